This design comes from an exercise in tuning for small area, a short achievable clock period and few clock cycles on the open sky130 flow, not from production work.
RTL that was checked went through simulation tests only; none was proved equivalent to the original.
Order is by start time. A run may have started before the one above it ended, and the first run may already hold edits.
The series may have gaps, and a smaller design here may also do less where the tests do not look.
For runs 2, 5, 12, 24 and 25, only the layout was checked, not whether the RTL still works.

[constraint.sdc]
create_clock -name core_clock -period 11.0 [get_ports {i_clk}]
set_input_delay 2.2000 -clock core_clock [delete_from_list [all_inputs] [get_ports {i_clk}]]
set_output_delay 2.2000 -clock core_clock [all_outputs]
set_load 0.01 [all_outputs]
[run.sh]
#!/bin/bash
# synth_recipe.tcl (not shown) runs the flow's synth.tcl, then flattens the netlist and writes it again
# the make line also repeats each setting of config.mk as NAME=value (left out here)
make -C /OpenROAD-flow-scripts/flow DESIGN_CONFIG=/design/flow/config.mk WORK_HOME=/design/flow/orfs CLKGATE_MAP_FILE= SYNTH_SCRIPT=/design/flow/synth_recipe.tcl finish
[config.mk]
export PLATFORM = sky130hd
export DESIGN_NAME = servo_slew_position_controller
export DESIGN_NICKNAME = servo_slew_position_controller
export VERILOG_FILES = /design/flow/design.v
export SDC_FILE = /design/flow/constraint.sdc
export NUM_CORES = 4
export LEC_CHECK = 0
export CAP_MARGIN = 20
export CORE_MARGIN = 2
export CORE_UTILIZATION = 40
export SLEW_MARGIN = 20
[design.v]
`timescale 1ns / 1ps
package sspc_pkg;
    localparam int PULSE_BITS      = 12;
    localparam int ANGLE_FRAC_BITS = 4;
    localparam int PULSE_W   = PULSE_BITS;
    localparam int DEG_W     = 10;
    localparam int ANGLE_W   = 14;
    localparam int DIR_W     = 2;
    localparam int REQ_W     = 3;
    localparam int CFG_IDX_W = 3;
    localparam int CFG_DAT_W = 12;
    localparam int SCL_W   = (ANGLE_W > DEG_W + ANGLE_FRAC_BITS) ? ANGLE_W
                                                                  : DEG_W + ANGLE_FRAC_BITS;
    localparam int X_W     = SCL_W + 1;
    localparam int DEN_W   = DEG_W + 1 + ANGLE_FRAC_BITS;
    localparam int PDIFF_W = PULSE_W + 1;
    localparam int OP_A_W  = (X_W > PULSE_W + 1) ? X_W : PULSE_W + 1;
    localparam int OP_B_W  = (PDIFF_W > DEN_W) ? PDIFF_W : DEN_W;
    localparam int OP_W    = (OP_A_W > OP_B_W) ? OP_A_W : OP_B_W;
    localparam int PROD_W  = 2 * OP_W;
    localparam int NUM_W   = PROD_W + 1;
    localparam int DIV_W   = NUM_W - 1;
    localparam int REM_W   = DEN_W + 1;
    localparam int CNT_W   = $clog2(DIV_W + 1);
    localparam logic signed [DEG_W-1:0] DEG_LOW_RST   = 10'sd0;
    localparam logic signed [DEG_W-1:0] DEG_HIGH_RST  = 10'sd180;
    localparam logic signed [DEG_W-1:0] HOME_DEG_RST  = 10'sd90;
    localparam logic [PULSE_W-1:0]      PLS_LOW_RST   = PULSE_W'(150);
    localparam logic [PULSE_W-1:0]      PLS_HIGH_RST  = PULSE_W'(600);
    localparam logic [PULSE_W-1:0]      STEP_RST      = PULSE_W'(5);
    localparam logic [PULSE_W-1:0]      PULSE_RST     = PULSE_W'(375);
    typedef enum logic [REQ_W-1:0] {
        REQ_TICK   = 3'd0,
        REQ_ABS    = 3'd1,
        REQ_REL    = 3'd2,
        REQ_ROTATE = 3'd3,
        REQ_STOP   = 3'd4,
        REQ_HOME   = 3'd5
    } t_req;
    typedef enum logic [CFG_IDX_W-1:0] {
        CFG_DEG_LOW  = 3'd0,
        CFG_DEG_HIGH = 3'd1,
        CFG_PLS_LOW  = 3'd2,
        CFG_PLS_HIGH = 3'd3,
        CFG_STEP     = 3'd4,
        CFG_HOME_DEG = 3'd5
    } t_cfg_idx;
    typedef enum logic [2:0] {
        ST_IDLE,
        ST_MUL_NUM,
        ST_MUL_OFS,
        ST_PREP,
        ST_DIV,
        ST_POST,
        ST_OUT
    } t_state;
endpackage
`timescale 1ns / 1ps
import sspc_pkg::*;
module servo_slew_position_controller
(
    input  logic                        i_clk,
    input  logic                        i_rst_n,
    input  logic                        i_in_valid,
    output logic                        o_in_stall,
    input  logic [sspc_pkg::REQ_W-1:0] i_req_type,
    input  logic signed [sspc_pkg::ANGLE_W-1:0] i_angle,
    input  logic signed [sspc_pkg::DIR_W-1:0] i_direction,
    output logic                        o_out_valid,
    input  logic                        i_out_stall,
    output logic [sspc_pkg::PULSE_W-1:0] o_pulse_width,
    output logic [sspc_pkg::PULSE_W-1:0] o_target_width,
    output logic                        o_pwm_write,
    input  logic                        i_cfg_valid,
    output logic                        o_cfg_ready,
    input  logic [sspc_pkg::CFG_IDX_W-1:0] i_cfg_index,
    input  logic [sspc_pkg::CFG_DAT_W-1:0] i_cfg_data
);
    sspc_pkg::t_state                       r_state, n_state;
    logic signed [DEG_W-1:0]      r_deg_low, r_deg_high, r_home;
    logic [PULSE_W-1:0]           r_pls_low, r_pls_high, r_step;
    logic [PULSE_W-1:0]           r_cur, n_cur, r_tgt, n_tgt;
    logic                         r_wr, n_wr;
    logic                         r_rel, n_rel;
    logic signed [X_W-1:0]        r_x, n_x;
    logic signed [DEN_W-1:0]      r_den, n_den;
    logic signed [NUM_W-1:0]      r_num, n_num, r_prod, n_prod;
    logic                         r_neg, n_neg;
    logic [REM_W-1:0]             r_rem, n_rem;
    logic [DIV_W-1:0]             r_quo, n_quo;
    logic [CNT_W-1:0]             r_cnt, n_cnt;
    logic                         deg_ok;
    logic signed [X_W-1:0]        ang_x, dl_x, hd_x;
    logic signed [DEN_W-1:0]      den_c;
    logic signed [PDIFF_W-1:0]    pdiff;
    logic signed [OP_W-1:0]       mul_a, mul_b;
    logic signed [PROD_W-1:0]     mul_p;
    logic signed [NUM_W-1:0]      sum, q_s, pl_s, ph_s, clamp_lo, rel_s;
    logic [REM_W-1:0]             trial;
    logic signed [PULSE_W:0]      diff;
    logic [PULSE_W-1:0]           mag;
    assign o_cfg_ready    = 1'b1;
    assign o_in_stall     = (r_state != ST_IDLE);
    assign o_out_valid    = (r_state == ST_OUT);
    assign o_pulse_width  = r_cur;
    assign o_target_width = r_tgt;
    assign o_pwm_write    = r_wr;
    always_ff @(posedge i_clk) begin
        if (!i_rst_n) begin
            r_deg_low  <= DEG_LOW_RST;
            r_deg_high <= DEG_HIGH_RST;
            r_pls_low  <= PLS_LOW_RST;
            r_pls_high <= PLS_HIGH_RST;
            r_step     <= STEP_RST;
            r_home     <= HOME_DEG_RST;
        end else if (i_cfg_valid) begin
            case (i_cfg_index)
                CFG_DEG_LOW:  r_deg_low  <= $signed(i_cfg_data[DEG_W-1:0]);
                CFG_DEG_HIGH: r_deg_high <= $signed(i_cfg_data[DEG_W-1:0]);
                CFG_PLS_LOW:  r_pls_low  <= i_cfg_data[PULSE_W-1:0];
                CFG_PLS_HIGH: r_pls_high <= i_cfg_data[PULSE_W-1:0];
                CFG_STEP:     r_step     <= i_cfg_data[PULSE_W-1:0];
                CFG_HOME_DEG: r_home     <= $signed(i_cfg_data[DEG_W-1:0]);
                default: ;
            endcase
        end
    end
    always_ff @(posedge i_clk) begin
        if (!i_rst_n) begin
            r_state <= ST_IDLE;
            r_cur   <= PULSE_RST;
            r_tgt   <= PULSE_RST;
            r_wr    <= 1'b0;
        end else begin
            r_state <= n_state;
            r_cur   <= n_cur;
            r_tgt   <= n_tgt;
            r_wr    <= n_wr;
        end
    end
    always_ff @(posedge i_clk) begin
        r_rel  <= n_rel;
        r_x    <= n_x;
        r_den  <= n_den;
        r_num  <= n_num;
        r_prod <= n_prod;
        r_neg  <= n_neg;
        r_rem  <= n_rem;
        r_quo  <= n_quo;
        r_cnt  <= n_cnt;
    end
    always_comb begin
        if (r_state == ST_MUL_NUM) begin
            mul_a = OP_W'(r_x);
            mul_b = OP_W'(pdiff);
        end else begin
            mul_a = $signed(OP_W'(r_pls_low));
            mul_b = OP_W'(r_den);
        end
    end
    assign mul_p = mul_a * mul_b;
    assign deg_ok = (r_deg_high != r_deg_low);
    assign ang_x  = X_W'(i_angle);
    assign dl_x   = X_W'(r_deg_low) <<< ANGLE_FRAC_BITS;
    assign hd_x   = X_W'(r_home) <<< ANGLE_FRAC_BITS;
    assign den_c  = ((DEN_W'(r_deg_high)) - (DEN_W'(r_deg_low))) <<< ANGLE_FRAC_BITS;
    assign pdiff  = $signed({1'b0, r_pls_high}) - $signed({1'b0, r_pls_low});
    assign sum    = r_num + r_prod;
    assign trial  = {r_rem[REM_W-2:0], r_quo[DIV_W-1]};
    assign q_s    = r_neg ? -$signed({1'b0, r_quo}) : $signed({1'b0, r_quo});
    assign pl_s   = $signed(NUM_W'(r_pls_low));
    assign ph_s   = $signed(NUM_W'(r_pls_high));
    assign clamp_lo = (q_s < pl_s) ? pl_s : q_s;
    assign rel_s  = q_s + $signed(NUM_W'(r_tgt));
    assign diff   = $signed({1'b0, r_tgt}) - $signed({1'b0, r_cur});
    assign mag    = diff[PULSE_W] ? PULSE_W'(-diff) : diff[PULSE_W-1:0];
    always_comb begin
        n_state = r_state;
        n_cur   = r_cur;
        n_tgt   = r_tgt;
        n_wr    = r_wr;
        n_rel   = r_rel;
        n_x     = r_x;
        n_den   = r_den;
        n_num   = r_num;
        n_prod  = r_prod;
        n_neg   = r_neg;
        n_rem   = r_rem;
        n_quo   = r_quo;
        n_cnt   = r_cnt;
        case (r_state)
            ST_IDLE: begin
                if (i_in_valid) begin
                    n_wr    = 1'b0;
                    n_state = ST_OUT;
                    n_den   = den_c;
                    case (i_req_type)
                        REQ_TICK: begin
                            n_wr = 1'b1;
                            if (mag <= r_step) begin
                                n_cur = r_tgt;
                            end else if (!diff[PULSE_W]) begin
                                n_cur = r_cur + r_step;
                            end else begin
                                n_cur = r_cur - r_step;
                            end
                        end
                        REQ_ABS: begin
                            n_rel = 1'b0;
                            n_x   = ang_x - dl_x;
                            if (deg_ok) begin
                                n_state = ST_MUL_NUM;
                            end
                        end
                        REQ_REL: begin
                            n_rel = 1'b1;
                            n_x   = ang_x;
                            if (deg_ok) begin
                                n_state = ST_MUL_NUM;
                            end
                        end
                        REQ_HOME: begin
                            n_rel = 1'b0;
                            n_x   = hd_x - dl_x;
                            if (deg_ok) begin
                                n_state = ST_MUL_NUM;
                            end
                        end
                        REQ_ROTATE: begin
                            if (i_direction[DIR_W-1]) begin
                                n_tgt = r_pls_low;
                            end else if (i_direction != '0) begin
                                n_tgt = r_pls_high;
                            end else begin
                                n_tgt = r_cur;
                            end
                        end
                        REQ_STOP: begin
                            n_tgt = r_cur;
                        end
                        default: ;
                    endcase
                end
            end
            ST_MUL_NUM: begin
                if (r_den < 0) begin
                    n_num = -(NUM_W'(mul_p));
                    n_den = -r_den;
                end else begin
                    n_num = NUM_W'(mul_p);
                end
                n_state = ST_MUL_OFS;
            end
            ST_MUL_OFS: begin
                n_prod  = r_rel ? '0 : NUM_W'(mul_p);
                n_state = ST_PREP;
            end
            ST_PREP: begin
                n_neg   = sum < 0;
                n_quo   = sum < 0 ? DIV_W'(-sum) : DIV_W'(sum);
                n_rem   = '0;
                n_cnt   = CNT_W'(DIV_W);
                n_state = ST_DIV;
            end
            ST_DIV: begin
                if (trial >= {1'b0, r_den}) begin
                    n_rem = trial - {1'b0, r_den};
                    n_quo = {r_quo[DIV_W-2:0], 1'b1};
                end else begin
                    n_rem = trial;
                    n_quo = {r_quo[DIV_W-2:0], 1'b0};
                end
                n_cnt = r_cnt - 1'b1;
                if (r_cnt == CNT_W'(1)) begin
                    n_state = ST_POST;
                end
            end
            ST_POST: begin
                if (r_rel) begin
                    if (rel_s < 0) begin
                        n_tgt = '0;
                    end else if (rel_s > $signed(NUM_W'({PULSE_W{1'b1}}))) begin
                        n_tgt = '1;
                    end else begin
                        n_tgt = rel_s[PULSE_W-1:0];
                    end
                end else begin
                    n_tgt = (clamp_lo > ph_s) ? r_pls_high : clamp_lo[PULSE_W-1:0];
                end
                n_state = ST_OUT;
            end
            ST_OUT: begin
                if (!i_out_stall) begin
                    n_state = ST_IDLE;
                end
            end
            default: begin
                n_state = ST_IDLE;
            end
        endcase
    end
endmodule
==> results of run 1 <==
## per-layer routing
layer	part of all wire	vias up	wire [um]	global-route usage
met5	0	-	0	0
met4	0.023	0	1870	0.0518
met3	0.073	107	6050	0.0365
met2	0.44	720	36400	0.343
met1	0.46	11600	38000	0.322
li1	-	11600	-	-
## cell families (layout without fill, tap and decap cells)
family	Yosys count	after routing	share of synthesized area
compound gates	741	741	0.168
xor+xnor	230	230	0.0715
fa+ha+maj	468	468	0.269
buf+inv	531	580	0.0715
flops	235	235	0.217
mux	58	58	0.0211
other cells	2	3	0.000266
simple gates	1108	1108	0.182
## cells in the final DEF (no fill, tap or decap), drive strengths merged, types with 12 or more instances in the layout
| cell | instances |
|---|---|
| o21ai | 135 |
| nor3 | 61 |
| o31ai | 27 |
| o41ai | 12 |
| clkbuf | 45 |
| nand2b | 35 |
| fa | 229 |
| nor4 | 21 |
| o21bai | 15 |
| nand2 | 405 |
| xor2 | 65 |
| ha | 239 |
| a21oi | 260 |
| o211ai | 35 |
| clkdlybuf4s50 | 65 |
| nor2 | 288 |
| a31oi | 33 |
| edfxtp | 141 |
| and2 | 53 |
| mux2i | 47 |
| nor2b | 42 |
| a21o | 66 |
| nand4 | 28 |
| o21a | 34 |
| and3 | 24 |
| nand3 | 68 |
| or3 | 15 |
| or2 | 24 |
| xnor2 | 165 |
| inv | 413 |
| a21boi | 16 |
| a211oi | 17 |
| buf | 47 |
| dfxtp | 94 |
## registers in the layout, summed over array words and instances, names as in the netlist, 3 cells and up
| register | flops |
|---|---|
| r_state | 3 |
| r_deg_high | 10 |
| r_step | 12 |
| r_cnt | 5 |
| r_den | 13 |
| r_x | 15 |
| r_rem | 15 |
| r_pls_low | 12 |
| r_deg_low | 10 |
| r_prod | 30 |
| r_pls_high | 12 |
| r_quo | 30 |
| r_tgt | 12 |
| r_cur | 12 |
| r_home | 10 |
| r_num | 31 |
## metrics by stage
stage	cells	instance area, um2	hold slack (ps)	setup slack, ps	utilization
global placement	4303	29900	442	699	0.428
detailed placement	4305	29900	446	639	0.428
global route	4363	31000	471	57.1	0.443
CTS	4363	31000	455	560	0.443
finish	4363	31000	454	702	0.443
floorplan	3374	28200	434	1300	-
## final cells by class
class	instances	share of cell area
clock buffer	45	0.0278
clock inverter	13	0.00517
inverter	410	0.0499
multi-input combinational	2608	0.649
sequential	235	0.197
tap	940	0.0380
timing repair buffer	112	0.0325
## critical path: cells and delay by family, from the launching register on
kind	cells	cell delay, ps
compound gates	15	3650
xor+xnor	1	100
fa+ha+maj	8	3760
flops	1	320
simple gates	6	1560
buf+inv	6	600
## final timing paths
kind,to,depth (start not counted),from,slack [ps]
worst max-delay path,r_num[29],36,r_pls_low[2],700
worst min register to register,r_deg_low[9],2,r_deg_low[9],450
worst min-delay path,r_deg_low[9],2,r_deg_low[9],450
worst max register to register,r_num[29],36,r_pls_low[2],700
==> results.cfg, run 1 <==
[run_status]
status = finished clean

[setup_path]
crit_top_cell = fa_1
worstSetupPathType = register to register
arrival_ps = 10600
worstPathRequired_ps = 11310
slowest_delay_ps = 600
cp_slowest_cell = or4_1
cp-start-kind = register
cp_max_fo = 12
cp-end-kind = register

[layout]
area_delta_synth_final_pct = 9.88
multi_input_area_um2 = 20100
ff_latch_area_um2 = 6120
fin_nets = 3905
fill_cells = 7078
drive_gt1_frac = 0.0479
diodes = 0

[timing]
setup-tns-final_ps = 0
setup_viol = 0
fin_crit_ps = 10300
worst_pin_slew_ps = 1090
rsz0062_at_grt = false
hold_viol_final = 0
drv_slew = 0
fin_crit_sh = 0.936
slew_headroom = 0.268
max_freq_mhz = 97.1
skew_ps = 57.5

[cts]
cts_setup_buffers = 0
cts_tree = done
cts.clk_slew.worst_paths_ps = 60
ctsHtreeMaxLevel = 1
cts_buffers = 31
cts_sinks = 235
cts.root.buffer_cell = clkbuf_16
post_cts_resized = 0
postCtsHoldBufs = 0
clk_latency_ps = 620
cts_buffer_depth = 3

[synthesis]
netlist.top_cell.by_area = fa_1
ys.flop_type = edfxtp_1
synth_area_leaders = fa_1 (16%), edfxtp_1 (15%), ha_1 (11%), dfxtp_1 (6.7%), inv_1 (5.4%)
synthTopCellsByCount = inv_1 (408), nand2_1 (405), nor2_1 (288)
netlist.area_leader.share = 0.163
yosys_warnings = 1
synth_area_um2 = 28200
synth.most_common_cell = inv_1
yosysSeqAreaShare = 0.217
ys_ff_latch = 235
synth_edf_count = 141
yosys.cell_types.count = 89
syn_avg_cell_area_um2 = 8.36
synthArstFlopShare = 0
postSynthCellCount = 3373

[grt]
grt_pass1_vias = 22600
grt_overflow = 0
grt_usage = 0.221
grt_max_degree = 76
antenna_found_initial = 0
grt_pass1_wl_um = 128000

[route]
via_count = 23900
antenna_left = 0
wl_per_cell_um = 18.9
route.detailed.drc = 0
drt-initial-drc-count = 1974
totalWireLength_um = 82300
vias_per_cell = 5.49
first_pass_iters = 6

[die]
die_w_um = 269
rows = 97
core_um2 = 69900
start_util = 0.403
io_pins = 67
die_h_um = 269
die-area_um2 = 72600

[job]
max_cap_viol_count = 0

[place]
place_hpwl_um = 66500
gp_congestion = 0.929
port_buffers = 65

[hold_path]
holdCritPathClass = register to register
Testbench counts, summed over its fixed seeds: cycles 112,796.
Power of run 1 is not shown: default switching activity piles up to over one toggle a cycle in this logic, so the estimate is an artifact.
==> run 2, diff against run 1 <==
==> design.v (replaced) <==
`timescale 1ns / 1ps
package sspc_pkg;
    localparam int PULSE_BITS      = 12;
    localparam int ANGLE_FRAC_BITS = 4;
    localparam int PULSE_W   = PULSE_BITS;
    localparam int DEG_W     = 10;
    localparam int ANGLE_W   = 14;
    localparam int DIR_W     = 2;
    localparam int REQ_W     = 3;
    localparam int CFG_IDX_W = 3;
    localparam int CFG_DAT_W = 12;
    localparam int SCL_W   = (ANGLE_W > DEG_W + ANGLE_FRAC_BITS) ? ANGLE_W
                                                                  : DEG_W + ANGLE_FRAC_BITS;
    localparam int X_W     = SCL_W + 1;
    localparam int DEN_W   = DEG_W + 1 + ANGLE_FRAC_BITS;
    localparam int PDIFF_W = PULSE_W + 1;
    localparam int OP_A_W  = (X_W > PULSE_W + 1) ? X_W : PULSE_W + 1;
    localparam int OP_B_W  = (PDIFF_W > DEN_W) ? PDIFF_W : DEN_W;
    localparam int OP_W    = (OP_A_W > OP_B_W) ? OP_A_W : OP_B_W;
    localparam int PROD_W  = 2 * OP_W;
    localparam int NUM_W   = PROD_W + 1;
    localparam int DIV_W   = NUM_W - 1;
    localparam int REM_W   = DEN_W + 1;
    localparam int CNT_W   = $clog2(DIV_W + 1);
    localparam logic signed [DEG_W-1:0] DEG_LOW_RST   = 10'sd0;
    localparam logic signed [DEG_W-1:0] DEG_HIGH_RST  = 10'sd180;
    localparam logic signed [DEG_W-1:0] HOME_DEG_RST  = 10'sd90;
    localparam logic [PULSE_W-1:0]      PLS_LOW_RST   = PULSE_W'(150);
    localparam logic [PULSE_W-1:0]      PLS_HIGH_RST  = PULSE_W'(600);
    localparam logic [PULSE_W-1:0]      STEP_RST      = PULSE_W'(5);
    localparam logic [PULSE_W-1:0]      PULSE_RST     = PULSE_W'(375);
    typedef enum logic [REQ_W-1:0] {
        REQ_TICK   = 3'd0,
        REQ_ABS    = 3'd1,
        REQ_REL    = 3'd2,
        REQ_ROTATE = 3'd3,
        REQ_STOP   = 3'd4,
        REQ_HOME   = 3'd5
    } t_req;
    typedef enum logic [CFG_IDX_W-1:0] {
        CFG_DEG_LOW  = 3'd0,
        CFG_DEG_HIGH = 3'd1,
        CFG_PLS_LOW  = 3'd2,
        CFG_PLS_HIGH = 3'd3,
        CFG_STEP     = 3'd4,
        CFG_HOME_DEG = 3'd5
    } t_cfg_idx;
    typedef enum logic [2:0] {
        ST_IDLE,
        ST_MUL_NUM,
        ST_MUL_OFS,
        ST_PREP,
        ST_DIV,
        ST_POST,
        ST_OUT
    } t_state;
endpackage
`timescale 1ns / 1ps
import sspc_pkg::*;
module servo_slew_position_controller
(
    input  logic                        i_clk,
    input  logic                        i_rst_n,
    input  logic                        i_in_valid,
    output logic                        o_in_stall,
    input  logic [sspc_pkg::REQ_W-1:0] i_req_type,
    input  logic signed [sspc_pkg::ANGLE_W-1:0] i_angle,
    input  logic signed [sspc_pkg::DIR_W-1:0] i_direction,
    output logic                        o_out_valid,
    input  logic                        i_out_stall,
    output logic [sspc_pkg::PULSE_W-1:0] o_pulse_width,
    output logic [sspc_pkg::PULSE_W-1:0] o_target_width,
    output logic                        o_pwm_write,
    input  logic                        i_cfg_valid,
    output logic                        o_cfg_ready,
    input  logic [sspc_pkg::CFG_IDX_W-1:0] i_cfg_index,
    input  logic [sspc_pkg::CFG_DAT_W-1:0] i_cfg_data
);
    localparam logic [2:0] OP_NOP  = 3'd0;
    localparam logic [2:0] OP_TICK = 3'd1;
    localparam logic [2:0] OP_MAP  = 3'd2;    
    localparam logic [2:0] OP_REL  = 3'd3;    
    localparam logic [2:0] OP_CUR  = 3'd4;    
    localparam logic [2:0] OP_PL   = 3'd5;    
    localparam logic [2:0] OP_PH   = 3'd6;    
    localparam logic [2:0] OP_SET  = 3'd7;    
    logic signed [9:0]  r_deg_low, r_deg_high, r_home;
    logic [11:0]        r_pls_low, r_pls_high, r_step;
    always_ff @(posedge i_clk) begin
        if (!i_rst_n) begin
            r_deg_low  <= DEG_LOW_RST;
            r_deg_high <= DEG_HIGH_RST;
            r_pls_low  <= PLS_LOW_RST;
            r_pls_high <= PLS_HIGH_RST;
            r_step     <= STEP_RST;
            r_home     <= HOME_DEG_RST;
        end else if (i_cfg_valid) begin
            case (i_cfg_index)
                3'd0: r_deg_low  <= $signed(i_cfg_data[9:0]);
                3'd1: r_deg_high <= $signed(i_cfg_data[9:0]);
                3'd2: r_pls_low  <= i_cfg_data;
                3'd3: r_pls_high <= i_cfg_data;
                3'd4: r_step     <= i_cfg_data;
                3'd5: r_home     <= $signed(i_cfg_data[9:0]);
                default: ;
            endcase
        end
    end
    logic signed [10:0] dd_c, hd_c;
    logic signed [12:0] pd_c;
    logic        c_dz, c_dneg, c_pneg, c_hneg;
    logic [9:0]  c_den, c_hmag;
    logic [11:0] c_pmag;
    assign dd_c = 11'(r_deg_high) - 11'(r_deg_low);
    assign hd_c = 11'(r_home) - 11'(r_deg_low);
    assign pd_c = $signed({1'b0, r_pls_high}) - $signed({1'b0, r_pls_low});
    always_ff @(posedge i_clk) begin
        c_dz   <= (dd_c == 11'sd0);
        c_dneg <= dd_c[10];
        c_den  <= dd_c[10] ? 10'(-dd_c) : dd_c[9:0];
        c_hneg <= hd_c[10];
        c_hmag <= hd_c[10] ? 10'(-hd_c) : hd_c[9:0];
        c_pneg <= pd_c[12];
        c_pmag <= pd_c[12] ? 12'(-pd_c) : pd_c[11:0];
    end
    logic [11:0] r_cur, r_tgt;
    logic        r_wr, r_ov;
    logic        k_v;
    logic [2:0]  k_op;
    logic signed [13:0] k_val;
    logic        en;
    assign en = !k_v;
    assign o_cfg_ready    = 1'b1;
    assign o_in_stall     = k_v;
    assign o_out_valid    = r_ov;
    assign o_pulse_width  = r_cur;
    assign o_target_width = r_tgt;
    assign o_pwm_write    = r_wr;
    logic        p0_v;
    logic [2:0]  p0_ty;
    logic signed [13:0] p0_ang;
    logic signed [1:0]  p0_dir;
    always_ff @(posedge i_clk) begin
        if (!i_rst_n) begin
            p0_v <= 1'b0;
        end else if (en) begin
            p0_v <= i_in_valid;
        end
    end
    always_ff @(posedge i_clk) begin
        if (en) begin
            p0_ty  <= i_req_type;
            p0_ang <= i_angle;
            p0_dir <= i_direction;
        end
    end
    logic [2:0] c0_op_1;
    always_comb begin
        case (p0_ty)
            3'd0: c0_op_1 = OP_TICK;
            3'd1, 3'd5: c0_op_1 = c_dz ? OP_NOP : OP_MAP;
            3'd2: c0_op_1 = c_dz ? OP_NOP : OP_REL;
            3'd3: c0_op_1 = p0_dir[1] ? OP_PL : (p0_dir != 2'sd0) ? OP_PH : OP_CUR;
            3'd4: c0_op_1 = OP_CUR;
            default: c0_op_1 = OP_NOP;
        endcase
    end
    logic signed [14:0] c0_x_2;
    assign c0_x_2 = 15'(p0_ang) - (15'(r_deg_low) <<< 4);
    logic [13:0] c0_a_3;
    logic c0_sx_4;
    always_comb begin
        case (p0_ty)
            3'd1: begin c0_a_3 = c0_x_2[14] ? 14'(-c0_x_2) : c0_x_2[13:0]; c0_sx_4 = c0_x_2[14]; end
            3'd5: begin c0_a_3 = {c_hmag, 4'b0}; c0_sx_4 = c_hneg; end
            default: begin c0_a_3 = p0_ang[13] ? 14'(-p0_ang) : p0_ang; c0_sx_4 = p0_ang[13]; end
        endcase
    end
    logic c0_s_5;
    assign c0_s_5 = c0_sx_4 ^ c_dneg ^ c_pneg;
    logic [13:0] p1_a;
    logic [2:0] p1_op;
    logic p1_s;
    logic p1_v;
    always_ff @(posedge i_clk) begin
        if (!i_rst_n) begin
            p1_v <= 1'b0;
        end else if (en) begin
            p1_v <= p0_v;
        end
    end
    always_ff @(posedge i_clk) begin
        if (en) begin
            p1_a <= c0_a_3;
            p1_op <= c0_op_1;
            p1_s <= c0_s_5;
        end
    end
    logic [25:0] c1_prod_6;
    assign c1_prod_6 = 26'(p1_a) * 26'(c_pmag);
    logic [21:0] c1_m_7;
    assign c1_m_7 = c1_prod_6[25:4];
    logic [21:0] p2_m;
    logic [2:0] p2_op;
    logic p2_s;
    logic p2_v;
    always_ff @(posedge i_clk) begin
        if (!i_rst_n) begin
            p2_v <= 1'b0;
        end else if (en) begin
            p2_v <= p1_v;
        end
    end
    always_ff @(posedge i_clk) begin
        if (en) begin
            p2_m <= c1_m_7;
            p2_op <= p1_op;
            p2_s <= p1_s;
        end
    end
    logic c2_ovf_8;
    assign c2_ovf_8 = (p2_m[21:12] >= c_den);
    logic [9:0] c2_rem_9;
    assign c2_rem_9 = p2_m[21:12];
    logic [11:0] c2_ml_10;
    assign c2_ml_10 = p2_m[11:0];
    logic [10:0] c2_t11_11;
    assign c2_t11_11 = {c2_rem_9, c2_ml_10[11]};
    logic [11:0] c2_r11_12;
    assign c2_r11_12 = {1'b0, c2_t11_11} - {2'b0, c_den};
    logic c2_ge11_13;
    assign c2_ge11_13 = !c2_r11_12[11];
    logic c2_q_14;
    assign c2_q_14 = c2_ge11_13;
    logic [9:0] c2_rem_15;
    assign c2_rem_15 = c2_ge11_13 ? c2_r11_12[9:0] : c2_t11_11[9:0];
    logic [10:0] c2_ml_16;
    assign c2_ml_16 = c2_ml_10[10:0];
    logic [10:0] c2_t10_17;
    assign c2_t10_17 = {c2_rem_15, c2_ml_16[10]};
    logic [11:0] c2_r10_18;
    assign c2_r10_18 = {1'b0, c2_t10_17} - {2'b0, c_den};
    logic c2_ge10_19;
    assign c2_ge10_19 = !c2_r10_18[11];
    logic [1:0] c2_q_20;
    assign c2_q_20 = {c2_q_14, c2_ge10_19};
    logic [9:0] c2_rem_21;
    assign c2_rem_21 = c2_ge10_19 ? c2_r10_18[9:0] : c2_t10_17[9:0];
    logic [9:0] c2_ml_22;
    assign c2_ml_22 = c2_ml_16[9:0];
    logic [9:0] p3_ml;
    logic [2:0] p3_op;
    logic p3_ovf;
    logic [1:0] p3_q;
    logic [9:0] p3_rem;
    logic p3_s;
    logic p3_v;
    always_ff @(posedge i_clk) begin
        if (!i_rst_n) begin
            p3_v <= 1'b0;
        end else if (en) begin
            p3_v <= p2_v;
        end
    end
    always_ff @(posedge i_clk) begin
        if (en) begin
            p3_ml <= c2_ml_22;
            p3_op <= p2_op;
            p3_ovf <= c2_ovf_8;
            p3_q <= c2_q_20;
            p3_rem <= c2_rem_21;
            p3_s <= p2_s;
        end
    end
    logic [10:0] c3_t9_23;
    assign c3_t9_23 = {p3_rem, p3_ml[9]};
    logic [11:0] c3_r9_24;
    assign c3_r9_24 = {1'b0, c3_t9_23} - {2'b0, c_den};
    logic c3_ge9_25;
    assign c3_ge9_25 = !c3_r9_24[11];
    logic [2:0] c3_q_26;
    assign c3_q_26 = {p3_q, c3_ge9_25};
    logic [9:0] c3_rem_27;
    assign c3_rem_27 = c3_ge9_25 ? c3_r9_24[9:0] : c3_t9_23[9:0];
    logic [8:0] c3_ml_28;
    assign c3_ml_28 = p3_ml[8:0];
    logic [10:0] c3_t8_29;
    assign c3_t8_29 = {c3_rem_27, c3_ml_28[8]};
    logic [11:0] c3_r8_30;
    assign c3_r8_30 = {1'b0, c3_t8_29} - {2'b0, c_den};
    logic c3_ge8_31;
    assign c3_ge8_31 = !c3_r8_30[11];
    logic [3:0] c3_q_32;
    assign c3_q_32 = {c3_q_26, c3_ge8_31};
    logic [9:0] c3_rem_33;
    assign c3_rem_33 = c3_ge8_31 ? c3_r8_30[9:0] : c3_t8_29[9:0];
    logic [7:0] c3_ml_34;
    assign c3_ml_34 = c3_ml_28[7:0];
    logic [7:0] p4_ml;
    logic [2:0] p4_op;
    logic p4_ovf;
    logic [3:0] p4_q;
    logic [9:0] p4_rem;
    logic p4_s;
    logic p4_v;
    always_ff @(posedge i_clk) begin
        if (!i_rst_n) begin
            p4_v <= 1'b0;
        end else if (en) begin
            p4_v <= p3_v;
        end
    end
    always_ff @(posedge i_clk) begin
        if (en) begin
            p4_ml <= c3_ml_34;
            p4_op <= p3_op;
            p4_ovf <= p3_ovf;
            p4_q <= c3_q_32;
            p4_rem <= c3_rem_33;
            p4_s <= p3_s;
        end
    end
    logic [10:0] c4_t7_35;
    assign c4_t7_35 = {p4_rem, p4_ml[7]};
    logic [11:0] c4_r7_36;
    assign c4_r7_36 = {1'b0, c4_t7_35} - {2'b0, c_den};
    logic c4_ge7_37;
    assign c4_ge7_37 = !c4_r7_36[11];
    logic [4:0] c4_q_38;
    assign c4_q_38 = {p4_q, c4_ge7_37};
    logic [9:0] c4_rem_39;
    assign c4_rem_39 = c4_ge7_37 ? c4_r7_36[9:0] : c4_t7_35[9:0];
    logic [6:0] c4_ml_40;
    assign c4_ml_40 = p4_ml[6:0];
    logic [10:0] c4_t6_41;
    assign c4_t6_41 = {c4_rem_39, c4_ml_40[6]};
    logic [11:0] c4_r6_42;
    assign c4_r6_42 = {1'b0, c4_t6_41} - {2'b0, c_den};
    logic c4_ge6_43;
    assign c4_ge6_43 = !c4_r6_42[11];
    logic [5:0] c4_q_44;
    assign c4_q_44 = {c4_q_38, c4_ge6_43};
    logic [9:0] c4_rem_45;
    assign c4_rem_45 = c4_ge6_43 ? c4_r6_42[9:0] : c4_t6_41[9:0];
    logic [5:0] c4_ml_46;
    assign c4_ml_46 = c4_ml_40[5:0];
    logic [5:0] p5_ml;
    logic [2:0] p5_op;
    logic p5_ovf;
    logic [5:0] p5_q;
    logic [9:0] p5_rem;
    logic p5_s;
    logic p5_v;
    always_ff @(posedge i_clk) begin
        if (!i_rst_n) begin
            p5_v <= 1'b0;
        end else if (en) begin
            p5_v <= p4_v;
        end
    end
    always_ff @(posedge i_clk) begin
        if (en) begin
            p5_ml <= c4_ml_46;
            p5_op <= p4_op;
            p5_ovf <= p4_ovf;
            p5_q <= c4_q_44;
            p5_rem <= c4_rem_45;
            p5_s <= p4_s;
        end
    end
    logic [10:0] c5_t5_47;
    assign c5_t5_47 = {p5_rem, p5_ml[5]};
    logic [11:0] c5_r5_48;
    assign c5_r5_48 = {1'b0, c5_t5_47} - {2'b0, c_den};
    logic c5_ge5_49;
    assign c5_ge5_49 = !c5_r5_48[11];
    logic [6:0] c5_q_50;
    assign c5_q_50 = {p5_q, c5_ge5_49};
    logic [9:0] c5_rem_51;
    assign c5_rem_51 = c5_ge5_49 ? c5_r5_48[9:0] : c5_t5_47[9:0];
    logic [4:0] c5_ml_52;
    assign c5_ml_52 = p5_ml[4:0];
    logic [10:0] c5_t4_53;
    assign c5_t4_53 = {c5_rem_51, c5_ml_52[4]};
    logic [11:0] c5_r4_54;
    assign c5_r4_54 = {1'b0, c5_t4_53} - {2'b0, c_den};
    logic c5_ge4_55;
    assign c5_ge4_55 = !c5_r4_54[11];
    logic [7:0] c5_q_56;
    assign c5_q_56 = {c5_q_50, c5_ge4_55};
    logic [9:0] c5_rem_57;
    assign c5_rem_57 = c5_ge4_55 ? c5_r4_54[9:0] : c5_t4_53[9:0];
    logic [3:0] c5_ml_58;
    assign c5_ml_58 = c5_ml_52[3:0];
    logic [3:0] p6_ml;
    logic [2:0] p6_op;
    logic p6_ovf;
    logic [7:0] p6_q;
    logic [9:0] p6_rem;
    logic p6_s;
    logic p6_v;
    always_ff @(posedge i_clk) begin
        if (!i_rst_n) begin
            p6_v <= 1'b0;
        end else if (en) begin
            p6_v <= p5_v;
        end
    end
    always_ff @(posedge i_clk) begin
        if (en) begin
            p6_ml <= c5_ml_58;
            p6_op <= p5_op;
            p6_ovf <= p5_ovf;
            p6_q <= c5_q_56;
            p6_rem <= c5_rem_57;
            p6_s <= p5_s;
        end
    end
    logic [10:0] c6_t3_59;
    assign c6_t3_59 = {p6_rem, p6_ml[3]};
    logic [11:0] c6_r3_60;
    assign c6_r3_60 = {1'b0, c6_t3_59} - {2'b0, c_den};
    logic c6_ge3_61;
    assign c6_ge3_61 = !c6_r3_60[11];
    logic [8:0] c6_q_62;
    assign c6_q_62 = {p6_q, c6_ge3_61};
    logic [9:0] c6_rem_63;
    assign c6_rem_63 = c6_ge3_61 ? c6_r3_60[9:0] : c6_t3_59[9:0];
    logic [2:0] c6_ml_64;
    assign c6_ml_64 = p6_ml[2:0];
    logic [10:0] c6_t2_65;
    assign c6_t2_65 = {c6_rem_63, c6_ml_64[2]};
    logic [11:0] c6_r2_66;
    assign c6_r2_66 = {1'b0, c6_t2_65} - {2'b0, c_den};
    logic c6_ge2_67;
    assign c6_ge2_67 = !c6_r2_66[11];
    logic [9:0] c6_q_68;
    assign c6_q_68 = {c6_q_62, c6_ge2_67};
    logic [9:0] c6_rem_69;
    assign c6_rem_69 = c6_ge2_67 ? c6_r2_66[9:0] : c6_t2_65[9:0];
    logic [1:0] c6_ml_70;
    assign c6_ml_70 = c6_ml_64[1:0];
    logic [1:0] p7_ml;
    logic [2:0] p7_op;
    logic p7_ovf;
    logic [9:0] p7_q;
    logic [9:0] p7_rem;
    logic p7_s;
    logic p7_v;
    always_ff @(posedge i_clk) begin
        if (!i_rst_n) begin
            p7_v <= 1'b0;
        end else if (en) begin
            p7_v <= p6_v;
        end
    end
    always_ff @(posedge i_clk) begin
        if (en) begin
            p7_ml <= c6_ml_70;
            p7_op <= p6_op;
            p7_ovf <= p6_ovf;
            p7_q <= c6_q_68;
            p7_rem <= c6_rem_69;
            p7_s <= p6_s;
        end
    end
    logic [10:0] c7_t1_71;
    assign c7_t1_71 = {p7_rem, p7_ml[1]};
    logic [11:0] c7_r1_72;
    assign c7_r1_72 = {1'b0, c7_t1_71} - {2'b0, c_den};
    logic c7_ge1_73;
    assign c7_ge1_73 = !c7_r1_72[11];
    logic [10:0] c7_q_74;
    assign c7_q_74 = {p7_q, c7_ge1_73};
    logic [9:0] c7_rem_75;
    assign c7_rem_75 = c7_ge1_73 ? c7_r1_72[9:0] : c7_t1_71[9:0];
    logic c7_ml_76;
    assign c7_ml_76 = p7_ml[0];
    logic [10:0] c7_t0_77;
    assign c7_t0_77 = {c7_rem_75, c7_ml_76};
    logic [11:0] c7_r0_78;
    assign c7_r0_78 = {1'b0, c7_t0_77} - {2'b0, c_den};
    logic c7_ge0_79;
    assign c7_ge0_79 = !c7_r0_78[11];
    logic [11:0] c7_q_80;
    assign c7_q_80 = {c7_q_74, c7_ge0_79};
    logic [2:0] p8_op;
    logic p8_ovf;
    logic [11:0] p8_q;
    logic p8_s;
    logic p8_v;
    always_ff @(posedge i_clk) begin
        if (!i_rst_n) begin
            p8_v <= 1'b0;
        end else if (en) begin
            p8_v <= p7_v;
        end
    end
    always_ff @(posedge i_clk) begin
        if (en) begin
            p8_op <= p7_op;
            p8_ovf <= p7_ovf;
            p8_q <= c7_q_80;
            p8_s <= p7_s;
        end
    end
    logic [12:0] c8_qsat_81;
    assign c8_qsat_81 = p8_ovf ? 13'd4096 : {1'b0, p8_q};
    logic [12:0] c8_pv_82;
    assign c8_pv_82 = {1'b0, r_pls_low} + c8_qsat_81;
    logic [12:0] c8_plo_83;
    assign c8_plo_83 = p8_s ? {1'b0, r_pls_low} : c8_pv_82;
    logic [11:0] c8_tmap_84;
    assign c8_tmap_84 = (c8_plo_83 > {1'b0, r_pls_high}) ? r_pls_high : c8_plo_83[11:0];
    logic signed [13:0] c8_val_85;
    logic [2:0] c8_op2_86;
    always_comb begin
        c8_op2_86 = p8_op;
        c8_val_85 = p8_s ? -$signed({1'b0, c8_qsat_81}) : $signed({1'b0, c8_qsat_81});
        case (p8_op)
            OP_MAP: begin c8_op2_86 = OP_SET; c8_val_85 = $signed({2'b0, c8_tmap_84}); end
            OP_PL:  begin c8_op2_86 = OP_SET; c8_val_85 = $signed({2'b0, r_pls_low}); end
            OP_PH:  begin c8_op2_86 = OP_SET; c8_val_85 = $signed({2'b0, r_pls_high}); end
            default: ;
        endcase
    end
    logic [2:0] p9_op;
    logic p9_v;
    logic signed [13:0] p9_val;
    always_ff @(posedge i_clk) begin
        if (!i_rst_n) begin
            p9_v <= 1'b0;
        end else if (en) begin
            p9_v <= p8_v;
        end
    end
    always_ff @(posedge i_clk) begin
        if (en) begin
            p9_op <= c8_op2_86;
            p9_val <= c8_val_85;
        end
    end
    logic        f_free, i_v;
    logic [2:0]  i_op;
    logic signed [13:0] i_val;
    assign f_free = !r_ov || !i_out_stall;
    assign i_v    = k_v ? 1'b1  : p9_v;
    assign i_op   = k_v ? k_op  : p9_op;
    assign i_val  = k_v ? k_val : p9_val;
    always_ff @(posedge i_clk) begin
        if (!i_rst_n) begin
            k_v <= 1'b0;
        end else begin
            k_v <= i_v && !f_free;
        end
    end
    always_ff @(posedge i_clk) begin
        if (!k_v) begin
            k_op  <= p9_op;
            k_val <= p9_val;
        end
    end
    logic [12:0]        cp;
    logic signed [12:0] cm;
    logic [11:0]        tick_cur;
    assign cp = {1'b0, r_cur} + {1'b0, r_step};
    assign cm = $signed({1'b0, r_cur}) - $signed({1'b0, r_step});
    logic signed [13:0] over_hi, under_lo;
    assign over_hi  = $signed({2'b0, r_tgt}) - $signed({2'b0, r_cur}) - $signed({2'b0, r_step});
    assign under_lo = $signed({2'b0, r_tgt}) - $signed({2'b0, r_cur}) + $signed({2'b0, r_step});
    assign tick_cur = (over_hi > 14'sd0) ? cp[11:0] : under_lo[13] ? cm[11:0] : r_tgt;
    logic signed [13:0] rel_s;
    logic [11:0]        rel_t;
    assign rel_s = $signed({2'b0, r_tgt}) + i_val;
    assign rel_t = rel_s[13] ? 12'd0 : rel_s[12] ? 12'hfff : rel_s[11:0];
    always_ff @(posedge i_clk) begin
        if (!i_rst_n) begin
            r_ov  <= 1'b0;
            r_wr  <= 1'b0;
            r_cur <= PULSE_RST;
            r_tgt <= PULSE_RST;
        end else if (f_free) begin
            r_ov <= i_v;
            if (i_v) begin
                r_wr <= (i_op == OP_TICK);
                case (i_op)
                    OP_TICK: r_cur <= tick_cur;
                    OP_SET:  r_tgt <= i_val[11:0];
                    OP_REL:  r_tgt <= rel_t;
                    OP_CUR:  r_tgt <= r_cur;
                    default: ;
                endcase
            end
        end
    end
endmodule
--- a/config.mk
+++ b/config.mk
@@ -8,4 +8,5 @@
 export CAP_MARGIN = 20
 export CORE_MARGIN = 2
 export CORE_UTILIZATION = 40
+export SETUP_SLACK_MARGIN = 5
 export SLEW_MARGIN = 20
==> results.cfg, run 2 <==
[setup_path]
worstPathRequired_ps = 11340
cp_max_fo = 7
startpoint = p1_a[5]
timing.rr.end = p2_m[21]
cp-endpoint = p2_m[21]
cp-start-kind = register
r2r_slack_ps = 5280
arrival_ps = 6060
reg2regPathDepth = 19
worstReg2RegStart = p1_a[5]
worstSetupPathType = register to register
cp-end-kind = register

[layout]
fin_nets = 3911
largest_reg_flops = 22
drive_gt1_frac = 0.0752
layout.cells.non_filler = 4471
largest_register = p2_m
mostFrequentLayoutCell = nand2_1
area_delta_synth_final_pct = 10.8
layout_common_cells = nand2_1 (402), inv_1 (364), ha_1 (337)
diodes = 0
fill_cells = 7544

[synthesis]
netlist.top_cell.by_area = edfxtp_1
synth_edf_count = 232
muxShareOfSynthArea = 0.0468
synth-simple-area-share = 0.145
ys.flop_type = edfxtp_1
synth.most_common_cell = nand2_1
synth_xor_area_frac = 0.0556
synth_fa_ha_area_frac = 0.224
synthTopCellsByCount = nand2_1 (402), inv_1 (365), ha_1 (337)
postSynthCellCount = 3340
netlist.area_leader.share = 0.221
syn_avg_cell_area_um2 = 9.43
synthArstFlopShare = 0
yosysSeqAreaShare = 0.320
yosys.cell_types.count = 95
synth-compound-area-share = 0.152
yosys_warnings = 1
synth_area_um2 = 31500
synth_comb_area_leader = adder cells
synth_area_leaders = edfxtp_1 (22%), ha_1 (13%), dfxtp_1 (9.9%), fa_1 (9.0%), nand2_1 (4.8%)
ys_ff_latch = 388

[grt]
grt_pass1_wl_um = 121000
antenna_found_initial = 0
grt_max_degree = 105
grt_overflow = 0
grt_pass1_vias = 22600
grt_usage = 0.183

[timing]
drv_slew = 0
max_freq_mhz = 175
skew_ps = 20.8
fin_crit_sh = 0.520
hold_viol_final = 0
fin_crit_ps = 5720
worst_pin_slew_ps = 1090
slew_headroom = 0.274
rsz0062_at_grt = false
setup_viol = 0
setup-tns-final_ps = 0

[run_status]
status = finished clean

[place]
gp_congestion = 0.874
numPlacedInstances = 4368
place_hpwl_um = 56200
port_buffers = 65

[die]
die_h_um = 285
io_pins = 67
start_util = 0.405
core_um2 = 77700
rows = 102
die-area_um2 = 81000
die_w_um = 285

[route]
drt-initial-drc-count = 1632
vias_per_cell = 5.16
first_pass_iters = 6
via_count = 23100
totalWireLength_um = 73600
antenna_left = 0
route.detailed.drc = 0
wl_per_cell_um = 16.5

[cts]
clk_latency_ps = 600
cts_sinks = 388
cts_buffers = 46
cts_buffer_depth = 3
cts.root.buffer_cell = clkbuf_16
cts_tree = done
ctsHtreeMaxLevel = 2
cts.clk_slew.worst_paths_ps = 60

[job]
max_cap_viol_count = 0

[hold_path]
holdCritPathClass = register to register
## run 2: cell types whose count changed after synthesis, moves of 43 or more
cell	before	now
a21oi_1	259	139
dfxtp_1	94	156
edfxtp_1	141	232
fa_1	229	141
ha_1	239	337
inv_1	408	365
a21boi_0	15	64
nor2_1	288	158
mux2_2	11	77
## run 2: timing repair
item | 4_1_cts | 5_1_grt
resized for setup | 1 | 17
pin swaps | 0 | 1
setup buffers | 0 | 17
cloned | 0 | 0
hold buffers | 0 | 0
setup endpoints to repair | 7 | 54
## run 2: worst min path at each step
| stage | cells after the start | from | slack (ps) | to |
|---|---|---|---|---|
| after floorplan | 0 | p1_op[0] | 400 | p2_op[0] |
| after global placement | 0 | p2_op[2] | 400 | p3_op[2] |
| after detailed placement | 0 | p2_op[2] | 400 | p3_op[2] |
| after CTS | 0 | p5_q[1] | 410 | p6_q[3] |
| after global routing | 0 | p5_q[2] | 420 | p6_q[4] |
| final | 0 | p4_ml[4] | 410 | p5_ml[4] |
## run 2: routing by layer
| layer | GRT usage | part of all wire | up-vias |
|---|---|---|---|
| met5 | 0 | 0 | - |
| met4 | 0.0443 | 0.020 | 0 |
| met3 | 0.0223 | 0.041 | 89 |
| met2 | 0.293 | 0.45 | 420 |
| met1 | 0.262 | 0.49 | 10900 |
| li1 | - | - | 11700 |
## run 2: cells by family (layout without fill, tap and decap cells)
group | count (synthesis) | count (layout)
AOI/OAI and AO/OA | 715 | 715
xor gates and xnor gates | 200 | 200
adders and majority gates | 478 | 478
buffers and inverters | 464 | 555
DFF | 388 | 388
muxes | 134 | 134
other | 1 | 1
and+or+nand+nor | 960 | 960
## run 2: per-stage QoR
stage	hold slack, ps	utilization	worst slack, ps	instance area, um2
floorplan	400	-	5400	31500
global placement	401	0.427	4980	33200
detailed placement	405	0.427	4970	33200
CTS	414	0.446	5060	34700
global route	421	0.449	5000	34900
finish	413	0.449	5280	34900
## run 2: worst max-delay path, stage by stage, from the launching register on
cell and delay, ps:
edfxtp_1 510, and2_1 230, fa_1 530, inv_1 60, fa_1 530, inv_1 60, fa_1 520, fa_1 560
inv_1 60, fa_1 520, inv_1 40, ha_1 340, nand3_1 130, o311ai_2 160, o41ai_4 290, o21ai_2 130
o41ai_4 310, nor3_2 110, a311oi_2 290, xnor2_1 90
## run 2: cell type report
class                   instances  area (um2)  area share
multi-input cells            2488       19700       0.564
flip-flops and latches        388       10100       0.290
inverters                     366        1380      0.0395
well taps                    1040        1300      0.0373
clock buffers                  61        1290      0.0370
repair buffers                104         936      0.0268
clock inverters                24         218     0.00624
Power of run 2 is not shown: the default activity estimate is doubtful for this run.
==> run 3, diff against run 2 <==
==> design.v (replaced) <==
`timescale 1ns / 1ps
package sspc_pkg;
    localparam int PULSE_BITS      = 12;
    localparam int ANGLE_FRAC_BITS = 4;
    localparam int PULSE_W   = PULSE_BITS;
    localparam int DEG_W     = 10;
    localparam int ANGLE_W   = 14;
    localparam int DIR_W     = 2;
    localparam int REQ_W     = 3;
    localparam int CFG_IDX_W = 3;
    localparam int CFG_DAT_W = 12;
    localparam int SCL_W   = (ANGLE_W > DEG_W + ANGLE_FRAC_BITS) ? ANGLE_W
                                                                  : DEG_W + ANGLE_FRAC_BITS;
    localparam int X_W     = SCL_W + 1;
    localparam int DEN_W   = DEG_W + 1 + ANGLE_FRAC_BITS;
    localparam int PDIFF_W = PULSE_W + 1;
    localparam int OP_A_W  = (X_W > PULSE_W + 1) ? X_W : PULSE_W + 1;
    localparam int OP_B_W  = (PDIFF_W > DEN_W) ? PDIFF_W : DEN_W;
    localparam int OP_W    = (OP_A_W > OP_B_W) ? OP_A_W : OP_B_W;
    localparam int PROD_W  = 2 * OP_W;
    localparam int NUM_W   = PROD_W + 1;
    localparam int DIV_W   = NUM_W - 1;
    localparam int REM_W   = DEN_W + 1;
    localparam int CNT_W   = $clog2(DIV_W + 1);
    localparam logic signed [DEG_W-1:0] DEG_LOW_RST   = 10'sd0;
    localparam logic signed [DEG_W-1:0] DEG_HIGH_RST  = 10'sd180;
    localparam logic signed [DEG_W-1:0] HOME_DEG_RST  = 10'sd90;
    localparam logic [PULSE_W-1:0]      PLS_LOW_RST   = PULSE_W'(150);
    localparam logic [PULSE_W-1:0]      PLS_HIGH_RST  = PULSE_W'(600);
    localparam logic [PULSE_W-1:0]      STEP_RST      = PULSE_W'(5);
    localparam logic [PULSE_W-1:0]      PULSE_RST     = PULSE_W'(375);
    typedef enum logic [REQ_W-1:0] {
        REQ_TICK   = 3'd0,
        REQ_ABS    = 3'd1,
        REQ_REL    = 3'd2,
        REQ_ROTATE = 3'd3,
        REQ_STOP   = 3'd4,
        REQ_HOME   = 3'd5
    } t_req;
    typedef enum logic [CFG_IDX_W-1:0] {
        CFG_DEG_LOW  = 3'd0,
        CFG_DEG_HIGH = 3'd1,
        CFG_PLS_LOW  = 3'd2,
        CFG_PLS_HIGH = 3'd3,
        CFG_STEP     = 3'd4,
        CFG_HOME_DEG = 3'd5
    } t_cfg_idx;
    typedef enum logic [2:0] {
        ST_IDLE,
        ST_MUL_NUM,
        ST_MUL_OFS,
        ST_PREP,
        ST_DIV,
        ST_POST,
        ST_OUT
    } t_state;
endpackage
`timescale 1ns / 1ps
import sspc_pkg::*;
module servo_slew_position_controller
(
    input  logic                        i_clk,
    input  logic                        i_rst_n,
    input  logic                        i_in_valid,
    output logic                        o_in_stall,
    input  logic [sspc_pkg::REQ_W-1:0] i_req_type,
    input  logic signed [sspc_pkg::ANGLE_W-1:0] i_angle,
    input  logic signed [sspc_pkg::DIR_W-1:0] i_direction,
    output logic                        o_out_valid,
    input  logic                        i_out_stall,
    output logic [sspc_pkg::PULSE_W-1:0] o_pulse_width,
    output logic [sspc_pkg::PULSE_W-1:0] o_target_width,
    output logic                        o_pwm_write,
    input  logic                        i_cfg_valid,
    output logic                        o_cfg_ready,
    input  logic [sspc_pkg::CFG_IDX_W-1:0] i_cfg_index,
    input  logic [sspc_pkg::CFG_DAT_W-1:0] i_cfg_data
);
    localparam logic [2:0] OP_NOP  = 3'd0;
    localparam logic [2:0] OP_TICK = 3'd1;
    localparam logic [2:0] OP_MAP  = 3'd2;    
    localparam logic [2:0] OP_REL  = 3'd3;    
    localparam logic [2:0] OP_CUR  = 3'd4;    
    localparam logic [2:0] OP_PL   = 3'd5;    
    localparam logic [2:0] OP_PH   = 3'd6;    
    logic signed [9:0]  r_deg_low, r_deg_high, r_home;
    logic [11:0]        r_pls_low, r_pls_high, r_step;
    always_ff @(posedge i_clk) begin
        if (!i_rst_n) begin
            r_deg_low  <= DEG_LOW_RST;
            r_deg_high <= DEG_HIGH_RST;
            r_pls_low  <= PLS_LOW_RST;
            r_pls_high <= PLS_HIGH_RST;
            r_step     <= STEP_RST;
            r_home     <= HOME_DEG_RST;
        end else if (i_cfg_valid) begin
            case (i_cfg_index)
                3'd0: r_deg_low  <= $signed(i_cfg_data[9:0]);
                3'd1: r_deg_high <= $signed(i_cfg_data[9:0]);
                3'd2: r_pls_low  <= i_cfg_data;
                3'd3: r_pls_high <= i_cfg_data;
                3'd4: r_step     <= i_cfg_data;
                3'd5: r_home     <= $signed(i_cfg_data[9:0]);
                default: ;
            endcase
        end
    end
    logic signed [10:0] dd_c;
    logic signed [12:0] pd_c;
    logic        c_dz, c_dneg, c_pneg;
    logic [9:0]  c_den;
    logic [11:0] c_pmag;
    assign dd_c = 11'(r_deg_high) - 11'(r_deg_low);
    assign pd_c = $signed({1'b0, r_pls_high}) - $signed({1'b0, r_pls_low});
    always_ff @(posedge i_clk) begin
        c_dz   <= (dd_c == 11'sd0);
        c_dneg <= dd_c[10];
        c_den  <= dd_c[10] ? 10'(-dd_c) : dd_c[9:0];
        c_pneg <= pd_c[12];
        c_pmag <= pd_c[12] ? 12'(-pd_c) : pd_c[11:0];
    end
    logic [11:0] r_cur, r_tgt;
    logic        r_wr, r_ov;
    logic        k_v, k_sx, k_ovf;
    logic [2:0]  k_op;
    logic [11:0] k_q;
    logic        en;
    assign en = !k_v;
    assign o_cfg_ready    = 1'b1;
    assign o_in_stall     = k_v;
    assign o_out_valid    = r_ov;
    assign o_pulse_width  = r_cur;
    assign o_target_width = r_tgt;
    assign o_pwm_write    = r_wr;
    logic [2:0] c0_op_1;
    always_comb begin
        case (i_req_type)
            3'd0: c0_op_1 = OP_TICK;
            3'd1, 3'd5: c0_op_1 = OP_MAP;
            3'd2: c0_op_1 = OP_REL;
            3'd3: c0_op_1 = i_direction[1] ? OP_PL : (i_direction != 2'sd0) ? OP_PH : OP_CUR;
            3'd4: c0_op_1 = OP_CUR;
            default: c0_op_1 = OP_NOP;
        endcase
    end
    logic signed [14:0] c0_ae_2;
    assign c0_ae_2 = (i_req_type == 3'd5) ? (15'(r_home) <<< 4) : 15'(i_angle);
    logic signed [14:0] c0_sb_3;
    assign c0_sb_3 = (i_req_type == 3'd2) ? 15'sd0 : (15'(r_deg_low) <<< 4);
    logic signed [14:0] c0_x_4;
    assign c0_x_4 = c0_ae_2 - c0_sb_3;
    logic [13:0] c0_a_5;
    assign c0_a_5 = c0_x_4[14] ? 14'(-c0_x_4) : c0_x_4[13:0];
    logic c0_sx_6;
    assign c0_sx_6 = c0_x_4[14];
    logic [13:0] p1_a;
    logic [2:0] p1_op;
    logic p1_sx;
    logic p1_v;
    always_ff @(posedge i_clk) begin
        if (!i_rst_n) begin
            p1_v <= 1'b0;
        end else if (en) begin
            p1_v <= i_in_valid;
        end
    end
    always_ff @(posedge i_clk) begin
        if (en) begin
            p1_a <= c0_a_5;
            p1_op <= c0_op_1;
            p1_sx <= c0_sx_6;
        end
    end
    logic [25:0] c1_prod_7;
    assign c1_prod_7 = 26'(p1_a) * 26'(c_pmag);
    logic [21:0] c1_m_8;
    assign c1_m_8 = c1_prod_7[25:4];
    logic [21:0] p2_m;
    logic [2:0] p2_op;
    logic p2_sx;
    logic p2_v;
    always_ff @(posedge i_clk) begin
        if (!i_rst_n) begin
            p2_v <= 1'b0;
        end else if (en) begin
            p2_v <= p1_v;
        end
    end
    always_ff @(posedge i_clk) begin
        if (en) begin
            p2_m <= c1_m_8;
            p2_op <= p1_op;
            p2_sx <= p1_sx;
        end
    end
    logic c2_ovf_9;
    assign c2_ovf_9 = (p2_m[21:12] >= c_den);
    logic [9:0] c2_rem_10;
    assign c2_rem_10 = p2_m[21:12];
    logic [11:0] c2_ml_11;
    assign c2_ml_11 = p2_m[11:0];
    logic [10:0] c2_t11_12;
    assign c2_t11_12 = {c2_rem_10, c2_ml_11[11]};
    logic [11:0] c2_r11_13;
    assign c2_r11_13 = {1'b0, c2_t11_12} - {2'b0, c_den};
    logic c2_ge11_14;
    assign c2_ge11_14 = !c2_r11_13[11];
    logic c2_q_15;
    assign c2_q_15 = c2_ge11_14;
    logic [9:0] c2_rem_16;
    assign c2_rem_16 = c2_ge11_14 ? c2_r11_13[9:0] : c2_t11_12[9:0];
    logic [10:0] c2_ml_17;
    assign c2_ml_17 = c2_ml_11[10:0];
    logic [10:0] c2_t10_18;
    assign c2_t10_18 = {c2_rem_16, c2_ml_17[10]};
    logic [11:0] c2_r10_19;
    assign c2_r10_19 = {1'b0, c2_t10_18} - {2'b0, c_den};
    logic c2_ge10_20;
    assign c2_ge10_20 = !c2_r10_19[11];
    logic [1:0] c2_q_21;
    assign c2_q_21 = {c2_q_15, c2_ge10_20};
    logic [9:0] c2_rem_22;
    assign c2_rem_22 = c2_ge10_20 ? c2_r10_19[9:0] : c2_t10_18[9:0];
    logic [9:0] c2_ml_23;
    assign c2_ml_23 = c2_ml_17[9:0];
    logic [9:0] p3_ml;
    logic [2:0] p3_op;
    logic p3_ovf;
    logic [1:0] p3_q;
    logic [9:0] p3_rem;
    logic p3_sx;
    logic p3_v;
    always_ff @(posedge i_clk) begin
        if (!i_rst_n) begin
            p3_v <= 1'b0;
        end else if (en) begin
            p3_v <= p2_v;
        end
    end
    always_ff @(posedge i_clk) begin
        if (en) begin
            p3_ml <= c2_ml_23;
            p3_op <= p2_op;
            p3_ovf <= c2_ovf_9;
            p3_q <= c2_q_21;
            p3_rem <= c2_rem_22;
            p3_sx <= p2_sx;
        end
    end
    logic [10:0] c3_t9_24;
    assign c3_t9_24 = {p3_rem, p3_ml[9]};
    logic [11:0] c3_r9_25;
    assign c3_r9_25 = {1'b0, c3_t9_24} - {2'b0, c_den};
    logic c3_ge9_26;
    assign c3_ge9_26 = !c3_r9_25[11];
    logic [2:0] c3_q_27;
    assign c3_q_27 = {p3_q, c3_ge9_26};
    logic [9:0] c3_rem_28;
    assign c3_rem_28 = c3_ge9_26 ? c3_r9_25[9:0] : c3_t9_24[9:0];
    logic [8:0] c3_ml_29;
    assign c3_ml_29 = p3_ml[8:0];
    logic [10:0] c3_t8_30;
    assign c3_t8_30 = {c3_rem_28, c3_ml_29[8]};
    logic [11:0] c3_r8_31;
    assign c3_r8_31 = {1'b0, c3_t8_30} - {2'b0, c_den};
    logic c3_ge8_32;
    assign c3_ge8_32 = !c3_r8_31[11];
    logic [3:0] c3_q_33;
    assign c3_q_33 = {c3_q_27, c3_ge8_32};
    logic [9:0] c3_rem_34;
    assign c3_rem_34 = c3_ge8_32 ? c3_r8_31[9:0] : c3_t8_30[9:0];
    logic [7:0] c3_ml_35;
    assign c3_ml_35 = c3_ml_29[7:0];
    logic [7:0] p4_ml;
    logic [2:0] p4_op;
    logic p4_ovf;
    logic [3:0] p4_q;
    logic [9:0] p4_rem;
    logic p4_sx;
    logic p4_v;
    always_ff @(posedge i_clk) begin
        if (!i_rst_n) begin
            p4_v <= 1'b0;
        end else if (en) begin
            p4_v <= p3_v;
        end
    end
    always_ff @(posedge i_clk) begin
        if (en) begin
            p4_ml <= c3_ml_35;
            p4_op <= p3_op;
            p4_ovf <= p3_ovf;
            p4_q <= c3_q_33;
            p4_rem <= c3_rem_34;
            p4_sx <= p3_sx;
        end
    end
    logic [10:0] c4_t7_36;
    assign c4_t7_36 = {p4_rem, p4_ml[7]};
    logic [11:0] c4_r7_37;
    assign c4_r7_37 = {1'b0, c4_t7_36} - {2'b0, c_den};
    logic c4_ge7_38;
    assign c4_ge7_38 = !c4_r7_37[11];
    logic [4:0] c4_q_39;
    assign c4_q_39 = {p4_q, c4_ge7_38};
    logic [9:0] c4_rem_40;
    assign c4_rem_40 = c4_ge7_38 ? c4_r7_37[9:0] : c4_t7_36[9:0];
    logic [6:0] c4_ml_41;
    assign c4_ml_41 = p4_ml[6:0];
    logic [10:0] c4_t6_42;
    assign c4_t6_42 = {c4_rem_40, c4_ml_41[6]};
    logic [11:0] c4_r6_43;
    assign c4_r6_43 = {1'b0, c4_t6_42} - {2'b0, c_den};
    logic c4_ge6_44;
    assign c4_ge6_44 = !c4_r6_43[11];
    logic [5:0] c4_q_45;
    assign c4_q_45 = {c4_q_39, c4_ge6_44};
    logic [9:0] c4_rem_46;
    assign c4_rem_46 = c4_ge6_44 ? c4_r6_43[9:0] : c4_t6_42[9:0];
    logic [5:0] c4_ml_47;
    assign c4_ml_47 = c4_ml_41[5:0];
    logic [5:0] p5_ml;
    logic [2:0] p5_op;
    logic p5_ovf;
    logic [5:0] p5_q;
    logic [9:0] p5_rem;
    logic p5_sx;
    logic p5_v;
    always_ff @(posedge i_clk) begin
        if (!i_rst_n) begin
            p5_v <= 1'b0;
        end else if (en) begin
            p5_v <= p4_v;
        end
    end
    always_ff @(posedge i_clk) begin
        if (en) begin
            p5_ml <= c4_ml_47;
            p5_op <= p4_op;
            p5_ovf <= p4_ovf;
            p5_q <= c4_q_45;
            p5_rem <= c4_rem_46;
            p5_sx <= p4_sx;
        end
    end
    logic [10:0] c5_t5_48;
    assign c5_t5_48 = {p5_rem, p5_ml[5]};
    logic [11:0] c5_r5_49;
    assign c5_r5_49 = {1'b0, c5_t5_48} - {2'b0, c_den};
    logic c5_ge5_50;
    assign c5_ge5_50 = !c5_r5_49[11];
    logic [6:0] c5_q_51;
    assign c5_q_51 = {p5_q, c5_ge5_50};
    logic [9:0] c5_rem_52;
    assign c5_rem_52 = c5_ge5_50 ? c5_r5_49[9:0] : c5_t5_48[9:0];
    logic [4:0] c5_ml_53;
    assign c5_ml_53 = p5_ml[4:0];
    logic [10:0] c5_t4_54;
    assign c5_t4_54 = {c5_rem_52, c5_ml_53[4]};
    logic [11:0] c5_r4_55;
    assign c5_r4_55 = {1'b0, c5_t4_54} - {2'b0, c_den};
    logic c5_ge4_56;
    assign c5_ge4_56 = !c5_r4_55[11];
    logic [7:0] c5_q_57;
    assign c5_q_57 = {c5_q_51, c5_ge4_56};
    logic [9:0] c5_rem_58;
    assign c5_rem_58 = c5_ge4_56 ? c5_r4_55[9:0] : c5_t4_54[9:0];
    logic [3:0] c5_ml_59;
    assign c5_ml_59 = c5_ml_53[3:0];
    logic [3:0] p6_ml;
    logic [2:0] p6_op;
    logic p6_ovf;
    logic [7:0] p6_q;
    logic [9:0] p6_rem;
    logic p6_sx;
    logic p6_v;
    always_ff @(posedge i_clk) begin
        if (!i_rst_n) begin
            p6_v <= 1'b0;
        end else if (en) begin
            p6_v <= p5_v;
        end
    end
    always_ff @(posedge i_clk) begin
        if (en) begin
            p6_ml <= c5_ml_59;
            p6_op <= p5_op;
            p6_ovf <= p5_ovf;
            p6_q <= c5_q_57;
            p6_rem <= c5_rem_58;
            p6_sx <= p5_sx;
        end
    end
    logic [10:0] c6_t3_60;
    assign c6_t3_60 = {p6_rem, p6_ml[3]};
    logic [11:0] c6_r3_61;
    assign c6_r3_61 = {1'b0, c6_t3_60} - {2'b0, c_den};
    logic c6_ge3_62;
    assign c6_ge3_62 = !c6_r3_61[11];
    logic [8:0] c6_q_63;
    assign c6_q_63 = {p6_q, c6_ge3_62};
    logic [9:0] c6_rem_64;
    assign c6_rem_64 = c6_ge3_62 ? c6_r3_61[9:0] : c6_t3_60[9:0];
    logic [2:0] c6_ml_65;
    assign c6_ml_65 = p6_ml[2:0];
    logic [10:0] c6_t2_66;
    assign c6_t2_66 = {c6_rem_64, c6_ml_65[2]};
    logic [11:0] c6_r2_67;
    assign c6_r2_67 = {1'b0, c6_t2_66} - {2'b0, c_den};
    logic c6_ge2_68;
    assign c6_ge2_68 = !c6_r2_67[11];
    logic [9:0] c6_q_69;
    assign c6_q_69 = {c6_q_63, c6_ge2_68};
    logic [9:0] c6_rem_70;
    assign c6_rem_70 = c6_ge2_68 ? c6_r2_67[9:0] : c6_t2_66[9:0];
    logic [1:0] c6_ml_71;
    assign c6_ml_71 = c6_ml_65[1:0];
    logic [1:0] p7_ml;
    logic [2:0] p7_op;
    logic p7_ovf;
    logic [9:0] p7_q;
    logic [9:0] p7_rem;
    logic p7_sx;
    logic p7_v;
    always_ff @(posedge i_clk) begin
        if (!i_rst_n) begin
            p7_v <= 1'b0;
        end else if (en) begin
            p7_v <= p6_v;
        end
    end
    always_ff @(posedge i_clk) begin
        if (en) begin
            p7_ml <= c6_ml_71;
            p7_op <= p6_op;
            p7_ovf <= p6_ovf;
            p7_q <= c6_q_69;
            p7_rem <= c6_rem_70;
            p7_sx <= p6_sx;
        end
    end
    logic [10:0] c7_t1_72;
    assign c7_t1_72 = {p7_rem, p7_ml[1]};
    logic [11:0] c7_r1_73;
    assign c7_r1_73 = {1'b0, c7_t1_72} - {2'b0, c_den};
    logic c7_ge1_74;
    assign c7_ge1_74 = !c7_r1_73[11];
    logic [10:0] c7_q_75;
    assign c7_q_75 = {p7_q, c7_ge1_74};
    logic [9:0] c7_rem_76;
    assign c7_rem_76 = c7_ge1_74 ? c7_r1_73[9:0] : c7_t1_72[9:0];
    logic c7_ml_77;
    assign c7_ml_77 = p7_ml[0];
    logic [10:0] c7_t0_78;
    assign c7_t0_78 = {c7_rem_76, c7_ml_77};
    logic [11:0] c7_r0_79;
    assign c7_r0_79 = {1'b0, c7_t0_78} - {2'b0, c_den};
    logic c7_ge0_80;
    assign c7_ge0_80 = !c7_r0_79[11];
    logic [11:0] c7_q_81;
    assign c7_q_81 = {c7_q_75, c7_ge0_80};
    logic [2:0] p8_op;
    logic p8_ovf;
    logic [11:0] p8_q;
    logic p8_sx;
    logic p8_v;
    always_ff @(posedge i_clk) begin
        if (!i_rst_n) begin
            p8_v <= 1'b0;
        end else if (en) begin
            p8_v <= p7_v;
        end
    end
    always_ff @(posedge i_clk) begin
        if (en) begin
            p8_op <= p7_op;
            p8_ovf <= p7_ovf;
            p8_q <= c7_q_81;
            p8_sx <= p7_sx;
        end
    end
    logic        f_free, i_v, i_sx, i_ovf;
    logic [2:0]  i_op;
    logic [11:0] i_q;
    assign f_free = !r_ov || !i_out_stall;
    assign i_v    = k_v ? 1'b1  : p8_v;
    assign i_op   = k_v ? k_op  : p8_op;
    assign i_sx   = k_v ? k_sx  : p8_sx;
    assign i_ovf  = k_v ? k_ovf : p8_ovf;
    assign i_q    = k_v ? k_q   : p8_q;
    always_ff @(posedge i_clk) begin
        if (!i_rst_n) begin
            k_v <= 1'b0;
        end else begin
            k_v <= i_v && !f_free;
        end
    end
    always_ff @(posedge i_clk) begin
        if (!k_v) begin
            k_op  <= p8_op;
            k_sx  <= p8_sx;
            k_ovf <= p8_ovf;
            k_q   <= p8_q;
        end
    end
    logic        qneg;
    assign qneg = i_sx ^ c_dneg ^ c_pneg;
    logic [12:0]        cp;
    logic signed [12:0] cm;
    logic [11:0]        tick_cur;
    logic signed [13:0] over_hi, under_lo;
    assign cp = {1'b0, r_cur} + {1'b0, r_step};
    assign cm = $signed({1'b0, r_cur}) - $signed({1'b0, r_step});
    assign over_hi  = $signed({2'b0, r_tgt}) - $signed({2'b0, r_cur}) - $signed({2'b0, r_step});
    assign under_lo = $signed({2'b0, r_tgt}) - $signed({2'b0, r_cur}) + $signed({2'b0, r_step});
    assign tick_cur = (over_hi > 14'sd0) ? cp[11:0] : under_lo[13] ? cm[11:0] : r_tgt;
    logic [12:0] map_sum;
    logic [11:0] map_t;
    assign map_sum = {1'b0, r_pls_low} + {1'b0, i_q};
    assign map_t   = qneg ? (c_pneg ? r_pls_high : r_pls_low)
                   : (i_ovf || c_pneg || (i_q > c_pmag)) ? r_pls_high : map_sum[11:0];
    logic [12:0] rel_add;
    logic signed [12:0] rel_sub;
    logic [11:0] rel_t;
    assign rel_add = {1'b0, r_tgt} + {1'b0, i_q};
    assign rel_sub = $signed({1'b0, r_tgt}) - $signed({1'b0, i_q});
    assign rel_t   = qneg ? ((i_ovf || rel_sub[12]) ? 12'd0 : rel_sub[11:0])
                          : ((i_ovf || rel_add[12]) ? 12'hfff : rel_add[11:0]);
    always_ff @(posedge i_clk) begin
        if (!i_rst_n) begin
            r_ov  <= 1'b0;
            r_wr  <= 1'b0;
            r_cur <= PULSE_RST;
            r_tgt <= PULSE_RST;
        end else if (f_free) begin
            r_ov <= i_v;
            if (i_v) begin
                r_wr <= (i_op == OP_TICK);
                case (i_op)
                    OP_TICK: r_cur <= tick_cur;
                    OP_MAP:  if (!c_dz) r_tgt <= map_t;
                    OP_REL:  if (!c_dz) r_tgt <= rel_t;
                    OP_CUR:  r_tgt <= r_cur;
                    OP_PL:   r_tgt <= r_pls_low;
                    OP_PH:   r_tgt <= r_pls_high;
                    default: ;
                endcase
            end
        end
    end
endmodule
==> flow/run.sh (new file) <==
#!/bin/bash
set -euo pipefail
MARGIN=${MARGIN:-7}
sed "s/SETUP_SLACK_MARGIN=5/SETUP_SLACK_MARGIN=${MARGIN}/" standard.sh > standard_margin.sh
grep -q "SETUP_SLACK_MARGIN=${MARGIN}" standard_margin.sh
bash standard_margin.sh > flow.log 2>&1
==> standard.sh (new file) <==
#!/bin/bash
# synth_recipe.tcl (not shown) runs the flow's synth.tcl, then flattens the netlist and writes it again
# the make line also repeats each setting of config.mk as NAME=value (left out here)
make -C /OpenROAD-flow-scripts/flow DESIGN_CONFIG=/design/flow/config.mk WORK_HOME=/design/flow/orfs CLKGATE_MAP_FILE= SYNTH_SCRIPT=/design/flow/synth_recipe.tcl "${@:-finish}"
removed: run.sh
==> results.cfg, run 3 <==
[run_status]
status = finished clean

[synthesis]
synth_area_leaders = edfxtp_1 (20%), ha_1 (15%), dfxtp_1 (9.9%), fa_1 (9.8%), nand2_1 (5.5%)
yosys.cell_types.count = 85
syn_avg_cell_area_um2 = 9.20
ys_ff_latch = 339
synth_edf_count = 196
netlist.area_leader.share = 0.204
synth.most_common_cell = nand2_1
postSynthCellCount = 3135
synth_area_um2 = 28800
synthArstFlopShare = 0
ys.flop_type = edfxtp_1
synthTopCellsByCount = nand2_1 (425), inv_1 (351), ha_1 (337)
yosysSeqAreaShare = 0.303
yosys_warnings = 1
netlist.top_cell.by_area = edfxtp_1

[layout]
largestRegisters = p2_m: 22 flops, p1_a: 14 flops
fin_nets = 3968
drive_gt1_frac = 0.220
area_delta_synth_final_pct = 26.1
largest_register = p2_m
layout_common_cells = nand2_1 (408), inv_1 (323), ha_1 (298)
largest_reg_flops = 22
mostFrequentLayoutCell = nand2_1
diodes = 0

[hold_path]
holdCritPathClass = register to register

[setup_path]
worstSetupPathType = register to register
cp-start-kind = register
arrival_ps = 5670
worstPathRequired_ps = 11320
worstReg2RegStart = p1_a[6]
timing.rr.end = p2_m[20]
cp_max_fo = 5
reg2regPathDepth = 18
cp-end-kind = register
cp-endpoint = p2_m[20]
r2r_slack_ps = 5650
startpoint = p1_a[6]

[timing]
drv_slew = 0
fin_crit_sh = 0.486
worst_pin_slew_ps = 1060
setup-tns-final_ps = 0
setup_viol = 0
slew_headroom = 0.291
rsz0062_at_grt = true
hold_viol_final = 0
fin_crit_ps = 5350
skew_ps = 29.7
max_freq_mhz = 187

[cts]
cts.clk_slew.worst_paths_ps = 60
postCtsHoldBufs = 0
cts_buffers = 41
cts.root.buffer_cell = clkbuf_16
cts_tree = done
cts_buffer_depth = 3
ctsHtreeMaxLevel = 2
clk_latency_ps = 570
cts_sinks = 339

[route]
wl_per_cell_um = 17.7
totalWireLength_um = 78600
route.detailed.drc = 0
drt-initial-drc-count = 1361
via_count = 23700
antenna_left = 0
vias_per_cell = 5.33
first_pass_iters = 5

[die]
die_h_um = 273
die_w_um = 273
core_um2 = 71500
rows = 98
die-area_um2 = 74300
start_util = 0.404
io_pins = 67

[place]
gp_congestion = 0.909
place_hpwl_um = 53500
port_buffers = 65

[grt]
antenna_found_initial = 0
grt_overflow = 0
grt_pass1_wl_um = 124000
grt_max_degree = 95
grt_pass1_vias = 23200
grt_usage = 0.209

[job]
max_cap_viol_count = 0
==> run 3: changes by cell type in the layout (fill, tap and decap cells not counted), moves of 36 or more <==
| cell | delta |
|---|---|
| a21oi_1 | +52 |
| edfxtp_1 | -36 |
| buf_6 | +73 |
| o21ai_0 | -86 |
| buf_4 | +166 |
| nor2b_1 | -36 |
| ha_1 | -39 |
| a21boi_0 | -62 |
| inv_1 | -41 |
==> run 3: through the flow <==
stage / setup WS, ps / area, um2 / instances / hold slack [ps] / util
floorplan: 5950 / 29500 / 3135 / 400 / -
global placement: 4800 / 30900 / 4081 / 400 / 0.433
detailed placement: 4750 / 31000 / 4081 / 405 / 0.433
CTS: 5750 / 35200 / 4382 / 412 / 0.492
global route: 5520 / 36400 / 4434 / 418 / 0.509
finish: 5650 / 36400 / 4434 / 411 / 0.509
==> run 3: critical path, stage by stage (launching register included) <==
cell and delay, ps:
edfxtp_1 520, buf_6 180, and2_1 150, fa_1 550
fa_1 450, fa_1 530, fa_1 550, inv_2 50
fa_1 510, inv_2 50, ha_4 280, nand3_1 130
nor2_4 170, a211oi_4 80, or3_4 360, a31oi_4 220
a21o_1 160, a21oi_2 60, xnor2_1 120
==> run 3: repair_timing <==
action / in CTS / in global routing
resized for setup: 256 / 189
setup buffers: 221 / 51
pin swaps: 129 / 134
cloned: 4 / 0
setup endpoints to repair: 113 / 116
hold endpoints to repair: 0 / 0
==> run 3: worst min-delay path by stage <==
stage	startpoint	end	slack, ps	cells after the start
global placement	p6_op[2]	p7_op[2]	400	0
finish	p6_op[1]	p7_op[1]	410	0
global route	p6_op[1]	p7_op[1]	420	0
detailed placement	p4_ml[2]	p5_ml[2]	400	0
floorplan	p1_op[0]	p2_op[0]	400	0
CTS	p2_m[3]	p3_ml[3]	410	0
==> run 3: routing by layer <==
layer	share of wire	track usage
met5	0	0
met2	0.47	0.342
met4	0.032	0.0716
met1	0.45	0.282
met3	0.052	0.0310
==> run 3: final cells by class <==
cell class	instances	area (um2)
clock buffers	59	1220
clock inverters	17	175
fillers	6485	35100
inverters	353	1340
multi-input cells	2360	20400
flip-flops and latches	339	8810
well taps	950	1190
repair buffers	356	3280
==> run 3: kinds of logic after synthesis <==
| kind of cell | Yosys count | share of synthesized area |
|---|---|---|
| fa+ha+maj | 478 | 0.244 |
| xor+xnor | 186 | 0.0565 |
| mux | 130 | 0.0485 |
| buf+inv | 439 | 0.0577 |
| other cells | 1 | 0.000130 |
| flops | 339 | 0.303 |
| simple gates | 931 | 0.150 |
| compound gates | 631 | 0.140 |
Testbench counts for the RTL of run 3, summed over its fixed seeds: cycles 7,632.
Power of run 3 is left out: the tool's default activity adds up to more than one toggle a clock period on the data nets, which glitch-free logic cannot reach.
==> run 4, diff against run 3 <==
==> run.sh (new file) <==
#!/bin/bash
# synth_recipe.tcl (not shown) runs the flow's synth.tcl, then flattens the netlist and writes it again
# the make line also repeats each setting of config.mk as NAME=value (left out here)
make -C /OpenROAD-flow-scripts/flow DESIGN_CONFIG=/design/flow/config.mk WORK_HOME=/design/flow/orfs CLKGATE_MAP_FILE= SYNTH_SCRIPT=/design/flow/synth_recipe.tcl finish
removed: flow/run.sh
removed: standard.sh
==> results.cfg, run 4 <==
[route]
drt-initial-drc-count = 1337
wl_per_cell_um = 17.0
first_pass_iters = 5
vias_per_cell = 5.28
totalWireLength_um = 70700
antenna_left = 0
via_count = 22000
route.detailed.drc = 0

[synthesis]
netlist.area_leader.share = 0.204
synth_area_leaders = edfxtp_1 (20%), ha_1 (15%), dfxtp_1 (9.9%), fa_1 (9.8%), nand2_1 (5.5%)
ys.flop_type = edfxtp_1
yosysSeqAreaShare = 0.303
syn_avg_cell_area_um2 = 9.20
yosys_warnings = 1
synthTopCellsByCount = nand2_1 (425), inv_1 (351), ha_1 (337)
netlist.top_cell.by_area = edfxtp_1
yosys.cell_types.count = 85
synth_area_um2 = 28800
ys_ff_latch = 339
synth.most_common_cell = nand2_1
synthArstFlopShare = 0
synth_edf_count = 196
postSynthCellCount = 3135

[layout]
layout.cells.non_filler = 4168
largest_reg_flops = 22
largest_register = p2_m
layout_common_cells = nand2_1 (425), inv_1 (349), ha_1 (337)
diodes = 0
largestRegisters = p2_m: 22 flops, p1_a: 14 flops
fin_nets = 3705
area_delta_synth_final_pct = 11.0
mostFrequentLayoutCell = nand2_1
drive_gt1_frac = 0.0730

[hold_path]
holdCritPathClass = register to register

[die]
start_util = 0.404
core_um2 = 71500
die_w_um = 273
die_h_um = 273
io_pins = 67
die-area_um2 = 74300
rows = 98

[setup_path]
cp-end-kind = register
worstPathCellList = and2_1 -> fa_1 -> inv_1 -> fa_1 -> inv_1 -> fa_1 -> fa_1 -> inv_1 -> fa_1 -> inv_1 -> ha_1 -> a21o_1 -> a21oi_1 -> nor3b_1 -> a211oi_1 -> o31ai_2 -> o21ai_0 -> a21oi_1 -> xnor2_1
path_buf_inv = 4
cp-start-kind = register
cp_slowest_cell = edfxtp_1
slowest_delay_ps = 610
cp_max_fo = 12
worstSetupPathType = register to register
crit_top_cell = fa_1
worstPathRequired_ps = 11300
arrival_ps = 5970
cpLargestDelayFamily = adder cells

[grt]
antenna_found_initial = 0
grt_pass1_vias = 21400
grt_max_degree = 140
grt_overflow = 0
grt_usage = 0.192
grt_pass1_wl_um = 115000

[place]
port_buffers = 65
numPlacedInstances = 4079
gp_congestion = 0.933
place_hpwl_um = 53100
dp_slack_ps = 4700

[cts]
cts_sinks = 339
ctsHtreeMaxLevel = 2
clk_latency_ps = 570
cts_tree = done
cts.clk_slew.worst_paths_ps = 60
postCtsHoldBufs = 0
cts_buffer_depth = 3
cts.root.buffer_cell = clkbuf_16
cts_buffers = 41

[timing]
rsz0062_at_grt = false
worst_pin_slew_ps = 1100
hold_viol_final = 0
max_freq_mhz = 176
timing.final.ws_setup_ps = 5330
fin_crit_sh = 0.516
fin_crit_ps = 5670
drv_slew = 0
slew_headroom = 0.264
setup_viol = 0
skew_ps = 30.4
setup-tns-final_ps = 0

[run_status]
status = finished clean

[job]
max_cap_viol_count = 0
## run 4: cell counts after synthesis
No cell type changed its count.
## run 4: worst reg2reg max path: stages, from the launching register on
cell      delay (ps)
edfxtp_1         610
and2_1           290
fa_1             500
inv_1             50
fa_1             530
inv_1             50
fa_1             390
fa_1             520
inv_1             50
fa_1             470
inv_1             40
ha_1             360
a21o_1           190
a21oi_1          170
nor3b_1          270
a211oi_1         160
o31ai_2          360
o21ai_0          150
a21oi_1          180
xnor2_1           80
## run 4: final timing paths
path         startpoint        to  slack [ps]  cells after the start
max             p1_a[4]  p2_m[21]        5330                     19
min reg2reg       p7_sx     p8_sx         400                      0
min               p7_sx     p8_sx         400                      0
max reg2reg     p1_a[4]  p2_m[21]        5330                     19
## run 4: repair_timing
action	CTS	global route
setup buffers	0	14
pin swaps	0	1
resized for setup	1	19
setup endpoints to repair	1	74
## run 4: area by class of cell
| type | count | area [um2] |
|---|---|---|
| fill | 6979 | 39500 |
| clock inverter | 15 | 151 |
| tap | 950 | 1190 |
| timing repair buffer | 96 | 896 |
| inverter | 353 | 1340 |
| clock buffer | 58 | 1200 |
| multi-input combinational | 2357 | 18500 |
| sequential | 339 | 8760 |
## run 4: stage by stage
stage | hold slack (ps) | area [um2] | utilization
6_report | 403 | 32000 | 0.448
4_1_cts | 401 | 31800 | 0.445
3_3_place_gp | 400 | 30500 | 0.426
2_1_floorplan | 400 | 28800 | -
3_5_place_dp | 405 | 30500 | 0.426
5_1_grt | 408 | 32000 | 0.448
## run 4: per-layer routing
metal,part of all wire,vias up,wire length [um],global-route usage
li1,-,10900,-,-
met5,0,-,0,0
met2,0.46,442,32300,0.319
met4,0.023,0,1640,0.0481
met1,0.47,10500,33500,0.264
met3,0.046,107,3290,0.0272
## run 4: cell families after synthesis
kind of cell               count (synthesis)  synth area share
muxes                                    130            0.0485
DFF                                      339             0.303
xor gates and xnor gates                 186            0.0565
adders and majority gates                478             0.244
buffers and inverters                    439            0.0577
other                                      1          0.000130
AOI/OAI and AO/OA                        631             0.140
and+or+nand+nor                          931             0.150
Power of run 4 is not shown: the default activity estimate is doubtful for this run.
==> run 5, diff against run 4 <==
--- a/design.v
+++ b/design.v
@@ -121,13 +121,10 @@
     end
     logic [11:0] r_cur, r_tgt;
     logic        r_wr, r_ov;
-    logic        k_v, k_sx, k_ovf;
-    logic [2:0]  k_op;
-    logic [11:0] k_q;
     logic        en;
-    assign en = !k_v;
+    assign en = !(r_ov && i_out_stall);
     assign o_cfg_ready    = 1'b1;
-    assign o_in_stall     = k_v;
+    assign o_in_stall     = !en;
     assign o_out_valid    = r_ov;
     assign o_pulse_width  = r_cur;
     assign o_target_width = r_tgt;
@@ -479,30 +476,14 @@
             p8_sx <= p7_sx;
         end
     end
-    logic        f_free, i_v, i_sx, i_ovf;
+    logic        i_v, i_sx, i_ovf;
     logic [2:0]  i_op;
     logic [11:0] i_q;
-    assign f_free = !r_ov || !i_out_stall;
-    assign i_v    = k_v ? 1'b1  : p8_v;
-    assign i_op   = k_v ? k_op  : p8_op;
-    assign i_sx   = k_v ? k_sx  : p8_sx;
-    assign i_ovf  = k_v ? k_ovf : p8_ovf;
-    assign i_q    = k_v ? k_q   : p8_q;
-    always_ff @(posedge i_clk) begin
-        if (!i_rst_n) begin
-            k_v <= 1'b0;
-        end else begin
-            k_v <= i_v && !f_free;
-        end
-    end
-    always_ff @(posedge i_clk) begin
-        if (!k_v) begin
-            k_op  <= p8_op;
-            k_sx  <= p8_sx;
-            k_ovf <= p8_ovf;
-            k_q   <= p8_q;
-        end
-    end
+    assign i_v   = p8_v;
+    assign i_op  = p8_op;
+    assign i_sx  = p8_sx;
+    assign i_ovf = p8_ovf;
+    assign i_q   = p8_q;
     logic        qneg;
     assign qneg = i_sx ^ c_dneg ^ c_pneg;
     logic [12:0]        cp;
@@ -532,7 +513,7 @@
             r_wr  <= 1'b0;
             r_cur <= PULSE_RST;
             r_tgt <= PULSE_RST;
-        end else if (f_free) begin
+        end else if (en) begin
             r_ov <= i_v;
             if (i_v) begin
                 r_wr <= (i_op == OP_TICK);
==> results.cfg, run 5 <==
[synthesis]
postSynthCellCount = 3113
synthArstFlopShare = 0
synth.most_common_cell = nand2_1
synth_edf_count = 196
yosysSeqAreaShare = 0.293
synth-simple-area-share = 0.157
yosys_warnings = 1
synthTopCellsByCount = nand2_1 (388), inv_1 (341), ha_1 (336)
netlist.top_cell.by_area = edfxtp_1
synth-compound-area-share = 0.157
ys.flop_type = edfxtp_1
yosys.cell_types.count = 98
synth_area_um2 = 28700
synth_comb_area_leader = adder cells
ys_ff_latch = 321
synth_fa_ha_area_frac = 0.245
muxShareOfSynthArea = 0.0364
netlist.area_leader.share = 0.205
syn_avg_cell_area_um2 = 9.21
synth_xor_area_frac = 0.0540
synth_area_leaders = edfxtp_1 (21%), ha_1 (15%), fa_1 (9.8%), dfxtp_1 (8.7%), nand2_1 (5.1%)

[hold_path]
holdCritPathClass = register to register
min_from = p3_ovf
hold_path_depth = 0
hold_end = p4_ovf

[setup_path]
cp-end-kind = register
worstPathRequired_ps = 11320
worstReg2RegStart = p1_a[8]
reg2regPathDepth = 18
cp-start-kind = register
r2r_slack_ps = 5240
worstSetupPathType = register to register
startpoint = p1_a[8]
arrival_ps = 6080
timing.rr.end = p2_m[21]
cp_max_fo = 8

[cts]
cts_sinks = 321
ctsHtreeMaxLevel = 2
cts_buffer_depth = 3
cts.clk_slew.worst_paths_ps = 70
cts_buffers = 37
clk_latency_ps = 560
postCtsHoldBufs = 0
cts.root.buffer_cell = clkbuf_16
cts_tree = done

[route]
totalWireLength_um = 71000
routedLengthMet1_um = 33900
via_count = 22000
first_pass_iters = 5
wl_met3_um = 2910
route.detailed.drc = 0
wl_per_cell_um = 17.1
antenna_left = 0
drt-initial-drc-count = 1338
top_layer = met4
vias_per_cell = 5.29
wl_met2_um = 32700

[die]
die-area_um2 = 73800
die_w_um = 272
start_util = 0.402
core_um2 = 71200
die_h_um = 272
rows = 98
io_pins = 67

[layout]
fin_nets = 3695
diodes = 0
largest_reg_flops = 22
area_delta_synth_final_pct = 11.3
mostFrequentLayoutCell = nand2_1
layout_common_cells = nand2_1 (387), inv_1 (341), ha_1 (335)
drive_gt1_frac = 0.0810
largestRegisters = p2_m: 22 flops, p1_a: 14 flops
largest_register = p2_m

[place]
gp_congestion = 0.884
port_buffers = 65
place_hpwl_um = 53400

[timing]
fin_crit_sh = 0.524
hold_viol_final = 0
drv_slew = 0
slew_headroom = 0.274
setup-tns-final_ps = 0
rsz0062_at_grt = true
setup_viol = 0
fin_crit_ps = 5760
max_freq_mhz = 174
skew_ps = 28.9
worst_pin_slew_ps = 1080

[grt]
grt_overflow = 0
grt_pass1_wl_um = 116000
grt_pass1_vias = 21600
antenna_found_initial = 0
grt_usage = 0.195
grt_max_degree = 82

[run_status]
status = finished clean

[job]
max_cap_viol_count = 0
## run 5: changes by cell type in the layout (fill, tap and decap cells not counted), sizes merged, moves of 15 or more
| cell | before | now |
|---|---|---|
| a21oi | 209 | 134 |
| nor2 | 156 | 178 |
| nand2 | 425 | 394 |
| nand3 | 48 | 63 |
| dfxtp | 143 | 125 |
| o41ai | 2 | 18 |
| a21boi | 17 | 72 |
| mux2i | 51 | 31 |
| nor3 | 51 | 67 |
| o21ai | 131 | 148 |
| buf | 31 | 46 |
## run 5: worst max-delay path by stage
stage	end	slack, ps	cells after the start
floorplan	o_in_stall	5070	3
global placement	p1_a[3]	4340	13
detailed placement	p1_a[3]	4240	13
CTS	o_in_stall	4990	4
global route	p2_m[21]	4950	19
finish	p2_m[21]	5240	18
## run 5: per-stage QoR
stage | setup slack [ps] | hold slack [ps] | area [um2] | cells | util
3_3_place_gp | 4340 | 401 | 30300 | 4060 | 0.425
3_5_place_dp | 4240 | 405 | 30300 | 4060 | 0.425
2_1_floorplan | 5070 | 400 | 28700 | 3113 | -
5_1_grt | 4950 | 419 | 31900 | 4158 | 0.448
4_1_cts | 4990 | 412 | 31600 | 4130 | 0.444
6_report | 5240 | 412 | 31900 | 4158 | 0.448
## run 5: routing by layer
metal | track usage | vias up
met5 | 0 | -
met2 | 0.322 | 460
li1 | - | 11000
met3 | 0.0220 | 82
met4 | 0.0448 | 0
met1 | 0.272 | 10500
## run 5: critical path, stage by stage (launching register included)
cell       delay, ps
edfxtp_1         550
and2_4           240
fa_1             500
fa_1             590
fa_1             440
fa_1             500
inv_1             50
fa_1             480
inv_1             50
ha_1             340
a21oi_1          160
o21ai_0          120
o2bb2ai_1        140
a41o_1           260
o41ai_4          410
nor3_2           100
or3_1            370
a21oi_2          150
xnor2_1           70
## run 5: kinds of logic (layout without fill, tap and decap cells)
logic type | count (synthesis) | in the layout
xor+xnor | 175 | 175
flops | 321 | 321
buf+inv | 429 | 522
compound gates | 653 | 653
fa+ha+maj | 477 | 477
simple gates | 961 | 963
mux | 96 | 96
other cells | 1 | 1
## run 5: layout make-up
class	instances	area (um2)
inverters	344	1290
clock inverters	20	201
clock buffers	48	1070
repair buffers	110	1010
well taps	950	1190
multi-input cells	2365	18700
fillers	6900	39300
flip-flops and latches	321	8410
## run 5: repair_timing
item	4_1_cts	5_1_grt
resized for setup	10	21
pin swaps	1	3
endpoints found under the setup margin	19	30
setup buffers	0	28
endpoints found under the hold margin	0	0
gates cloned	2	0
Power of run 5 is not shown: the default activity estimate is doubtful for this run.
==> run 6, diff against run 5 <==
--- a/design.v
+++ b/design.v
@@ -121,10 +121,13 @@
     end
     logic [11:0] r_cur, r_tgt;
     logic        r_wr, r_ov;
+    logic        k_v, k_sx, k_ovf;
+    logic [2:0]  k_op;
+    logic [11:0] k_q;
     logic        en;
-    assign en = !(r_ov && i_out_stall);
+    assign en = !k_v;
     assign o_cfg_ready    = 1'b1;
-    assign o_in_stall     = !en;
+    assign o_in_stall     = k_v;
     assign o_out_valid    = r_ov;
     assign o_pulse_width  = r_cur;
     assign o_target_width = r_tgt;
@@ -476,14 +479,30 @@
             p8_sx <= p7_sx;
         end
     end
-    logic        i_v, i_sx, i_ovf;
+    logic        f_free, i_v, i_sx, i_ovf;
     logic [2:0]  i_op;
     logic [11:0] i_q;
-    assign i_v   = p8_v;
-    assign i_op  = p8_op;
-    assign i_sx  = p8_sx;
-    assign i_ovf = p8_ovf;
-    assign i_q   = p8_q;
+    assign f_free = !r_ov || !i_out_stall;
+    assign i_v    = k_v ? 1'b1  : p8_v;
+    assign i_op   = k_v ? k_op  : p8_op;
+    assign i_sx   = k_v ? k_sx  : p8_sx;
+    assign i_ovf  = k_v ? k_ovf : p8_ovf;
+    assign i_q    = k_v ? k_q   : p8_q;
+    always_ff @(posedge i_clk) begin
+        if (!i_rst_n) begin
+            k_v <= 1'b0;
+        end else begin
+            k_v <= i_v && !f_free;
+        end
+    end
+    always_ff @(posedge i_clk) begin
+        if (!k_v) begin
+            k_op  <= p8_op;
+            k_sx  <= p8_sx;
+            k_ovf <= p8_ovf;
+            k_q   <= p8_q;
+        end
+    end
     logic        qneg;
     assign qneg = i_sx ^ c_dneg ^ c_pneg;
     logic [12:0]        cp;
@@ -513,7 +532,7 @@
             r_wr  <= 1'b0;
             r_cur <= PULSE_RST;
             r_tgt <= PULSE_RST;
-        end else if (en) begin
+        end else if (f_free) begin
             r_ov <= i_v;
             if (i_v) begin
                 r_wr <= (i_op == OP_TICK);
--- a/config.mk
+++ b/config.mk
@@ -8,5 +8,6 @@
 export CAP_MARGIN = 20
 export CORE_MARGIN = 2
 export CORE_UTILIZATION = 40
+export PLACE_DENSITY = 0.85
 export SETUP_SLACK_MARGIN = 5
 export SLEW_MARGIN = 20
==> results.cfg, run 6 <==
[synthesis]
synth-compound-area-share = 0.140
yosys.cell_types.count = 85
syn_avg_cell_area_um2 = 9.20
ys.flop_type = edfxtp_1
synth_area_leaders = edfxtp_1 (20%), ha_1 (15%), dfxtp_1 (9.9%), fa_1 (9.8%), nand2_1 (5.5%)
ys_ff_latch = 339
synthTopCellsByCount = nand2_1 (425), inv_1 (351), ha_1 (337)
synthArstFlopShare = 0
netlist.top_cell.by_area = edfxtp_1
yosysSeqAreaShare = 0.303
synth_fa_ha_area_frac = 0.244
yosys_warnings = 1
synth_xor_area_frac = 0.0565
synth.most_common_cell = nand2_1
postSynthCellCount = 3135
synth_edf_count = 196
muxShareOfSynthArea = 0.0485
synth-simple-area-share = 0.150
netlist.area_leader.share = 0.204
synth_area_um2 = 28800
synth_comb_area_leader = adder cells

[setup_path]
crit_top_cell = fa_1
worstSetupPathType = register to register
arrival_ps = 6210
path_buf_inv = 4
cp-start-kind = register
worstPathCellList = and2_1 -> fa_1 -> inv_1 -> fa_1 -> inv_1 -> fa_1 -> fa_1 -> inv_1 -> fa_1 -> inv_1 -> ha_1 -> a21o_1 -> a21oi_1 -> nor3b_1 -> a211oi_1 -> o31ai_2 -> o21ai_0 -> a21oi_1 -> xnor2_1
slowest_delay_ps = 550
worstReg2RegStart = p1_a[4]
worstPathRequired_ps = 11310
cp_max_fo = 10
cpLargestDelayFamily = adder cells
timing.rr.end = p2_m[21]
r2r_slack_ps = 5100
reg2regPathDepth = 19
cp-end-kind = register
cp_slowest_cell = edfxtp_1

[grt]
grt_pass1_wl_um = 116000
grt_overflow = 0
grt_max_degree = 127
grt_usage = 0.192
antenna_found_initial = 0
grt_pass1_vias = 22800

[hold_path]
min_from = p6_q[6]
holdCritPathClass = register to register
hold_path_depth = 0
hold_end = p7_q[8]

[die]
die_w_um = 273
die-area_um2 = 74300
io_pins = 67
rows = 98
core_um2 = 71500
start_util = 0.404
die_h_um = 273

[route]
vias_per_cell = 5.52
totalWireLength_um = 71900
antenna_left = 0
route.detailed.drc = 0
drt-initial-drc-count = 2143
via_count = 23000
first_pass_iters = 6
wl_per_cell_um = 17.2

[cts]
cts_sinks = 339
clk_latency_ps = 580
cts_tree = done
cts.clk_slew.worst_paths_ps = 60
postCtsHoldBufs = 0
ctsHtreeMaxLevel = 2
cts_buffers = 39
cts.root.buffer_cell = clkbuf_16
cts_buffer_depth = 3

[timing]
max_freq_mhz = 170
fin_crit_ps = 5900
setup-tns-final_ps = 0
setup_viol = 0
rsz0062_at_grt = false
drv_slew = 0
hold_viol_final = 0
worst_pin_slew_ps = 1010
skew_ps = 19.4
slew_headroom = 0.324
fin_crit_sh = 0.536

[layout]
diodes = 0
largestRegisters = p2_m: 22 flops, p1_a: 14 flops
largest_reg_flops = 22
area_delta_synth_final_pct = 10.9
largest_register = p2_m
mostFrequentLayoutCell = nand2_1
layout_common_cells = nand2_1 (425), inv_1 (349), ha_1 (337)
fin_nets = 3707
drive_gt1_frac = 0.0739

[place]
gp_congestion = 0.955
port_buffers = 65
place_hpwl_um = 52800

[run_status]
status = finished clean

[job]
max_cap_viol_count = 0
-- run 6: changes by cell type after synthesis, sizes merged, moves of 13 or more --
cell | before | now
a21boi | 72 | 17
clkbuf | 64 | 77
nor2 | 178 | 156
xor2 | 39 | 52
mux2i | 31 | 51
nand2 | 392 | 425
nand3 | 63 | 48
mux2 | 65 | 79
nor3 | 67 | 51
a21oi | 134 | 209
dfxtp | 125 | 143
o21ai | 148 | 131
o41ai | 18 | 2
-- run 6: what timing repair did --
item | CTS | global route
setup buffers | 3 | 17
pin swaps | 0 | 2
gates resized for setup | 5 | 15
setup endpoints to repair | 22 | 66
-- run 6: cell families (layout without fill, tap and decap cells) --
group | count (synthesis) | after routing
other cells | 1 | 1
fa+ha+maj | 478 | 478
flops | 339 | 339
simple gates | 931 | 931
xor+xnor | 186 | 186
compound gates | 631 | 631
mux | 130 | 130
buf+inv | 439 | 523
-- run 6: worst max path at each step --
| stage | startpoint | slack [ps] | to | cells after the start |
|---|---|---|---|---|
| CTS | c_pmag[8] | 5010 | p2_m[21] | 18 |
| finish | p1_a[4] | 5100 | p2_m[21] | 19 |
| floorplan | i_req_type[1] | 5510 | p1_a[11] | 15 |
| detailed placement | i_req_type[0] | 4640 | p1_a[13] | 14 |
| global route | p1_a[4] | 4950 | p2_m[21] | 19 |
| global placement | i_req_type[0] | 4760 | p1_a[13] | 14 |
-- run 6: metrics by stage --
stage	cells	instance area [um2]	hold slack, ps	worst slack (ps)	utilization
after floorplan	3135	28800	400	5510	-
after global placement	4079	30500	400	4760	0.426
after detailed placement	4079	30500	405	4640	0.426
after CTS	4152	31800	417	5010	0.445
after global routing	4169	32000	423	4950	0.448
final	4169	32000	415	5100	0.448
-- run 6: final cells by class --
type                    instances  area [um2]
repair buffers                100         926
multi-input cells            2357       18500
clock inverters                26         310
fillers                      6447       39500
clock buffers                  44         995
well taps                     950        1190
flip-flops and latches        339        8760
inverters                     353        1340
-- run 6: per-layer routing --
metal,wire length [um],vias up,global-route usage
met4,3040,0,0.0859
li1,-,10900,-
met2,33900,906,0.324
met5,0,-,0
met3,4680,212,0.0232
met1,30300,11000,0.246
Testbench counts for the RTL of run 6, summed over its fixed seeds: cycles 7,632.
Power of run 6 is not shown: the default activity estimate is doubtful for this run.
==> run 7, diff against run 6 <==
--- a/config.mk
+++ b/config.mk
@@ -7,7 +7,7 @@
 export LEC_CHECK = 0
 export CAP_MARGIN = 20
 export CORE_MARGIN = 2
-export CORE_UTILIZATION = 40
-export PLACE_DENSITY = 0.85
+export CORE_UTILIZATION = 60
+export PLACE_DENSITY = 0.75
 export SETUP_SLACK_MARGIN = 5
 export SLEW_MARGIN = 20
==> results.cfg, run 7 <==
[synthesis]
synth_area_leaders = edfxtp_1 (20%), ha_1 (15%), dfxtp_1 (9.9%), fa_1 (9.8%), nand2_1 (5.5%)
yosys_warnings = 1
syn_avg_cell_area_um2 = 9.20
netlist.area_leader.share = 0.204
netlist.top_cell.by_area = edfxtp_1
synth.most_common_cell = nand2_1
yosys.cell_types.count = 85
synthArstFlopShare = 0
ys.flop_type = edfxtp_1
postSynthCellCount = 3135
synth_area_um2 = 28800
synth_edf_count = 196
ys_ff_latch = 339
synthTopCellsByCount = nand2_1 (425), inv_1 (351), ha_1 (337)
yosysSeqAreaShare = 0.303

[cts]
cts_buffer_depth = 3
ctsHtreeMaxLevel = 2
clk_latency_ps = 560
cts.clk_slew.worst_paths_ps = 60
postCtsHoldBufs = 0
cts.root.buffer_cell = clkbuf_16
cts_sinks = 339
cts_tree = done
cts_buffers = 39

[grt]
grt_pass1_wl_um = 118000
grt_max_degree = 144
grt_overflow = 0
grt_pass1_vias = 23200
antenna_found_initial = 0
grt_usage = 0.294

[route]
via_count = 22800
totalWireLength_um = 72600
wl_per_cell_um = 18.9
route.detailed.drc = 0
vias_per_cell = 5.94
drt-initial-drc-count = 1726
antenna_left = 0
first_pass_iters = 8

[layout]
fin_nets = 3712
mostFrequentLayoutCell = nand2_1
largest_register = p2_m
largest_reg_flops = 22
diodes = 0
largestRegisters = p2_m: 22 flops, p1_a: 14 flops
layout_common_cells = nand2_1 (425), inv_1 (349), ha_1 (337)
area_delta_synth_final_pct = 9.57
drive_gt1_frac = 0.0754

[timing]
fin_worst_hold_slack_ps = 410
max_freq_mhz = 176
fin_crit_sh = 0.518
rsz0062_at_grt = false
setup_viol = 0
worst_pin_slew_ps = 1090
hold_viol_final = 0
slew_headroom = 0.257
fin_crit_ps = 5700
skew_ps = 22.4
setup-tns-final_ps = 0
drv_slew = 0
timing.final.ws_setup_ps = 5300

[setup_path]
worstPathRequired_ps = 11300
cp-start-kind = register
cp-end-kind = register
cp_max_fo = 9
arrival_ps = 5990
worstSetupPathType = register to register

[die]
rows = 80
die-area_um2 = 49800
io_pins = 67
die_h_um = 223
die_w_um = 223
core_um2 = 47600
start_util = 0.605

[run_status]
status = finished clean

[place]
gp_congestion = 0.934
place_hpwl_um = 55100
dp_slack_ps = 4610
port_buffers = 65

[hold_path]
holdCritPathClass = register to register

[job]
max_cap_viol_count = 0
-- run 7: worst paths after layout --
| check | depth (start not counted) | start | end | slack, ps |
|---|---|---|---|---|
| max | 19 | p1_a[3] | p2_m[21] | 5300 |
| min reg2reg | 0 | p6_q[7] | p7_q[9] | 410 |
| min | 0 | p6_q[7] | p7_q[9] | 410 |
| max reg2reg | 19 | p1_a[3] | p2_m[21] | 5300 |
-- run 7: worst max-delay path, cell delays in order, from the launching register on --
cell and delay [ps]:
edfxtp_1 570, and2_1 260, fa_1 480, inv_1 60
fa_1 530, inv_1 60, fa_1 400, fa_1 520
inv_1 50, fa_1 480, inv_1 40, ha_1 360
a21o_1 200, a21oi_1 170, nor3b_1 280, a211oi_1 160
o31ai_2 380, o21ai_0 140, a21oi_1 210, xnor2_1 100
-- run 7: final cells by class --
cell class | instances | area (um2)
clock buffer | 46 | 1020
clock inverter | 24 | 262
fill | 3868 | 16000
inverter | 353 | 1340
multi-input combinational | 2357 | 18500
sequential | 339 | 8770
tap | 615 | 769
timing repair buffer | 105 | 965
-- run 7: logic make-up (layout without fill, tap and decap cells) --
kind of cell	after synthesis	after routing	synth area share
xor gates and xnor gates	186	186	0.0565
muxes	130	130	0.0485
DFF	339	339	0.303
adders and majority gates	478	478	0.244
and+or+nand+nor	931	931	0.150
buffers and inverters	439	528	0.0577
other	1	1	0.000130
AOI/OAI and AO/OA	631	631	0.140
-- run 7: what timing repair did --
item	4_1_cts	5_1_grt
resized for setup	2	23
endpoints found under the setup margin	22	69
setup buffers	0	26
pin swaps	0	3
-- run 7: stage by stage --
| step | cells | area (um2) | util |
|---|---|---|---|
| CTS | 3813 | 31300 | 0.658 |
| finish | 3839 | 31600 | 0.663 |
| floorplan | 3135 | 28800 | - |
| global placement | 3743 | 30100 | 0.631 |
| global route | 3839 | 31600 | 0.663 |
| detailed placement | 3743 | 30100 | 0.631 |
-- run 7: routing by layer --
metal  share of wire  track usage  vias to the layer above
li1                -            -                    10900
met3           0.057       0.0420                      151
met5               0            0                        -
met2            0.48        0.509                      675
met1            0.43        0.383                    11000
met4           0.030       0.0880                        0
Power of run 7 is not shown: the default activity estimate is doubtful for this run.
==> run 8, diff against run 7 <==
--- a/design.v
+++ b/design.v
@@ -121,13 +121,10 @@
     end
     logic [11:0] r_cur, r_tgt;
     logic        r_wr, r_ov;
-    logic        k_v, k_sx, k_ovf;
-    logic [2:0]  k_op;
-    logic [11:0] k_q;
     logic        en;
-    assign en = !k_v;
+    assign en = !(r_ov && i_out_stall);
     assign o_cfg_ready    = 1'b1;
-    assign o_in_stall     = k_v;
+    assign o_in_stall     = !en;
     assign o_out_valid    = r_ov;
     assign o_pulse_width  = r_cur;
     assign o_target_width = r_tgt;
@@ -479,30 +476,14 @@
             p8_sx <= p7_sx;
         end
     end
-    logic        f_free, i_v, i_sx, i_ovf;
+    logic        i_v, i_sx, i_ovf;
     logic [2:0]  i_op;
     logic [11:0] i_q;
-    assign f_free = !r_ov || !i_out_stall;
-    assign i_v    = k_v ? 1'b1  : p8_v;
-    assign i_op   = k_v ? k_op  : p8_op;
-    assign i_sx   = k_v ? k_sx  : p8_sx;
-    assign i_ovf  = k_v ? k_ovf : p8_ovf;
-    assign i_q    = k_v ? k_q   : p8_q;
-    always_ff @(posedge i_clk) begin
-        if (!i_rst_n) begin
-            k_v <= 1'b0;
-        end else begin
-            k_v <= i_v && !f_free;
-        end
-    end
-    always_ff @(posedge i_clk) begin
-        if (!k_v) begin
-            k_op  <= p8_op;
-            k_sx  <= p8_sx;
-            k_ovf <= p8_ovf;
-            k_q   <= p8_q;
-        end
-    end
+    assign i_v   = p8_v;
+    assign i_op  = p8_op;
+    assign i_sx  = p8_sx;
+    assign i_ovf = p8_ovf;
+    assign i_q   = p8_q;
     logic        qneg;
     assign qneg = i_sx ^ c_dneg ^ c_pneg;
     logic [12:0]        cp;
@@ -514,25 +495,24 @@
     assign over_hi  = $signed({2'b0, r_tgt}) - $signed({2'b0, r_cur}) - $signed({2'b0, r_step});
     assign under_lo = $signed({2'b0, r_tgt}) - $signed({2'b0, r_cur}) + $signed({2'b0, r_step});
     assign tick_cur = (over_hi > 14'sd0) ? cp[11:0] : under_lo[13] ? cm[11:0] : r_tgt;
-    logic [12:0] map_sum;
-    logic [11:0] map_t;
-    assign map_sum = {1'b0, r_pls_low} + {1'b0, i_q};
-    assign map_t   = qneg ? (c_pneg ? r_pls_high : r_pls_low)
-                   : (i_ovf || c_pneg || (i_q > c_pmag)) ? r_pls_high : map_sum[11:0];
-    logic [12:0] rel_add;
-    logic signed [12:0] rel_sub;
-    logic [11:0] rel_t;
-    assign rel_add = {1'b0, r_tgt} + {1'b0, i_q};
-    assign rel_sub = $signed({1'b0, r_tgt}) - $signed({1'b0, i_q});
-    assign rel_t   = qneg ? ((i_ovf || rel_sub[12]) ? 12'd0 : rel_sub[11:0])
-                          : ((i_ovf || rel_add[12]) ? 12'hfff : rel_add[11:0]);
+    logic        is_rel, sub;
+    logic [11:0] base;
+    logic [12:0] sum;
+    logic [11:0] map_t, rel_t;
+    assign is_rel = (i_op == OP_REL);
+    assign sub    = is_rel && qneg;
+    assign base   = is_rel ? r_tgt : r_pls_low;
+    assign sum    = {1'b0, base} + ({1'b0, i_q} ^ {13{sub}}) + {12'd0, sub};
+    assign map_t  = qneg ? (c_pneg ? r_pls_high : r_pls_low)
+                  : (i_ovf || c_pneg || (i_q > c_pmag)) ? r_pls_high : sum[11:0];
+    assign rel_t  = (i_ovf || sum[12]) ? (qneg ? 12'd0 : 12'hfff) : sum[11:0];
     always_ff @(posedge i_clk) begin
         if (!i_rst_n) begin
             r_ov  <= 1'b0;
             r_wr  <= 1'b0;
             r_cur <= PULSE_RST;
             r_tgt <= PULSE_RST;
-        end else if (f_free) begin
+        end else if (en) begin
             r_ov <= i_v;
             if (i_v) begin
                 r_wr <= (i_op == OP_TICK);
--- a/config.mk
+++ b/config.mk
@@ -7,7 +7,6 @@
 export LEC_CHECK = 0
 export CAP_MARGIN = 20
 export CORE_MARGIN = 2
-export CORE_UTILIZATION = 60
-export PLACE_DENSITY = 0.75
+export CORE_UTILIZATION = 40
 export SETUP_SLACK_MARGIN = 5
 export SLEW_MARGIN = 20
==> results.cfg, run 8 <==
[run_status]
status = finished clean

[layout]
largestRegisters = p2_m: 22 flops, p1_a: 14 flops
largest_reg_flops = 22
largest_register = p2_m
mostFrequentLayoutCell = nand2_1
fill_cells = 6622
area_delta_synth_final_pct = 11.2
diodes = 0
layout_common_cells = nand2_1 (434), inv_1 (341), ha_1 (312)
stdcell_area_um2 = 30700
drive_gt1_frac = 0.0637
fin_nets = 3570

[timing]
fin_crit_sh = 0.535
hold_viol_final = 0
drv_slew = 0
fin_crit_ps = 5880
slew_headroom = 0.340
skew_ps = 31.1
max_freq_mhz = 170
setup_viol = 0
rsz0062_at_grt = true
setup-tns-final_ps = 0
worst_pin_slew_ps = 962

[job]
max_cap_viol_count = 0

[route]
wl_per_cell_um = 17.0
routedLengthMet1_um = 31600
route.detailed.drc = 0
drt-initial-drc-count = 1238
via_count = 21100
totalWireLength_um = 67800
antenna_left = 0
wl_met2_um = 31200
first_pass_iters = 5
top_layer = met4
vias_per_cell = 5.29
wl_met3_um = 3070

[place]
port_buffers = 65
gp_congestion = 0.871
place_hpwl_um = 50500
placed_area_um2 = 29300

[synthesis]
synthTopCellsByCount = nand2_1 (435), inv_1 (341), ha_1 (312)
yosys_warnings = 1
synth.most_common_cell = nand2_1
synth_area_leaders = edfxtp_1 (21%), ha_1 (14%), fa_1 (10%), dfxtp_1 (9.1%), nand2_1 (5.9%)
synth_edf_count = 196
synthArstFlopShare = 0
ys.flop_type = edfxtp_1
ys_ff_latch = 321
yosys.cell_types.count = 91
yosysSeqAreaShare = 0.304
netlist.area_leader.share = 0.213
netlist.top_cell.by_area = edfxtp_1
postSynthCellCount = 3012
synth_area_um2 = 27600
syn_avg_cell_area_um2 = 9.17

[die]
rows = 96
die_w_um = 267
die-area_um2 = 71200
io_pins = 67
die_h_um = 267
start_util = 0.404
core_um2 = 68500

[setup_path]
slowest_delay_ps = 580
cp_max_fo = 14
cp_slowest_cell = clkdlybuf4s50_1
cp-start-kind = primary input
arrival_ps = 3680
worstPathCellList = clkdlybuf4s15_2 -> nand2_8 -> clkinv_1 -> clkdlybuf4s50_1
reg2regPathDepth = 19
worstPathRequired_ps = 8800
cp-end-kind = output pin
worstSetupPathType = primary input to output pin

[grt]
grt_usage = 0.194
grt_pass1_wl_um = 110000
grt_pass1_vias = 20700
grt_overflow = 0
grt_max_degree = 153
antenna_found_initial = 0

[cts]
cts_buffer_depth = 3
cts.root.buffer_cell = clkbuf_16
clk_latency_ps = 560
cts_tree = done
cts_sinks = 321
cts_buffers = 37
ctsHtreeMaxLevel = 2
postCtsHoldBufs = 0
cts.clk_slew.worst_paths_ps = 60

[hold_path]
hold_path_depth = 0
holdCritPathClass = register to register
run 8: final timing paths:
kind,endpoint,slack (ps),startpoint
setup / recovery,o_in_stall,5120,i_out_stall
hold / removal,p8_q[10],400,p7_q[8]
setup reg to reg,p2_m[21],5270,p1_a[9]
hold reg to reg,p8_q[10],400,p7_q[8]
run 8: final cells by class:
type	instances	area (um2)	share of cell area
clock inverter	22	249	0.00810
multi-input combinational	2268	17700	0.576
tap	882	1100	0.0359
inverter	344	1290	0.0420
clock buffer	46	1010	0.0329
timing repair buffer	108	987	0.0321
sequential	321	8400	0.273
run 8: what timing repair did:
action / CTS / global route
endpoints found under the hold margin: 0 / 0
cloned: 2 / 0
resized for setup: 6 / 9
pin swaps: 1 / 0
setup buffers: 0 / 19
endpoints found under the setup margin: 2 / 29
run 8: worst max-delay path: cells and delay by family:
family | cells | cell delay (ps)
simple gates | 1 | 250
buf+inv | 3 | 1230
run 8: logic make-up (layout without fill, tap and decap cells):
kind of cell / count (synthesis) / count (layout) / synth area share
and+or+nand+nor: 924 / 926 / 0.155
adders and majority gates: 451 / 451 / 0.242
DFF: 321 / 321 / 0.304
AOI/OAI and AO/OA: 592 / 592 / 0.137
buffers and inverters: 425 / 520 / 0.0586
other: 1 / 1 / 0.000136
muxes: 119 / 119 / 0.0466
xor gates and xnor gates: 179 / 179 / 0.0572
run 8: metal layers:
layer	vias to the layer above	track usage
li1	10500	-
met3	102	0.0234
met2	454	0.322
met1	10000	0.264
met4	0	0.0569
met5	-	0
run 8: metrics by stage:
step | utilization | worst slack [ps] | std cells | hold WS, ps
6_report | 0.449 | 5120 | 3991 | 398
5_1_grt | 0.449 | 4920 | 3991 | 419
4_1_cts | 0.446 | 5030 | 3971 | 400
3_5_place_dp | 0.428 | 4500 | 3901 | 405
3_3_place_gp | 0.427 | 4510 | 3901 | 401
2_1_floorplan | - | 5050 | 3012 | 400
Testbench counts for the RTL of run 8, summed over its fixed seeds: cycles 7,632.
Power of run 8 is not shown: the default activity estimate is doubtful for this run.
==> run 9, diff against run 8 <==
==> flow/run.sh (new file) <==
#!/bin/bash
set -euo pipefail
MARGIN=${MARGIN:-6.0}
sed "s/SETUP_SLACK_MARGIN=5/SETUP_SLACK_MARGIN=${MARGIN}/" standard.sh > standard_margin.sh
grep -q "SETUP_SLACK_MARGIN=${MARGIN}" standard_margin.sh
bash standard_margin.sh > flow.log 2>&1
==> standard.sh (new file) <==
#!/bin/bash
# synth_recipe.tcl (not shown) runs the flow's synth.tcl, then flattens the netlist and writes it again
# the make line also repeats each setting of config.mk as NAME=value (left out here)
make -C /OpenROAD-flow-scripts/flow DESIGN_CONFIG=/design/flow/config.mk WORK_HOME=/design/flow/orfs CLKGATE_MAP_FILE= SYNTH_SCRIPT=/design/flow/synth_recipe.tcl "${@:-finish}"
removed: run.sh
==> results.cfg, run 9 <==
[synthesis]
synth.most_common_cell = nand2_1
yosys.cell_types.count = 91
yosys_warnings = 1
netlist.area_leader.share = 0.213
netlist.top_cell.by_area = edfxtp_1
ys.flop_type = edfxtp_1
synth_edf_count = 196
synth_area_um2 = 27600
syn_avg_cell_area_um2 = 9.17
postSynthCellCount = 3012
synthArstFlopShare = 0
ys_ff_latch = 321
synthTopCellsByCount = nand2_1 (435), inv_1 (341), ha_1 (312)
synth_area_leaders = edfxtp_1 (21%), ha_1 (14%), fa_1 (10%), dfxtp_1 (9.1%), nand2_1 (5.9%)
yosysSeqAreaShare = 0.304

[die]
die_h_um = 267
start_util = 0.404
core_um2 = 68500
io_pins = 67
die-area_um2 = 71200
rows = 96
die_w_um = 267

[hold_path]
hold_path_depth = 0
min_from = p6_op[2]
hold_end = p7_op[2]
holdCritPathClass = register to register

[run_status]
status = finished clean

[timing]
slew_headroom = 0.246
max_freq_mhz = 186
drv_slew = 0
fin_crit_sh = 0.488
fin_crit_ps = 5370
worst_pin_slew_ps = 1120
hold_viol_final = 0
rsz0062_at_grt = true
setup-tns-final_ps = 0
skew_ps = 24.4
setup_viol = 0

[route]
first_pass_iters = 6
via_count = 21400
totalWireLength_um = 69100
vias_per_cell = 5.29
route.detailed.drc = 0
antenna_left = 0
drt-initial-drc-count = 1232
wl_per_cell_um = 17.1

[layout]
mostFrequentLayoutCell = nand2_1
layout_common_cells = nand2_1 (430), inv_1 (334), ha_1 (304)
diodes = 0
area_delta_synth_final_pct = 14.7
largest_reg_flops = 22
largestRegisters = p2_m: 22 flops, p1_a: 14 flops
largest_register = p2_m
fin_nets = 3621
drive_gt1_frac = 0.108

[cts]
clk_latency_ps = 560
cts_tree = done
cts_sinks = 321
ctsHtreeMaxLevel = 2
cts_buffers = 37
cts_buffer_depth = 3
cts.clk_slew.worst_paths_ps = 60
cts.root.buffer_cell = clkbuf_16

[setup_path]
cp-end-kind = register
reg2regPathDepth = 19
worstSetupPathType = register to register
worstPathRequired_ps = 11290
arrival_ps = 5650
cp-start-kind = register
r2r_slack_ps = 5630
cp_max_fo = 4
worstReg2RegStart = p1_a[3]
timing.rr.end = p2_m[19]

[place]
gp_congestion = 0.872
place_hpwl_um = 50800
port_buffers = 65

[job]
max_cap_viol_count = 0

[grt]
grt_max_degree = 65
antenna_found_initial = 0
grt_pass1_wl_um = 112000
grt_usage = 0.196
grt_overflow = 0
grt_pass1_vias = 21000
-- run 9: changes by cell type in the layout (fill, tap and decap cells not counted), moves of 6 or more --
cell / before / now
inv_1: 341 / 334
o21ai_2: 3 / 9
ha_1: 312 / 304
a21oi_2: 1 / 9
dfxtp_1: 116 / 110
buf_4: 42 / 85
a21oi_1: 186 / 177
and2_4: 0 / 6
o21ai_0: 114 / 106
-- run 9: repair_timing --
item | in CTS | in global routing
hold buffers | 0 | 0
gates cloned | 3 | 1
setup buffers | 46 | 23
pin swaps | 17 | 37
gates resized for setup | 54 | 72
endpoints found under the setup margin | 92 | 87
-- run 9: area by class of cell --
type,instances,area [um2]
Tap cell,882,1100
Timing Repair Buffer,158,1380
Multi-Input combinational cell,2269,18100
Clock inverter,22,337
Inverter,344,1310
Fill cell,6573,36800
Sequential cell,321,8420
Clock buffer,45,1030
-- run 9: worst max-delay path, cell delays in order (launching register included) --
cell	delay, ps
edfxtp_1	480
and2_4	190
fa_1	540
inv_2	40
fa_1	520
inv_2	40
fa_1	460
fa_1	490
inv_1	50
fa_1	490
inv_2	50
ha_4	150
or4_4	430
o211ai_1	300
a21oi_2	120
o2111ai_2	230
a31oi_2	140
buf_4	160
buf_6	100
xor2_1	130
-- run 9: logic make-up (layout without fill, tap and decap cells) --
family                   after synthesis  in the layout  synth area share
XOR/XNOR                             179            179            0.0572
AND/OR/NAND/NOR                      924            927             0.155
multiplexers                         119            119            0.0466
AO/OA/AOI/OAI                        592            592             0.137
other                                  1              1          0.000136
adder cells (fa/ha/maj)              451            451             0.242
buffers and inverters                425            569            0.0586
flip-flops                           321            321             0.304
-- run 9: worst max path at each step --
| stage | from | end | cells past startpoint |
|---|---|---|---|
| 6_report | p1_a[3] | p2_m[19] | 19 |
| 5_1_grt | p1_a[3] | p2_m[21] | 20 |
| 4_1_cts | p1_a[4] | p2_m[21] | 19 |
| 3_5_place_dp | i_out_stall | o_in_stall | 4 |
| 3_3_place_gp | i_out_stall | o_in_stall | 4 |
| 2_1_floorplan | i_req_type[2] | p1_a[13] | 11 |
-- run 9: stage by stage --
step                      setup slack (ps)  instances  utilization  hold WS [ps]  area (um2)
after floorplan                       5790       3012            -           400       27900
after global placement                4840       3901        0.429           400       29400
after detailed placement              4830       3901        0.429           405       29400
after CTS                             5590       4017        0.457           407       31300
after global routing                  5430       4041        0.463           417       31700
final                                 5630       4041        0.463           408       31700
-- run 9: layer usage --
layer | wire (um) | vias up | share of wire | track usage
met5 | 0 | - | 0 | 0
met2 | 32100 | 450 | 0.46 | 0.330
met3 | 3340 | 98 | 0.048 | 0.0256
li1 | - | 10600 | - | -
met1 | 31800 | 10200 | 0.46 | 0.264
met4 | 1860 | 0 | 0.027 | 0.0575
Power of run 9 is not shown: the default activity estimate is doubtful for this run.
==> run 10, diff against run 9 <==
==> flow/run.sh (replaced) <==
#!/bin/bash
set -euo pipefail
MARGIN=${MARGIN:-6.4}
sed "s/SETUP_SLACK_MARGIN=5/SETUP_SLACK_MARGIN=${MARGIN}/" standard.sh > standard_margin.sh
grep -q "SETUP_SLACK_MARGIN=${MARGIN}" standard_margin.sh
bash standard_margin.sh > flow.log 2>&1
==> results.cfg, run 10 <==
[cts]
ctsHtreeMaxLevel = 2
cts_buffers = 38
cts_buffer_depth = 3
cts.root.buffer_cell = clkbuf_16
cts_sinks = 321
cts_tree = done
cts.clk_slew.worst_paths_ps = 60
clk_latency_ps = 570

[layout]
diodes = 0
layout_common_cells = nand2_1 (427), inv_1 (321), ha_1 (281)
largest_register = p2_m
fin_nets = 3744
largestRegisters = p2_m: 22 flops, p1_a: 14 flops
drive_gt1_frac = 0.180
mostFrequentLayoutCell = nand2_1
largest_reg_flops = 22
layout.cells.non_filler = 4165
area_delta_synth_final_pct = 21.5

[timing]
max_freq_mhz = 184
setup-tns-final_ps = 0
worst_pin_slew_ps = 1040
fin_crit_sh = 0.493
skew_ps = 33.3
hold_viol_final = 0
setup_viol = 0
drv_slew = 0
rsz0062_at_grt = true
slew_headroom = 0.300
timing.final.ws_setup_ps = 5580
fin_crit_ps = 5420

[synthesis]
synth_area_leaders = edfxtp_1 (21%), ha_1 (14%), fa_1 (10%), dfxtp_1 (9.1%), nand2_1 (5.9%)
postSynthCellCount = 3012
synth.most_common_cell = nand2_1
yosys.cell_types.count = 91
synth_edf_count = 196
syn_avg_cell_area_um2 = 9.17
synthTopCellsByCount = nand2_1 (435), inv_1 (341), ha_1 (312)
yosys_warnings = 1
ys.flop_type = edfxtp_1
netlist.area_leader.share = 0.213
yosysSeqAreaShare = 0.304
ys_ff_latch = 321
synth_area_um2 = 27600
netlist.top_cell.by_area = edfxtp_1
synthArstFlopShare = 0

[die]
start_util = 0.404
io_pins = 67
core_um2 = 68500
die_w_um = 267
die-area_um2 = 71200
rows = 96
die_h_um = 267

[route]
totalWireLength_um = 72500
vias_per_cell = 5.28
first_pass_iters = 5
drt-initial-drc-count = 1449
antenna_left = 0
wl_per_cell_um = 17.4
via_count = 22000
route.detailed.drc = 0

[setup_path]
worstSetupPathType = register to register
r2r_slack_ps = 5580
worstPathRequired_ps = 11300
reg2regPathDepth = 19
cp-start-kind = register
timing.rr.end = p2_m[19]
cp_max_fo = 5
arrival_ps = 5720
worstReg2RegStart = p1_a[3]
cp-end-kind = register

[grt]
grt_pass1_wl_um = 114000
antenna_found_initial = 0
grt_max_degree = 88
grt_pass1_vias = 21100
grt_overflow = 0
grt_usage = 0.201

[place]
numPlacedInstances = 3897
place_hpwl_um = 50800
port_buffers = 65
gp_congestion = 0.878
dp_slack_ps = 4850

[run_status]
status = finished clean

[hold_path]
hold_end = p7_q[7]
holdCritPathClass = register to register
min_from = p6_q[5]
hold_path_depth = 0

[job]
max_cap_viol_count = 0
-- run 10: cell counts after synthesis --
No cell type changed its count.
-- run 10: per-layer routing --
metal,GRT usage,wire length (um),vias up
met4,0.0577,1770,0
met1,0.277,33500,10500
met2,0.328,33700,482
met5,0,0,-
met3,0.0283,3540,103
li1,-,-,10900
-- run 10: what timing repair did --
item	in CTS	in global routing
hold buffers	0	0
setup endpoints to repair	164	110
gates cloned	5	5
setup buffers	95	94
pin swaps	93	127
gates resized for setup	127	176
-- run 10: worst max path at each step --
stage | startpoint | endpoint | slack [ps]
3_3_place_gp | i_req_type[0] | p1_a[13] | 4900
6_report | p1_a[3] | p2_m[19] | 5580
3_5_place_dp | i_req_type[1] | p1_a[13] | 4850
5_1_grt | p1_a[3] | p2_m[21] | 5300
4_1_cts | p1_a[5] | p2_m[21] | 5560
2_1_floorplan | i_req_type[2] | p1_a[13] | 5790
-- run 10: through the flow --
| stage | util | hold slack (ps) | instance area (um2) |
|---|---|---|---|
| floorplan | - | 400 | 28100 |
| global placement | 0.432 | 401 | 29600 |
| detailed placement | 0.432 | 405 | 29600 |
| CTS | 0.468 | 414 | 32100 |
| global route | 0.490 | 417 | 33600 |
| finish | 0.490 | 403 | 33600 |
-- run 10: logic make-up (layout without fill, tap and decap cells) --
logic type | after synthesis | count (layout) | share of synthesized area
xor gates and xnor gates | 179 | 179 | 0.0572
adders and majority gates | 451 | 451 | 0.242
other | 1 | 1 | 0.000136
AOI/OAI and AO/OA | 592 | 596 | 0.137
muxes | 119 | 119 | 0.0466
DFF | 321 | 321 | 0.304
buffers and inverters | 425 | 688 | 0.0586
and+or+nand+nor | 924 | 928 | 0.155
-- run 10: layout make-up --
cell class / count / area (um2)
clock buffer: 48 / 1060
clock inverter: 21 / 279
fill: 6353 / 34900
inverter: 344 / 1330
multi-input combinational: 2274 / 19000
sequential: 321 / 8440
tap: 882 / 1100
timing repair buffer: 275 / 2390
-- run 10: worst max-delay path, cell delays in order, from the launching register on --
cell       delay, ps
edfxtp_1         490
and2_4           190
fa_1             550
inv_2             40
fa_1             510
inv_2             40
fa_1             470
fa_1             530
inv_2             40
fa_1             510
inv_2             50
ha_4             150
or4_4            420
o211ai_1         300
a21oi_2          120
o2111ai_2        210
a31oi_2          130
buf_4            160
buf_6            100
xor2_1           130
Power of run 10 is not shown: the default activity estimate is doubtful for this run.
==> run 11, diff against run 10 <==
==> flow/run.sh (replaced) <==
#!/bin/bash
set -euo pipefail
MARGIN=${MARGIN:-5.6}
sed "s/SETUP_SLACK_MARGIN=5/SETUP_SLACK_MARGIN=${MARGIN}/" standard.sh > standard_margin.sh
grep -q "SETUP_SLACK_MARGIN=${MARGIN}" standard_margin.sh
bash standard_margin.sh > flow.log 2>&1
==> results.cfg, run 11 <==
[route]
vias_per_cell = 5.27
totalWireLength_um = 68400
antenna_left = 0
first_pass_iters = 5
route.detailed.drc = 0
drt-initial-drc-count = 1192
wl_per_cell_um = 17.0
via_count = 21200

[timing]
slew_headroom = 0.275
setup-tns-final_ps = 0
fin_crit_sh = 0.497
setup_viol = 0
max_freq_mhz = 183
drv_slew = 0
rsz0062_at_grt = true
worst_pin_slew_ps = 1080
hold_viol_final = 0
skew_ps = 32.2
fin_crit_ps = 5470

[cts]
clk_latency_ps = 560
cts.root.buffer_cell = clkbuf_16
cts_sinks = 321
cts_buffers = 36
cts.clk_slew.worst_paths_ps = 60
cts_tree = done
ctsHtreeMaxLevel = 2
cts_buffer_depth = 3

[synthesis]
yosys_warnings = 1
synth_area_um2 = 27600
synth_area_leaders = edfxtp_1 (21%), ha_1 (14%), fa_1 (10%), dfxtp_1 (9.1%), nand2_1 (5.9%)
syn_avg_cell_area_um2 = 9.17
synth_edf_count = 196
synthArstFlopShare = 0
netlist.top_cell.by_area = edfxtp_1
yosysSeqAreaShare = 0.304
ys.flop_type = edfxtp_1
ys_ff_latch = 321
netlist.area_leader.share = 0.213
postSynthCellCount = 3012
synth.most_common_cell = nand2_1
synthTopCellsByCount = nand2_1 (435), inv_1 (341), ha_1 (312)
yosys.cell_types.count = 91

[grt]
grt_pass1_vias = 21200
antenna_found_initial = 0
grt_pass1_wl_um = 112000
grt_max_degree = 85
grt_usage = 0.197
grt_overflow = 0

[place]
port_buffers = 65
placed_area_um2 = 29300
place_hpwl_um = 50800
gp_congestion = 0.889

[layout]
diodes = 0
fill_cells = 6627
layout_common_cells = nand2_1 (433), inv_1 (340), ha_1 (308)
drive_gt1_frac = 0.0840
final_core_util = 0.455
largest_reg_flops = 22
mostFrequentLayoutCell = nand2_1
area_delta_synth_final_pct = 12.7
largest_register = p2_m
fin_nets = 3605
stdcell_area_um2 = 31100
largestRegisters = p2_m: 22 flops, p1_a: 14 flops

[die]
die_h_um = 267
rows = 96
die_w_um = 267
die-area_um2 = 71200
io_pins = 67
core_um2 = 68500
start_util = 0.404

[hold_path]
hold_end = p5_ovf
hold_path_depth = 0
holdCritPathClass = register to register
min_from = p4_ovf

[setup_path]
arrival_ps = 5750
worstReg2RegStart = p1_a[5]
worstSetupPathType = register to register
r2r_slack_ps = 5530
reg2regPathDepth = 19
cp_max_fo = 3
cp-start-kind = register
cp-end-kind = register
worstPathRequired_ps = 11280
timing.rr.end = p2_m[21]

[run_status]
status = finished clean

[job]
max_cap_viol_count = 0
[run 11: through the flow]
stage / setup WS, ps / cells / hold slack, ps
final: 5530 / 4025 / 391
after global routing: 5320 / 4025 / 409
after CTS: 5530 / 4004 / 393
after detailed placement: 4770 / 3902 / 405
after global placement: 4790 / 3901 / 401
after floorplan: 5630 / 3012 / 400
[run 11: worst max-delay path, cell delays in order (launching register included)]
cell       delay (ps)
edfxtp_1          470
and2_4            190
fa_1              520
inv_1              50
fa_1              490
inv_1              50
fa_1              450
fa_1              500
inv_1              50
fa_1              470
inv_1              60
ha_4              150
or4_4             530
o211ai_1          300
a21oi_2           120
o2111ai_2         230
a31oi_2           130
a21o_1            210
a21oi_2           150
xnor2_1            70
[run 11: cell type report]
type	instances	area, um2	share of cell area
Clock inverter	18	181	0.00583
Inverter	344	1300	0.0419
Clock buffer	48	1020	0.0327
Tap cell	882	1100	0.0354
Sequential cell	321	8420	0.271
Timing Repair Buffer	144	1260	0.0406
Multi-Input combinational cell	2268	17800	0.573
[run 11: what timing repair did]
action,in CTS,in global routing
resized for setup,38,42
setup endpoints to repair,56,68
cloned,2,0
pin swaps,19,25
hold buffers,0,0
setup buffers,34,20
[run 11: worst max-delay path by stage]
stage / from / slack [ps] / end / depth (start not counted)
2_1_floorplan: i_req_type[2] / 5630 / p1_a[13] / 12
3_5_place_dp: i_out_stall / 4770 / o_in_stall / 4
3_3_place_gp: i_out_stall / 4790 / o_in_stall / 4
5_1_grt: p1_a[7] / 5320 / p2_m[21] / 19
4_1_cts: i_out_stall / 5530 / o_in_stall / 4
6_report: p1_a[5] / 5530 / p2_m[21] / 19
[run 11: logic make-up (layout without fill, tap and decap cells)]
kind of cell,Yosys count,after routing,synth area share
fa+ha+maj,451,451,0.242
buf+inv,425,554,0.0586
simple gates,924,926,0.155
mux,119,119,0.0466
compound gates,592,592,0.137
xor+xnor,179,179,0.0572
flops,321,321,0.304
other cells,1,1,0.000136
[run 11: layer usage]
layer  GRT usage  vias to the layer above  wire length (um)
met3      0.0283                      111              3120
met1       0.265                    10100             31800
met5           0                        -                 0
li1            -                    10600                 -
met2       0.326                      410             31400
met4      0.0629                        0              2010
Power of run 11 is not shown: the default activity estimate is doubtful for this run.
==> run 12, diff against run 11 <==
--- a/design.v
+++ b/design.v
@@ -110,6 +110,7 @@
     logic        c_dz, c_dneg, c_pneg;
     logic [9:0]  c_den;
     logic [11:0] c_pmag;
+    logic [13:0] c_pmag3;    
     assign dd_c = 11'(r_deg_high) - 11'(r_deg_low);
     assign pd_c = $signed({1'b0, r_pls_high}) - $signed({1'b0, r_pls_low});
     always_ff @(posedge i_clk) begin
@@ -119,6 +120,9 @@
         c_pneg <= pd_c[12];
         c_pmag <= pd_c[12] ? 12'(-pd_c) : pd_c[11:0];
     end
+    always_ff @(posedge i_clk) begin
+        c_pmag3 <= 14'(pd_c[12] ? 12'(-pd_c) : pd_c[11:0]) * 14'd3;
+    end
     logic [11:0] r_cur, r_tgt;
     logic        r_wr, r_ov;
     logic        en;
@@ -168,12 +172,13 @@
             p1_sx <= c0_sx_6;
         end
     end
-    logic [25:0] c1_prod_7;
-    assign c1_prod_7 = 26'(p1_a) * 26'(c_pmag);
-    logic [21:0] c1_m_8;
-    assign c1_m_8 = c1_prod_7[25:4];
-    logic [21:0] p2_m;
+    logic [19:0] c1_plo_7;
+    assign c1_plo_7 = 20'(p1_a) * 20'(c_pmag[5:0]);
+    logic [19:0] c1_phi_8;
+    assign c1_phi_8 = 20'(p1_a) * 20'(c_pmag[11:6]);
     logic [2:0] p2_op;
+    logic [19:0] p2_phi;
+    logic [19:0] p2_plo;
     logic p2_sx;
     logic p2_v;
     always_ff @(posedge i_clk) begin
@@ -185,45 +190,38 @@
     end
     always_ff @(posedge i_clk) begin
         if (en) begin
-            p2_m <= c1_m_8;
             p2_op <= p1_op;
+            p2_phi <= c1_phi_8;
+            p2_plo <= c1_plo_7;
             p2_sx <= p1_sx;
         end
     end
-    logic c2_ovf_9;
-    assign c2_ovf_9 = (p2_m[21:12] >= c_den);
-    logic [9:0] c2_rem_10;
-    assign c2_rem_10 = p2_m[21:12];
-    logic [11:0] c2_ml_11;
-    assign c2_ml_11 = p2_m[11:0];
-    logic [10:0] c2_t11_12;
-    assign c2_t11_12 = {c2_rem_10, c2_ml_11[11]};
-    logic [11:0] c2_r11_13;
-    assign c2_r11_13 = {1'b0, c2_t11_12} - {2'b0, c_den};
-    logic c2_ge11_14;
-    assign c2_ge11_14 = !c2_r11_13[11];
-    logic c2_q_15;
-    assign c2_q_15 = c2_ge11_14;
-    logic [9:0] c2_rem_16;
-    assign c2_rem_16 = c2_ge11_14 ? c2_r11_13[9:0] : c2_t11_12[9:0];
-    logic [10:0] c2_ml_17;
-    assign c2_ml_17 = c2_ml_11[10:0];
-    logic [10:0] c2_t10_18;
-    assign c2_t10_18 = {c2_rem_16, c2_ml_17[10]};
-    logic [11:0] c2_r10_19;
-    assign c2_r10_19 = {1'b0, c2_t10_18} - {2'b0, c_den};
-    logic c2_ge10_20;
-    assign c2_ge10_20 = !c2_r10_19[11];
-    logic [1:0] c2_q_21;
-    assign c2_q_21 = {c2_q_15, c2_ge10_20};
-    logic [9:0] c2_rem_22;
-    assign c2_rem_22 = c2_ge10_20 ? c2_r10_19[9:0] : c2_t10_18[9:0];
-    logic [9:0] c2_ml_23;
-    assign c2_ml_23 = c2_ml_17[9:0];
-    logic [9:0] p3_ml;
+    logic [25:0] c2_psum_9;
+    assign c2_psum_9 = {p2_phi, 6'd0} + 26'(p2_plo);
+    logic [21:0] c2_m_10;
+    assign c2_m_10 = c2_psum_9[25:4];
+    logic c2_ovf_11;
+    assign c2_ovf_11 = (c2_m_10[21:12] >= c_den);
+    logic [9:0] c2_rem_12;
+    assign c2_rem_12 = c2_m_10[21:12];
+    logic [11:0] c2_ml_13;
+    assign c2_ml_13 = c2_m_10[11:0];
+    logic [10:0] c2_t11_14;
+    assign c2_t11_14 = {c2_rem_12, c2_ml_13[11]};
+    logic [11:0] c2_r11_15;
+    assign c2_r11_15 = {1'b0, c2_t11_14} - {2'b0, c_den};
+    logic c2_ge11_16;
+    assign c2_ge11_16 = !c2_r11_15[11];
+    logic c2_q_17;
+    assign c2_q_17 = c2_ge11_16;
+    logic [9:0] c2_rem_18;
+    assign c2_rem_18 = c2_ge11_16 ? c2_r11_15[9:0] : c2_t11_14[9:0];
+    logic [10:0] c2_ml_19;
+    assign c2_ml_19 = c2_ml_13[10:0];
+    logic [10:0] p3_ml;
     logic [2:0] p3_op;
     logic p3_ovf;
-    logic [1:0] p3_q;
+    logic p3_q;
     logic [9:0] p3_rem;
     logic p3_sx;
     logic p3_v;
@@ -236,42 +234,42 @@
     end
     always_ff @(posedge i_clk) begin
         if (en) begin
-            p3_ml <= c2_ml_23;
+            p3_ml <= c2_ml_19;
             p3_op <= p2_op;
-            p3_ovf <= c2_ovf_9;
-            p3_q <= c2_q_21;
-            p3_rem <= c2_rem_22;
+            p3_ovf <= c2_ovf_11;
+            p3_q <= c2_q_17;
+            p3_rem <= c2_rem_18;
             p3_sx <= p2_sx;
         end
     end
-    logic [10:0] c3_t9_24;
-    assign c3_t9_24 = {p3_rem, p3_ml[9]};
-    logic [11:0] c3_r9_25;
-    assign c3_r9_25 = {1'b0, c3_t9_24} - {2'b0, c_den};
-    logic c3_ge9_26;
-    assign c3_ge9_26 = !c3_r9_25[11];
-    logic [2:0] c3_q_27;
-    assign c3_q_27 = {p3_q, c3_ge9_26};
-    logic [9:0] c3_rem_28;
-    assign c3_rem_28 = c3_ge9_26 ? c3_r9_25[9:0] : c3_t9_24[9:0];
-    logic [8:0] c3_ml_29;
-    assign c3_ml_29 = p3_ml[8:0];
-    logic [10:0] c3_t8_30;
-    assign c3_t8_30 = {c3_rem_28, c3_ml_29[8]};
-    logic [11:0] c3_r8_31;
-    assign c3_r8_31 = {1'b0, c3_t8_30} - {2'b0, c_den};
-    logic c3_ge8_32;
-    assign c3_ge8_32 = !c3_r8_31[11];
-    logic [3:0] c3_q_33;
-    assign c3_q_33 = {c3_q_27, c3_ge8_32};
-    logic [9:0] c3_rem_34;
-    assign c3_rem_34 = c3_ge8_32 ? c3_r8_31[9:0] : c3_t8_30[9:0];
-    logic [7:0] c3_ml_35;
-    assign c3_ml_35 = c3_ml_29[7:0];
-    logic [7:0] p4_ml;
+    logic [10:0] c3_t10_20;
+    assign c3_t10_20 = {p3_rem, p3_ml[10]};
+    logic [11:0] c3_r10_21;
+    assign c3_r10_21 = {1'b0, c3_t10_20} - {2'b0, c_den};
+    logic c3_ge10_22;
+    assign c3_ge10_22 = !c3_r10_21[11];
+    logic [1:0] c3_q_23;
+    assign c3_q_23 = {p3_q, c3_ge10_22};
+    logic [9:0] c3_rem_24;
+    assign c3_rem_24 = c3_ge10_22 ? c3_r10_21[9:0] : c3_t10_20[9:0];
+    logic [9:0] c3_ml_25;
+    assign c3_ml_25 = p3_ml[9:0];
+    logic [10:0] c3_t9_26;
+    assign c3_t9_26 = {c3_rem_24, c3_ml_25[9]};
+    logic [11:0] c3_r9_27;
+    assign c3_r9_27 = {1'b0, c3_t9_26} - {2'b0, c_den};
+    logic c3_ge9_28;
+    assign c3_ge9_28 = !c3_r9_27[11];
+    logic [2:0] c3_q_29;
+    assign c3_q_29 = {c3_q_23, c3_ge9_28};
+    logic [9:0] c3_rem_30;
+    assign c3_rem_30 = c3_ge9_28 ? c3_r9_27[9:0] : c3_t9_26[9:0];
+    logic [8:0] c3_ml_31;
+    assign c3_ml_31 = c3_ml_25[8:0];
+    logic [8:0] p4_ml;
     logic [2:0] p4_op;
     logic p4_ovf;
-    logic [3:0] p4_q;
+    logic [2:0] p4_q;
     logic [9:0] p4_rem;
     logic p4_sx;
     logic p4_v;
@@ -284,42 +282,42 @@
     end
     always_ff @(posedge i_clk) begin
         if (en) begin
-            p4_ml <= c3_ml_35;
+            p4_ml <= c3_ml_31;
             p4_op <= p3_op;
             p4_ovf <= p3_ovf;
-            p4_q <= c3_q_33;
-            p4_rem <= c3_rem_34;
+            p4_q <= c3_q_29;
+            p4_rem <= c3_rem_30;
             p4_sx <= p3_sx;
         end
     end
-    logic [10:0] c4_t7_36;
-    assign c4_t7_36 = {p4_rem, p4_ml[7]};
-    logic [11:0] c4_r7_37;
-    assign c4_r7_37 = {1'b0, c4_t7_36} - {2'b0, c_den};
-    logic c4_ge7_38;
-    assign c4_ge7_38 = !c4_r7_37[11];
-    logic [4:0] c4_q_39;
-    assign c4_q_39 = {p4_q, c4_ge7_38};
-    logic [9:0] c4_rem_40;
-    assign c4_rem_40 = c4_ge7_38 ? c4_r7_37[9:0] : c4_t7_36[9:0];
-    logic [6:0] c4_ml_41;
-    assign c4_ml_41 = p4_ml[6:0];
-    logic [10:0] c4_t6_42;
-    assign c4_t6_42 = {c4_rem_40, c4_ml_41[6]};
-    logic [11:0] c4_r6_43;
-    assign c4_r6_43 = {1'b0, c4_t6_42} - {2'b0, c_den};
-    logic c4_ge6_44;
-    assign c4_ge6_44 = !c4_r6_43[11];
-    logic [5:0] c4_q_45;
-    assign c4_q_45 = {c4_q_39, c4_ge6_44};
-    logic [9:0] c4_rem_46;
-    assign c4_rem_46 = c4_ge6_44 ? c4_r6_43[9:0] : c4_t6_42[9:0];
-    logic [5:0] c4_ml_47;
-    assign c4_ml_47 = c4_ml_41[5:0];
-    logic [5:0] p5_ml;
+    logic [10:0] c4_t8_32;
+    assign c4_t8_32 = {p4_rem, p4_ml[8]};
+    logic [11:0] c4_r8_33;
+    assign c4_r8_33 = {1'b0, c4_t8_32} - {2'b0, c_den};
+    logic c4_ge8_34;
+    assign c4_ge8_34 = !c4_r8_33[11];
+    logic [3:0] c4_q_35;
+    assign c4_q_35 = {p4_q, c4_ge8_34};
+    logic [9:0] c4_rem_36;
+    assign c4_rem_36 = c4_ge8_34 ? c4_r8_33[9:0] : c4_t8_32[9:0];
+    logic [7:0] c4_ml_37;
+    assign c4_ml_37 = p4_ml[7:0];
+    logic [10:0] c4_t7_38;
+    assign c4_t7_38 = {c4_rem_36, c4_ml_37[7]};
+    logic [11:0] c4_r7_39;
+    assign c4_r7_39 = {1'b0, c4_t7_38} - {2'b0, c_den};
+    logic c4_ge7_40;
+    assign c4_ge7_40 = !c4_r7_39[11];
+    logic [4:0] c4_q_41;
+    assign c4_q_41 = {c4_q_35, c4_ge7_40};
+    logic [9:0] c4_rem_42;
+    assign c4_rem_42 = c4_ge7_40 ? c4_r7_39[9:0] : c4_t7_38[9:0];
+    logic [6:0] c4_ml_43;
+    assign c4_ml_43 = c4_ml_37[6:0];
+    logic [6:0] p5_ml;
     logic [2:0] p5_op;
     logic p5_ovf;
-    logic [5:0] p5_q;
+    logic [4:0] p5_q;
     logic [9:0] p5_rem;
     logic p5_sx;
     logic p5_v;
@@ -332,42 +330,42 @@
     end
     always_ff @(posedge i_clk) begin
         if (en) begin
-            p5_ml <= c4_ml_47;
+            p5_ml <= c4_ml_43;
             p5_op <= p4_op;
             p5_ovf <= p4_ovf;
-            p5_q <= c4_q_45;
-            p5_rem <= c4_rem_46;
+            p5_q <= c4_q_41;
+            p5_rem <= c4_rem_42;
             p5_sx <= p4_sx;
         end
     end
-    logic [10:0] c5_t5_48;
-    assign c5_t5_48 = {p5_rem, p5_ml[5]};
-    logic [11:0] c5_r5_49;
-    assign c5_r5_49 = {1'b0, c5_t5_48} - {2'b0, c_den};
-    logic c5_ge5_50;
-    assign c5_ge5_50 = !c5_r5_49[11];
-    logic [6:0] c5_q_51;
-    assign c5_q_51 = {p5_q, c5_ge5_50};
-    logic [9:0] c5_rem_52;
-    assign c5_rem_52 = c5_ge5_50 ? c5_r5_49[9:0] : c5_t5_48[9:0];
-    logic [4:0] c5_ml_53;
-    assign c5_ml_53 = p5_ml[4:0];
-    logic [10:0] c5_t4_54;
-    assign c5_t4_54 = {c5_rem_52, c5_ml_53[4]};
-    logic [11:0] c5_r4_55;
-    assign c5_r4_55 = {1'b0, c5_t4_54} - {2'b0, c_den};
-    logic c5_ge4_56;
-    assign c5_ge4_56 = !c5_r4_55[11];
-    logic [7:0] c5_q_57;
-    assign c5_q_57 = {c5_q_51, c5_ge4_56};
-    logic [9:0] c5_rem_58;
-    assign c5_rem_58 = c5_ge4_56 ? c5_r4_55[9:0] : c5_t4_54[9:0];
-    logic [3:0] c5_ml_59;
-    assign c5_ml_59 = c5_ml_53[3:0];
-    logic [3:0] p6_ml;
+    logic [10:0] c5_t6_44;
+    assign c5_t6_44 = {p5_rem, p5_ml[6]};
+    logic [11:0] c5_r6_45;
+    assign c5_r6_45 = {1'b0, c5_t6_44} - {2'b0, c_den};
+    logic c5_ge6_46;
+    assign c5_ge6_46 = !c5_r6_45[11];
+    logic [5:0] c5_q_47;
+    assign c5_q_47 = {p5_q, c5_ge6_46};
+    logic [9:0] c5_rem_48;
+    assign c5_rem_48 = c5_ge6_46 ? c5_r6_45[9:0] : c5_t6_44[9:0];
+    logic [5:0] c5_ml_49;
+    assign c5_ml_49 = p5_ml[5:0];
+    logic [10:0] c5_t5_50;
+    assign c5_t5_50 = {c5_rem_48, c5_ml_49[5]};
+    logic [11:0] c5_r5_51;
+    assign c5_r5_51 = {1'b0, c5_t5_50} - {2'b0, c_den};
+    logic c5_ge5_52;
+    assign c5_ge5_52 = !c5_r5_51[11];
+    logic [6:0] c5_q_53;
+    assign c5_q_53 = {c5_q_47, c5_ge5_52};
+    logic [9:0] c5_rem_54;
+    assign c5_rem_54 = c5_ge5_52 ? c5_r5_51[9:0] : c5_t5_50[9:0];
+    logic [4:0] c5_ml_55;
+    assign c5_ml_55 = c5_ml_49[4:0];
+    logic [4:0] p6_ml;
     logic [2:0] p6_op;
     logic p6_ovf;
-    logic [7:0] p6_q;
+    logic [6:0] p6_q;
     logic [9:0] p6_rem;
     logic p6_sx;
     logic p6_v;
@@ -380,42 +378,42 @@
     end
     always_ff @(posedge i_clk) begin
         if (en) begin
-            p6_ml <= c5_ml_59;
+            p6_ml <= c5_ml_55;
             p6_op <= p5_op;
             p6_ovf <= p5_ovf;
-            p6_q <= c5_q_57;
-            p6_rem <= c5_rem_58;
+            p6_q <= c5_q_53;
+            p6_rem <= c5_rem_54;
             p6_sx <= p5_sx;
         end
     end
-    logic [10:0] c6_t3_60;
-    assign c6_t3_60 = {p6_rem, p6_ml[3]};
-    logic [11:0] c6_r3_61;
-    assign c6_r3_61 = {1'b0, c6_t3_60} - {2'b0, c_den};
-    logic c6_ge3_62;
-    assign c6_ge3_62 = !c6_r3_61[11];
-    logic [8:0] c6_q_63;
-    assign c6_q_63 = {p6_q, c6_ge3_62};
-    logic [9:0] c6_rem_64;
-    assign c6_rem_64 = c6_ge3_62 ? c6_r3_61[9:0] : c6_t3_60[9:0];
-    logic [2:0] c6_ml_65;
-    assign c6_ml_65 = p6_ml[2:0];
-    logic [10:0] c6_t2_66;
-    assign c6_t2_66 = {c6_rem_64, c6_ml_65[2]};
-    logic [11:0] c6_r2_67;
-    assign c6_r2_67 = {1'b0, c6_t2_66} - {2'b0, c_den};
-    logic c6_ge2_68;
-    assign c6_ge2_68 = !c6_r2_67[11];
-    logic [9:0] c6_q_69;
-    assign c6_q_69 = {c6_q_63, c6_ge2_68};
-    logic [9:0] c6_rem_70;
-    assign c6_rem_70 = c6_ge2_68 ? c6_r2_67[9:0] : c6_t2_66[9:0];
-    logic [1:0] c6_ml_71;
-    assign c6_ml_71 = c6_ml_65[1:0];
-    logic [1:0] p7_ml;
+    logic [10:0] c6_t4_56;
+    assign c6_t4_56 = {p6_rem, p6_ml[4]};
+    logic [11:0] c6_r4_57;
+    assign c6_r4_57 = {1'b0, c6_t4_56} - {2'b0, c_den};
+    logic c6_ge4_58;
+    assign c6_ge4_58 = !c6_r4_57[11];
+    logic [7:0] c6_q_59;
+    assign c6_q_59 = {p6_q, c6_ge4_58};
+    logic [9:0] c6_rem_60;
+    assign c6_rem_60 = c6_ge4_58 ? c6_r4_57[9:0] : c6_t4_56[9:0];
+    logic [3:0] c6_ml_61;
+    assign c6_ml_61 = p6_ml[3:0];
+    logic [10:0] c6_t3_62;
+    assign c6_t3_62 = {c6_rem_60, c6_ml_61[3]};
+    logic [11:0] c6_r3_63;
+    assign c6_r3_63 = {1'b0, c6_t3_62} - {2'b0, c_den};
+    logic c6_ge3_64;
+    assign c6_ge3_64 = !c6_r3_63[11];
+    logic [8:0] c6_q_65;
+    assign c6_q_65 = {c6_q_59, c6_ge3_64};
+    logic [9:0] c6_rem_66;
+    assign c6_rem_66 = c6_ge3_64 ? c6_r3_63[9:0] : c6_t3_62[9:0];
+    logic [2:0] c6_ml_67;
+    assign c6_ml_67 = c6_ml_61[2:0];
+    logic [2:0] p7_ml;
     logic [2:0] p7_op;
     logic p7_ovf;
-    logic [9:0] p7_q;
+    logic [8:0] p7_q;
     logic [9:0] p7_rem;
     logic p7_sx;
     logic p7_v;
@@ -428,37 +426,43 @@
     end
     always_ff @(posedge i_clk) begin
         if (en) begin
-            p7_ml <= c6_ml_71;
+            p7_ml <= c6_ml_67;
             p7_op <= p6_op;
             p7_ovf <= p6_ovf;
-            p7_q <= c6_q_69;
-            p7_rem <= c6_rem_70;
+            p7_q <= c6_q_65;
+            p7_rem <= c6_rem_66;
             p7_sx <= p6_sx;
         end
     end
-    logic [10:0] c7_t1_72;
-    assign c7_t1_72 = {p7_rem, p7_ml[1]};
-    logic [11:0] c7_r1_73;
-    assign c7_r1_73 = {1'b0, c7_t1_72} - {2'b0, c_den};
-    logic c7_ge1_74;
-    assign c7_ge1_74 = !c7_r1_73[11];
-    logic [10:0] c7_q_75;
-    assign c7_q_75 = {p7_q, c7_ge1_74};
-    logic [9:0] c7_rem_76;
-    assign c7_rem_76 = c7_ge1_74 ? c7_r1_73[9:0] : c7_t1_72[9:0];
-    logic c7_ml_77;
-    assign c7_ml_77 = p7_ml[0];
-    logic [10:0] c7_t0_78;
-    assign c7_t0_78 = {c7_rem_76, c7_ml_77};
-    logic [11:0] c7_r0_79;
-    assign c7_r0_79 = {1'b0, c7_t0_78} - {2'b0, c_den};
-    logic c7_ge0_80;
-    assign c7_ge0_80 = !c7_r0_79[11];
-    logic [11:0] c7_q_81;
-    assign c7_q_81 = {c7_q_75, c7_ge0_80};
+    logic [10:0] c7_t2_68;
+    assign c7_t2_68 = {p7_rem, p7_ml[2]};
+    logic [11:0] c7_r2_69;
+    assign c7_r2_69 = {1'b0, c7_t2_68} - {2'b0, c_den};
+    logic c7_ge2_70;
+    assign c7_ge2_70 = !c7_r2_69[11];
+    logic [9:0] c7_q_71;
+    assign c7_q_71 = {p7_q, c7_ge2_70};
+    logic [9:0] c7_rem_72;
+    assign c7_rem_72 = c7_ge2_70 ? c7_r2_69[9:0] : c7_t2_68[9:0];
+    logic [1:0] c7_ml_73;
+    assign c7_ml_73 = p7_ml[1:0];
+    logic [10:0] c7_t1_74;
+    assign c7_t1_74 = {c7_rem_72, c7_ml_73[1]};
+    logic [11:0] c7_r1_75;
+    assign c7_r1_75 = {1'b0, c7_t1_74} - {2'b0, c_den};
+    logic c7_ge1_76;
+    assign c7_ge1_76 = !c7_r1_75[11];
+    logic [10:0] c7_q_77;
+    assign c7_q_77 = {c7_q_71, c7_ge1_76};
+    logic [9:0] c7_rem_78;
+    assign c7_rem_78 = c7_ge1_76 ? c7_r1_75[9:0] : c7_t1_74[9:0];
+    logic c7_ml_79;
+    assign c7_ml_79 = c7_ml_73[0];
+    logic p8_ml;
     logic [2:0] p8_op;
     logic p8_ovf;
-    logic [11:0] p8_q;
+    logic [10:0] p8_q;
+    logic [9:0] p8_rem;
     logic p8_sx;
     logic p8_v;
     always_ff @(posedge i_clk) begin
@@ -470,20 +474,50 @@
     end
     always_ff @(posedge i_clk) begin
         if (en) begin
+            p8_ml <= c7_ml_79;
             p8_op <= p7_op;
             p8_ovf <= p7_ovf;
-            p8_q <= c7_q_81;
+            p8_q <= c7_q_77;
+            p8_rem <= c7_rem_78;
             p8_sx <= p7_sx;
         end
     end
+    logic [10:0] c8_t0_80;
+    assign c8_t0_80 = {p8_rem, p8_ml};
+    logic [11:0] c8_r0_81;
+    assign c8_r0_81 = {1'b0, c8_t0_80} - {2'b0, c_den};
+    logic c8_ge0_82;
+    assign c8_ge0_82 = !c8_r0_81[11];
+    logic [11:0] c8_q_83;
+    assign c8_q_83 = {p8_q, c8_ge0_82};
+    logic [2:0] p9_op;
+    logic p9_ovf;
+    logic [11:0] p9_q;
+    logic p9_sx;
+    logic p9_v;
+    always_ff @(posedge i_clk) begin
+        if (!i_rst_n) begin
+            p9_v <= 1'b0;
+        end else if (en) begin
+            p9_v <= p8_v;
+        end
+    end
+    always_ff @(posedge i_clk) begin
+        if (en) begin
+            p9_op <= p8_op;
+            p9_ovf <= p8_ovf;
+            p9_q <= c8_q_83;
+            p9_sx <= p8_sx;
+        end
+    end
     logic        i_v, i_sx, i_ovf;
     logic [2:0]  i_op;
     logic [11:0] i_q;
-    assign i_v   = p8_v;
-    assign i_op  = p8_op;
-    assign i_sx  = p8_sx;
-    assign i_ovf = p8_ovf;
-    assign i_q   = p8_q;
+    assign i_v   = p9_v;
+    assign i_op  = p9_op;
+    assign i_sx  = p9_sx;
+    assign i_ovf = p9_ovf;
+    assign i_q   = p9_q;
     logic        qneg;
     assign qneg = i_sx ^ c_dneg ^ c_pneg;
     logic [12:0]        cp;
==> flow/run.sh (replaced) <==
#!/bin/bash
set -euo pipefail
MARGIN=${MARGIN:-6.2}
sed "s/SETUP_SLACK_MARGIN=5/SETUP_SLACK_MARGIN=${MARGIN}/" standard.sh > standard_margin.sh
grep -q "SETUP_SLACK_MARGIN=${MARGIN}" standard_margin.sh
bash standard_margin.sh > flow.log 2>&1
==> results.cfg, run 12 <==
[run_status]
status = finished clean

[setup_path]
worstSetupPathType = primary input to register
worstReg2RegStart = p1_a[3]
worstPathRequired_ps = 11340
cp-start-kind = primary input
r2r_slack_ps = 6240
cp_slowest_cell = or4_4
worstPathCellList = buf_8 -> nand3b_1 -> buf_6 -> mux2i_4 -> ha_4 -> inv_2 -> fa_2 -> buf_6 -> xor2_4 -> or3_4 -> or2_4 -> or4_4 -> o31ai_4 -> xnor2_1
crit_top_cell = buf_6
timing.rr.end = p2_plo[19]
arrival_ps = 5170
startpoint = i_req_type[1]
cp_max_fo = 4
reg2regPathDepth = 18
slowest_delay_ps = 550
cp-end-kind = register

[timing]
skew_ps = 19.7
drv_slew = 0
fin_crit_sh = 0.439
hold_viol_final = 0
worst_pin_slew_ps = 1120
slew_headroom = 0.235
timing.final.ws_setup_ps = 6170
max_freq_mhz = 207
fin_crit_ps = 4830
rsz0062_at_grt = true
setup_viol = 0
setup-tns-final_ps = 0

[hold_path]
min_from = p5_ovf
hold_path_depth = 0
holdCritPathClass = register to register
hold_end = p6_ovf

[place]
placed_area_um2 = 30900
dp_slack_ps = 4500
gp_congestion = 0.911
place_hpwl_um = 51300
port_buffers = 65
numPlacedInstances = 4017

[grt]
grt_usage = 0.190
grt_pass1_wl_um = 114000
grt_pass1_vias = 21000
antenna_found_initial = 2
grt_overflow = 0
grt_max_degree = 188

[layout]
area_delta_synth_final_pct = 19.7
largestRegisters = p2_phi: 20 flops, p2_plo: 16 flops, p1_a: 14 flops
layout.cells.non_filler = 4240
largest_register = p2_phi
diodes = 0
mostFrequentLayoutCell = nand2_1
largest_reg_flops = 20
stdcell_area_um2 = 34700
layout_common_cells = nand2_1 (396), inv_1 (326), ha_1 (305)
fill_cells = 6735
drive_gt1_frac = 0.156
fin_nets = 3728

[route]
antenna_left = 0
vias_per_cell = 5.21
via_count = 22100
totalWireLength_um = 73100
first_pass_iters = 5
route.detailed.drc = 0
drt-initial-drc-count = 1513
wl_per_cell_um = 17.2

[die]
io_pins = 67
core_um2 = 71600
start_util = 0.405
die_w_um = 273
die_h_um = 273
die-area_um2 = 74600
rows = 98

[synthesis]
synthArstFlopShare = 0
netlist.top_cell.by_area = edfxtp_1
yosys_warnings = 1
synth.most_common_cell = nand2_1
synth_area_um2 = 29000
syn_avg_cell_area_um2 = 9.46
postSynthCellCount = 3064
synth_edf_count = 237
synth_area_leaders = edfxtp_1 (25%), ha_1 (14%), dfxtp_1 (8.7%), fa_1 (8.2%), nand2_1 (5.2%)
yosys.cell_types.count = 84
ys.flop_type = edfxtp_1
netlist.area_leader.share = 0.246
ys_ff_latch = 363
synthTopCellsByCount = nand2_1 (404), inv_1 (333), ha_1 (317)
yosysSeqAreaShare = 0.333

[cts]
clk_latency_ps = 590
postCtsHoldBufs = 0
ctsHtreeMaxLevel = 2
cts.root.buffer_cell = clkbuf_16
cts.clk_slew.worst_paths_ps = 60
cts_buffers = 44
cts_buffer_depth = 3
cts_tree = done
cts_sinks = 363

[job]
max_cap_viol_count = 0
[run 12: cell types whose count changed after synthesis, sizes merged, moves of 8 or more]
| cell | delta |
|---|---|
| and3 | +12 |
| edfxtp | +41 |
| xnor2 | +24 |
| mux2i | -8 |
| nor3 | -30 |
| nor2 | +22 |
| o21bai | +14 |
| nand2 | -31 |
| fa | -21 |
| nor2b | -11 |
| inv | -10 |
| a21boi | +63 |
| mux2 | +19 |
| a21oi | -37 |
[run 12: per-layer routing]
layer	up-vias	track usage	wire length, um
li1	11000	-	-
met1	10600	0.271	34500
met2	398	0.304	33900
met3	96	0.0259	3190
met4	2	0.0449	1490
met5	-	0	13
[run 12: critical path, delay by kind of cell]
family          cells  cell delay, ps
simple gates        4            1440
buf+inv             4             430
xor+xnor            2             230
mux                 1             180
fa+ha+maj           2             490
compound gates      1             190
[run 12: kinds of logic (layout without fill, tap and decap cells)]
family / Yosys count / after routing / share of synthesized area
XOR/XNOR: 198 / 198 / 0.0603
flip-flops: 363 / 363 / 0.333
buffers and inverters: 414 / 629 / 0.0544
AND/OR/NAND/NOR: 874 / 879 / 0.139
adder cells (fa/ha/maj): 435 / 435 / 0.218
other: 1 / 1 / 0.000129
multiplexers: 130 / 130 / 0.0492
AO/OA/AOI/OAI: 649 / 655 / 0.146
[run 12: metrics by stage]
stage	hold WS (ps)	util
after floorplan	400	-
after global placement	401	0.432
after detailed placement	405	0.432
after CTS	413	0.465
after global routing	422	0.484
final	411	0.484
[run 12: final cells by class]
type	count	area [um2]	area share
clock buffers	51	1150	0.0331
clock inverters	31	520	0.0150
inverters	334	1270	0.0367
multi-input cells	2298	18900	0.546
flip-flops and latches	363	9660	0.279
well taps	950	1190	0.0343
repair buffers	213	1960	0.0566
[run 12: worst max-delay path by stage]
stage / end / slack [ps]
detailed placement: p1_a[13] / 4500
global placement: p1_a[13] / 4500
finish: p1_a[13] / 6170
floorplan: p1_a[13] / 5730
CTS: o_in_stall / 6030
global route: p2_phi[18] / 6090
[run 12: timing repair]
| item | in CTS | in global routing |
|---|---|---|
| gates resized for setup | 97 | 126 |
| gates cloned | 6 | 7 |
| setup buffers | 37 | 90 |
| pin swaps | 31 | 85 |
| setup endpoints to repair | 112 | 108 |
Power of run 12 is not shown: the default activity estimate is doubtful for this run.
==> run 13, diff against run 12 <==
--- a/design.v
+++ b/design.v
@@ -490,34 +490,14 @@
     assign c8_ge0_82 = !c8_r0_81[11];
     logic [11:0] c8_q_83;
     assign c8_q_83 = {p8_q, c8_ge0_82};
-    logic [2:0] p9_op;
-    logic p9_ovf;
-    logic [11:0] p9_q;
-    logic p9_sx;
-    logic p9_v;
-    always_ff @(posedge i_clk) begin
-        if (!i_rst_n) begin
-            p9_v <= 1'b0;
-        end else if (en) begin
-            p9_v <= p8_v;
-        end
-    end
-    always_ff @(posedge i_clk) begin
-        if (en) begin
-            p9_op <= p8_op;
-            p9_ovf <= p8_ovf;
-            p9_q <= c8_q_83;
-            p9_sx <= p8_sx;
-        end
-    end
     logic        i_v, i_sx, i_ovf;
     logic [2:0]  i_op;
     logic [11:0] i_q;
-    assign i_v   = p9_v;
-    assign i_op  = p9_op;
-    assign i_sx  = p9_sx;
-    assign i_ovf = p9_ovf;
-    assign i_q   = p9_q;
+    assign i_v   = p8_v;
+    assign i_op  = p8_op;
+    assign i_sx  = p8_sx;
+    assign i_ovf = p8_ovf;
+    assign i_q   = c8_q_83;
     logic        qneg;
     assign qneg = i_sx ^ c_dneg ^ c_pneg;
     logic [12:0]        cp;
==> results.cfg, run 13 <==
[grt]
grt_pass1_vias = 21200
antenna_found_initial = 0
grt_usage = 0.196
grt_max_degree = 174
grt_overflow = 0
grt_pass1_wl_um = 115000

[cts]
ctsHtreeMaxLevel = 2
cts_buffers = 42
cts_sinks = 345
cts_buffer_depth = 3
clk_latency_ps = 580
cts.clk_slew.worst_paths_ps = 60
postCtsHoldBufs = 0
cts.root.buffer_cell = clkbuf_16
cts_tree = done

[setup_path]
path_buf_inv = 3
worstSetupPathType = register to register
cpLargestDelayFamily = compound AO/OA/AOI/OAI gates
crit_top_cell = o21ai_2
arrival_ps = 5150
cp-end-kind = register
worstPathCellList = clkinvlp_4 -> buf_6 -> ha_4 -> nor2b_4 -> o21ai_2 -> a21boi_2 -> o21ai_2 -> a2111oi_4 -> o21a_1 -> o21ai_4 -> nand2_4 -> mux2i_4 -> ha_4 -> a21oi_2 -> o21ai_2 -> a21oi_2 -> o21bai_1 -> a31o_2 -> a211oi_2 -> nor2_2 -> a211oi_4 -> clkbuf_16 -> mux2_4
cp-start-kind = register
worstPathRequired_ps = 11320
cp_slowest_cell = a2111oi_4
slowest_delay_ps = 380
cp_max_fo = 5

[die]
core_um2 = 70000
die_w_um = 270
die-area_um2 = 72900
io_pins = 67
die_h_um = 270
rows = 97
start_util = 0.404

[layout]
layout.cells.non_filler = 4183
final_core_util = 0.486
fill_cells = 6511
diodes = 0
largest_register = p2_phi
stdcell_area_um2 = 34000
largestRegisters = p2_phi: 20 flops, p2_plo: 16 flops, p1_a: 14 flops
mostFrequentLayoutCell = nand2_1
area_delta_synth_final_pct = 20.1
largest_reg_flops = 20
fin_nets = 3684
layout_common_cells = nand2_1 (406), inv_1 (295), ha_1 (291)
drive_gt1_frac = 0.166

[timing]
worst_pin_slew_ps = 966
max_freq_mhz = 207
fin_crit_ps = 4820
slew_headroom = 0.356
setup_viol = 0
rsz0062_at_grt = true
drv_slew = 0
skew_ps = 25.9
fin_crit_sh = 0.438
hold_viol_final = 0
setup-tns-final_ps = 0

[route]
vias_per_cell = 5.25
totalWireLength_um = 73300
route.detailed.drc = 0
via_count = 22000
first_pass_iters = 6
drt-initial-drc-count = 1407
antenna_left = 0
wl_per_cell_um = 17.5

[synthesis]
synthTopCellsByCount = nand2_1 (417), ha_1 (317), inv_1 (301)
synth_area_um2 = 28300
netlist.area_leader.share = 0.233
ys_ff_latch = 345
synthArstFlopShare = 0
ys.flop_type = edfxtp_1
yosys.cell_types.count = 92
yosys_warnings = 1
netlist.top_cell.by_area = edfxtp_1
synth.most_common_cell = nand2_1
synth_edf_count = 220
yosysSeqAreaShare = 0.322
syn_avg_cell_area_um2 = 9.38
postSynthCellCount = 3017
synth_area_leaders = edfxtp_1 (23%), ha_1 (14%), dfxtp_1 (8.8%), fa_1 (8.3%), nand2_1 (5.5%)

[place]
numPlacedInstances = 3970
place_hpwl_um = 52000
placed_area_um2 = 30400
port_buffers = 65
gp_congestion = 0.906

[hold_path]
holdCritPathClass = register to register

[run_status]
status = finished clean

[job]
max_cap_viol_count = 0
## run 13: cell types whose count changed after synthesis, sizes merged, moves of 12 or more
cell    delta
edfxtp    -17
inv       -32
nor3      +14
nor2      -12
nand2     +14
a21oi     +14
## run 13: logic make-up after synthesis
group / share of synthesized area
compound gates: 0.155
xor+xnor: 0.0615
fa+ha+maj: 0.224
buf+inv: 0.0507
flops: 0.322
mux: 0.0450
other cells: 0.000132
simple gates: 0.142
## run 13: area by class of cell
cell class | instances | area, um2 | share of cell area
Multi-Input combinational cell | 2299 | 19100 | 0.562
Sequential cell | 345 | 9140 | 0.269
Timing Repair Buffer | 220 | 2000 | 0.0589
Tap cell | 940 | 1180 | 0.0346
Inverter | 302 | 1150 | 0.0340
Clock buffer | 55 | 1150 | 0.0339
Clock inverter | 22 | 269 | 0.00791
## run 13: metrics by stage
step	hold slack [ps]	worst slack, ps
2_1_floorplan	400	5760
3_3_place_gp	400	4500
3_5_place_dp	405	4470
4_1_cts	403	6170
5_1_grt	412	5920
6_report	404	6180
## run 13: path summary, 6_finish.rpt
kind	slack [ps]	start	depth (start not counted)	end
worst max-delay path	6180	c_den[1]	23	p7_rem[4]
worst min-delay path	400	p7_op[0]	0	p8_op[0]
worst max register to register	6180	c_den[1]	23	p7_rem[4]
worst min register to register	400	p7_op[0]	0	p8_op[0]
## run 13: repair_timing
| action | 4_1_cts | 5_1_grt |
|---|---|---|
| pin swaps | 50 | 120 |
| resized for setup | 129 | 135 |
| gates cloned | 7 | 3 |
| setup endpoints to repair | 112 | 110 |
| setup buffers | 58 | 67 |
## run 13: worst reg2reg max path, stage by stage, from the launching register on
cell and delay [ps]:
dfxtp_2 340, clkinvlp_4 130, buf_6 150, ha_4 250
nor2b_4 130, o21ai_2 80, a21boi_2 180, o21ai_2 120
a2111oi_4 380, o21a_1 240, o21ai_4 100, nand2_4 110
mux2i_4 280, ha_4 230, a21oi_2 130, o21ai_2 80
a21oi_2 140, o21bai_1 90, a31o_2 290, a211oi_2 230
nor2_2 90, a211oi_4 300, clkbuf_16 220, mux2_4 290
## run 13: per-layer routing
layer	GRT usage	routed length (um)	vias to the layer above
li1	-	-	10900
met1	0.268	33800	10500
met2	0.322	34300	433
met3	0.0260	3180	120
met4	0.0604	2070	0
met5	0	0	-
Testbench counts for the RTL of run 13, summed over its fixed seeds: cycles 7,632.
Power of run 13 is not shown: the default activity estimate is doubtful for this run.
==> run 14, diff against run 13 <==
==> flow/run.sh (replaced) <==
#!/bin/bash
set -euo pipefail
MARGIN=${MARGIN:-5.6}
sed "s/SETUP_SLACK_MARGIN=5/SETUP_SLACK_MARGIN=${MARGIN}/" standard.sh > standard_margin.sh
grep -q "SETUP_SLACK_MARGIN=${MARGIN}" standard_margin.sh
bash standard_margin.sh > flow.log 2>&1
==> results.cfg, run 14 <==
[run_status]
status = finished clean

[layout]
largest_reg_flops = 20
fin_nets = 3600
area_delta_synth_final_pct = 13.9
largestRegisters = p2_phi: 20 flops, p2_plo: 16 flops, p1_a: 14 flops
ff_latch_area_um2 = 9120
drive_gt1_frac = 0.102
layout.cells.non_filler = 4098
layout_common_cells = nand2_1 (411), ha_1 (317), inv_1 (297)
mostFrequentLayoutCell = nand2_1
largest_register = p2_phi
multi_input_area_um2 = 18100
fill_cells = 6711
diodes = 0

[cts]
cts_buffers = 41
cts.root.buffer_cell = clkbuf_16
postCtsHoldBufs = 0
cts_sinks = 345
clk_latency_ps = 580
ctsHtreeMaxLevel = 2
cts.clk_slew.worst_paths_ps = 60
cts_tree = done
cts_buffer_depth = 3

[synthesis]
synth_edf_count = 220
synthArstFlopShare = 0
yosysSeqAreaShare = 0.322
synthTopCellsByCount = nand2_1 (417), ha_1 (317), inv_1 (301)
netlist.top_cell.by_area = edfxtp_1
ys.flop_type = edfxtp_1
synth_area_um2 = 28300
synth_area_leaders = edfxtp_1 (23%), ha_1 (14%), dfxtp_1 (8.8%), fa_1 (8.3%), nand2_1 (5.5%)
yosys_warnings = 1
synth.most_common_cell = nand2_1
netlist.area_leader.share = 0.233
syn_avg_cell_area_um2 = 9.38
ys_ff_latch = 345
postSynthCellCount = 3017
yosys.cell_types.count = 92

[timing]
worst_pin_slew_ps = 1080
setup-tns-final_ps = 0
hold_viol_final = 0
fin_worst_hold_slack_ps = 390
timing.final.ws_setup_ps = 5710
slew_headroom = 0.274
setup_viol = 0
max_freq_mhz = 189
rsz0062_at_grt = true
drv_slew = 0
fin_crit_ps = 5290
fin_crit_sh = 0.481
skew_ps = 32.1

[setup_path]
cp_slowest_cell = clkdlybuf4s50_1
cp_max_fo = 10
cp-start-kind = primary input
r2r_slack_ps = 5770
worstSetupPathType = primary input to output pin
cpLargestDelayFamily = buffers and inverters
arrival_ps = 3090
cp-end-kind = output pin
slowest_delay_ps = 530
worstPathRequired_ps = 8800
worstPathCellList = buf_4 -> nand2_8 -> clkinv_8 -> clkdlybuf4s50_1
path_buf_inv = 3

[die]
die-area_um2 = 72900
die_w_um = 270
die_h_um = 270
rows = 97
core_um2 = 70000
start_util = 0.404
io_pins = 67

[grt]
antenna_found_initial = 2
grt_max_degree = 175
grt_pass1_wl_um = 113000
grt_usage = 0.192
grt_pass1_vias = 20800
grt_overflow = 0

[place]
place_hpwl_um = 52300
port_buffers = 65
gp_congestion = 0.915
dp_slack_ps = 4430
numPlacedInstances = 3964

[job]
max_cap_viol_count = 0

[route]
antenna_left = 0
totalWireLength_um = 71300
route.detailed.drc = 0
drt-initial-drc-count = 1422
via_count = 21600
first_pass_iters = 5
vias_per_cell = 5.27
wl_per_cell_um = 17.4

[hold_path]
holdCritPathClass = register to register
-- run 14: final cells by class --
cell class                      count  area share
Clock buffer                       50      0.0335
Clock inverter                     25     0.00923
Inverter                          302      0.0359
Multi-Input combinational cell   2296       0.561
Sequential cell                   345       0.283
Tap cell                          940      0.0365
Timing Repair Buffer              139      0.0407
Timing Repair inverter              1    0.000155
-- run 14: logic make-up (layout without fill, tap and decap cells) --
logic type / after synthesis / after routing / synth area share
adder cells (fa/ha/maj): 435 / 435 / 0.224
buffers and inverters: 378 / 517 / 0.0507
other: 1 / 1 / 0.000132
AND/OR/NAND/NOR: 876 / 878 / 0.142
multiplexers: 116 / 116 / 0.0450
flip-flops: 345 / 345 / 0.322
AO/OA/AOI/OAI: 668 / 668 / 0.155
XOR/XNOR: 198 / 198 / 0.0615
-- run 14: stage by stage --
step | cell area, um2 | util
floorplan | 28400 | -
global placement | 30000 | 0.429
detailed placement | 30000 | 0.429
CTS | 31700 | 0.452
global route | 32300 | 0.461
finish | 32300 | 0.461
-- run 14: path summary, 6_finish.rpt --
check                                  from         end  depth (start not counted)
worst max-delay path            i_out_stall  o_in_stall                          4
worst min-delay path               p5_ml[0]    p6_ml[0]                          0
worst max register to register     c_den[1]   p4_rem[9]                         24
worst min register to register     p5_ml[0]    p6_ml[0]                          0
-- run 14: what timing repair did --
| action | 4_1_cts | 5_1_grt |
|---|---|---|
| pin swaps | 6 | 11 |
| setup buffers | 21 | 34 |
| resized for setup | 21 | 70 |
| cloned | 3 | 1 |
| endpoints found under the setup margin | 92 | 103 |
-- run 14: routing by layer --
| layer | vias to the layer above | routed length, um | track usage |
|---|---|---|---|
| li1 | 10700 | - | - |
| met1 | 10300 | 33500 | 0.270 |
| met2 | 438 | 32900 | 0.310 |
| met3 | 120 | 3120 | 0.0251 |
| met4 | 4 | 1790 | 0.0558 |
| met5 | - | 25 | 0 |
Power of run 14 is not shown: the default activity estimate is doubtful for this run.
==> run 15, diff against run 14 <==
==> flow/run.sh (replaced) <==
#!/bin/bash
set -euo pipefail
MARGIN=${MARGIN:-5.9}
sed "s/SETUP_SLACK_MARGIN=5/SETUP_SLACK_MARGIN=${MARGIN}/" standard.sh > standard_margin.sh
grep -q "SETUP_SLACK_MARGIN=${MARGIN}" standard_margin.sh
bash standard_margin.sh > flow.log 2>&1
==> results.cfg, run 15 <==
[place]
port_buffers = 65
gp_congestion = 0.902
place_hpwl_um = 52200

[cts]
cts_sinks = 345
cts_buffer_depth = 3
cts.root.buffer_cell = clkbuf_16
clk_latency_ps = 580
ctsHtreeMaxLevel = 2
cts_buffers = 41
cts.clk_slew.worst_paths_ps = 60
cts_tree = done

[route]
wl_per_cell_um = 17.5
via_count = 21700
first_pass_iters = 5
antenna_left = 0
drt-initial-drc-count = 1247
totalWireLength_um = 72100
route.detailed.drc = 0
vias_per_cell = 5.28

[grt]
grt_max_degree = 180
grt_pass1_wl_um = 114000
grt_usage = 0.193
grt_pass1_vias = 20900
grt_overflow = 0
antenna_found_initial = 0

[layout]
largest_register = p2_phi
diodes = 0
layout_common_cells = nand2_1 (410), ha_1 (314), inv_1 (295)
area_delta_synth_final_pct = 15.5
fill_cells = 6576
fin_nets = 3618
mostFrequentLayoutCell = nand2_1
largest_reg_flops = 20
largestRegisters = p2_phi: 20 flops, p2_plo: 16 flops, p1_a: 14 flops
drive_gt1_frac = 0.120

[timing]
setup-tns-final_ps = 0
max_freq_mhz = 200
drv_slew = 0
slew_headroom = 0.267
fin_crit_ps = 4990
skew_ps = 34.1
rsz0062_at_grt = true
worst_pin_slew_ps = 1100
fin_crit_sh = 0.454
hold_viol_final = 0
setup_viol = 0

[synthesis]
ys_ff_latch = 345
yosys.cell_types.count = 92
netlist.area_leader.share = 0.233
synthTopCellsByCount = nand2_1 (417), ha_1 (317), inv_1 (301)
yosys_warnings = 1
synth_area_um2 = 28300
synth_edf_count = 220
synth_area_leaders = edfxtp_1 (23%), ha_1 (14%), dfxtp_1 (8.8%), fa_1 (8.3%), nand2_1 (5.5%)
netlist.top_cell.by_area = edfxtp_1
ys.flop_type = edfxtp_1
postSynthCellCount = 3017
yosysSeqAreaShare = 0.322
synth.most_common_cell = nand2_1
synthArstFlopShare = 0
syn_avg_cell_area_um2 = 9.38

[setup_path]
r2r_slack_ps = 6100
timing.rr.end = p2_phi[18]
worstReg2RegStart = p1_a[5]
reg2regPathDepth = 16
cp-end-kind = output pin
cp_max_fo = 10
worstPathRequired_ps = 8800
worstSetupPathType = primary input to output pin
cp-start-kind = primary input
arrival_ps = 2790

[die]
start_util = 0.404
core_um2 = 70000
rows = 97
die_h_um = 270
die-area_um2 = 72900
io_pins = 67
die_w_um = 270

[hold_path]
hold_path_depth = 0
min_from = p4_ml[4]
hold_end = p5_ml[4]
holdCritPathClass = register to register

[run_status]
status = finished clean

[job]
max_cap_viol_count = 0
run 15: layout make-up:
| class | instances | area (um2) | share of cell area |
|---|---|---|---|
| Clock buffer | 50 | 1140 | 0.0349 |
| Clock inverter | 24 | 293 | 0.00895 |
| Tap cell | 940 | 1180 | 0.0360 |
| Inverter | 302 | 1160 | 0.0355 |
| Multi-Input combinational cell | 2296 | 18400 | 0.562 |
| Timing Repair Buffer | 157 | 1410 | 0.0430 |
| Sequential cell | 345 | 9130 | 0.279 |
| Timing Repair inverter | 1 | 5.00 | 0.000153 |
run 15: what timing repair did:
item / 4_1_cts / 5_1_grt
cloned: 3 / 0
endpoints found under the setup margin: 106 / 105
hold buffers: 0 / 0
pin swaps: 16 / 30
setup buffers: 41 / 35
gates resized for setup: 46 / 80
run 15: worst max-delay path, cell delays in order:
cell and delay [ps]:
buf_6 140, nand2_8 80, clkinv_8 100, dlygate4sd2_1 270
run 15: how the worst max path moves through the flow:
stage | start | to | slack (ps) | depth (start not counted)
after global placement | i_req_type[0] | p1_a[13] | 4470 | 13
after global routing | c_den[1] | p8_rem[7] | 5830 | 23
after CTS | r_tgt[0] | r_cur[6] | 5900 | 19
final | i_out_stall | o_in_stall | 6010 | 4
after detailed placement | i_req_type[0] | p1_a[13] | 4430 | 13
after floorplan | i_out_stall | o_in_stall | 5760 | 3
run 15: logic make-up (layout without fill, tap and decap cells):
| logic type | Yosys count | in the layout | synth area share |
|---|---|---|---|
| AND/OR/NAND/NOR | 876 | 878 | 0.142 |
| AO/OA/AOI/OAI | 668 | 668 | 0.155 |
| adder cells (fa/ha/maj) | 435 | 435 | 0.224 |
| buffers and inverters | 378 | 534 | 0.0507 |
| flip-flops | 345 | 345 | 0.322 |
| XOR/XNOR | 198 | 198 | 0.0615 |
| multiplexers | 116 | 116 | 0.0450 |
| other | 1 | 1 | 0.000132 |
run 15: routing by layer:
metal	wire [um]	share of wire	global-route usage	vias up
li1	-	-	-	10800
met1	33800	0.47	0.269	10400
met2	33500	0.47	0.317	439
met3	3260	0.045	0.0257	102
met4	1550	0.021	0.0482	0
met5	0	0	0	-
run 15: per-stage QoR:
stage                      util  hold slack [ps]  worst slack (ps)  std cells  cell area (um2)
after floorplan               -              400              5760       3017            28600
after global placement    0.431              401              4470       3962            30200
after detailed placement  0.431              405              4430       3962            30200
after CTS                 0.459              399              5900       4080            32100
after global routing      0.467              404              5830       4115            32700
final                     0.467              400              6010       4115            32700
Power of run 15 is not shown: the default activity estimate is doubtful for this run.
==> run 16, diff against run 15 <==
--- a/config.mk
+++ b/config.mk
@@ -5,6 +5,7 @@
 export SDC_FILE = /design/flow/constraint.sdc
 export NUM_CORES = 4
 export LEC_CHECK = 0
+export ABC_AREA = 1
 export CAP_MARGIN = 20
 export CORE_MARGIN = 2
 export CORE_UTILIZATION = 40
==> results.cfg, run 16 <==
[layout]
area_delta_synth_final_pct = 11.1
diodes = 0
fin_nets = 4049
largestRegisters = p2_phi: 20 flops, p2_plo: 16 flops, p1_a: 14 flops
fill_cells = 7102
mostFrequentLayoutCell = nand2_1
layout_common_cells = nand2_1 (730), inv_1 (526), a21oi_1 (334)
drive_gt1_frac = 0.0474
largest_reg_flops = 20
largest_register = p2_phi

[setup_path]
cp-start-kind = primary input
cp_slowest_cell = dlygate4sd2_1
path_buf_inv = 3
slowest_delay_ps = 270
cp_max_fo = 11
arrival_ps = 2810
worstSetupPathType = primary input to output pin
worstPathCellList = buf_8 -> nand2_8 -> inv_8 -> dlygate4sd2_1
cp-end-kind = output pin
cpLargestDelayFamily = buffers and inverters
worstPathRequired_ps = 8800

[synthesis]
synthArstFlopShare = 0
postSynthCellCount = 3529
synth_edf_count = 220
ys.flop_type = edfxtp_1
syn_avg_cell_area_um2 = 8.14
synth-compound-area-share = 0.129
synth.most_common_cell = nand2_1
netlist.area_leader.share = 0.230
ys_ff_latch = 345
synth-simple-area-share = 0.175
synthTopCellsByCount = nand2_1 (732), inv_1 (529), a21oi_1 (334)
synth_comb_area_leader = adder cells
yosysSeqAreaShare = 0.317
yosys.cell_types.count = 57
synth_area_um2 = 28700
synth_area_leaders = edfxtp_1 (23%), ha_1 (14%), nand2_1 (9.6%), dfxtp_1 (8.7%), fa_1 (8.2%)
synth_fa_ha_area_frac = 0.220
netlist.top_cell.by_area = edfxtp_1
yosys_warnings = 1
muxShareOfSynthArea = 0.00218
synth_xor_area_frac = 0.0701

[timing]
max_freq_mhz = 200
setup_viol = 0
hold_viol_final = 0
rsz0062_at_grt = false
fin_crit_ps = 5010
skew_ps = 13.0
setup-tns-final_ps = 0
drv_slew = 0
worst_pin_slew_ps = 881
fin_crit_sh = 0.455
slew_headroom = 0.413

[route]
wl_per_cell_um = 16.0
wl_met2_um = 34400
totalWireLength_um = 73000
routedLengthMet1_um = 33900
vias_per_cell = 5.07
route.detailed.drc = 0
drt-initial-drc-count = 1468
antenna_left = 0
via_count = 23100
wl_met3_um = 3290
top_layer = met4
first_pass_iters = 5

[die]
core_um2 = 71400
io_pins = 67
start_util = 0.403
die_h_um = 272
die-area_um2 = 74000
die_w_um = 272
rows = 98

[grt]
grt_usage = 0.196
grt_pass1_wl_um = 116000
grt_overflow = 0
grt_pass1_vias = 21900
antenna_found_initial = 0
grt_max_degree = 76

[cts]
cts_buffers = 41
cts.root.buffer_cell = clkbuf_16
cts_tree = done
cts_sinks = 345
ctsHtreeMaxLevel = 2
cts_buffer_depth = 3
cts.clk_slew.worst_paths_ps = 60
clk_latency_ps = 570

[place]
port_buffers = 65
gp_congestion = 0.912
place_hpwl_um = 55100

[run_status]
status = finished clean

[job]
max_cap_viol_count = 0

[hold_path]
holdCritPathClass = register to register
-- run 16: cell types whose count changed in the layout (fill, tap and decap cells not counted), sizes merged, moves of 72 or more --
cell / previous run / this run
a21oi: 164 / 340
inv: 302 / 538
xor2: 66 / 154
mux2: 87 / 2
nand3: 54 / 186
nand2: 420 / 749
and2: 74 / 2
-- run 16: timing repair --
item | in CTS | in global routing
setup buffers | 1 | 10
endpoints found under the setup margin | 14 | 58
pin swaps | 1 | 2
hold buffers | 0 | 0
gates cloned | 3 | 0
resized for setup | 16 | 23
-- run 16: worst paths after layout --
| check | start | end | slack (ps) | cells after the start |
|---|---|---|---|---|
| setup / recovery | i_out_stall | o_in_stall | 5990 | 4 |
| hold / removal | p7_op[0] | p8_op[0] | 410 | 0 |
| hold reg to reg | p7_op[0] | p8_op[0] | 410 | 0 |
| setup reg to reg | c_pmag[10] | p2_phi[16] | 6150 | 15 |
-- run 16: cell families (layout without fill, tap and decap cells) --
kind of cell               Yosys count  in the layout
and+or+nand+nor                   1214           1217
AOI/OAI and AO/OA                  666            666
buffers and inverters              632            707
adders and majority gates          435            435
DFF                                345            345
xor gates and xnor gates           230            230
muxes                                6              6
other                                1              1
-- run 16: layout make-up --
class / instances / area (um2) / area share
Tap cell: 950 / 1190 / 0.0372
Sequential cell: 345 / 9120 / 0.286
Inverter: 544 / 2060 / 0.0646
Timing Repair Buffer: 88 / 866 / 0.0271
Clock inverter: 23 / 228 / 0.00713
Multi-Input combinational cell: 2555 / 17300 / 0.541
Clock buffer: 52 / 1180 / 0.0370
-- run 16: through the flow --
step	cell area [um2]	setup WS (ps)	cells	util	hold WS [ps]
CTS	31700	5980	4547	0.445	414
floorplan	28800	5460	3529	-	400
global route	31900	5870	4557	0.447	424
finish	31900	5990	4557	0.447	409
global placement	30300	4570	4468	0.424	401
detailed placement	30300	4530	4468	0.424	405
-- run 16: routing by layer --
layer,vias to the layer above,track usage
li1,11800,-
met3,89,0.0266
met1,10800,0.267
met4,0,0.0455
met2,447,0.330
met5,-,0
Power of run 16 is not shown: the default activity estimate is doubtful for this run.
==> run 17, diff against run 16 <==
==> flow/run.sh (replaced) <==
#!/bin/bash
set -euo pipefail
MARGIN=${MARGIN:-5.6}
sed "s/SETUP_SLACK_MARGIN=5/SETUP_SLACK_MARGIN=${MARGIN}/" standard.sh > standard_margin.sh
grep -q "SETUP_SLACK_MARGIN=${MARGIN}" standard_margin.sh
bash standard_margin.sh > flow.log 2>&1
==> results.cfg, run 17 <==
[synthesis]
synth_edf_count = 220
synth_area_leaders = edfxtp_1 (23%), ha_1 (14%), nand2_1 (9.6%), dfxtp_1 (8.7%), fa_1 (8.2%)
synth.most_common_cell = nand2_1
synthTopCellsByCount = nand2_1 (732), inv_1 (529), a21oi_1 (334)
synthArstFlopShare = 0
yosys.cell_types.count = 57
syn_avg_cell_area_um2 = 8.14
netlist.area_leader.share = 0.230
synth_area_um2 = 28700
yosys_warnings = 1
postSynthCellCount = 3529
yosysSeqAreaShare = 0.317
ys.flop_type = edfxtp_1
ys_ff_latch = 345
netlist.top_cell.by_area = edfxtp_1

[setup_path]
worstPathCellList = buf_6 -> nand2_8 -> inv_8 -> clkdlybuf4s50_1
worstSetupPathType = primary input to output pin
r2r_slack_ps = 6120
worstPathRequired_ps = 8800
cp_slowest_cell = clkdlybuf4s50_1
arrival_ps = 3110
cp-start-kind = primary input
cp-end-kind = output pin
cp_max_fo = 11
slowest_delay_ps = 530

[route]
first_pass_iters = 5
wl_per_cell_um = 16.0
drt-initial-drc-count = 1491
route.detailed.drc = 0
totalWireLength_um = 72700
via_count = 23000
vias_per_cell = 5.07
antenna_left = 0

[grt]
grt_pass1_vias = 21900
use_met3 = 0.0266
grt_max_degree = 76
grt_pass1_wl_um = 116000
grt_overflow = 0
gr-usage-met1 = 0.266
grtUsageMet2 = 0.330
antenna_found_initial = 0
grt_usage = 0.196
grt-busiest-layer = met2

[layout]
drive_gt1_frac = 0.0406
diodes = 0
layout_common_cells = nand2_1 (730), inv_1 (527), a21oi_1 (334)
fin_nets = 4040
mostFrequentLayoutCell = nand2_1
largest_reg_flops = 20
largestRegisters = p2_phi: 20 flops, p2_plo: 16 flops, p1_a: 14 flops
largest_register = p2_phi
area_delta_synth_final_pct = 10.5
fill_cells = 7122

[cts]
cts_buffer_depth = 3
cts_tree = done
cts_sinks = 345
ctsHtreeMaxLevel = 2
cts_buffers = 41
cts.clk_slew.worst_paths_ps = 60
clk_latency_ps = 570
cts.root.buffer_cell = clkbuf_16

[place]
place_hpwl_um = 55100
dp_slack_ps = 4530
gp_congestion = 0.912
port_buffers = 65

[die]
rows = 98
die-area_um2 = 74000
io_pins = 67
core_um2 = 71400
die_w_um = 272
die_h_um = 272
start_util = 0.403

[timing]
skew_ps = 12.0
fin_crit_ps = 5310
hold_viol_final = 0
setup-tns-final_ps = 0
worst_pin_slew_ps = 1000
max_freq_mhz = 188
fin_crit_sh = 0.483
rsz0062_at_grt = true
timing.final.ws_setup_ps = 5690
drv_slew = 0
slew_headroom = 0.330
setup_viol = 0

[run_status]
status = finished clean

[hold_path]
holdCritPathClass = register to register

[job]
max_cap_viol_count = 0
==> run 17: cell counts after synthesis <==
No cell type changed its count.
==> run 17: final cells by class <==
type / count / area (um2) / share of cell area
Timing Repair Buffer: 79 / 752 / 0.0237
Sequential cell: 345 / 9110 / 0.287
Inverter: 544 / 2050 / 0.0647
Clock inverter: 23 / 228 / 0.00717
Multi-Input combinational cell: 2555 / 17200 / 0.543
Clock buffer: 52 / 1180 / 0.0372
Tap cell: 950 / 1190 / 0.0374
==> run 17: path summary, 6_finish.rpt <==
| path | startpoint | endpoint | depth (start not counted) |
|---|---|---|---|
| max | i_out_stall | o_in_stall | 4 |
| min | p7_op[0] | p8_op[0] | 0 |
| max reg2reg | c_den[3] | p4_rem[7] | 25 |
| min reg2reg | p7_op[0] | p8_op[0] | 0 |
==> run 17: kinds of logic after synthesis <==
logic type      Yosys count  share of synthesized area
simple gates           1214                      0.175
compound gates          666                      0.129
buf+inv                 632                     0.0858
fa+ha+maj               435                      0.220
flops                   345                      0.317
xor+xnor                230                     0.0701
mux                       6                    0.00218
other cells               1                   0.000131
==> run 17: per-layer routing <==
layer	part of all wire	routed length [um]
met5	0	0
met3	0.043	3090
met2	0.47	34200
met4	0.020	1450
met1	0.47	34000
==> run 17: repair_timing <==
item	in CTS	in global routing
setup endpoints to repair	8	16
endpoints found under the hold margin	0	0
pin swaps	1	0
hold buffers	0	0
cloned	3	0
setup buffers	0	2
resized for setup	9	7
==> run 17: stage by stage <==
stage	hold slack (ps)	std cells	util	cell area (um2)
finish	411	4548	0.445	31700
detailed placement	405	4468	0.424	30300
CTS	414	4546	0.444	31700
global route	424	4548	0.445	31700
floorplan	400	3529	-	28800
global placement	401	4468	0.424	30300
==> run 17: worst max-delay path, delay by kind of cell <==
family | cells | cell delay, ps
buf+inv | 3 | 820
simple gates | 1 | 90
Power of run 17 is not shown: the default activity estimate is doubtful for this run.
==> run 18, diff against run 17 <==
==> flow/run.sh (replaced) <==
#!/bin/bash
set -euo pipefail
MARGIN=${MARGIN:-6.8}
sed "s/SETUP_SLACK_MARGIN=5/SETUP_SLACK_MARGIN=${MARGIN}/" standard.sh > standard_margin.sh
grep -q "SETUP_SLACK_MARGIN=${MARGIN}" standard_margin.sh
bash standard_margin.sh > flow.log 2>&1
==> results.cfg, run 18 <==
[hold_path]
min_from = p6_q[2]
hold_path_depth = 0
holdCritPathClass = register to register
hold_end = p7_q[4]

[grt]
grt_overflow = 0
grt_pass1_wl_um = 120000
antenna_found_initial = 1
grt_pass1_vias = 22700
grt_max_degree = 76
grt_usage = 0.202

[timing]
setup-tns-final_ps = 0
worst_pin_slew_ps = 1060
rsz0062_at_grt = true
hold_viol_final = 0
fin_crit_ps = 4720
fin_crit_sh = 0.429
slew_headroom = 0.290
skew_ps = 30.3
drv_slew = 0
max_freq_mhz = 212
timing.final.ws_setup_ps = 6280
setup_viol = 0

[setup_path]
cp-end-kind = output pin
arrival_ps = 2520
worstPathRequired_ps = 8800
reg2regPathDepth = 19
path_buf_inv = 3
cpLargestDelayFamily = buffers and inverters
worstReg2RegStart = p1_a[5]
r2r_slack_ps = 6860
slowest_delay_ps = 110
cp_slowest_cell = buf_16
cp-start-kind = primary input
worstSetupPathType = primary input to output pin
cp_max_fo = 2
worstPathCellList = buf_16 -> nand2_8 -> inv_8 -> buf_6
timing.rr.end = p2_phi[19]

[place]
placed_area_um2 = 30500
dp_slack_ps = 4560
port_buffers = 65
gp_congestion = 0.924
numPlacedInstances = 4467
place_hpwl_um = 54900

[cts]
clk_latency_ps = 590
cts.clk_slew.worst_paths_ps = 60
cts_buffers = 42
cts_buffer_depth = 3
ctsHtreeMaxLevel = 2
cts_tree = done
postCtsHoldBufs = 0
cts.root.buffer_cell = clkbuf_16
cts_sinks = 345

[die]
core_um2 = 71400
io_pins = 67
die-area_um2 = 74000
die_w_um = 272
start_util = 0.403
die_h_um = 272
rows = 98

[job]
max_cap_viol_count = 0

[route]
via_count = 23900
route.detailed.drc = 0
drt-initial-drc-count = 1461
totalWireLength_um = 77100
antenna_left = 0
wl_per_cell_um = 16.4
first_pass_iters = 6
vias_per_cell = 5.09

[synthesis]
synth_area_um2 = 28700
yosys_warnings = 1
synth_area_leaders = edfxtp_1 (23%), ha_1 (14%), nand2_1 (9.6%), dfxtp_1 (8.7%), fa_1 (8.2%)
netlist.top_cell.by_area = edfxtp_1
ys_ff_latch = 345
yosys.cell_types.count = 57
synthTopCellsByCount = nand2_1 (732), inv_1 (529), a21oi_1 (334)
synth.most_common_cell = nand2_1
ys.flop_type = edfxtp_1
postSynthCellCount = 3529
netlist.area_leader.share = 0.230
synth_edf_count = 220
yosysSeqAreaShare = 0.317
syn_avg_cell_area_um2 = 8.14
synthArstFlopShare = 0

[layout]
largest_register = p2_phi
layout_common_cells = nand2_1 (705), inv_1 (513), a21oi_1 (297)
layout.cells.non_filler = 4695
stdcell_area_um2 = 34400
fill_cells = 6898
largestRegisters = p2_phi: 20 flops, p2_plo: 16 flops, p1_a: 14 flops
diodes = 0
drive_gt1_frac = 0.130
fin_nets = 4185
mostFrequentLayoutCell = nand2_1
largest_reg_flops = 20
area_delta_synth_final_pct = 19.6

[run_status]
status = finished clean
-- run 18: cell counts after synthesis --
No cell type changed its count.
-- run 18: cells by family (layout without fill, tap and decap cells) --
kind of cell,Yosys count,count (layout),synth area share
AND/OR/NAND/NOR,1214,1221,0.175
AO/OA/AOI/OAI,666,666,0.129
buffers and inverters,632,841,0.0858
adder cells (fa/ha/maj),435,435,0.220
flip-flops,345,345,0.317
XOR/XNOR,230,230,0.0701
multiplexers,6,6,0.00218
other,1,1,0.000131
-- run 18: worst max-delay path by stage --
stage / start / endpoint / slack, ps / cells past startpoint
2_1_floorplan: i_out_stall / o_in_stall / 5460 / 3
3_3_place_gp: i_out_stall / o_in_stall / 4570 / 4
3_5_place_dp: i_out_stall / o_in_stall / 4560 / 4
5_1_grt: i_out_stall / o_in_stall / 6270 / 4
4_1_cts: i_out_stall / o_in_stall / 6280 / 4
6_report: i_out_stall / o_in_stall / 6280 / 4
-- run 18: layer usage --
layer  GRT usage  routed length, um
met3      0.0287               3890
met5           0                  0
met1       0.278              35200
met4      0.0558               2190
met2       0.330              35800
-- run 18: layout make-up --
class | count | area [um2] | area share
well taps | 950 | 1190 | 0.0346
flip-flops and latches | 345 | 9160 | 0.267
repair buffers | 219 | 2040 | 0.0594
clock buffers | 58 | 1160 | 0.0338
inverters | 544 | 2110 | 0.0615
multi-input cells | 2559 | 18400 | 0.537
clock inverters | 20 | 258 | 0.00750
-- run 18: timing repair --
| item | 4_1_cts | 5_1_grt |
|---|---|---|
| setup endpoints to repair | 185 | 112 |
| cloned | 3 | 7 |
| pin swaps | 37 | 77 |
| resized for setup | 123 | 179 |
| setup buffers | 88 | 52 |
-- run 18: stage by stage --
stage                util  hold WS, ps
floorplan               -          400
global placement    0.427          402
detailed placement  0.427          405
CTS                 0.462          416
global route        0.482          421
finish              0.482          416
Power of run 18 is not shown: the default activity estimate is doubtful for this run.
==> run 19, diff against run 18 <==
==> flow/run.sh (replaced) <==
#!/bin/bash
set -euo pipefail
MARGIN=${MARGIN:-6.5}
sed "s/SETUP_SLACK_MARGIN=5/SETUP_SLACK_MARGIN=${MARGIN}/" standard.sh > standard_margin.sh
grep -q "SETUP_SLACK_MARGIN=${MARGIN}" standard_margin.sh
bash standard_margin.sh > flow.log 2>&1
==> results.cfg, run 19 <==
[cts]
ctsHtreeMaxLevel = 2
clk_latency_ps = 570
cts_buffer_depth = 3
cts_tree = done
cts.root.buffer_cell = clkbuf_16
cts_buffers = 42
cts_sinks = 345
cts.clk_slew.worst_paths_ps = 70

[setup_path]
worstPathRequired_ps = 8800
arrival_ps = 2520
cp-end-kind = output pin
worstSetupPathType = primary input to output pin
cp_max_fo = 2
cp-start-kind = primary input

[run_status]
status = finished clean

[layout]
largest_reg_flops = 20
drive_gt1_frac = 0.0810
largest_register = p2_phi
ff_latch_area_um2 = 9130
area_delta_synth_final_pct = 14.2
multi_input_area_um2 = 17600
largestRegisters = p2_phi: 20 flops, p2_plo: 16 flops, p1_a: 14 flops
fill_cells = 7092
mostFrequentLayoutCell = nand2_1
fin_nets = 4117
layout_common_cells = nand2_1 (720), inv_1 (521), a21oi_1 (325)
diodes = 0

[grt]
grt_pass1_vias = 22500
grt_pass1_wl_um = 118000
antenna_found_initial = 0
grt_max_degree = 76
grt_usage = 0.198
grt_overflow = 0

[synthesis]
ys.flop_type = edfxtp_1
netlist.area_leader.share = 0.230
netlist.top_cell.by_area = edfxtp_1
syn_avg_cell_area_um2 = 8.14
synthTopCellsByCount = nand2_1 (732), inv_1 (529), a21oi_1 (334)
yosys_warnings = 1
synth_area_leaders = edfxtp_1 (23%), ha_1 (14%), nand2_1 (9.6%), dfxtp_1 (8.7%), fa_1 (8.2%)
ys_ff_latch = 345
postSynthCellCount = 3529
synth_edf_count = 220
yosysSeqAreaShare = 0.317
synth.most_common_cell = nand2_1
yosys.cell_types.count = 57
synth_area_um2 = 28700
synthArstFlopShare = 0

[hold_path]
holdCritPathClass = register to register

[timing]
slew_headroom = 0.377
fin_crit_sh = 0.429
rsz0062_at_grt = true
skew_ps = 20.4
setup-tns-final_ps = 0
setup_viol = 0
drv_slew = 0
fin_crit_ps = 4720
max_freq_mhz = 212
worst_pin_slew_ps = 935
hold_viol_final = 0

[route]
vias_per_cell = 5.07
antenna_left = 0
wl_per_cell_um = 16.0
totalWireLength_um = 73900
first_pass_iters = 7
via_count = 23500
route.detailed.drc = 0
drt-initial-drc-count = 1485

[die]
io_pins = 67
core_um2 = 71400
rows = 98
start_util = 0.403
die_h_um = 272
die_w_um = 272
die-area_um2 = 74000

[place]
place_hpwl_um = 54500
gp_congestion = 0.909
port_buffers = 65

[job]
max_cap_viol_count = 0
run 19: cell type report:
type	instances	share of cell area
Multi-Input combinational cell	2555	0.536
Inverter	544	0.0638
Timing Repair Buffer	154	0.0418
Sequential cell	345	0.278
Clock buffer	50	0.0352
Clock inverter	28	0.00812
Timing Repair inverter	1	0.000229
Tap cell	950	0.0362
run 19: per-layer routing:
layer | part of all wire | wire length, um | GRT usage
met1 | 0.46 | 33700 | 0.268
met4 | 0.027 | 1990 | 0.0603
met2 | 0.47 | 34500 | 0.329
met5 | 0 | 0 | 0
met3 | 0.050 | 3680 | 0.0271
run 19: worst max-delay path, stage by stage:
cell and delay, ps:
buf_16 110, nand2_8 70, inv_8 30, buf_6 110
run 19: through the flow:
stage	instance area [um2]	worst slack (ps)	hold slack [ps]	util	std cells
2_1_floorplan	28800	5460	400	-	3529
3_3_place_gp	30300	4610	401	0.425	4469
3_5_place_dp	30300	4590	405	0.425	4469
4_1_cts	32200	6280	402	0.451	4583
5_1_grt	32800	6270	410	0.460	4627
6_report	32800	6280	406	0.460	4627
run 19: repair_timing:
action,in CTS,in global routing
cloned,3,1
setup endpoints to repair,177,101
pin swaps,5,31
hold buffers,0,0
gates resized for setup,59,78
setup buffers,33,43
run 19: logic make-up (layout without fill, tap and decap cells):
kind of cell | Yosys count | count (layout) | synth area share
compound gates | 666 | 666 | 0.129
xor+xnor | 230 | 230 | 0.0701
fa+ha+maj | 435 | 435 | 0.220
buf+inv | 632 | 777 | 0.0858
flops | 345 | 345 | 0.317
mux | 6 | 6 | 0.00218
other cells | 1 | 1 | 0.000131
simple gates | 1214 | 1217 | 0.175
run 19: final timing paths:
kind                    start    endpoint  slack, ps  cells past startpoint
setup / recovery  i_out_stall  o_in_stall       6280                      4
hold / removal         p6_ovf      p7_ovf        410                      0
setup reg to reg      p1_a[6]  p2_plo[19]       6670                     18
hold reg to reg        p6_ovf      p7_ovf        410                      0
Power of run 19 is not shown: the default activity estimate is doubtful for this run.
==> run 20, diff against run 19 <==
==> flow/run.sh (replaced) <==
#!/bin/bash
set -euo pipefail
MARGIN=${MARGIN:-6.2}
sed "s/SETUP_SLACK_MARGIN=5/SETUP_SLACK_MARGIN=${MARGIN}/" standard.sh > standard_margin.sh
grep -q "SETUP_SLACK_MARGIN=${MARGIN}" standard_margin.sh
bash standard_margin.sh > flow.log 2>&1
==> results.cfg, run 20 <==
[timing]
hold_viol_final = 0
setup-tns-final_ps = 0
skew_ps = 25.1
slew_headroom = 0.346
drv_slew = 0
rsz0062_at_grt = true
fin_crit_ps = 4760
max_freq_mhz = 210
worst_pin_slew_ps = 981
fin_crit_sh = 0.433
setup_viol = 0

[die]
io_pins = 67
rows = 98
die_h_um = 272
start_util = 0.403
die-area_um2 = 74000
core_um2 = 71400
die_w_um = 272

[route]
antenna_left = 0
wl_per_cell_um = 15.9
wl_met3_um = 3320
drt-initial-drc-count = 1558
first_pass_iters = 5
route.detailed.drc = 0
top_layer = met4
via_count = 23300
routedLengthMet1_um = 34300
totalWireLength_um = 73000
vias_per_cell = 5.07
wl_met2_um = 33500

[cts]
cts.clk_slew.worst_paths_ps = 60
cts_buffer_depth = 3
cts_buffers = 42
postCtsHoldBufs = 0
cts.root.buffer_cell = clkbuf_16
cts_sinks = 345
cts_tree = done
ctsHtreeMaxLevel = 2
clk_latency_ps = 580

[synthesis]
synthTopCellsByCount = nand2_1 (732), inv_1 (529), a21oi_1 (334)
synth_area_um2 = 28700
synth_edf_count = 220
netlist.top_cell.by_area = edfxtp_1
postSynthCellCount = 3529
netlist.area_leader.share = 0.230
synth.most_common_cell = nand2_1
synthArstFlopShare = 0
syn_avg_cell_area_um2 = 8.14
synth_area_leaders = edfxtp_1 (23%), ha_1 (14%), nand2_1 (9.6%), dfxtp_1 (8.7%), fa_1 (8.2%)
yosysSeqAreaShare = 0.317
yosys_warnings = 1
ys.flop_type = edfxtp_1
ys_ff_latch = 345
yosys.cell_types.count = 57

[layout]
stdcell_area_um2 = 32200
largest_register = p2_phi
area_delta_synth_final_pct = 12.2
multi_input_area_um2 = 17300
layout.cells.non_filler = 4587
ff_latch_area_um2 = 9120
fill_cells = 7147
largestRegisters = p2_phi: 20 flops, p2_plo: 16 flops, p1_a: 14 flops
largest_reg_flops = 20
mostFrequentLayoutCell = nand2_1
diodes = 0
layout_common_cells = nand2_1 (729), inv_1 (524), a21oi_1 (328)
drive_gt1_frac = 0.0586
fin_nets = 4077

[setup_path]
worstSetupPathType = primary input to output pin
worstPathCellList = buf_12 -> nand2_8 -> inv_8 -> buf_2
cp-end-kind = output pin
path_buf_inv = 3
worstPathRequired_ps = 8800
arrival_ps = 2560
cp-start-kind = primary input
cp_max_fo = 3
cp_slowest_cell = buf_2
slowest_delay_ps = 120
cpLargestDelayFamily = buffers and inverters

[job]
max_cap_viol_count = 0

[run_status]
status = finished clean

[place]
place_hpwl_um = 54600
placed_area_um2 = 30200
numPlacedInstances = 4465
port_buffers = 65
gp_congestion = 0.919

[grt]
grt_max_degree = 174
grt_pass1_vias = 22400
grt_overflow = 0
grt_pass1_wl_um = 117000
antenna_found_initial = 1
grt_usage = 0.196

[hold_path]
holdCritPathClass = register to register
-- run 20: cell counts after synthesis --
Identical to the previous run, type by type.
-- run 20: worst reg2reg max path: cells and delay by family, from the launching register on --
kind / cells / cell delay (ps)
xor+xnor: 1 / 110
fa+ha+maj: 4 / 1830
simple gates: 3 / 290
buf+inv: 4 / 360
flops: 1 / 470
compound gates: 6 / 1210
-- run 20: worst paths after layout --
kind	startpoint	endpoint	slack [ps]	cells after the start
setup / recovery	i_out_stall	o_in_stall	6240	4
hold / removal	p6_op[2]	p7_op[2]	400	0
setup reg to reg	p1_a[3]	p2_phi[16]	6500	18
hold reg to reg	p6_op[2]	p7_op[2]	400	0
-- run 20: area by class of cell --
class,instances,share of cell area
Multi-Input combinational cell,2554,0.538
Sequential cell,345,0.283
Inverter,544,0.0640
Tap cell,950,0.0369
Clock buffer,51,0.0356
Timing Repair Buffer,116,0.0345
Clock inverter,27,0.00815
-- run 20: logic make-up after synthesis --
kind of cell / count (synthesis) / synth area share
AOI/OAI and AO/OA: 666 / 0.129
xor gates and xnor gates: 230 / 0.0701
adders and majority gates: 435 / 0.220
buffers and inverters: 632 / 0.0858
DFF: 345 / 0.317
muxes: 6 / 0.00218
other: 1 / 0.000131
and+or+nand+nor: 1214 / 0.175
-- run 20: repair_timing --
item / 4_1_cts / 5_1_grt
resized for setup: 31 / 42
setup buffers: 13 / 29
gates cloned: 2 / 0
pin swaps: 2 / 5
setup endpoints to repair: 16 / 101
-- run 20: metal layers --
layer / up-vias / GRT usage
li1: 11800 / -
met1: 10900 / 0.271
met2: 459 / 0.322
met3: 98 / 0.0245
met4: 0 / 0.0604
met5: - / 0
-- run 20: stage by stage --
stage	setup WS, ps	hold slack (ps)	utilization
floorplan	5460	400	-
global placement	4880	400	0.424
detailed placement	4870	405	0.424
CTS	6140	393	0.446
global route	6160	407	0.452
finish	6240	399	0.452
Power of run 20 is not shown: the default activity estimate is doubtful for this run.
==> run 21, diff against run 20 <==
--- a/design.v
+++ b/design.v
@@ -110,7 +110,6 @@
     logic        c_dz, c_dneg, c_pneg;
     logic [9:0]  c_den;
     logic [11:0] c_pmag;
-    logic [13:0] c_pmag3;    
     assign dd_c = 11'(r_deg_high) - 11'(r_deg_low);
     assign pd_c = $signed({1'b0, r_pls_high}) - $signed({1'b0, r_pls_low});
     always_ff @(posedge i_clk) begin
@@ -120,9 +119,6 @@
         c_pneg <= pd_c[12];
         c_pmag <= pd_c[12] ? 12'(-pd_c) : pd_c[11:0];
     end
-    always_ff @(posedge i_clk) begin
-        c_pmag3 <= 14'(pd_c[12] ? 12'(-pd_c) : pd_c[11:0]) * 14'd3;
-    end
     logic [11:0] r_cur, r_tgt;
     logic        r_wr, r_ov;
     logic        en;
@@ -503,12 +499,9 @@
     logic [12:0]        cp;
     logic signed [12:0] cm;
     logic [11:0]        tick_cur;
-    logic signed [13:0] over_hi, under_lo;
     assign cp = {1'b0, r_cur} + {1'b0, r_step};
     assign cm = $signed({1'b0, r_cur}) - $signed({1'b0, r_step});
-    assign over_hi  = $signed({2'b0, r_tgt}) - $signed({2'b0, r_cur}) - $signed({2'b0, r_step});
-    assign under_lo = $signed({2'b0, r_tgt}) - $signed({2'b0, r_cur}) + $signed({2'b0, r_step});
-    assign tick_cur = (over_hi > 14'sd0) ? cp[11:0] : under_lo[13] ? cm[11:0] : r_tgt;
+    assign tick_cur = ({1'b0, r_tgt} > cp) ? cp[11:0] : ($signed({1'b0, r_tgt}) < cm) ? cm[11:0] : r_tgt;
     logic        is_rel, sub;
     logic [11:0] base;
     logic [12:0] sum;
==> results.cfg, run 21 <==
[setup_path]
cp_max_fo = 4
r2r_slack_ps = 6520
cp-start-kind = primary input
worstPathRequired_ps = 8800
path_buf_inv = 3
worstPathCellList = buf_16 -> nand2_8 -> inv_8 -> buf_6
worstSetupPathType = primary input to output pin
cp-end-kind = output pin
arrival_ps = 2560
cpLargestDelayFamily = buffers and inverters
cp_slowest_cell = buf_16
slowest_delay_ps = 130

[layout]
multi_input_area_um2 = 16800
area_delta_synth_final_pct = 11.6
diodes = 0
fill_cells = 6959
largest_reg_flops = 20
ff_latch_area_um2 = 9120
largest_register = p2_phi
mostFrequentLayoutCell = nand2_1
drive_gt1_frac = 0.0622
fin_nets = 3927
largestRegisters = p2_phi: 20 flops, p2_plo: 16 flops, p1_a: 14 flops
layout_common_cells = nand2_1 (748), inv_1 (497), ha_1 (300)
final_core_util = 0.450
stdcell_area_um2 = 31400

[grt]
antenna_found_initial = 0
grt_max_degree = 91
grt_overflow = 0
grt_pass1_wl_um = 114000
grt_pass1_vias = 21500
grt_usage = 0.194

[timing]
drv_slew = 0
setup_viol = 0
hold_viol_final = 0
worst_pin_slew_ps = 999
rsz0062_at_grt = false
max_freq_mhz = 210
skew_ps = 25.0
fin_crit_sh = 0.433
slew_headroom = 0.331
setup-tns-final_ps = 0
fin_crit_ps = 4760

[route]
route.detailed.drc = 0
first_pass_iters = 5
totalWireLength_um = 70600
vias_per_cell = 5.05
antenna_left = 0
drt-initial-drc-count = 1385
via_count = 22400
wl_per_cell_um = 15.9

[synthesis]
ys.flop_type = edfxtp_1
postSynthCellCount = 3417
yosys_warnings = 1
synth.most_common_cell = nand2_1
synth_area_leaders = edfxtp_1 (23%), ha_1 (13%), nand2_1 (10%), dfxtp_1 (8.9%), fa_1 (8.2%)
yosys.cell_types.count = 67
ys_ff_latch = 345
netlist.top_cell.by_area = edfxtp_1
syn_avg_cell_area_um2 = 8.24
synthTopCellsByCount = nand2_1 (754), inv_1 (502), ha_1 (301)
synth_edf_count = 220
netlist.area_leader.share = 0.235
synth_area_um2 = 28200
yosysSeqAreaShare = 0.323
synthArstFlopShare = 0

[cts]
cts_tree = done
cts_buffers = 43
clk_latency_ps = 590
cts.root.buffer_cell = clkbuf_16
postCtsHoldBufs = 0
cts_buffer_depth = 3
cts_sinks = 345
ctsHtreeMaxLevel = 2
cts.clk_slew.worst_paths_ps = 60

[run_status]
status = finished clean

[die]
die-area_um2 = 72500
core_um2 = 69900
rows = 97
die_w_um = 269
die_h_um = 269
start_util = 0.403
io_pins = 67

[place]
placed_area_um2 = 29700
place_hpwl_um = 52400
gp_congestion = 0.924
port_buffers = 65

[hold_path]
holdCritPathClass = register to register

[job]
max_cap_viol_count = 0
[run 21: cell types whose count changed after synthesis, sizes merged, moves of 11 or more]
cell	previous run	this run
nor2	206	190
nand3	186	137
inv	536	514
a21oi	340	298
nand2	746	765
xor2	154	137
o22ai	15	4
ha	317	301
nand4	26	41
[run 21: cells by family (layout without fill, tap and decap cells)]
family | Yosys count | after routing | synth area share
AND/OR/NAND/NOR | 1190 | 1193 | 0.178
AO/OA/AOI/OAI | 647 | 647 | 0.132
buffers and inverters | 605 | 690 | 0.0840
adder cells (fa/ha/maj) | 417 | 417 | 0.216
flip-flops | 345 | 345 | 0.323
XOR/XNOR | 209 | 209 | 0.0650
multiplexers | 3 | 3 | 0.00116
other | 1 | 1 | 0.000133
[run 21: worst reg2reg max path, delay by kind of cell (launching register included)]
kind / cells / cell delay [ps]
adders and majority gates: 4 / 1980
DFF: 1 / 710
AOI/OAI and AO/OA: 3 / 660
and+or+nand+nor: 4 / 530
xor gates and xnor gates: 1 / 230
buffers and inverters: 3 / 190
[run 21: worst paths after layout]
path | startpoint | endpoint | cells past startpoint
setup / recovery | i_out_stall | o_in_stall | 4
hold / removal | p7_q[0] | p8_q[2] | 0
setup reg to reg | p1_a[7] | p2_plo[19] | 15
hold reg to reg | p7_q[0] | p8_q[2] | 0
[run 21: cell type report]
class | instances | area share
tap | 940 | 0.0374
multi-input combinational | 2470 | 0.536
inverter | 521 | 0.0627
clock inverter | 31 | 0.0111
timing repair buffer | 90 | 0.0281
clock buffer | 48 | 0.0348
sequential | 345 | 0.290
[run 21: routing by layer]
layer / global-route usage / up-vias / part of all wire
li1: - / 11400 / -
met1: 0.269 / 10500 / 0.47
met2: 0.319 / 422 / 0.46
met3: 0.0242 / 87 / 0.044
met4: 0.0501 / 0 / 0.022
met5: 0 / - / 0
[run 21: timing repair]
action                     CTS  global route
pin swaps                    3             4
setup endpoints to repair   17            78
resized for setup           26            31
cloned                       3             0
setup buffers                4             6
[run 21: per-stage QoR]
step,instances,hold slack (ps),setup WS [ps]
after global routing,4445,420,6210
after floorplan,3417,400,5460
after global placement,4353,401,4670
after detailed placement,4353,405,4640
final,4445,414,6240
after CTS,4439,416,6210
Testbench counts for the RTL of run 21, summed over its fixed seeds: cycles 7,632.
Power of run 21 is not shown: the default activity estimate is doubtful for this run.
==> run 22, diff against run 21 <==
==> flow/run.sh (replaced) <==
#!/bin/bash
set -euo pipefail
MARGIN=${MARGIN:-6.4}
sed "s/SETUP_SLACK_MARGIN=5/SETUP_SLACK_MARGIN=${MARGIN}/" standard.sh > standard_margin.sh
grep -q "SETUP_SLACK_MARGIN=${MARGIN}" standard_margin.sh
bash standard_margin.sh > flow.log 2>&1
==> results.cfg, run 22 <==
[job]
max_cap_viol_count = 0

[die]
die-area_um2 = 72500
start_util = 0.403
io_pins = 67
die_w_um = 269
rows = 97
die_h_um = 269
core_um2 = 69900

[hold_path]
holdCritPathClass = register to register
min_from = p6_q[6]
hold_path_depth = 0
hold_end = p7_q[8]

[timing]
setup_viol = 0
worst_pin_slew_ps = 883
drv_slew = 0
fin_crit_ps = 4710
fin_worst_hold_slack_ps = 411
max_freq_mhz = 212
rsz0062_at_grt = true
setup-tns-final_ps = 0
slew_headroom = 0.404
fin_crit_sh = 0.428
skew_ps = 26.4
hold_viol_final = 0

[synthesis]
muxShareOfSynthArea = 0.00116
yosysSeqAreaShare = 0.323
synthTopCellsByCount = nand2_1 (754), inv_1 (502), ha_1 (301)
syn_avg_cell_area_um2 = 8.24
synth.most_common_cell = nand2_1
yosys_warnings = 1
postSynthCellCount = 3417
synth_area_um2 = 28200
netlist.top_cell.by_area = edfxtp_1
yosys.cell_types.count = 67
synth_fa_ha_area_frac = 0.216
synth_xor_area_frac = 0.0650
synth_comb_area_leader = adder cells
synth-compound-area-share = 0.132
synth_area_leaders = edfxtp_1 (23%), ha_1 (13%), nand2_1 (10%), dfxtp_1 (8.9%), fa_1 (8.2%)
netlist.area_leader.share = 0.235
synthArstFlopShare = 0
ys_ff_latch = 345
ys.flop_type = edfxtp_1
synth_edf_count = 220
synth-simple-area-share = 0.178

[cts]
clk_latency_ps = 580
cts_buffer_depth = 3
ctsHtreeMaxLevel = 2
cts.root.buffer_cell = clkbuf_16
postCtsHoldBufs = 0
cts_sinks = 345
cts_tree = done
cts.clk_slew.worst_paths_ps = 60
cts_buffers = 43

[layout]
mostFrequentLayoutCell = nand2_1
largest_register = p2_phi
fin_nets = 3973
layout.cells.non_filler = 4491
drive_gt1_frac = 0.0780
largestRegisters = p2_phi: 20 flops, p2_plo: 16 flops, p1_a: 14 flops
area_delta_synth_final_pct = 13.5
largest_reg_flops = 20
diodes = 0
layout_common_cells = nand2_1 (747), inv_1 (496), ha_1 (295)

[route]
totalWireLength_um = 70900
first_pass_iters = 5
route.detailed.drc = 0
wl_per_cell_um = 15.8
via_count = 22600
antenna_left = 0
vias_per_cell = 5.02
drt-initial-drc-count = 1476

[setup_path]
slowest_delay_ps = 110
arrival_ps = 2510
worstReg2RegStart = p1_a[8]
cpLargestDelayFamily = buffers and inverters
cp_max_fo = 2
path_buf_inv = 3
worstPathRequired_ps = 8800
cp-start-kind = primary input
reg2regPathDepth = 15
r2r_slack_ps = 6560
cp-end-kind = output pin
worstSetupPathType = primary input to output pin
timing.rr.end = p2_plo[19]
cp_slowest_cell = buf_16
worstPathCellList = buf_16 -> nand2_8 -> inv_8 -> buf_6

[place]
gp_congestion = 0.945
port_buffers = 65
place_hpwl_um = 52000
numPlacedInstances = 4352

[grt]
grt_overflow = 0
grt_pass1_vias = 21600
antenna_found_initial = 0
grt_pass1_wl_um = 113000
grt_max_degree = 76
grt_usage = 0.191

[run_status]
status = finished clean
## run 22: cell counts after synthesis
No cell type changed its count.
## run 22: area by class of cell
class	instances	area, um2
Fill cell	6903	38000
Clock buffer	55	1170
Tap cell	940	1180
Sequential cell	345	9130
Timing Repair Buffer	136	1250
Inverter	521	1990
Clock inverter	24	312
Multi-Input combinational cell	2470	16900
## run 22: worst reg2reg max path: cells and delay by family (launching register included)
family / cells / cell delay (ps)
simple gates: 4 / 510
xor+xnor: 1 / 220
flops: 1 / 660
fa+ha+maj: 4 / 2030
buf+inv: 3 / 190
compound gates: 3 / 670
## run 22: layer usage
| layer | track usage | wire length [um] | vias to the layer above | part of all wire |
|---|---|---|---|---|
| li1 | - | - | 11500 | - |
| met5 | 0 | 0 | - | 0 |
| met1 | 0.264 | 33300 | 10500 | 0.47 |
| met2 | 0.318 | 33100 | 402 | 0.47 |
| met4 | 0.0469 | 1530 | 0 | 0.022 |
| met3 | 0.0247 | 3030 | 91 | 0.043 |
## run 22: worst max-delay path by stage
stage,cells past startpoint,slack [ps],startpoint,end
6_report,4,6290,i_out_stall,o_in_stall
5_1_grt,4,6270,i_out_stall,o_in_stall
4_1_cts,4,6270,i_out_stall,o_in_stall
3_5_place_dp,4,4550,i_out_stall,o_in_stall
3_3_place_gp,4,4590,i_out_stall,o_in_stall
2_1_floorplan,3,5460,i_out_stall,o_in_stall
## run 22: what timing repair did
action / 4_1_cts / 5_1_grt
setup buffers: 8 / 48
endpoints found under the setup margin: 50 / 91
hold endpoints to repair: 0 / 0
pin swaps: 5 / 10
resized for setup: 38 / 58
cloned: 3 / 0
## run 22: kinds of logic (layout without fill, tap and decap cells)
family / Yosys count / after routing
adder cells (fa/ha/maj): 417 / 417
multiplexers: 3 / 3
other: 1 / 1
XOR/XNOR: 209 / 209
flip-flops: 345 / 345
AND/OR/NAND/NOR: 1190 / 1193
buffers and inverters: 605 / 736
AO/OA/AOI/OAI: 647 / 647
## run 22: per-stage QoR
stage | setup slack [ps] | cell area [um2] | util
after floorplan | 5460 | 28200 | -
after global placement | 4590 | 29700 | 0.425
after detailed placement | 4550 | 29700 | 0.425
after CTS | 6270 | 31400 | 0.449
after global routing | 6270 | 32000 | 0.457
final | 6290 | 32000 | 0.457
Power of run 22 is not shown: the default activity estimate is doubtful for this run.
==> run 23, diff against run 22 <==
==> flow/run.sh (replaced) <==
#!/bin/bash
set -euo pipefail
MARGIN=${MARGIN:-6.0}
sed "s/SETUP_SLACK_MARGIN=5/SETUP_SLACK_MARGIN=${MARGIN}/" standard.sh > standard_margin.sh
grep -q "SETUP_SLACK_MARGIN=${MARGIN}" standard_margin.sh
bash standard_margin.sh > flow.log 2>&1
==> results.cfg, run 23 <==
[timing]
worst_pin_slew_ps = 1010
rsz0062_at_grt = false
drv_slew = 0
fin_crit_sh = 0.442
slew_headroom = 0.326
setup-tns-final_ps = 0
max_freq_mhz = 206
skew_ps = 26.5
fin_crit_ps = 4860
hold_viol_final = 0
setup_viol = 0

[setup_path]
cp-end-kind = output pin
r2r_slack_ps = 6420
timing.rr.end = p2_plo[19]
startpoint = i_out_stall
cp-start-kind = primary input
worstSetupPathType = primary input to output pin
cp-endpoint = o_in_stall
arrival_ps = 2660
worstReg2RegStart = p1_a[6]
cp_max_fo = 11
worstPathRequired_ps = 8800
reg2regPathDepth = 15

[synthesis]
syn_avg_cell_area_um2 = 8.24
netlist.area_leader.share = 0.235
ys_ff_latch = 345
synth.most_common_cell = nand2_1
postSynthCellCount = 3417
ys.flop_type = edfxtp_1
synth_area_leaders = edfxtp_1 (23%), ha_1 (13%), nand2_1 (10%), dfxtp_1 (8.9%), fa_1 (8.2%)
netlist.top_cell.by_area = edfxtp_1
synth_area_um2 = 28200
synthTopCellsByCount = nand2_1 (754), inv_1 (502), ha_1 (301)
synthArstFlopShare = 0
yosys_warnings = 1
yosysSeqAreaShare = 0.323
yosys.cell_types.count = 67
synth_edf_count = 220

[place]
port_buffers = 65
gp_congestion = 0.928
place_hpwl_um = 52700
placed_area_um2 = 29700

[die]
die-area_um2 = 72500
start_util = 0.403
io_pins = 67
core_um2 = 69900
rows = 97
die_w_um = 269
die_h_um = 269

[grt]
antenna_found_initial = 1
grt_pass1_vias = 21300
grtUsageMet2 = 0.317
gr-usage-met1 = 0.276
grt_max_degree = 76
grt_usage = 0.194
grt_overflow = 0
grt-busiest-layer = met2
use_met3 = 0.0199
grt_pass1_wl_um = 114000

[route]
first_pass_iters = 5
via_count = 22500
totalWireLength_um = 71100
antenna_left = 0
wl_per_cell_um = 16.0
vias_per_cell = 5.05
route.detailed.drc = 0
drt-initial-drc-count = 1481

[layout]
largestRegisters = p2_phi: 20 flops, p2_plo: 16 flops, p1_a: 14 flops
fin_nets = 3928
layout_common_cells = nand2_1 (748), inv_1 (498), ha_1 (301)
stdcell_area_um2 = 31300
largest_register = p2_phi
mostFrequentLayoutCell = nand2_1
fill_cells = 6918
largest_reg_flops = 20
drive_gt1_frac = 0.0599
area_delta_synth_final_pct = 11.3

[cts]
cts.root.buffer_cell = clkbuf_16
cts_buffers = 42
clk_latency_ps = 570
cts.clk_slew.worst_paths_ps = 60
cts_sinks = 345
ctsHtreeMaxLevel = 2
cts_buffer_depth = 3
cts_tree = done

[hold_path]
holdCritPathClass = register to register
min_from = p4_q[1]

[run_status]
status = finished clean

[job]
max_cap_viol_count = 0
run 23: changes by cell type in the layout (fill, tap and decap cells not counted), moves of 4 or more:
cell      before  now
clkinv_1      10    6
o21ai_0      154  162
dfxtp_2       10    5
dfxtp_1      113  120
o21ai_1       34   26
ha_1         295  301
buf_4         63   26
run 23: repair_timing:
| action | CTS | global route |
|---|---|---|
| endpoints found under the setup margin | 30 | 69 |
| pin swaps | 2 | 2 |
| gates resized for setup | 15 | 30 |
| cloned | 3 | 0 |
| setup buffers | 6 | 4 |
| hold buffers | 0 | 0 |
run 23: worst min-delay path by stage:
stage / slack, ps / endpoint / cells after the start
global route: 420 / p5_q[3] / 0
detailed placement: 400 / p3_sx / 0
floorplan: 400 / p2_op[0] / 0
global placement: 400 / p4_ml[2] / 0
finish: 400 / p5_q[3] / 0
CTS: 400 / p5_q[3] / 0
run 23: final cells by class:
| cell class | instances | area [um2] | share of cell area |
|---|---|---|---|
| diodes | 1 | 2.50 | 0.0000798 |
| clock buffers | 54 | 1150 | 0.0366 |
| clock inverters | 23 | 262 | 0.00834 |
| inverters | 521 | 1970 | 0.0628 |
| multi-input cells | 2470 | 16800 | 0.537 |
| flip-flops and latches | 345 | 9110 | 0.291 |
| well taps | 940 | 1180 | 0.0375 |
| repair buffers | 92 | 855 | 0.0273 |
run 23: cell families (layout without fill, tap and decap cells):
| family | after synthesis | count (layout) | synth area share |
|---|---|---|---|
| other | 1 | 2 | 0.000133 |
| muxes | 3 | 3 | 0.00116 |
| buffers and inverters | 605 | 690 | 0.0840 |
| adders and majority gates | 417 | 417 | 0.216 |
| and+or+nand+nor | 1190 | 1193 | 0.178 |
| DFF | 345 | 345 | 0.323 |
| xor gates and xnor gates | 209 | 209 | 0.0650 |
| AOI/OAI and AO/OA | 647 | 647 | 0.132 |
run 23: per-stage QoR:
| stage | setup slack [ps] | std cells | hold WS [ps] | utilization |
|---|---|---|---|---|
| global placement | 4550 | 4355 | 401 | 0.425 |
| CTS | 5990 | 4441 | 402 | 0.447 |
| global route | 6000 | 4445 | 417 | 0.448 |
| floorplan | 5460 | 3417 | 400 | - |
| finish | 6140 | 4446 | 398 | 0.448 |
| detailed placement | 4520 | 4355 | 405 | 0.425 |
run 23: metal layers:
layer	part of all wire	wire, um
met1	0.48	33800
met2	0.46	32700
met3	0.042	3000
met4	0.023	1630
met5	0	0
run 23: worst max-delay path, stage by stage:
cell	delay, ps
buf_8	150
nand2_8	70
inv_8	110
clkbuf_2	130
Power of run 23 is not shown: the default activity estimate is doubtful for this run.
==> run 24, diff against run 23 <==
--- a/design.v
+++ b/design.v
@@ -147,7 +147,7 @@
     logic signed [14:0] c0_x_4;
     assign c0_x_4 = c0_ae_2 - c0_sb_3;
     logic [13:0] c0_a_5;
-    assign c0_a_5 = c0_x_4[14] ? 14'(-c0_x_4) : c0_x_4[13:0];
+    assign c0_a_5 = c0_x_4[13:0] ^ {14{c0_x_4[14]}};
     logic c0_sx_6;
     assign c0_sx_6 = c0_x_4[14];
     logic [13:0] p1_a;
@@ -169,9 +169,9 @@
         end
     end
     logic [19:0] c1_plo_7;
-    assign c1_plo_7 = 20'(p1_a) * 20'(c_pmag[5:0]);
+    assign c1_plo_7 = 20'(p1_a) * 20'(c_pmag[5:0]) + (p1_sx ? 20'(c_pmag[5:0]) : 20'd0);
     logic [19:0] c1_phi_8;
-    assign c1_phi_8 = 20'(p1_a) * 20'(c_pmag[11:6]);
+    assign c1_phi_8 = 20'(p1_a) * 20'(c_pmag[11:6]) + (p1_sx ? 20'(c_pmag[11:6]) : 20'd0);
     logic [2:0] p2_op;
     logic [19:0] p2_phi;
     logic [19:0] p2_plo;
==> flow/run.sh (replaced) <==
#!/bin/bash
set -euo pipefail
MARGIN=${MARGIN:-6.5}
sed "s/SETUP_SLACK_MARGIN=5/SETUP_SLACK_MARGIN=${MARGIN}/" standard.sh > standard_margin.sh
grep -q "SETUP_SLACK_MARGIN=${MARGIN}" standard_margin.sh
bash standard_margin.sh > flow.log 2>&1
==> results.cfg, run 24 <==
[run_status]
status = finished clean

[route]
totalWireLength_um = 76600
drt-initial-drc-count = 1611
wl_per_cell_um = 16.3
via_count = 23900
antenna_left = 0
route.detailed.drc = 0
vias_per_cell = 5.09
first_pass_iters = 5

[setup_path]
cp-start-kind = primary input
timing.rr.end = p2_plo[19]
worstPathRequired_ps = 8800
cp-end-kind = output pin
reg2regPathDepth = 25
r2r_slack_ps = 6320
cp_max_fo = 2
arrival_ps = 2530
worstSetupPathType = primary input to output pin
worstReg2RegStart = p1_a[3]

[cts]
ctsHtreeMaxLevel = 2
postCtsHoldBufs = 0
cts.root.buffer_cell = clkbuf_16
cts_tree = done
cts_buffers = 40
cts_buffer_depth = 3
clk_latency_ps = 580
cts.clk_slew.worst_paths_ps = 60
cts_sinks = 345

[synthesis]
synth_edf_count = 220
yosys_warnings = 1
yosys.cell_types.count = 62
ys.flop_type = edfxtp_1
netlist.top_cell.by_area = edfxtp_1
postSynthCellCount = 3583
synth_area_leaders = edfxtp_1 (23%), ha_1 (14%), nand2_1 (10%), dfxtp_1 (8.6%), fa_1 (8.3%)
netlist.area_leader.share = 0.226
synth.most_common_cell = nand2_1
yosysSeqAreaShare = 0.312
synthTopCellsByCount = nand2_1 (783), inv_1 (579), ha_1 (337)
synth_area_um2 = 29200
syn_avg_cell_area_um2 = 8.16
ys_ff_latch = 345
synthArstFlopShare = 0

[die]
rows = 99
io_pins = 67
start_util = 0.402
die_h_um = 274
die-area_um2 = 75300
die_w_um = 274
core_um2 = 72700

[timing]
slew_headroom = 0.317
rsz0062_at_grt = true
fin_crit_ps = 4730
skew_ps = 40.3
setup-tns-final_ps = 0
worst_pin_slew_ps = 1020
max_freq_mhz = 211
drv_slew = 0
fin_crit_sh = 0.430
hold_viol_final = 0
setup_viol = 0
timing.final.ws_setup_ps = 6270

[layout]
area_delta_synth_final_pct = 14.3
multi_input_area_um2 = 18200
mostFrequentLayoutCell = nand2_1
ff_latch_area_um2 = 9130
fin_nets = 4193
largest_register = p2_phi
fill_cells = 7049
largestRegisters = p2_phi: 20 flops, p2_plo: 16 flops, p1_a: 14 flops
drive_gt1_frac = 0.0982
layout_common_cells = nand2_1 (766), inv_1 (562), ha_1 (324)
largest_reg_flops = 20

[place]
place_hpwl_um = 55900
gp_congestion = 0.925
dp_slack_ps = 4640
port_buffers = 65

[grt]
antenna_found_initial = 1
grt_usage = 0.201
grt_overflow = 0
grt_max_degree = 83
grt_pass1_wl_um = 119000
grt_pass1_vias = 22400

[hold_path]
hold_path_depth = 0
holdCritPathClass = register to register
min_from = p3_ml[0]
hold_end = p4_ml[0]

[job]
max_cap_viol_count = 0
run 24: cell types whose count changed after synthesis, sizes merged, moves of 4 or more:
cell / before / now
a21oi: 298 / 292
clkbuf: 57 / 71
fa: 116 / 121
ha: 301 / 337
inv: 514 / 588
nand2: 765 / 793
nand3: 137 / 157
nand4: 41 / 49
nor2: 190 / 168
nor3: 26 / 32
o211ai: 23 / 27
o21ai: 205 / 195
o21bai: 14 / 18
run 24: logic make-up (layout without fill, tap and decap cells):
family                     Yosys count  in the layout  synth area share
DFF                                345            345             0.312
other                                1              2          0.000128
xor gates and xnor gates           209            209            0.0626
muxes                                3              3           0.00111
adders and majority gates          458            458             0.227
buffers and inverters              693            829            0.0914
AOI/OAI and AO/OA                  646            646             0.128
and+or+nand+nor                   1228           1236             0.178
run 24: how the worst max path moves through the flow:
stage                startpoint    endpoint  slack, ps
floorplan           i_out_stall  o_in_stall       5460
global route            p1_a[5]  p2_plo[19]       6110
detailed placement  i_out_stall  o_in_stall       4640
global placement    i_out_stall  o_in_stall       4670
finish              i_out_stall  o_in_stall       6270
CTS                 i_out_stall  o_in_stall       6270
run 24: final cells by class:
type / count / share of cell area
inverter: 592 / 0.0669
sequential: 345 / 0.273
clock buffer: 52 / 0.0322
antenna: 1 / 0.0000749
timing repair buffer: 164 / 0.0437
clock inverter: 21 / 0.00457
tap: 959 / 0.0359
multi-input combinational: 2553 / 0.543
run 24: worst max-delay path: stages:
cell and delay, ps:
buf_16 110, nand2_8 70, inv_8 40, buf_6 110
run 24: routing by layer:
layer,routed length (um),GRT usage,vias to the layer above,part of all wire
li1,-,-,12100,-
met1,35500,0.273,11200,0.46
met2,35200,0.326,498,0.46
met3,3710,0.0335,127,0.048
met4,2180,0.0609,0,0.028
met5,0,0,-,0
run 24: stage by stage:
step	std cells	instance area [um2]	util	hold WS [ps]
2_1_floorplan	3583	29400	-	400
3_3_place_gp	4523	30800	0.424	400
3_5_place_dp	4523	30800	0.424	405
4_1_cts	4642	32700	0.449	397
5_1_grt	4687	33400	0.460	417
6_report	4687	33400	0.460	401
run 24: what timing repair did:
item,in CTS,in global routing
pin swaps,27,49
gates resized for setup,86,105
setup buffers,42,40
cloned,4,4
setup endpoints to repair,176,113
Power of run 24 is not shown: default switching activity piles up to over one toggle a cycle in this logic, so the estimate is an artifact.
==> run 25, diff against run 24 <==
--- a/design.v
+++ b/design.v
@@ -121,10 +121,13 @@
     end
     logic [11:0] r_cur, r_tgt;
     logic        r_wr, r_ov;
+    logic        k_v, k_sx, k_ovf;
+    logic [2:0]  k_op;
+    logic [11:0] k_q;
     logic        en;
-    assign en = !(r_ov && i_out_stall);
+    assign en = !k_v;
     assign o_cfg_ready    = 1'b1;
-    assign o_in_stall     = !en;
+    assign o_in_stall     = k_v;
     assign o_out_valid    = r_ov;
     assign o_pulse_width  = r_cur;
     assign o_target_width = r_tgt;
@@ -489,11 +492,28 @@
     logic        i_v, i_sx, i_ovf;
     logic [2:0]  i_op;
     logic [11:0] i_q;
-    assign i_v   = p8_v;
-    assign i_op  = p8_op;
-    assign i_sx  = p8_sx;
-    assign i_ovf = p8_ovf;
-    assign i_q   = c8_q_83;
+    logic        f_free;
+    assign f_free = !r_ov || !i_out_stall;
+    assign i_v   = k_v ? 1'b1  : p8_v;
+    assign i_op  = k_v ? k_op  : p8_op;
+    assign i_sx  = k_v ? k_sx  : p8_sx;
+    assign i_ovf = k_v ? k_ovf : p8_ovf;
+    assign i_q   = k_v ? k_q   : c8_q_83;
+    always_ff @(posedge i_clk) begin
+        if (!i_rst_n) begin
+            k_v <= 1'b0;
+        end else begin
+            k_v <= i_v && !f_free;
+        end
+    end
+    always_ff @(posedge i_clk) begin
+        if (!k_v) begin
+            k_op  <= p8_op;
+            k_sx  <= p8_sx;
+            k_ovf <= p8_ovf;
+            k_q   <= c8_q_83;
+        end
+    end
     logic        qneg;
     assign qneg = i_sx ^ c_dneg ^ c_pneg;
     logic [12:0]        cp;
@@ -519,7 +539,7 @@
             r_wr  <= 1'b0;
             r_cur <= PULSE_RST;
             r_tgt <= PULSE_RST;
-        end else if (en) begin
+        end else if (f_free) begin
             r_ov <= i_v;
             if (i_v) begin
                 r_wr <= (i_op == OP_TICK);
==> results.cfg, run 25 <==
[die]
die_w_um = 274
io_pins = 67
rows = 98
die-area_um2 = 75000
core_um2 = 71900
start_util = 0.405
die_h_um = 274

[layout]
stdcell_area_um2 = 33800
largest_register = p2_phi
largest_reg_flops = 20
largestRegisters = p2_phi: 20 flops, p2_plo: 16 flops, p1_a: 14 flops
drive_gt1_frac = 0.0981
fin_nets = 4153
fill_cells = 7064
layout_common_cells = nand2_1 (746), inv_1 (557), ha_1 (320)
diodes = 0
area_delta_synth_final_pct = 16.0
mostFrequentLayoutCell = nand2_1

[synthesis]
muxShareOfSynthArea = 0.000344
yosys.cell_types.count = 56
synth_fa_ha_area_frac = 0.228
synthArstFlopShare = 0
synth-compound-area-share = 0.130
yosys_warnings = 1
ys_ff_latch = 363
synth_edf_count = 220
syn_avg_cell_area_um2 = 8.22
synth_area_leaders = edfxtp_1 (23%), ha_1 (14%), nand2_1 (9.9%), dfxtp_1 (9.8%), fa_1 (8.3%)
synthTopCellsByCount = nand2_1 (767), inv_1 (571), ha_1 (337)
synth_comb_area_leader = adder cells
synth-simple-area-share = 0.161
ys.flop_type = edfxtp_1
yosysSeqAreaShare = 0.325
synth.most_common_cell = nand2_1
synth_xor_area_frac = 0.0649
netlist.area_leader.share = 0.227
netlist.top_cell.by_area = edfxtp_1
postSynthCellCount = 3543
synth_area_um2 = 29100

[cts]
cts_sinks = 363
clk_latency_ps = 590
postCtsHoldBufs = 0
cts.root.buffer_cell = clkbuf_16
cts_buffer_depth = 3
cts.clk_slew.worst_paths_ps = 60
cts_tree = done
ctsHtreeMaxLevel = 2
cts_buffers = 44

[hold_path]
hold_end = p8_q[5]
min_from = p7_q[3]
hold_path_depth = 0
holdCritPathClass = register to register

[timing]
rsz0062_at_grt = true
setup-tns-final_ps = 0
hold_viol_final = 0
fin_crit_sh = 0.427
fin_crit_ps = 4690
drv_slew = 0
max_freq_mhz = 213
skew_ps = 39.9
worst_pin_slew_ps = 1010
setup_viol = 0
slew_headroom = 0.327

[setup_path]
reg2regPathDepth = 21
slowest_delay_ps = 520
worstSetupPathType = register to register
timing.rr.end = p2_plo[19]
worstPathCellList = nand2_1 -> inv_1 -> fa_1 -> inv_1 -> fa_1 -> inv_1 -> fa_1 -> inv_2 -> fa_1 -> inv_2 -> ha_4 -> nand2_4 -> nor3_4 -> a21oi_2 -> o21a_2 -> o21ai_4 -> nand2_1 -> nand2_2 -> a21o_1 -> a21oi_2 -> xor2_1
path_buf_inv = 5
cpLargestDelayFamily = adder cells
crit_top_cell = fa_1
worstPathRequired_ps = 11290
r2r_slack_ps = 6310
cp_slowest_cell = fa_1
arrival_ps = 4980
cp-end-kind = register
cp_max_fo = 4
cp-start-kind = register
worstReg2RegStart = p1_a[3]

[job]
max_cap_viol_count = 0

[route]
totalWireLength_um = 75600
vias_per_cell = 5.04
via_count = 23400
wl_per_cell_um = 16.3
antenna_left = 0
route.detailed.drc = 0
drt-initial-drc-count = 1676
first_pass_iters = 6

[place]
placed_area_um2 = 30700
port_buffers = 65
place_hpwl_um = 53700
gp_congestion = 0.920

[run_status]
status = finished clean

[grt]
grt_max_degree = 78
grt_usage = 0.197
antenna_found_initial = 0
grt_pass1_vias = 21800
grt_pass1_wl_um = 117000
grt_overflow = 0
run 25: what timing repair did:
action                                  4_1_cts  5_1_grt
setup buffers                                43       35
endpoints found under the setup margin      106      117
resized for setup                            93      122
pin swaps                                    31       34
gates cloned                                  5        3
run 25: layer usage:
layer,track usage,vias up,part of all wire
li1,-,11900,-
met2,0.317,530,0.46
met3,0.0243,110,0.048
met5,0,-,0
met4,0.0591,0,0.025
met1,0.277,10900,0.47
run 25: kinds of logic after synthesis:
family / after synthesis
simple gates: 1142
buf+inv: 684
compound gates: 678
fa+ha+maj: 458
flops: 363
xor+xnor: 216
other cells: 1
mux: 1
run 25: through the flow:
stage | cells | util | hold WS [ps] | worst slack, ps
global route | 4640 | 0.470 | 411 | 6110
detailed placement | 4474 | 0.428 | 405 | 5050
global placement | 4474 | 0.428 | 401 | 5080
CTS | 4602 | 0.459 | 408 | 6280
finish | 4640 | 0.470 | 416 | 6310
floorplan | 3543 | - | 400 | 6480
run 25: how the worst max path moves through the flow:
stage / startpoint / slack, ps / endpoint / cells after the start
floorplan: p1_a[5] / 6480 / p2_plo[19] / 22
CTS: p1_a[4] / 6280 / p2_plo[19] / 21
detailed placement: i_req_type[0] / 5050 / p1_a[12] / 11
finish: p1_a[3] / 6310 / p2_plo[19] / 21
global route: p1_a[3] / 6110 / p2_plo[19] / 21
global placement: i_req_type[0] / 5080 / p1_a[11] / 11
run 25: layout make-up:
class,instances,area [um2],share of cell area
sequential,363,9480,0.280
inverter,580,2260,0.0668
timing repair buffer,164,1520,0.0449
timing repair inverter,2,21.3,0.000629
clock inverter,20,171,0.00507
tap,950,1190,0.0352
clock buffer,60,1290,0.0381
multi-input combinational,2501,17900,0.529
Power of run 25 is left out for the same reason.

-- what the ideal ports hide --
The results above use ideal ports. As a check the final layouts listed here were re-extracted and re-timed, cells and wires unchanged. Step 1: set_driving_cell puts a clkbuf_16 on i_clk and a buf_2 on each other input, an assumption about the parent block. Step 2 times the ports against the registers' clock, not the clock port: input delays grow and output delays shrink by t, the midpoint of the rising clock arrivals with the driver on. Three values: ideal ports, drivers, drivers and shift; two values: the first two.
| run | t (ns) | slack for setup (ns) | hold slack, ns |
|---|---|---|---|
| run 1 | 0.642 | 0.702 / 0.702 / 0.702 | 0.454 / 0.454 / 0.454 |
| run 2 | 0.651 | 5.280 / 5.280 / 5.280 | 0.413 / 0.413 / 0.413 |
| run 3 | 0.623 | 5.650 / 5.650 / 5.650 | 0.411 / 0.411 / 0.411 |
| run 4 | 0.614 | 5.325 / 5.325 / 4.799 | 0.403 / 0.403 / 0.403 |
| run 5 | 0.613 | 5.238 / 5.238 / 4.859 | 0.412 / 0.412 / 0.412 |
| run 6 | 0.629 | 5.103 / 5.103 / 4.685 | 0.415 / 0.415 / 0.415 |
| run 7 | 0.601 | 5.304 / 5.304 / 4.895 | 0.410 / 0.410 / 0.410 |
| run 8 | 0.618 | 5.115 / 5.085 / 4.764 | 0.398 / 0.398 / 0.398 |
| run 9 | 0.607 | 5.635 / 5.635 / 5.605 | 0.408 / 0.408 / 0.408 |
| run 10 | 0.612 | 5.578 / 5.578 / 5.578 | 0.403 / 0.403 / 0.403 |
| run 11 | 0.613 | 5.535 / 5.535 / 5.387 | 0.391 / 0.391 / 0.391 |
| run 12 | 0.641 | 6.171 / 6.173 / 5.548 | 0.411 / 0.411 / 0.411 |
| run 13 | 0.627 | 6.177 / 6.175 / 5.645 | 0.404 / 0.404 / 0.404 |
| run 14 | 0.614 | 5.712 / 5.687 / 5.346 | 0.390 / 0.390 / 0.390 |
| run 15 | 0.617 | 6.005 / 5.966 / 5.488 | 0.400 / 0.400 / 0.400 |
| run 16 | 0.624 | 5.990 / 5.941 / 5.543 | 0.409 / 0.409 / 0.409 |
| run 17 | 0.623 | 5.690 / 5.653 / 5.366 | 0.411 / 0.411 / 0.411 |
| run 18 | 0.638 | 6.285 / 6.218 / 6.098 | 0.416 / 0.416 / 0.416 |
| run 19 | 0.619 | 6.281 / 6.206 / 6.078 | 0.406 / 0.406 / 0.406 |
| run 20 | 0.630 | 6.240 / 6.178 / 5.804 | 0.399 / 0.399 / 0.399 |
| run 21 | 0.634 | 6.239 / 6.151 / 5.991 | 0.414 / 0.414 / 0.414 |
| run 22 | 0.629 | 6.287 / 6.211 / 5.972 | 0.411 / 0.411 / 0.411 |
| run 23 | 0.621 | 6.136 / 6.078 / 5.632 | 0.398 / 0.398 / 0.398 |
| run 24 | 0.625 | 6.265 / 6.180 / 6.051 | 0.401 / 0.401 / 0.401 |
| run 25 | 0.627 | 6.305 / 6.305 / 6.117 | 0.416 / 0.416 / 0.416 |
After both steps every run listed still meets setup and hold. For run 12, which loses most, drivers alone change the setup slack by +0.002 ns; drivers and shift together by -0.623 ns.
